Source: an optimization exercise on an open RTL-to-GDS flow (aim: small area and a short achievable clock period). Production flows keep margins and buffers that such runs may drop.
Where RTL was checked, it was by simulation tests only, not by an equivalence proof against the original.
The runs stand in the order in which they began. Some may have run side by side, so a run need not build on the results above it, and the first need not be the original design.
The series may have gaps, and a smaller design here may also do less where the tests do not look.
Function not checked in run 5: the RTL went through the layout flow alone.
Power is estimated from default activity; no workload was simulated.

$ cat flow/config.mk
export PLATFORM = sky130hd
export DESIGN_NAME = register_access_top
export DESIGN_NICKNAME = register_access_top
export VERILOG_FILES = /design/flow/design.v
export SDC_FILE = /design/flow/constraint.sdc
export NUM_CORES = 4
export LEC_CHECK = 0
export CAP_MARGIN = 20
export CORE_MARGIN = 2
export CORE_UTILIZATION = 40
export SLEW_MARGIN = 20
$ cat flow/constraint.sdc
create_clock -name core_clock -period 5.0 [get_ports {clk}]
set_input_delay 1.0000 -clock core_clock [delete_from_list [all_inputs] [get_ports {clk}]]
set_output_delay 1.0000 -clock core_clock [all_outputs]
set_load 0.01 [all_outputs]
$ cat flow/design.v
package decode_pkg;
    typedef enum logic [2:0] {
        NONE      = 3'd0,
        REG       = 3'd1,
        MEM       = 3'd2,
        MODRM_REG = 3'd4
    } op_kind_t;
    typedef struct packed {
        logic pop;
        logic push;
    } stack_op_t;
    typedef struct packed {
        logic [15:0] opcode;
        logic [2:0]  size;
        op_kind_t    op0_kind;
        op_kind_t    op1_kind;
        logic [2:0]  op0_reg;
        logic [2:0]  op1_reg;
        logic [7:0]  modrm;
        logic [2:0]  seg_override;
        logic        seg_override_valid;
        stack_op_t   stack_op;
        logic        dest_valid;
        logic [2:0]  dest_reg;
    } decode_bundle_t;
    typedef struct packed {
        decode_bundle_t instr;
        logic [2:0]     op0_sel;
        logic [2:0]     op1_sel;
        logic [31:0]    op0_value;
        logic [31:0]    op1_value;
        logic [15:0]    seg_value;
        logic [31:0]    stack_address;
    } access_bundle_t;
endpackage
package regfile_pkg;
    localparam int NUM_REGS = 8;
    localparam int NUM_SEGS = 6;
    localparam logic [2:0] ESP_INDEX = 3'd4;
    localparam logic [2:0] CS_INDEX = 3'd1;
    localparam logic [2:0] SS_INDEX = 3'd2;
    localparam logic [2:0] DS_INDEX = 3'd3;
    localparam logic [2:0] SIZE_BYTE  = 3'd0;
    localparam logic [2:0] SIZE_WORD  = 3'd1;
    localparam logic [2:0] SIZE_DWORD = 3'd2;
    typedef struct packed {
        logic        en;
        logic        stack;
        logic [2:0]  number;
        logic [2:0]  size;
        logic [31:0] data;
    } reg_wb_t;
    typedef struct packed {
        logic        en;
        logic [2:0]  number;
        logic [15:0] data;
    } seg_wb_t;
endpackage
`timescale 1ns/1ps
module register_file (
    input  logic                 clk,
    input  logic                 reset,
    input  regfile_pkg::reg_wb_t wb,
    input  logic [2:0]           rd0_sel,
    input  logic [2:0]           rd1_sel,
    output logic [31:0]          rd0_value,
    output logic [31:0]          rd1_value
);
    logic [31:0] regs [regfile_pkg::NUM_REGS];
    logic [31:0] merged;
    always_comb begin
        merged = regs[wb.number];
        case (wb.size)
            regfile_pkg::SIZE_BYTE: begin
                merged[7:0] = wb.data[7:0];
            end
            regfile_pkg::SIZE_WORD: begin
                merged[15:0] = wb.data[15:0];
            end
            regfile_pkg::SIZE_DWORD: begin
                merged = wb.data;
            end
            default: begin
                merged = regs[wb.number];
            end
        endcase
    end
    always_ff @(posedge clk) begin
        if (reset) begin
            for (int i = 0; i < regfile_pkg::NUM_REGS; i++) begin
                regs[i] <= '0;
            end
        end else if (wb.en) begin
            regs[wb.number] <= merged;
        end
    end
    assign rd0_value = regs[rd0_sel];
    assign rd1_value = regs[rd1_sel];
endmodule
`timescale 1ns/1ps
module segment_register_file (
    input  logic                 clk,
    input  logic                 reset,
    input  regfile_pkg::seg_wb_t wb,
    input  logic [15:0]          write_cs,
    input  logic                 write_cs_enable,
    input  logic [2:0]           seg_override,
    input  logic                 seg_override_valid,
    output logic [15:0]          seg_value,
    output logic [15:0]          ss_value
);
    logic [15:0] segs [regfile_pkg::NUM_SEGS];
    logic [2:0]  seg_sel;
    always_ff @(posedge clk) begin
        if (reset) begin
            for (int i = 0; i < regfile_pkg::NUM_SEGS; i++) begin
                segs[i] <= '0;
            end
        end else begin
            if (wb.en && (int'(wb.number) < regfile_pkg::NUM_SEGS)) begin
                segs[wb.number] <= wb.data;
            end
            if (write_cs_enable) begin
                segs[regfile_pkg::CS_INDEX] <= write_cs;
            end
        end
    end
    assign seg_sel = seg_override_valid ? seg_override : regfile_pkg::DS_INDEX;
    assign seg_value = (int'(seg_sel) < regfile_pkg::NUM_SEGS) ? segs[seg_sel] : 16'd0;
    assign ss_value  = segs[regfile_pkg::SS_INDEX];
endmodule
`timescale 1ns/1ps
module register_access_stall (
    input  logic                 clk,
    input  logic                 reset,
    input  logic                 flush,
    input  logic                 accept,
    input  logic                 dest_valid,
    input  logic [2:0]           dest_reg,
    input  logic                 op0_used,
    input  logic [2:0]           op0_sel,
    input  logic                 op1_used,
    input  logic [2:0]           op1_sel,
    input  logic                 stack_used,
    input  regfile_pkg::reg_wb_t wb,
    output logic                 stall
);
    logic [1:0] pending [regfile_pkg::NUM_REGS];
    logic [regfile_pkg::NUM_REGS-1:0] issue;
    logic [regfile_pkg::NUM_REGS-1:0] retire;
    logic op0_busy;
    logic op1_busy;
    logic esp_busy;
    always_comb begin
        for (int i = 0; i < regfile_pkg::NUM_REGS; i++) begin
            issue[i]  = accept && dest_valid && (dest_reg == 3'(i));
            retire[i] = wb.en && (wb.number == 3'(i));
        end
    end
    always_ff @(posedge clk) begin
        if (reset || flush) begin
            for (int i = 0; i < regfile_pkg::NUM_REGS; i++) begin
                pending[i] <= 2'd0;
            end
        end else begin
            for (int i = 0; i < regfile_pkg::NUM_REGS; i++) begin
                if (issue[i] && !retire[i] && (pending[i] != 2'd3)) begin
                    pending[i] <= pending[i] + 2'd1;
                end else if (retire[i] && !issue[i] && (pending[i] != 2'd0)) begin
                    pending[i] <= pending[i] - 2'd1;
                end
            end
        end
    end
    assign op0_busy = op0_used && (pending[op0_sel] != 2'd0);
    assign op1_busy = op1_used && (pending[op1_sel] != 2'd0);
    assign esp_busy = stack_used && (pending[regfile_pkg::ESP_INDEX] != 2'd0);
    assign stall    = op0_busy || op1_busy || esp_busy;
endmodule
`timescale 1ns/1ps
module stack_pointer_tracker (
    input  logic                  clk,
    input  logic                  reset,
    input  logic                  accept,
    input  decode_pkg::stack_op_t stack_op,
    input  logic [2:0]            size,
    input  logic [15:0]           ss_value,
    input  regfile_pkg::reg_wb_t  wb,
    output logic [31:0]           stack_address
);
    logic [31:0] esp_work;
    logic [31:0] step;
    logic [31:0] esp_push;
    logic [31:0] esp_pop;
    logic [31:0] ss_base;
    logic        reload;
    assign step     = (size == regfile_pkg::SIZE_WORD) ? 32'd2 : 32'd4;
    assign esp_push = esp_work - step;
    assign esp_pop  = esp_work + step;
    assign ss_base = {12'd0, ss_value, 4'd0};
    assign reload = wb.en && !wb.stack && (wb.number == regfile_pkg::ESP_INDEX);
    always_comb begin
        if (stack_op.pop) begin
            stack_address = ss_base + esp_work;
        end else if (stack_op.push) begin
            stack_address = ss_base + esp_push;
        end else begin
            stack_address = 32'd0;
        end
    end
    always_ff @(posedge clk) begin
        if (reset) begin
            esp_work <= 32'd0;
        end else if (reload) begin
            esp_work <= wb.data;
        end else if (accept && stack_op.push) begin
            esp_work <= esp_push;
        end else if (accept && stack_op.pop) begin
            esp_work <= esp_pop;
        end
    end
endmodule
`timescale 1ns/1ps
module register_access_top (
    input  logic                       clk,
    input  logic                       reset,
    input  logic                       flush,
    input  logic [15:0]                write_cs,
    input  logic                       write_cs_enable,
    input  logic                       d_valid,
    output logic                       d_ready,
    input  logic [48:0]                d_bundle_bits,
    output logic                       r_valid,
    input  logic                       r_ready,
    output logic [166:0]               r_bundle_bits,
    input  logic [39:0]                wb_reg_bits,
    input  logic [19:0]                wb_seg_bits
);
    decode_pkg::decode_bundle_t d_bundle;
    decode_pkg::access_bundle_t r_bundle;
    regfile_pkg::reg_wb_t       wb_reg;
    regfile_pkg::seg_wb_t       wb_seg;
    assign d_bundle      = d_bundle_bits;
    assign wb_reg        = wb_reg_bits;
    assign wb_seg        = wb_seg_bits;
    assign r_bundle_bits = r_bundle;
    logic [2:0]  op0_sel;
    logic [2:0]  op1_sel;
    logic        op0_used;
    logic        op1_used;
    logic        stack_used;
    logic [31:0] op0_value;
    logic [31:0] op1_value;
    logic [15:0] seg_value;
    logic [15:0] ss_value;
    logic [31:0] stack_address;
    logic        stall;
    logic        accept;
    decode_pkg::access_bundle_t next_bundle;
    function automatic logic [2:0] operand_sel(
        input decode_pkg::op_kind_t kind,
        input logic [2:0]           reg_field,
        input logic [7:0]           modrm
    );
        operand_sel = (kind == decode_pkg::MODRM_REG) ? modrm[2:0] : reg_field;
    endfunction
    function automatic logic operand_reads_reg(input decode_pkg::op_kind_t kind);
        operand_reads_reg = (kind == decode_pkg::REG) || (kind == decode_pkg::MODRM_REG);
    endfunction
    assign op0_sel = operand_sel(d_bundle.op0_kind, d_bundle.op0_reg, d_bundle.modrm);
    assign op1_sel = operand_sel(d_bundle.op1_kind, d_bundle.op1_reg, d_bundle.modrm);
    assign op0_used   = d_valid && operand_reads_reg(d_bundle.op0_kind);
    assign op1_used   = d_valid && operand_reads_reg(d_bundle.op1_kind);
    assign stack_used = d_valid && (d_bundle.stack_op.push || d_bundle.stack_op.pop);
    assign d_ready = !stall && (!r_valid || r_ready);
    assign accept  = d_valid && d_ready;
    always_comb begin
        next_bundle               = '0;
        next_bundle.instr         = d_bundle;
        next_bundle.op0_sel       = op0_sel;
        next_bundle.op1_sel       = op1_sel;
        next_bundle.op0_value     = op0_value;
        next_bundle.op1_value     = op1_value;
        next_bundle.seg_value     = seg_value;
        next_bundle.stack_address = stack_address;
    end
    always_ff @(posedge clk) begin
        if (reset || flush) begin
            r_valid <= 1'b0;
        end else if (accept) begin
            r_valid <= 1'b1;
        end else if (r_ready) begin
            r_valid <= 1'b0;
        end
    end
    always_ff @(posedge clk) begin
        if (accept) begin
            r_bundle <= next_bundle;
        end
    end
    register_file register_file0 (
        .clk       (clk),
        .reset     (reset),
        .wb        (wb_reg),
        .rd0_sel   (op0_sel),
        .rd1_sel   (op1_sel),
        .rd0_value (op0_value),
        .rd1_value (op1_value)
    );
    segment_register_file segment_register_file0 (
        .clk                (clk),
        .reset              (reset),
        .wb                 (wb_seg),
        .write_cs           (write_cs),
        .write_cs_enable    (write_cs_enable),
        .seg_override       (d_bundle.seg_override),
        .seg_override_valid (d_bundle.seg_override_valid),
        .seg_value          (seg_value),
        .ss_value           (ss_value)
    );
    register_access_stall register_access_stall0 (
        .clk        (clk),
        .reset      (reset),
        .flush      (flush),
        .accept     (accept),
        .dest_valid (d_bundle.dest_valid),
        .dest_reg   (d_bundle.dest_reg),
        .op0_used   (op0_used),
        .op0_sel    (op0_sel),
        .op1_used   (op1_used),
        .op1_sel    (op1_sel),
        .stack_used (stack_used),
        .wb         (wb_reg),
        .stall      (stall)
    );
    stack_pointer_tracker stack_pointer_tracker0 (
        .clk           (clk),
        .reset         (reset),
        .accept        (accept),
        .stack_op      (d_bundle.stack_op),
        .size          (d_bundle.size),
        .ss_value      (ss_value),
        .wb            (wb_reg),
        .stack_address (stack_address)
    );
endmodule
$ cat flow/run.sh
#!/bin/bash
# synth_recipe.tcl (not shown) runs the flow's synth.tcl, then flattens the netlist and writes it again
# the make line also repeats each setting of config.mk as NAME=value (left out here)
make -C /OpenROAD-flow-scripts/flow DESIGN_CONFIG=/design/flow/config.mk WORK_HOME=/design/flow/orfs CLKGATE_MAP_FILE= SYNTH_SCRIPT=/design/flow/synth_recipe.tcl finish
==> run_results.csv, run 1 <==
group,metric,value,unit
finish,layout-drive-gt1-share,0.103,
timing,tightest_slew,1150,ps
yosys,synth-main-ff-cell,"sky130_fd_sc_hd__edfxtp_1",
status,outcome,"timing/DRC/antenna clean",
drt,ant_nets,0,
pwr,vdd_ir_drop_max,0.252,mV
drt,average_wire_per_cell_in_the_routed_design,22.4,um
timing,setup_tns,0,ps
drt,drt-total-wl,97.6,mm
setup_path,critical_path.reg2reg.startpoint,"stack_pointer_tracker0.esp_work[1]",
drt,vias,24900,
yosys,postSynthCellCount,3001,
finish,final_net_count,3500,
timing,final-setup-viol-count,0,
run,maxCapViolations,0,
timing,period_share,0.977,
timing,max_slew_headroom,0.230,
place,gp_congestion,0.891,
drt,detail_route.first_pass.iterations,8,
place,place.detailed.instances,4222,
die,start_util,0.405,
die,core-area,74700,um2
timing,hold_viol_final,0,
setup_path,reg2regPathDepth,17,
timing,report.final.slew_viol_count,0,
worst_hold_path,min_to,"stack_pointer_tracker0.esp_work[0]",
yosys,syn-mean-instance-area,10.1,um2
drt,viasPerCell,5.71,
pwr,total_power,14.4,mW
finish,multi_input_combinational_cell_area,13100,um2
die,dieArea,77900,um2
yosys,synth_edf_count,519,
setup_path,critical_path_peak_fanout,6,
place,place.detailed.hpwl,64.7,mm
worst_hold_path,hold_path.startpoint,"stack_pointer_tracker0.esp_work[0]",
timing,rsz0062_at_grt,"no",
die,die_w,279,um
drt,detailedRoute.firstIterationViolations,2805,
die,design.portCount,300,
grt,first_global_vias,25200,
clock_network,count_of_h_tree_levels_built_during_cts,3,
place,numPortBuffers,299,
clock_network,tritoncts.num_buffers,67,
yosys,yosysWarningCount,6,
grt,grt_util_all_layers,0.248,
setup_path,reg2reg_slack,330,ps
yosys,ys_ff_latch,568,
grt,grt_max_degree,130,
finish,filler_cell_count,6621,
place,place_worst_setup_slack,-1050,ps
setup_path,critical_path.reg2reg.endpoint,"r_bundle[27]",
clock_network,cts.sink_count,568,
clock_network,clk-insertion-delay-late,610,ps
setup_path,setup.worst_path.start_class,"input pin",
yosys,seq_area_frac_synth,0.548,
grt,grt_first_pass_wirelength,149,mm
clock_network,cts-root-to-sink-buffers,3,
timing,final.min_clock_period,4890,ps
grt,initial_antenna_violation_count,10,
setup_path,worst-endpoint-required,5320,ps
setup_path,setup.worst_path.class,"in -> reg",
yosys,synthArstFlopShare,0,
finish,area.growth.synth_to_final,23.6,%
worst_hold_path,min_path_cells,2,
grt,overflow,0,
die,num_rows,100,
clock_network,cell_chosen_for_the_clock_root,"sky130_fd_sc_hd__clkbuf_16",
setup_path,timing.critical_path.arrival,5200,ps
drt,drcViolationCount,0,
die,floorplan.die.height,279,um
finish,seq_area,16600,um2
timing,finClkSkew,20.8,ps
timing,maxClockFrequency,0.205,GHz
yosys,synth.cell_area,30300,um2
pwr,power.density_cell_area,385,nW/um2
timing,final_critical_path_setup_slack,115,ps
pwr,total_leakage_power,14.1,nW
finish,final_cells,4350,
clock_network,cts_tree,"built",
clock_network,clkSlewWorstSetupHoldPaths,60,ps
setup_path,timing.critical_path.to_type,"flop",
worst_hold_path,hp_class,"reg -> reg",
yosys,number_of_distinct_library_cell_variants_in_the_gate_level_netlist_after_synthesis,83,
==> metrics by stage <==
step                 util  instance area [um2]  hold WS [ps]
floorplan               -                30300           432
global placement    0.470                35100           461
detailed placement  0.470                35100           479
CTS                 0.500                37300           488
global route        0.501                37400           519
finish              0.501                37400           477
==> layer usage <==
metal,vias up,share of wire,wire (um),global-route usage
li1,11500,-,-,-
met1,12200,0.42,40600,0.324
met2,1037,0.48,47200,0.416
met3,199,0.070,6870,0.0386
met4,2,0.030,2910,0.0917
met5,-,0.00011,11,0
==> cell families after synthesis <==
kind of cell | Yosys count | synth area share
XOR/XNOR | 78 | 0.0228
AO/OA/AOI/OAI | 490 | 0.109
adder cells (fa/ha/maj) | 43 | 0.0188
flip-flops | 568 | 0.548
buffers and inverters | 242 | 0.0313
AND/OR/NAND/NOR | 1482 | 0.238
multiplexers | 98 | 0.0326
==> Yosys cell counts, types with 14 or more instances <==
master	count	area, um2
sky130_fd_sc_hd__ha_1	39	488
sky130_fd_sc_hd__nand4_1	16	100
sky130_fd_sc_hd__nand3_1	210	1050
sky130_fd_sc_hd__nand2_1	571	2140
sky130_fd_sc_hd__a21oi_1	142	711
sky130_fd_sc_hd__or2_2	31	194
sky130_fd_sc_hd__edfxtp_1	519	15600
sky130_fd_sc_hd__nor3_1	51	255
sky130_fd_sc_hd__a221oi_1	20	175
sky130_fd_sc_hd__a21o_1	14	105
sky130_fd_sc_hd__a22oi_1	43	323
sky130_fd_sc_hd__nand2b_1	20	125
sky130_fd_sc_hd__dfxtp_1	49	981
sky130_fd_sc_hd__inv_1	47	176
sky130_fd_sc_hd__and2_1	276	1730
sky130_fd_sc_hd__mux2i_1	93	931
sky130_fd_sc_hd__xnor2_1	45	394
sky130_fd_sc_hd__or3_1	14	87.6
sky130_fd_sc_hd__buf_1	23	86.3
sky130_fd_sc_hd__o22a_1	14	123
sky130_fd_sc_hd__o21ai_0	78	390
sky130_fd_sc_hd__o22ai_1	22	138
sky130_fd_sc_hd__a22o_1	30	263
sky130_fd_sc_hd__nor2_1	183	687
sky130_fd_sc_hd__a221o_1	28	280
sky130_fd_sc_hd__clkbuf_1	156	586
sky130_fd_sc_hd__nor4_1	38	238
sky130_fd_sc_hd__xor2_1	32	280
sky130_fd_sc_hd__nor3b_1	30	225
==> flip-flops by register name, indices dropped and copies added (netlist names) <==
name,flops
r_valid,1
r_bundle,167
segment_register_file0.segs,96
stack_pointer_tracker0.esp_work,32
register_access_stall0.pending,16
register_file0.regs,256
==> critical path: stages <==
cell	delay (ps)
sky130_fd_sc_hd__clkbuf_2	110
sky130_fd_sc_hd__nor2_4	120
sky130_fd_sc_hd__nand2_4	80
sky130_fd_sc_hd__inv_4	70
sky130_fd_sc_hd__ha_4	110
sky130_fd_sc_hd__inv_1	40
sky130_fd_sc_hd__fa_2	340
sky130_fd_sc_hd__or4_4	500
sky130_fd_sc_hd__or3_4	400
sky130_fd_sc_hd__xnor2_2	140
sky130_fd_sc_hd__ha_2	200
sky130_fd_sc_hd__or3_4	380
sky130_fd_sc_hd__or4_4	560
sky130_fd_sc_hd__a21oi_4	180
sky130_fd_sc_hd__o311ai_4	120
sky130_fd_sc_hd__a31oi_4	250
sky130_fd_sc_hd__o21ai_4	110
sky130_fd_sc_hd__and4bb_2	240
sky130_fd_sc_hd__xnor2_1	130
sky130_fd_sc_hd__o22ai_1	100
==> worst max-delay path by stage <==
stage,startpoint,endpoint,slack [ps],cells after the start
2_1_floorplan,d_bundle_bits[31],r_bundle[27],-50,20
3_3_place_gp,d_bundle_bits[31],r_bundle[28],-1010,21
3_5_place_dp,d_bundle_bits[31],r_bundle[28],-1050,21
4_1_cts,d_bundle_bits[31],r_bundle[27],70,21
5_1_grt,d_bundle_bits[32],r_bundle[27],1,20
6_report,d_bundle_bits[32],r_bundle[27],110,20
==> what timing repair did <==
action                     in CTS  in global routing
hold buffers                    0                  0
gates resized for setup        17                 17
pin swaps                       3                 17
setup buffers                   3                  2
setup endpoints to repair      14                  8
==> final cells by class <==
class | count | share of cell area
sequential | 568 | 0.443
multi-input combinational | 2191 | 0.349
timing repair buffer | 449 | 0.114
clock buffer | 88 | 0.0480
tap | 969 | 0.0324
clock inverter | 29 | 0.00779
inverter | 49 | 0.00522
antenna | 7 | 0.000468
==> power by group <==
| group | switching, mW | internal (mW) |
|---|---|---|
| Clock | 2.02 | 2.72 |
| Combinational | 2.06 | 1.72 |
| Sequential | 0.255 | 5.62 |
==> cell usage in the layout, fill, tap and decap left out, types with 30 or more instances in the layout <==
cell type | Yosys | layout
sky130_fd_sc_hd__nor4_1 | 38 | 36
sky130_fd_sc_hd__nor3b_1 | 30 | 30
sky130_fd_sc_hd__xnor2_1 | 45 | 44
sky130_fd_sc_hd__buf_4 | 3 | 137
sky130_fd_sc_hd__nor3_1 | 51 | 49
sky130_fd_sc_hd__nor2_1 | 183 | 173
sky130_fd_sc_hd__inv_1 | 47 | 42
sky130_fd_sc_hd__a21oi_1 | 142 | 139
sky130_fd_sc_hd__a22oi_1 | 43 | 43
sky130_fd_sc_hd__clkbuf_16 | 0 | 68
sky130_fd_sc_hd__nand2_1 | 571 | 570
sky130_fd_sc_hd__dfxtp_1 | 49 | 49
sky130_fd_sc_hd__o21ai_0 | 78 | 76
sky130_fd_sc_hd__edfxtp_1 | 519 | 519
sky130_fd_sc_hd__a22o_1 | 30 | 30
sky130_fd_sc_hd__clkdlybuf4s50_1 | 0 | 294
sky130_fd_sc_hd__nand3_1 | 210 | 210
sky130_fd_sc_hd__ha_1 | 39 | 36
sky130_fd_sc_hd__or2_2 | 31 | 31
sky130_fd_sc_hd__and2_1 | 276 | 276
sky130_fd_sc_hd__mux2i_1 | 93 | 89
sky130_fd_sc_hd__xor2_1 | 32 | 32
==> run 2: changes to the inputs <==
==> flow/design.v (replaced) <==
package decode_pkg;
    typedef enum logic [2:0] {
        NONE      = 3'd0,
        REG       = 3'd1,
        MEM       = 3'd2,
        MODRM_REG = 3'd4
    } op_kind_t;
    typedef struct packed {
        logic pop;
        logic push;
    } stack_op_t;
    typedef struct packed {
        logic [15:0] opcode;
        logic [2:0]  size;
        op_kind_t    op0_kind;
        op_kind_t    op1_kind;
        logic [2:0]  op0_reg;
        logic [2:0]  op1_reg;
        logic [7:0]  modrm;
        logic [2:0]  seg_override;
        logic        seg_override_valid;
        stack_op_t   stack_op;
        logic        dest_valid;
        logic [2:0]  dest_reg;
    } decode_bundle_t;
    typedef struct packed {
        decode_bundle_t instr;
        logic [2:0]     op0_sel;
        logic [2:0]     op1_sel;
        logic [31:0]    op0_value;
        logic [31:0]    op1_value;
        logic [15:0]    seg_value;
        logic [31:0]    stack_address;
    } access_bundle_t;
endpackage
package regfile_pkg;
    localparam int NUM_REGS = 8;
    localparam int NUM_SEGS = 6;
    localparam logic [2:0] ESP_INDEX = 3'd4;
    localparam logic [2:0] CS_INDEX = 3'd1;
    localparam logic [2:0] SS_INDEX = 3'd2;
    localparam logic [2:0] DS_INDEX = 3'd3;
    localparam logic [2:0] SIZE_BYTE  = 3'd0;
    localparam logic [2:0] SIZE_WORD  = 3'd1;
    localparam logic [2:0] SIZE_DWORD = 3'd2;
    typedef struct packed {
        logic        en;
        logic        stack;
        logic [2:0]  number;
        logic [2:0]  size;
        logic [31:0] data;
    } reg_wb_t;
    typedef struct packed {
        logic        en;
        logic [2:0]  number;
        logic [15:0] data;
    } seg_wb_t;
endpackage
`timescale 1ns/1ps
module register_access_top (
    input  logic                       clk,
    input  logic                       reset,
    input  logic                       flush,
    input  logic [15:0]                write_cs,
    input  logic                       write_cs_enable,
    input  logic                       d_valid,
    output logic                       d_ready,
    input  logic [48:0]                d_bundle_bits,
    output logic                       r_valid,
    input  logic                       r_ready,
    output logic [166:0]               r_bundle_bits,
    input  logic [39:0]                wb_reg_bits,
    input  logic [19:0]                wb_seg_bits
);
    logic [2:0]  d_size;
    logic [2:0]  d_k0;
    logic [2:0]  d_k1;
    logic [2:0]  d_r0;
    logic [2:0]  d_r1;
    logic [2:0]  d_rm;
    logic [2:0]  d_so;
    logic        d_sov;
    logic        d_pop;
    logic        d_push;
    logic        d_dv;
    logic [2:0]  d_dr;
    assign d_size = d_bundle_bits[32:30];
    assign d_k0   = d_bundle_bits[29:27];
    assign d_k1   = d_bundle_bits[26:24];
    assign d_r0   = d_bundle_bits[23:21];
    assign d_r1   = d_bundle_bits[20:18];
    assign d_rm   = d_bundle_bits[12:10];
    assign d_so   = d_bundle_bits[9:7];
    assign d_sov  = d_bundle_bits[6];
    assign d_pop  = d_bundle_bits[5];
    assign d_push = d_bundle_bits[4];
    assign d_dv   = d_bundle_bits[3];
    assign d_dr   = d_bundle_bits[2:0];
    logic        wb_en;
    logic        wb_stack;
    logic [2:0]  wb_num;
    logic [2:0]  wb_size;
    logic [31:0] wb_data;
    logic        ws_en;
    logic [2:0]  ws_num;
    logic [15:0] ws_data;
    assign wb_en    = wb_reg_bits[39];
    assign wb_stack = wb_reg_bits[38];
    assign wb_num   = wb_reg_bits[37:35];
    assign wb_size  = wb_reg_bits[34:32];
    assign wb_data  = wb_reg_bits[31:0];
    assign ws_en    = wb_seg_bits[19];
    assign ws_num   = wb_seg_bits[18:16];
    assign ws_data  = wb_seg_bits[15:0];
    logic [7:0][31:0] gpr;
    logic [5:0][15:0] seg;
    logic [31:0]      esp_work;
    logic [7:0][1:0]  pending;
    logic [48:0]      q_instr;
    logic [31:0]      q_op0;
    logic [31:0]      q_op1;
    logic [15:0]      q_seg;
    logic [31:0]      q_stack;
    logic [2:0] sel0;
    logic [2:0] sel1;
    assign sel0 = (d_k0 == 3'd4) ? d_rm : d_r0;
    assign sel1 = (d_k1 == 3'd4) ? d_rm : d_r1;
    logic [7:0] busy;
    logic       stall;
    logic       accept;
    always_comb begin
        for (int i = 0; i < 8; i++) begin
            busy[i] = |pending[i];
        end
    end
    assign stall = d_valid && (((d_k0 == 3'd1) && busy[d_r0]) ||
                               ((d_k0 == 3'd4) && busy[d_rm]) ||
                               ((d_k1 == 3'd1) && busy[d_r1]) ||
                               ((d_k1 == 3'd4) && busy[d_rm]) ||
                               ((d_push || d_pop) && busy[4]));
    assign d_ready = !stall && (!r_valid || r_ready);
    assign accept  = d_valid && d_ready;
    always_ff @(posedge clk) begin
        for (int i = 0; i < 8; i++) begin
            if (reset) begin
                gpr[i] <= '0;
            end else if (wb_en && (wb_num == 3'(i))) begin
                if (wb_size <= 3'd2) gpr[i][7:0]   <= wb_data[7:0];
                if (wb_size == 3'd1 || wb_size == 3'd2) gpr[i][15:8] <= wb_data[15:8];
                if (wb_size == 3'd2) gpr[i][31:16] <= wb_data[31:16];
            end
        end
    end
    always_ff @(posedge clk) begin
        for (int j = 0; j < 6; j++) begin
            if (reset) begin
                seg[j] <= '0;
            end else if (j == 1 && write_cs_enable) begin
                seg[j] <= write_cs;
            end else if (ws_en && (ws_num == 3'(j))) begin
                seg[j] <= ws_data;
            end
        end
    end
    logic [29:0] esp_dec;
    logic [29:0] esp_inc;
    logic [31:0] esp_m2;
    logic [31:0] esp_m4;
    logic [31:0] esp_p2;
    logic [31:0] esp_p4;
    logic [31:0] esp_push;
    logic [31:0] esp_pop;
    logic        word;
    logic        reload;
    assign esp_dec  = esp_work[31:2] - 30'd1;
    assign esp_inc  = esp_work[31:2] + 30'd1;
    assign esp_m4   = {esp_dec, esp_work[1:0]};
    assign esp_p4   = {esp_inc, esp_work[1:0]};
    assign esp_m2   = esp_work[1] ? {esp_work[31:2], 1'b0, esp_work[0]} : {esp_dec, 1'b1, esp_work[0]};
    assign esp_p2   = esp_work[1] ? {esp_inc, 1'b0, esp_work[0]} : {esp_work[31:2], 1'b1, esp_work[0]};
    assign word     = (d_size == 3'd1);
    assign esp_push = word ? esp_m2 : esp_m4;
    assign esp_pop  = word ? esp_p2 : esp_p4;
    assign reload   = wb_en && !wb_stack && (wb_num == 3'd4);
    always_ff @(posedge clk) begin
        if (reset) begin
            esp_work <= '0;
        end else if (reload) begin
            esp_work <= wb_data;
        end else if (accept && d_push) begin
            esp_work <= esp_push;
        end else if (accept && d_pop) begin
            esp_work <= esp_pop;
        end
    end
    always_ff @(posedge clk) begin
        for (int i = 0; i < 8; i++) begin
            if (reset || flush) begin
                pending[i] <= 2'd0;
            end else begin
                if (accept && d_dv && (d_dr == 3'(i)) && !(wb_en && (wb_num == 3'(i)))) begin
                    if (pending[i] != 2'd3) pending[i] <= pending[i] + 2'd1;
                end else if (wb_en && (wb_num == 3'(i)) && !(accept && d_dv && (d_dr == 3'(i)))) begin
                    if (pending[i] != 2'd0) pending[i] <= pending[i] - 2'd1;
                end
            end
        end
    end
    logic [2:0]  seg_sel;
    logic [15:0] seg_value;
    logic [31:0] stack_base;
    logic [31:0] stack_value;
    assign seg_sel   = d_sov ? d_so : 3'd3;
    assign seg_value = (seg_sel < 3'd6) ? seg[seg_sel] : 16'd0;
    assign stack_base  = d_pop ? esp_work : esp_push;
    assign stack_value = (d_push || d_pop) ? ({12'd0, seg[2], 4'd0} + stack_base) : 32'd0;
    always_ff @(posedge clk) begin
        if (reset || flush) begin
            r_valid <= 1'b0;
        end else if (accept) begin
            r_valid <= 1'b1;
        end else if (r_ready) begin
            r_valid <= 1'b0;
        end
    end
    always_ff @(posedge clk) begin
        if (!r_valid || r_ready) begin
            q_instr <= d_bundle_bits;
            q_op0   <= gpr[sel0];
            q_op1   <= gpr[sel1];
            q_seg   <= seg_value;
            q_stack <= stack_value;
        end
    end
    logic [2:0] q_sel0;
    logic [2:0] q_sel1;
    assign q_sel0 = (q_instr[29:27] == 3'd4) ? q_instr[12:10] : q_instr[23:21];
    assign q_sel1 = (q_instr[26:24] == 3'd4) ? q_instr[12:10] : q_instr[20:18];
    assign r_bundle_bits = {q_instr, q_sel0, q_sel1, q_op0, q_op1, q_seg, q_stack};
endmodule
==> run 2 against run 1 <==
Critical path type is now in -> out. Global-route usage up 1.0 points. First-iteration DRC count shrank 1.3%. Core utilization fell by 1.2 points. Highest routed layer unchanged. Sequential cell count fell by 6. Synthesized cell count is 22% higher. Register-to-register slack improved by 610 ps. Critical path depth decreased by 13. Largest power group unchanged.
==> run_results.csv, run 2 <==
group,metric,value,unit
grt,grt_first_pass_wirelength,151,mm
grt,global_route.usage.met3,0.0376,
clock_network,clk-insertion-delay-late,660,ps
yosys,syn-mean-instance-area,7.82,um2
yosys,seq_area_frac_synth,0.447,
clock_network,cts.repair.resized,0,
setup_path,cpPeakStageDelay,700,ps
run,maxCapViolations,0,
die,core-area,71400,um2
finish,area.growth.synth_to_final,21.3,%
yosys,ys_ff_latch,562,
timing,max_slew_headroom,0.260,
drt,vias,26800,
timing,maxClockFrequency,0.216,GHz
pwr,total_power,11.6,mW
setup_path,timing.critical_path.to_type,"output pin",
yosys,postSynthCellCount,3676,
setup_path,reg2reg_slack,940,ps
yosys,synth.top_cells.by_area,"sky130_fd_sc_hd__dfxtp_1, sky130_fd_sc_hd__edfxtp_1, sky130_fd_sc_hd__nand2_1",
drt,drcViolationCount,0,
yosys,synth-main-ff-cell,"sky130_fd_sc_hd__dfxtp_1",
finish,largest_register_ffs,256,
setup_path,cp_common_cell,"sky130_fd_sc_hd__clkdlybuf4s50_1",
place,gp_congestion,0.925,
setup_path,worst_path_max_delay_cell,"sky130_fd_sc_hd__clkdlybuf4s50_1",
timing,final-setup-viol-count,0,
timing,finClkSkew,29.7,ps
die,die_w,272,um
timing,rsz0062_at_grt,"no",
setup_path,worst-endpoint-required,4000,ps
yosys,yosys.cell_count.top_type,"sky130_fd_sc_hd__nand2_1",
die,dieArea,74100,um2
yosys,post-synth-top-area-cell,"sky130_fd_sc_hd__dfxtp_1",
place,placed_area,32900,um2
grt,met1_capacity_usage_during_global_routing,0.350,
timing,final.min_clock_period,4640,ps
yosys,synthTopCellsByCount,"sky130_fd_sc_hd__nand2_1, sky130_fd_sc_hd__dfxtp_1, sky130_fd_sc_hd__nand3_1",
grt,grt_max_degree,97,
timing,period_share,0.928,
yosys,number_of_distinct_library_cell_variants_in_the_gate_level_netlist_after_synthesis,82,
die,start_util,0.403,
finish,biggestRegsByFlops,"gpr (256), seg (96), q_instr (49)",
setup_path,setup.worst_path.class,"in -> out",
clock_network,cts-root-to-sink-buffers,3,
pwr,vdd_ir_drop_max,0.272,mV
finish,final_net_count,4037,
drt,drt-total-wl,98.3,mm
timing,report.final.slew_viol_count,0,
clock_network,cts_setup_buffers,0,
setup_path,critical_path_peak_fanout,5,
finish,layout.cells.most_common,"sky130_fd_sc_hd__nand2_1",
clock_network,count_of_h_tree_levels_built_during_cts,2,
timing,setup_tns,0,ps
grt,globalRouteMet2Util,0.423,
die,num_rows,98,
setup_path,setup.worst_path.start_class,"input pin",
pwr,power.density_cell_area,334,nW/um2
clock_network,cts_hold_buf,0,
clock_network,tritoncts.num_buffers,61,
yosys,synth.cell_area,28800,um2
finish,top_register_by_number_of_flip_flops,"gpr",
timing,tightest_slew,1110,ps
status,outcome,"timing/DRC/antenna clean",
grt,grt_util_all_layers,0.258,
yosys,synthDominantCellAreaShare,0.279,
grt,globalRoute.busiestLayer,"met2",
timing,hold_viol_final,0,
yosys,yosysWarningCount,1,
finish,post-route-util,0.489,
setup_path,timing.critical_path.arrival,3640,ps
yosys,synth_edf_count,161,
die,design.portCount,300,
drt,viasPerCell,5.50,
clock_network,cts.sink_count,562,
place,place.detailed.hpwl,65.8,mm
drt,average_wire_per_cell_in_the_routed_design,20.1,um
drt,detailedRoute.firstIterationViolations,2768,
worst_hold_path,hp_class,"reg -> reg",
timing,final_critical_path_setup_slack,360,ps
drt,ant_nets,0,
pwr,total_leakage_power,12.5,nW
grt,first_global_vias,24900,
drt,detail_route.first_pass.iterations,7,
grt,overflow,0,
finish,postLayoutCellArea,34900,um2
place,numPortBuffers,299,
grt,initial_antenna_violation_count,6,
setup_path,worstPathCellList,"clkdlybuf4s50_1 > mux4_2 > mux2_2 > o32ai_2 > or2_2 > a21boi_0 > clkdlybuf4s50_1",
clock_network,cts_tree,"built",
finish,layout.cells.most_common_list,"sky130_fd_sc_hd__nand2_1, sky130_fd_sc_hd__dfxtp_1, sky130_fd_sc_hd__nand3_1, sky130_fd_sc_hd__a21oi_1, sky130_fd_sc_hd__clkdlybuf4s50_1",
place,place_worst_setup_slack,123,ps
yosys,synthArstFlopShare,0,
die,floorplan.die.height,272,um
clock_network,clkSlewWorstSetupHoldPaths,60,ps
finish,layout-drive-gt1-share,0.0713,
clock_network,cell_chosen_for_the_clock_root,"sky130_fd_sc_hd__clkbuf_16",
## run 2: cell count changes in the layout (fill, tap and decap cells not counted), sizes merged, moves of 37 or more
cell    previous run  this run
nand2            571      1110
and2             276        23
mux2i             93       130
nor2             183       236
buf              152       115
a21oi            143       322
nand3            210       391
dfxtp             49       401
edfxtp           519       161
## run 2: critical path: cells and delay by family
kind	cells	cell delay, ps
muxes	2	830
buffers and inverters	2	1230
and+or+nand+nor	1	220
AOI/OAI and AO/OA	2	350
## run 2: worst paths after layout
kind | from | cells after the start | to
worst max-delay path | d_bundle_bits[12] | 7 | d_ready
worst min-delay path | seg[14] | 2 | seg[14]
worst max register to register | esp_work[5] | 14 | q_stack[27]
worst min register to register | seg[14] | 2 | seg[14]
## run 2: metrics by stage
| stage | hold WS (ps) | cells |
|---|---|---|
| after floorplan | 432 | 3676 |
| after global placement | 438 | 4763 |
| after detailed placement | 443 | 4763 |
| after CTS | 450 | 4879 |
| after global routing | 471 | 4879 |
| final | 448 | 4881 |
## run 2: cell families after synthesis
group,Yosys count,share of synthesized area
adders and majority gates,30,0.0133
and+or+nand+nor,1942,0.292
muxes,148,0.0543
AOI/OAI and AO/OA,604,0.126
DFF,562,0.447
xor gates and xnor gates,75,0.0228
buffers and inverters,315,0.0449
## run 2: per-layer routing
metal / routed length [um] / part of all wire
met1: 42700 / 0.43
met2: 45600 / 0.46
met3: 6700 / 0.068
met4: 3250 / 0.033
met5: 55 / 0.00056
## run 2: report_power, final
group | switching, mW | leakage [nW] | internal [mW] | total, mW
Combinational | 1.21 | 6.50 | 0.848 | 2.05
Clock | 1.99 | 0.978 | 2.58 | 4.57
Sequential | 0.112 | 5.05 | 4.90 | 5.02
Total | 3.31 | 12.5 | 8.34 | 11.6
## run 2: layout make-up
type	count	area [um2]
fillers	6972	36500
repair buffers	412	3940
clock buffers	75	1600
clock inverters	41	384
well taps	950	1190
diodes	2	5.00
inverters	40	150
multi-input cells	2799	14700
flip-flops and latches	562	12900
==> run 3: changes to the inputs <==
--- a/flow/design.v
+++ b/flow/design.v
@@ -141,24 +141,39 @@
     assign d_ready = !stall && (!r_valid || r_ready);
     assign accept  = d_valid && d_ready;
-    always_ff @(posedge clk) begin
-        for (int i = 0; i < 8; i++) begin
-            if (reset) begin
-                gpr[i] <= '0;
-            end else if (wb_en && (wb_num == 3'(i))) begin
-                if (wb_size <= 3'd2) gpr[i][7:0]   <= wb_data[7:0];
-                if (wb_size == 3'd1 || wb_size == 3'd2) gpr[i][15:8] <= wb_data[15:8];
-                if (wb_size == 3'd2) gpr[i][31:16] <= wb_data[31:16];
-            end
-        end
-    end
-    always_ff @(posedge clk) begin
+    logic [31:0] gpr_wd;
+    logic        lane0;
+    logic        lane1;
+    logic        lane2;
+    logic [7:0]  gpr_hit;
+    assign gpr_wd = reset ? 32'd0 : wb_data;
+    assign lane0  = (wb_size == 3'd0) || (wb_size == 3'd1) || (wb_size == 3'd2);
+    assign lane1  = (wb_size == 3'd1) || (wb_size == 3'd2);
+    assign lane2  = (wb_size == 3'd2);
+    always_comb begin
+        for (int i = 0; i < 8; i++) begin
+            gpr_hit[i] = wb_en && (wb_num == 3'(i));
+        end
+    end
+    always_ff @(posedge clk) begin
+        for (int i = 0; i < 8; i++) begin
+            if (reset || (gpr_hit[i] && lane0)) gpr[i][7:0]   <= gpr_wd[7:0];
+            if (reset || (gpr_hit[i] && lane1)) gpr[i][15:8]  <= gpr_wd[15:8];
+            if (reset || (gpr_hit[i] && lane2)) gpr[i][31:16] <= gpr_wd[31:16];
+        end
+    end
+    logic [15:0] seg_wd;
+    logic [15:0] cs_wd;
+    logic [5:0]  seg_we;
+    assign seg_wd = reset ? 16'd0 : ws_data;
+    assign cs_wd  = reset ? 16'd0 : (write_cs_enable ? write_cs : ws_data);
+    always_comb begin
         for (int j = 0; j < 6; j++) begin
-            if (reset) begin
-                seg[j] <= '0;
-            end else if (j == 1 && write_cs_enable) begin
-                seg[j] <= write_cs;
-            end else if (ws_en && (ws_num == 3'(j))) begin
-                seg[j] <= ws_data;
-            end
+            seg_we[j] = reset || (ws_en && (ws_num == 3'(j)));
+        end
+        seg_we[1] = seg_we[1] || write_cs_enable;
+    end
+    always_ff @(posedge clk) begin
+        for (int j = 0; j < 6; j++) begin
+            if (seg_we[j]) seg[j] <= (j == 1) ? cs_wd : seg_wd;
         end
     end
@@ -183,14 +198,10 @@
     assign esp_pop  = word ? esp_p2 : esp_p4;
     assign reload   = wb_en && !wb_stack && (wb_num == 3'd4);
-    always_ff @(posedge clk) begin
-        if (reset) begin
-            esp_work <= '0;
-        end else if (reload) begin
-            esp_work <= wb_data;
-        end else if (accept && d_push) begin
-            esp_work <= esp_push;
-        end else if (accept && d_pop) begin
-            esp_work <= esp_pop;
-        end
+    logic        esp_we;
+    logic [31:0] esp_wd;
+    assign esp_we = reset || reload || (accept && (d_push || d_pop));
+    assign esp_wd = reset ? 32'd0 : (reload ? wb_data : (d_push ? esp_push : esp_pop));
+    always_ff @(posedge clk) begin
+        if (esp_we) esp_work <= esp_wd;
     end
     always_ff @(posedge clk) begin
==> run 3 against run 2 <==
Still clean on timing, DRC and antenna. Global-route usage down 5.6 points. Worst setup slack better by 92 ps. Fmax rose by 2.0%. Clock-buffer cell count is 1 higher. Sequential cell count is the same. Via count shrank 37%. Core utilization rose by 1.3 points. Worst hold slack better by 55 ps. Synthesized area fell by 6.9%. First-iteration DRC count is 51% lower. Register-to-register slack got worse by 370 ps. Critical path type unchanged. Critical endpoint unchanged.
==> run_results.csv, run 3 <==
group,metric,value,unit
timing,tightest_slew,1180,ps
clock_network,cts.sink_count,562,
clock_network,cts_hold_buf,0,
status,outcome,"timing/DRC/antenna clean",
worst_hold_path,min_to,"pending[13]",
yosys,post-synth-top-area-cell,"sky130_fd_sc_hd__edfxtp_1",
finish,layout.cells.most_common_list,"sky130_fd_sc_hd__edfxtp_1, sky130_fd_sc_hd__clkdlybuf4s50_1, sky130_fd_sc_hd__nor2_1, sky130_fd_sc_hd__mux4_2, sky130_fd_sc_hd__mux2_2",
timing,maxClockFrequency,0.220,GHz
setup_path,reg2regPathDepth,18,
finish,area.growth.synth_to_final,23.6,%
yosys,postSynthCellCount,1790,
setup_path,timing.critical_path.to_type,"output pin",
drt,met3_length,2.96,mm
drt,viasPerCell,5.55,
timing,final-setup-viol-count,0,
setup_path,critical_path.reg2reg.startpoint,"esp_work[2]",
timing,max_slew_headroom,0.209,
pwr,vdd_ir_drop_max,0.249,mV
clock_network,clkSlewWorstSetupHoldPaths,60,ps
worst_hold_path,hold_path.startpoint,"pending[12]",
yosys,synth.cell_area,26800,um2
yosys,yosys.cell_count.top_type,"sky130_fd_sc_hd__edfxtp_1",
pwr,total_leakage_power,11.5,nW
yosys,seq_area_frac_synth,0.624,
grt,grt_util_all_layers,0.203,
grt,overflow,0,
clock_network,cts-root-to-sink-buffers,3,
worst_hold_path,min_path_cells,2,
setup_path,reg2reg_slack,570,ps
drt,vias,16800,
place,numPortBuffers,299,
clock_network,clk-insertion-delay-late,630,ps
yosys,synthDominantCellAreaShare,0.611,
drt,average_wire_per_cell_in_the_routed_design,23.3,um
die,die_w,263,um
yosys,synth_edf_count,545,
pwr,total_power,12.5,mW
timing,period_share,0.910,
setup_path,setup.worst_path.start_class,"input pin",
finish,top_register_by_number_of_flip_flops,"gpr",
clock_network,cts_tree,"built",
die,num_rows,94,
place,place.detailed.hpwl,48.0,mm
setup_path,critical_path_peak_fanout,4,
place,gp_congestion,0.848,
setup_path,worst_path_max_delay_cell,"sky130_fd_sc_hd__clkdlybuf4s50_1",
finish,layout-drive-gt1-share,0.189,
drt,met1_length,30.0,mm
setup_path,timing.critical_path.arrival,3550,ps
setup_path,cpPeakStageDelay,710,ps
run,maxCapViolations,0,
timing,finClkSkew,18.0,ps
yosys,ys_ff_latch,562,
drt,detail_route.first_pass.iterations,5,
grt,grt_max_degree,160,
pwr,power.density_cell_area,379,nW/um2
yosys,synth-main-ff-cell,"sky130_fd_sc_hd__edfxtp_1",
finish,biggestRegsByFlops,"gpr (256), seg (96), q_instr (49)",
die,design.portCount,300,
setup_path,worstPathCellList,"clkdlybuf4s50_1 > mux4_2 > mux2i_1 > a22oi_1 > o221ai_1 > a21boi_0 > clkdlybuf4s50_1",
finish,layout.cells.most_common,"sky130_fd_sc_hd__edfxtp_1",
clock_network,cell_chosen_for_the_clock_root,"sky130_fd_sc_hd__clkbuf_16",
yosys,synthArstFlopShare,0,
setup_path,cp_common_cell,"sky130_fd_sc_hd__clkdlybuf4s50_1",
drt,highest_layer,"met5",
finish,final_net_count,2271,
die,core-area,66000,um2
drt,ant_nets,0,
grt,initial_antenna_violation_count,9,
die,start_util,0.406,
drt,dr_wl_met2,35.4,mm
setup_path,setup.worst_path.class,"in -> out",
drt,drcViolationCount,0,
finish,largest_register_ffs,256,
setup_path,worst-endpoint-required,4000,ps
yosys,synthTopCellsByCount,"sky130_fd_sc_hd__edfxtp_1, sky130_fd_sc_hd__nor2_1, sky130_fd_sc_hd__mux4_2",
yosys,number_of_distinct_library_cell_variants_in_the_gate_level_netlist_after_synthesis,76,
clock_network,tritoncts.num_buffers,59,
die,dieArea,69000,um2
die,floorplan.die.height,263,um
clock_network,cts_setup_buffers,0,
worst_hold_path,hp_class,"reg -> reg",
setup_path,critical_path.reg2reg.endpoint,"q_stack[24]",
drt,drt-total-wl,70.6,mm
yosys,synth.top_cells.by_area,"sky130_fd_sc_hd__edfxtp_1, sky130_fd_sc_hd__mux4_2, sky130_fd_sc_hd__mux2_2",
drt,detailedRoute.firstIterationViolations,1350,
timing,final.min_clock_period,4550,ps
timing,rsz0062_at_grt,"no",
yosys,yosysWarningCount,1,
grt,first_global_vias,17300,
clock_network,cts.repair.resized,0,
timing,report.final.slew_viol_count,0,
grt,grt_first_pass_wirelength,107,mm
clock_network,count_of_h_tree_levels_built_during_cts,2,
timing,setup_tns,0,ps
yosys,syn-mean-instance-area,15.0,um2
timing,hold_viol_final,0,
run 3: stage by stage:
stage | utilization | cells | worst slack, ps | hold slack (ps) | instance area, um2
6_report | 0.501 | 3030 | 452 | 504 | 33100
5_1_grt | 0.501 | 3030 | 119 | 517 | 33100
4_1_cts | 0.501 | 3023 | 413 | 504 | 33100
3_3_place_gp | 0.472 | 2913 | 62.5 | 473 | 31200
2_1_floorplan | - | 1790 | 228 | 463 | 26800
3_5_place_dp | 0.472 | 2913 | 108 | 493 | 31200
run 3: how the worst max path moves through the flow:
| stage | start | end | slack (ps) | cells after the start |
|---|---|---|---|---|
| global route | esp_work[2] | q_stack[24] | 120 | 18 |
| finish | d_bundle_bits[20] | d_ready | 450 | 7 |
| floorplan | esp_work[2] | q_stack[27] | 230 | 16 |
| detailed placement | d_bundle_bits[32] | q_stack[29] | 110 | 17 |
| global placement | d_bundle_bits[32] | q_stack[24] | 60 | 18 |
| CTS | d_bundle_bits[20] | d_ready | 410 | 7 |
run 3: power breakdown:
group          switching [mW]  leakage (nW)  internal [mW]
clock                    1.88         0.911           2.44
sequential              0.258          5.61           5.77
combinational            1.06          4.95           1.14
run 3: cell families after synthesis:
| kind of cell | Yosys count | share of synthesized area |
|---|---|---|
| AND/OR/NAND/NOR | 455 | 0.0855 |
| buffers and inverters | 145 | 0.0209 |
| AO/OA/AOI/OAI | 242 | 0.0594 |
| adder cells (fa/ha/maj) | 33 | 0.0154 |
| multiplexers | 263 | 0.165 |
| XOR/XNOR | 90 | 0.0297 |
| flip-flops | 562 | 0.624 |
run 3: critical path: cells and delay by family:
kind	cells	cell delay [ps]
AOI/OAI and AO/OA	3	620
buffers and inverters	2	1220
muxes	2	710
run 3: final cells by class:
class | count | area, um2
Inverter | 34 | 128
Multi-Input combinational cell | 1083 | 9600
Fill cell | 5547 | 32900
Clock inverter | 34 | 334
Sequential cell | 562 | 16700
Timing Repair Buffer | 370 | 3650
Tap cell | 864 | 1080
Antenna cell | 7 | 17.5
Clock buffer | 76 | 1570
run 3: metal layers:
layer | vias to the layer above | GRT usage
met4 | 2 | 0.0716
li1 | 7676 | -
met5 | - | 0
met2 | 498 | 0.348
met1 | 8543 | 0.265
met3 | 109 | 0.0268
==> run 4: changes to the inputs <==
--- a/flow/config.mk
+++ b/flow/config.mk
@@ -9,3 +9,4 @@
 export CORE_MARGIN = 2
 export CORE_UTILIZATION = 40
+export SETUP_SLACK_MARGIN = 2.0
 export SLEW_MARGIN = 20
==> run 4 against run 3 <==
Via count up 3.2%. Non-clock buffer count up 97. Largest cell class unchanged. Power up 6.2%. Sequential share of layout area down 3.4 points. Worst setup slack better by 420 ps. Synthesized area unchanged. Highest routed layer unchanged. Critical endpoint is now q_stack[29]. Fmax up 10%. Core utilization up 3.7 points. Sequential cell count unchanged.
==> run_results.csv, run 4 <==
group,metric,value,unit
run,maxCapViolations,0,
finish,seq_area,16700,um2
setup_path,critical_path.reg2reg.startpoint,"esp_work[3]",
finish,largest_register_ffs,256,
finish,multi_input_combinational_cell_area,10600,um2
timing,tightest_slew,1130,ps
clock_network,count_of_h_tree_levels_built_during_cts,3,
die,design.portCount,300,
pwr,vdd_ir_drop_max,0.214,mV
setup_path,setup.worst_path.start_class,"flop",
finish,top_register_by_number_of_flip_flops,"gpr",
die,core-area,66000,um2
yosys,ys_ff_latch,562,
pwr,total_leakage_power,12.6,nW
timing,max_slew_headroom,0.245,
drt,detailedRoute.firstIterationViolations,1408,
setup_path,reg2regPathDepth,17,
finish,final_net_count,2377,
timing,setup_tns,0,ps
timing,report.final.slew_viol_count,0,
yosys,yosysWarningCount,1,
clock_network,tritoncts.num_buffers,66,
yosys,synthTopCellsByCount,"sky130_fd_sc_hd__edfxtp_1, sky130_fd_sc_hd__nor2_1, sky130_fd_sc_hd__mux4_2",
grt,first_global_vias,18000,
setup_path,reg2reg_slack,870,ps
worst_hold_path,min_path_cells,2,
timing,finClkSkew,22.3,ps
finish,layout.cells.most_common,"sky130_fd_sc_hd__edfxtp_1",
drt,ant_nets,0,
drt,average_wire_per_cell_in_the_routed_design,24.3,um
yosys,synth_edf_count,545,
yosys,synth.cell_area,26800,um2
setup_path,timing.critical_path.to_type,"flop",
timing,timing.hold.ws,501,ps
place,gp_congestion,0.822,
die,floorplan.die.height,263,um
finish,layout-drive-gt1-share,0.291,
die,num_rows,94,
timing,maxClockFrequency,0.242,GHz
yosys,yosys.cell_count.top_type,"sky130_fd_sc_hd__edfxtp_1",
yosys,post-synth-top-area-cell,"sky130_fd_sc_hd__edfxtp_1",
timing,rsz0062_at_grt,"yes",
setup_path,worst-endpoint-required,5340,ps
grt,grt_first_pass_wirelength,113,mm
die,start_util,0.406,
die,die_w,263,um
pwr,power.density_cell_area,375,nW/um2
setup_path,timing.critical_path.arrival,4470,ps
drt,drt-total-wl,76.1,mm
finish,biggestRegsByFlops,"gpr (256), seg (96), q_instr (49)",
clock_network,clk-insertion-delay-late,600,ps
grt,grt_util_all_layers,0.218,
yosys,synthDominantCellAreaShare,0.611,
finish,area.growth.synth_to_final,32.7,%
drt,drcViolationCount,0,
setup_path,critical_path.reg2reg.endpoint,"q_stack[29]",
die,dieArea,69000,um2
setup_path,critical_path_peak_fanout,4,
clock_network,cts.sink_count,562,
yosys,number_of_distinct_library_cell_variants_in_the_gate_level_netlist_after_synthesis,76,
grt,initial_antenna_violation_count,8,
yosys,synthArstFlopShare,0,
drt,vias,17400,
clock_network,clkSlewWorstSetupHoldPaths,60,ps
clock_network,cts-root-to-sink-buffers,3,
place,place.detailed.hpwl,48.6,mm
yosys,seq_area_frac_synth,0.624,
clock_network,cts_hold_buf,0,
clock_network,cts_tree,"built",
grt,grt_max_degree,163,
worst_hold_path,hp_class,"reg -> reg",
timing,final_critical_path_setup_slack,869,ps
finish,post-route-util,0.538,
grt,overflow,0,
status,outcome,"timing/DRC/antenna clean",
timing,final.min_clock_period,4130,ps
clock_network,cell_chosen_for_the_clock_root,"sky130_fd_sc_hd__clkbuf_16",
timing,period_share,0.826,
timing,hold_viol_final,0,
place,place_worst_setup_slack,27.2,ps
setup_path,setup.worst_path.class,"reg -> reg",
yosys,synth.top_cells.by_area,"sky130_fd_sc_hd__edfxtp_1, sky130_fd_sc_hd__mux4_2, sky130_fd_sc_hd__mux2_2",
finish,filler_cell_count,5283,
place,numPortBuffers,299,
timing,final-setup-viol-count,0,
finish,layout.cells.most_common_list,"sky130_fd_sc_hd__edfxtp_1, sky130_fd_sc_hd__clkdlybuf4s50_1, sky130_fd_sc_hd__mux4_2, sky130_fd_sc_hd__nor2_1, sky130_fd_sc_hd__buf_4",
worst_hold_path,hold_path.startpoint,"pending[10]",
drt,viasPerCell,5.55,
worst_hold_path,min_to,"pending[11]",
yosys,postSynthCellCount,1790,
yosys,syn-mean-instance-area,15.0,um2
drt,detail_route.first_pass.iterations,5,
yosys,synth-main-ff-cell,"sky130_fd_sc_hd__edfxtp_1",
[run 4: report_power, final]
part / switching, mW / internal (mW) / total [mW] / leakage [nW]
clock network: 1.92 / 2.80 / 4.72 / 1.02
logic: 1.22 / 1.36 / 2.58 / 5.96
registers: 0.254 / 5.77 / 6.03 / 5.61
total: 3.40 / 9.93 / 13.3 / 12.6
[run 4: worst max path at each step]
stage                                  from     endpoint  slack (ps)  cells after the start
final                           esp_work[3]  q_stack[29]         870                     17
after global placement    d_bundle_bits[31]  q_stack[21]         140                     15
after CTS                       esp_work[2]  q_stack[27]         870                     16
after floorplan                 esp_work[2]  q_stack[21]         830                     17
after global routing            esp_work[3]  q_stack[27]         710                     17
after detailed placement  d_bundle_bits[31]  q_stack[21]          30                     16
[run 4: logic make-up (layout without fill, tap and decap cells)]
kind of cell,Yosys count,in the layout,share of synthesized area
xor+xnor,90,90,0.0297
other cells,0,4,0
fa+ha+maj,33,33,0.0154
flops,562,562,0.624
simple gates,455,455,0.0855
buf+inv,145,618,0.0209
mux,263,263,0.165
compound gates,242,244,0.0594
[run 4: layout make-up]
type	instances	area share
Sequential cell	562	0.471
Multi-Input combinational cell	1085	0.298
Timing Repair Buffer	467	0.138
Clock buffer	82	0.0493
Tap cell	864	0.0304
Clock inverter	35	0.00958
Inverter	34	0.00359
Antenna cell	4	0.000282
[run 4: worst max-delay path: stages (launching register included)]
cell	delay, ps
sky130_fd_sc_hd__edfxtp_1	420
sky130_fd_sc_hd__inv_2	100
sky130_fd_sc_hd__ha_4	140
sky130_fd_sc_hd__or4b_4	470
sky130_fd_sc_hd__or2b_4	280
sky130_fd_sc_hd__or3_4	330
sky130_fd_sc_hd__or2_4	270
sky130_fd_sc_hd__nor3_4	120
sky130_fd_sc_hd__xor2_1	90
sky130_fd_sc_hd__ha_1	360
sky130_fd_sc_hd__nand2_1	90
sky130_fd_sc_hd__o32a_1	390
sky130_fd_sc_hd__o31ai_4	100
sky130_fd_sc_hd__o41ai_4	120
sky130_fd_sc_hd__buf_4	170
sky130_fd_sc_hd__nor4_4	220
sky130_fd_sc_hd__xnor2_1	160
sky130_fd_sc_hd__nor2_1	60
[run 4: stage by stage]
step / instance area [um2] / instances / power, mW
global placement: 31500 / 2905 / 8.34
finish: 35500 / 3133 / 13.3
floorplan: 27300 / 1790 / 7.33
CTS: 35000 / 3106 / 13.4
global route: 35500 / 3132 / 13.8
detailed placement: 31500 / 2905 / 8.37
[run 4: what timing repair did]
| action | in CTS | in global routing |
|---|---|---|
| gates cloned | 13 | 0 |
| pin swaps | 47 | 47 |
| setup buffers | 71 | 23 |
| endpoints found under the setup margin | 162 | 109 |
| hold endpoints to repair | 0 | 0 |
| resized for setup | 147 | 94 |
[run 4: per-layer routing]
layer,global-route usage,part of all wire,up-vias
met4,0.0854,0.032,4
met1,0.272,0.40,8773
met5,0,0.00032,-
li1,-,-,7891
met3,0.0320,0.050,148
met2,0.384,0.52,558
==> run 5: changes to the inputs <==
--- a/flow/design.v
+++ b/flow/design.v
@@ -188,6 +188,9 @@
     logic        word;
     logic        reload;
-    assign esp_dec  = esp_work[31:2] - 30'd1;
-    assign esp_inc  = esp_work[31:2] + 30'd1;
+    esp_inc_dec esp_inc_dec0 (
+        .x   (esp_work[31:2]),
+        .inc (esp_inc),
+        .dec (esp_dec)
+    );
     assign esp_m4   = {esp_dec, esp_work[1:0]};
     assign esp_p4   = {esp_inc, esp_work[1:0]};
@@ -218,12 +221,43 @@
         end
     end
+    logic [7:0]  sel0_oh;
+    logic [7:0]  sel1_oh;
+    logic [31:0] op0_value;
+    logic [31:0] op1_value;
+    always_comb begin
+        for (int i = 0; i < 8; i++) begin
+            sel0_oh[i] = (sel0 == 3'(i));
+            sel1_oh[i] = (sel1 == 3'(i));
+        end
+    end
+    register_read_mux read_mux0 (
+        .sel   (sel0_oh),
+        .regs  (gpr),
+        .value (op0_value)
+    );
+    register_read_mux read_mux1 (
+        .sel   (sel1_oh),
+        .regs  (gpr),
+        .value (op1_value)
+    );
     logic [2:0]  seg_sel;
     logic [15:0] seg_value;
-    logic [31:0] stack_base;
-    logic [31:0] stack_value;
     assign seg_sel   = d_sov ? d_so : 3'd3;
     assign seg_value = (seg_sel < 3'd6) ? seg[seg_sel] : 16'd0;
-    assign stack_base  = d_pop ? esp_work : esp_push;
-    assign stack_value = (d_push || d_pop) ? ({12'd0, seg[2], 4'd0} + stack_base) : 32'd0;
+    logic [15:0] ss_dec;
+    logic        ss_zero;
+    logic [31:0] ss_term;
+    logic [31:0] stack_value;
+    logic [31:0] stack_sum;
+    assign ss_dec  = seg[2] - 16'd1;
+    assign ss_zero = (seg[2] == 16'd0);
+    assign ss_term = d_pop ? {12'd0, seg[2], 4'd0} :
+                     {{12{ss_zero}}, ss_dec, 2'b11, word, 1'b0};
+    stack_adder stack_adder0 (
+        .a   (esp_work),
+        .b   (ss_term),
+        .sum (stack_sum)
+    );
+    assign stack_value = (d_push || d_pop) ? stack_sum : 32'd0;
     always_ff @(posedge clk) begin
         if (reset || flush) begin
@@ -238,6 +272,6 @@
         if (!r_valid || r_ready) begin
             q_instr <= d_bundle_bits;
-            q_op0   <= gpr[sel0];
-            q_op1   <= gpr[sel1];
+            q_op0   <= op0_value;
+            q_op1   <= op1_value;
             q_seg   <= seg_value;
             q_stack <= stack_value;
@@ -250,2 +284,46 @@
     assign r_bundle_bits = {q_instr, q_sel0, q_sel1, q_op0, q_op1, q_seg, q_stack};
 endmodule
+module register_read_mux (
+    input  logic [7:0]       sel,
+    input  logic [7:0][31:0] regs,
+    output logic [31:0]      value
+);
+    always_comb begin
+        value = '0;
+        for (int i = 0; i < 8; i++) begin
+            value = value | (regs[i] & {32{sel[i]}});
+        end
+    end
+endmodule
+module esp_inc_dec (
+    input  logic [29:0] x,
+    output logic [29:0] inc,
+    output logic [29:0] dec
+);
+    logic [29:0] ones  [6];
+    logic [29:0] zeros [6];
+    always_comb begin
+        ones[0]  = x;
+        zeros[0] = ~x;
+        for (int l = 0; l < 5; l++) begin
+            for (int i = 0; i < 30; i++) begin
+                if (((i >> l) & 1) == 1) begin
+                    ones[l+1][i]  = ones[l][i]  & ones[l][((i >> l) << l) - 1];
+                    zeros[l+1][i] = zeros[l][i] & zeros[l][((i >> l) << l) - 1];
+                end else begin
+                    ones[l+1][i]  = ones[l][i];
+                    zeros[l+1][i] = zeros[l][i];
+                end
+            end
+        end
+    end
+    assign inc = x ^ {ones[5][28:0], 1'b1};
+    assign dec = x ^ {zeros[5][28:0], 1'b1};
+endmodule
+module stack_adder (
+    input  logic [31:0] a,
+    input  logic [31:0] b,
+    output logic [31:0] sum
+);
+    assign sum = a + b;
+endmodule
==> flow/flow/run.sh (new file) <==
#!/bin/bash
# The standard layout, with the smallest buffer on the ports instead of the
# delay buffer buffer_ports picks by default. make's full output goes to
# flow_make.log here; ORFS keeps each step's log under orfs/logs/.
set -euo pipefail
bash standard.sh "BUFFER_PORTS_ARGS=-buffer_cell sky130_fd_sc_hd__buf_1" finish > flow_make.log 2>&1
==> flow/standard.sh (new file) <==
#!/bin/bash
# synth_recipe.tcl (not shown) runs the flow's synth.tcl, then flattens the netlist and writes it again
# the make line also repeats each setting of config.mk as NAME=value (left out here)
make -C /OpenROAD-flow-scripts/flow DESIGN_CONFIG=/design/flow/config.mk WORK_HOME=/design/flow/orfs CLKGATE_MAP_FILE= SYNTH_SCRIPT=/design/flow/synth_recipe.tcl "${@:-finish}"
--- a/flow/config.mk
+++ b/flow/config.mk
@@ -9,4 +9,6 @@
 export CORE_MARGIN = 2
 export CORE_UTILIZATION = 40
-export SETUP_SLACK_MARGIN = 2.0
+export CTS_BUF_LIST = sky130_fd_sc_hd__clkbuf_8
+export SETUP_SLACK_MARGIN = 2.2
 export SLEW_MARGIN = 20
+export SYNTH_HIERARCHICAL = 1
removed: flow/run.sh
==> run 5 against run 4 <==
Clock power decreased by 22%. Synthesized area decreased by 1.3%. Register-to-register slack improved by 470 ps. Via count increased by 10%. Still clean on timing, DRC and antenna. Sequential share of layout area increased by 5.2 points. Synthesized cell count increased by 11%. Die area decreased by 1.3%.
==> run_results.csv, run 5 <==
group,metric,value,unit
yosys,synth_edf_count,545,
worst_hold_path,min_path_cells,1,
timing,final_critical_path_setup_slack,1340,ps
timing,final.min_clock_period,3660,ps
yosys,synthDominantCellAreaShare,0.619,
setup_path,setup.worst_path.class,"reg -> reg",
pwr,internal_dissipation,8.36,mW
finish,multi_input_combinational_cell_area,10000,um2
pwr,pwr-share-comb,0.162,
pwr,pwr-share-seq,0.521,
grt,first_global_vias,19100,
yosys,yosysWarningCount,11,
yosys,muxShareOfSynthArea,0.0239,
yosys,synth_compound_gate_area_share,0.141,
setup_path,worst_path_max_delay_cell,"sky130_fd_sc_hd__or4_4",
place,gp_congestion,0.845,
finish,biggestRegsByFlops,"gpr (256), seg (96), q_instr (49)",
yosys,number_of_distinct_library_cell_variants_in_the_gate_level_netlist_after_synthesis,90,
yosys,postSynthCellCount,1991,
clock_network,cts.sink_count,562,
finish,layout.cells.most_common_list,"sky130_fd_sc_hd__edfxtp_1, sky130_fd_sc_hd__buf_1, sky130_fd_sc_hd__a22oi_1, sky130_fd_sc_hd__buf_4, sky130_fd_sc_hd__nor2_1",
setup_path,critical_path_peak_fanout,4,
worst_hold_path,min_to,"q_instr[42]",
drt,ant_nets,0,
yosys,synth.cell_area,26400,um2
setup_path,timing.critical_path.arrival,4100,ps
status,outcome,"timing/DRC/antenna clean",
drt,detailedRoute.firstIterationViolations,1525,
yosys,synth_comb_area_leader,"compound AO/OA/AOI/OAI gates",
die,start_util,0.403,
yosys,synth_simple_gate_area_share,0.117,
timing,rsz0062_at_grt,"yes",
yosys,post-synth-top-area-cell,"sky130_fd_sc_hd__edfxtp_1",
pwr,power.share.switching,0.284,
finish,seq_area,16700,um2
yosys,synth_xor_area_frac,0.0312,
grt,initial_antenna_violation_count,6,
setup_path,cpPeakStageDelay,590,ps
pwr,total_power,11.7,mW
setup_path,worstPathCellList,"or4_4 > nor3_4 > nand2b_1 > nor2b_2 > nand2b_1 > xnor2_1 > ha_1 > nand4_1 > buf_6 > o311ai_4 > o2bb2ai_4 > o41ai_4 > xor2_1 > nor2b_1",
pwr,power.density_cell_area,365,nW/um2
timing,setup_tns,0,ps
finish,filler_cell_count,5792,
clock_network,clk-insertion-delay-late,710,ps
die,floorplan.die.height,261,um
timing,max_slew_headroom,0.231,
finish,largest_register_ffs,256,
pwr,power.share.clock,0.317,
grt,overflow,0,
die,dieArea,68100,um2
drt,vias,19100,
die,die_w,261,um
die,design.portCount,300,
worst_hold_path,hp_class,"in -> reg",
run,maxCapViolations,0,
pwr,power.switching,3.31,mW
die,num_rows,94,
yosys,yosys.cell_count.top_type,"sky130_fd_sc_hd__edfxtp_1",
timing,finClkSkew,33.9,ps
yosys,post_synth_fa_ha_maj_area_fraction,0.0245,
clock_network,clkSlewWorstSetupHoldPaths,60,ps
clock_network,tritoncts.num_buffers,94,
setup_path,critical_path.reg2reg.startpoint,"seg[33]",
yosys,syn-mean-instance-area,13.3,um2
pwr,total_leakage_power,11.3,nW
pwr,vdd_ir_drop_max,0.212,mV
setup_path,cp_common_cell,"sky130_fd_sc_hd__nand2b_1",
yosys,seq_area_frac_synth,0.632,
finish,post-route-util,0.488,
drt,viasPerCell,5.73,
yosys,synthArstFlopShare,0,
setup_path,setup.worst_path.start_class,"flop",
yosys,ys_ff_latch,562,
clock_network,cts_tree,"built",
drt,drt-total-wl,78.4,mm
yosys,synthTopCellsByCount,"sky130_fd_sc_hd__edfxtp_1, sky130_fd_sc_hd__a22oi_1, sky130_fd_sc_hd__nor2_1",
yosys,synth-main-ff-cell,"sky130_fd_sc_hd__edfxtp_1",
grt,grt_util_all_layers,0.222,
setup_path,worst-endpoint-required,5430,ps
place,place.detailed.hpwl,50.5,mm
finish,area.growth.synth_to_final,21.2,%
timing,report.final.slew_viol_count,0,
worst_hold_path,hold_path.startpoint,"d_bundle_bits[42]",
die,core-area,65600,um2
grt,grt_first_pass_wirelength,114,mm
timing,hold_viol_final,0,
finish,top_register_by_number_of_flip_flops,"gpr",
drt,average_wire_per_cell_in_the_routed_design,23.5,um
finish,layout-drive-gt1-share,0.191,
finish,layout.cells.most_common,"sky130_fd_sc_hd__edfxtp_1",
place,place_worst_setup_slack,521,ps
clock_network,cts-root-to-sink-buffers,3,
timing,final-setup-viol-count,0,
finish,final_net_count,2584,
yosys,synth.top_cells.by_area,"sky130_fd_sc_hd__edfxtp_1, sky130_fd_sc_hd__a22oi_1, sky130_fd_sc_hd__nor2b_1",
timing,period_share,0.733,
drt,detail_route.first_pass.iterations,5,
setup_path,critical_path.reg2reg.endpoint,"q_stack[29]",
drt,drcViolationCount,0,
setup_path,reg2reg_slack,1340,ps
setup_path,timing.critical_path.to_type,"flop",
setup_path,reg2regPathDepth,14,
clock_network,cell_chosen_for_the_clock_root,"sky130_fd_sc_hd__clkbuf_8",
grt,grt_max_degree,77,
clock_network,count_of_h_tree_levels_built_during_cts,3,
timing,maxClockFrequency,0.273,GHz
place,numPortBuffers,299,
timing,tightest_slew,1150,ps
run 5: cell types whose count changed after synthesis, sizes merged, moves of 42 or more:
cell    previous run  this run
a22oi              4       256
mux4             134         0
nand4             15        83
mux2              86        25
buf               29        77
clkbuf            82        40
run 5: cells by family after synthesis:
logic type	Yosys count
adders and majority gates	52
muxes	60
xor gates and xnor gates	94
AOI/OAI and AO/OA	522
buffers and inverters	157
other	1
and+or+nand+nor	543
DFF	562
run 5: power groups by stage:
| stage | Combinational [mW] | Sequential, mW | Clock (mW) |
|---|---|---|---|
| after floorplan | 0.980 | 6.17 | 0 |
| after global placement | 1.64 | 6.15 | 0 |
| after detailed placement | 1.66 | 6.16 | 0 |
| after CTS | 1.77 | 6.08 | 3.80 |
| after global routing | 2.04 | 6.14 | 3.99 |
| final | 1.89 | 6.08 | 3.70 |
run 5: worst max path at each step:
stage,from,endpoint,slack [ps]
after floorplan,d_bundle_bits[5],q_stack[26],940
after detailed placement,d_bundle_bits[5],q_stack[25],520
after CTS,seg[32],q_stack[30],1380
after global routing,seg[33],q_stack[29],1160
final,seg[33],q_stack[29],1340
after global placement,d_bundle_bits[5],q_stack[26],580
run 5: layout make-up:
cell class | instances | share of cell area
Antenna cell | 9 | 0.000704
Inverter | 40 | 0.00469
Clock inverter | 61 | 0.00958
Timing Repair Buffer | 431 | 0.0747
Tap cell | 864 | 0.0338
Sequential cell | 562 | 0.522
Multi-Input combinational cell | 1276 | 0.313
Clock buffer | 97 | 0.0417
run 5: Yosys stat by module, one instance, submodules excluded:
module               flip-flops and latches  area [um2]
register_access_top                     562       20800
stack_adder                               0        1750
register_read_mux                         0        1320
esp_inc_dec                               0        1220
run 5: stage by stage:
step	instance area (um2)	hold WS (ps)	std cells
final	32000	464	3340
after global routing	32000	445	3334
after CTS	30900	409	3277
after detailed placement	28600	539	3077
after global placement	28600	497	3077
after floorplan	26600	485	1991
run 5: timing repair:
action                     in CTS  in global routing
hold buffers                    0                  0
cloned                          2                  2
resized for setup              77                127
setup buffers                  40                 52
setup endpoints to repair     140                152
pin swaps                      35                 60
run 5: worst max-delay path: cells and delay by family (launching register included):
family | cells | cell delay (ps)
AOI/OAI and AO/OA | 3 | 760
adders and majority gates | 1 | 360
buffers and inverters | 1 | 170
DFF | 1 | 390
and+or+nand+nor | 7 | 1500
xor gates and xnor gates | 2 | 240
run 5: layer usage:
layer | track usage | routed length, um | vias up
met4 | 0.0960 | 2980 | 0
met1 | 0.276 | 29600 | 9341
met2 | 0.379 | 39300 | 888
met5 | 0 | 0 | -
li1 | - | - | 8719
met3 | 0.0417 | 6510 | 192
==> run 6: changes to the inputs <==
--- a/flow/design.v
+++ b/flow/design.v
@@ -116,5 +116,5 @@
     logic [5:0][15:0] seg;
     logic [31:0]      esp_work;
-    logic [7:0][1:0]  pending;
+    logic [7:0][2:0]  pending;
     logic [48:0]      q_instr;
     logic [31:0]      q_op0;
@@ -122,23 +122,25 @@
     logic [15:0]      q_seg;
     logic [31:0]      q_stack;
-    logic [2:0] sel0;
-    logic [2:0] sel1;
-    assign sel0 = (d_k0 == 3'd4) ? d_rm : d_r0;
-    assign sel1 = (d_k1 == 3'd4) ? d_rm : d_r1;
     logic [7:0] busy;
-    logic       stall;
     logic       accept;
     always_comb begin
         for (int i = 0; i < 8; i++) begin
-            busy[i] = |pending[i];
+            busy[i] = pending[i][0];
         end
     end
-    assign stall = d_valid && (((d_k0 == 3'd1) && busy[d_r0]) ||
-                               ((d_k0 == 3'd4) && busy[d_rm]) ||
-                               ((d_k1 == 3'd1) && busy[d_r1]) ||
-                               ((d_k1 == 3'd4) && busy[d_rm]) ||
-                               ((d_push || d_pop) && busy[4]));
-    assign d_ready = !stall && (!r_valid || r_ready);
-    assign accept  = d_valid && d_ready;
+    register_access_hazard hazard0 (
+        .d_valid (d_valid),
+        .k0      (d_k0),
+        .k1      (d_k1),
+        .r0      (d_r0),
+        .r1      (d_r1),
+        .rm      (d_rm),
+        .stack   (d_push | d_pop),
+        .busy    (busy),
+        .r_valid (r_valid),
+        .r_ready (r_ready),
+        .d_ready (d_ready),
+        .accept  (accept)
+    );
     logic [31:0] gpr_wd;
     logic        lane0;
@@ -208,14 +210,20 @@
         if (esp_we) esp_work <= esp_wd;
     end
+    logic [7:0] issue;
+    logic [7:0] retire;
+    always_comb begin
+        for (int i = 0; i < 8; i++) begin
+            issue[i]  = accept && d_dv && (d_dr == 3'(i));
+            retire[i] = wb_en && (wb_num == 3'(i));
+        end
+    end
     always_ff @(posedge clk) begin
         for (int i = 0; i < 8; i++) begin
             if (reset || flush) begin
-                pending[i] <= 2'd0;
-            end else begin
-                if (accept && d_dv && (d_dr == 3'(i)) && !(wb_en && (wb_num == 3'(i)))) begin
-                    if (pending[i] != 2'd3) pending[i] <= pending[i] + 2'd1;
-                end else if (wb_en && (wb_num == 3'(i)) && !(accept && d_dv && (d_dr == 3'(i)))) begin
-                    if (pending[i] != 2'd0) pending[i] <= pending[i] - 2'd1;
-                end
+                pending[i] <= 3'd0;
+            end else if (issue[i] && !retire[i]) begin
+                pending[i] <= {pending[i][1:0], 1'b1};
+            end else if (retire[i] && !issue[i]) begin
+                pending[i] <= {1'b0, pending[i][2:1]};
             end
         end
@@ -225,10 +233,13 @@
     logic [31:0] op0_value;
     logic [31:0] op1_value;
-    always_comb begin
-        for (int i = 0; i < 8; i++) begin
-            sel0_oh[i] = (sel0 == 3'(i));
-            sel1_oh[i] = (sel1 == 3'(i));
-        end
-    end
+    operand_select operand_select0 (
+        .k0  (d_k0),
+        .k1  (d_k1),
+        .r0  (d_r0),
+        .r1  (d_r1),
+        .rm  (d_rm),
+        .oh0 (sel0_oh),
+        .oh1 (sel1_oh)
+    );
     register_read_mux read_mux0 (
         .sel   (sel0_oh),
@@ -245,19 +256,13 @@
     assign seg_sel   = d_sov ? d_so : 3'd3;
     assign seg_value = (seg_sel < 3'd6) ? seg[seg_sel] : 16'd0;
-    logic [15:0] ss_dec;
-    logic        ss_zero;
-    logic [31:0] ss_term;
     logic [31:0] stack_value;
-    logic [31:0] stack_sum;
-    assign ss_dec  = seg[2] - 16'd1;
-    assign ss_zero = (seg[2] == 16'd0);
-    assign ss_term = d_pop ? {12'd0, seg[2], 4'd0} :
-                     {{12{ss_zero}}, ss_dec, 2'b11, word, 1'b0};
-    stack_adder stack_adder0 (
-        .a   (esp_work),
-        .b   (ss_term),
-        .sum (stack_sum)
+    stack_address stack_address0 (
+        .esp  (esp_work),
+        .ss   (seg[2]),
+        .push (d_push),
+        .pop  (d_pop),
+        .word (word),
+        .addr (stack_value)
     );
-    assign stack_value = (d_push || d_pop) ? stack_sum : 32'd0;
     always_ff @(posedge clk) begin
         if (reset || flush) begin
@@ -284,4 +289,56 @@
     assign r_bundle_bits = {q_instr, q_sel0, q_sel1, q_op0, q_op1, q_seg, q_stack};
 endmodule
+module register_access_hazard (
+    input  logic       d_valid,
+    input  logic [2:0] k0,
+    input  logic [2:0] k1,
+    input  logic [2:0] r0,
+    input  logic [2:0] r1,
+    input  logic [2:0] rm,
+    input  logic       stack,
+    input  logic [7:0] busy,
+    input  logic       r_valid,
+    input  logic       r_ready,
+    output logic       d_ready,
+    output logic       accept
+);
+    logic reg0;
+    logic reg1;
+    logic modrm;
+    logic hit_r0;
+    logic hit_r1;
+    logic hit_rm;
+    logic stall;
+    assign reg0   = (k0 == 3'd1);
+    assign reg1   = (k1 == 3'd1);
+    assign modrm  = (k0 == 3'd4) || (k1 == 3'd4);
+    assign hit_r0 = busy[r0];
+    assign hit_r1 = busy[r1];
+    assign hit_rm = busy[rm];
+    assign stall  = d_valid && ((reg0 && hit_r0) || (reg1 && hit_r1) ||
+                                (modrm && hit_rm) || (stack && busy[4]));
+    assign d_ready = !stall && (!r_valid || r_ready);
+    assign accept  = d_valid && d_ready;
+endmodule
+module operand_select (
+    input  logic [2:0] k0,
+    input  logic [2:0] k1,
+    input  logic [2:0] r0,
+    input  logic [2:0] r1,
+    input  logic [2:0] rm,
+    output logic [7:0] oh0,
+    output logic [7:0] oh1
+);
+    logic m0;
+    logic m1;
+    assign m0 = (k0 == 3'd4);
+    assign m1 = (k1 == 3'd4);
+    always_comb begin
+        for (int i = 0; i < 8; i++) begin
+            oh0[i] = m0 ? (rm == 3'(i)) : (r0 == 3'(i));
+            oh1[i] = m1 ? (rm == 3'(i)) : (r1 == 3'(i));
+        end
+    end
+endmodule
 module register_read_mux (
     input  logic [7:0]       sel,
@@ -321,9 +378,45 @@
     assign dec = x ^ {zeros[5][28:0], 1'b1};
 endmodule
-module stack_adder (
-    input  logic [31:0] a,
-    input  logic [31:0] b,
-    output logic [31:0] sum
+module stack_address (
+    input  logic [31:0] esp,
+    input  logic [15:0] ss,
+    input  logic        push,
+    input  logic        pop,
+    input  logic        word,
+    output logic [31:0] addr
 );
-    assign sum = a + b;
+    logic [27:0] a;
+    logic [27:0] b;
+    logic [27:0] s;
+    assign a = esp[31:4];
+    assign b = {12'd0, ss};
+    assign s = a + b;
+    logic [27:0] z;
+    logic [27:0] zero_below [6];
+    always_comb begin
+        z[0] = ~(a[0] ^ b[0]);
+        for (int i = 1; i < 28; i++) begin
+            z[i] = ~((a[i] ^ b[i]) ^ (a[i-1] | b[i-1]));
+        end
+        zero_below[0] = z;
+        for (int l = 0; l < 5; l++) begin
+            for (int i = 0; i < 28; i++) begin
+                if (((i >> l) & 1) == 1) begin
+                    zero_below[l+1][i] = zero_below[l][i] & zero_below[l][((i >> l) << l) - 1];
+                end else begin
+                    zero_below[l+1][i] = zero_below[l][i];
+                end
+            end
+        end
+    end
+    logic [3:0] low_m2;
+    logic [3:0] low_m4;
+    logic       borrow;
+    assign low_m2 = esp[3:0] - 4'd2;
+    assign low_m4 = esp[3:0] - 4'd4;
+    assign borrow = word ? (esp[3:1] == 3'd0) : (esp[3:2] == 2'd0);
+    logic [27:0] flip;
+    assign flip = {zero_below[5][26:0], 1'b1} & {28{push & borrow}};
+    assign addr[31:4] = {28{push | pop}} & (s ^ flip);
+    assign addr[3:0]  = pop ? esp[3:0] : (push ? (word ? low_m2 : low_m4) : 4'd0);
 endmodule
--- a/flow/config.mk
+++ b/flow/config.mk
@@ -9,6 +9,8 @@
 export CORE_MARGIN = 2
 export CORE_UTILIZATION = 40
-export CTS_BUF_LIST = sky130_fd_sc_hd__clkbuf_8
-export SETUP_SLACK_MARGIN = 2.2
+export CTS_BUF_LIST = sky130_fd_sc_hd__clkbuf_16
+export CTS_CLUSTER_DIAMETER = 80
+export CTS_CLUSTER_SIZE = 25
+export SETUP_SLACK_MARGIN = 1.6
 export SLEW_MARGIN = 20
 export SYNTH_HIERARCHICAL = 1
==> run 6 against run 5 <==
Sequential cell count is 8 higher. Sequential power up 0.7%. Still clean on timing, DRC and antenna. Synthesized area grew 4.0%. Power fell by 4.9%. Via count is 0.49% lower.
==> run_results.csv, run 6 <==
group,metric,value,unit
status,outcome,"timing/DRC/antenna clean",
yosys,synth.cell_area,27500,um2
timing,maxClockFrequency,0.292,GHz
timing,hold_viol_final,0,
yosys,synth_xor_area_frac,0.0385,
clock_network,cts.sink_count,570,
die,design.portCount,300,
setup_path,timing.critical_path.arrival,2420,ps
drt,met3_length,7.05,mm
finish,biggestRegsByFlops,"gpr (256), seg (96), q_instr (49)",
die,core-area,68300,um2
drt,dr_wl_met2,39.4,mm
yosys,synth.top_cells.by_area,"sky130_fd_sc_hd__edfxtp_1, sky130_fd_sc_hd__a22oi_1, sky130_fd_sc_hd__ha_1",
grt,first_global_vias,18700,
yosys,post-synth-top-area-cell,"sky130_fd_sc_hd__edfxtp_1",
yosys,synth_simple_gate_area_share,0.126,
timing,report.final.slew_viol_count,0,
place,place.detailed.hpwl,52.5,mm
timing,final_critical_path_setup_slack,1580,ps
yosys,postSynthCellCount,2053,
finish,final_cells,3196,
setup_path,setup.worst_path.start_class,"input pin",
die,dieArea,70800,um2
place,place.detailed.instances,3131,
yosys,synthDominantCellAreaShare,0.596,
yosys,number_of_distinct_library_cell_variants_in_the_gate_level_netlist_after_synthesis,82,
yosys,ys_ff_latch,570,
finish,filler_cell_count,6137,
timing,period_share,0.684,
die,die_w,266,um
timing,rsz0062_at_grt,"yes",
grt,grt_max_degree,102,
yosys,yosys.cell_count.top_type,"sky130_fd_sc_hd__edfxtp_1",
clock_network,clkSlewWorstSetupHoldPaths,90,ps
finish,final_net_count,2482,
finish,post-route-util,0.447,
grt,grt_util_all_layers,0.220,
timing,finClkSkew,37.4,ps
timing,max_slew_headroom,0.296,
place,placed_area,29300,um2
finish,layout.cells.most_common,"sky130_fd_sc_hd__edfxtp_1",
grt,grt_first_pass_wirelength,117,mm
pwr,power.density_cell_area,363,nW/um2
finish,postLayoutCellArea,30600,um2
drt,detail_route.first_pass.iterations,7,
drt,viasPerCell,5.96,
clock_network,cts_tree,"built",
timing,tightest_slew,1050,ps
worst_hold_path,hp_class,"reg -> reg",
drt,average_wire_per_cell_in_the_routed_design,25.0,um
drt,drt-total-wl,79.9,mm
setup_path,timing.critical_path.to_type,"output pin",
yosys,synth_comb_area_leader,"simple AND/OR/NAND/NOR gates",
clock_network,cell_chosen_for_the_clock_root,"sky130_fd_sc_hd__clkbuf_16",
place,gp_congestion,0.869,
timing,setup_tns,0,ps
yosys,synthTopCellsByCount,"sky130_fd_sc_hd__edfxtp_1, sky130_fd_sc_hd__a22oi_1, sky130_fd_sc_hd__nor2_1",
clock_network,clk-insertion-delay-late,590,ps
die,start_util,0.402,
finish,layout.cells.most_common_list,"sky130_fd_sc_hd__edfxtp_1, sky130_fd_sc_hd__buf_1, sky130_fd_sc_hd__a22oi_1, sky130_fd_sc_hd__nor2_1, sky130_fd_sc_hd__inv_1",
pwr,vdd_ir_drop_max,0.238,mV
clock_network,tritoncts.num_buffers,35,
place,place_worst_setup_slack,738,ps
clock_network,count_of_h_tree_levels_built_during_cts,2,
drt,detailedRoute.firstIterationViolations,2032,
die,floorplan.die.height,266,um
place,numPortBuffers,299,
timing,final.min_clock_period,3420,ps
run,maxCapViolations,0,
yosys,syn-mean-instance-area,13.4,um2
setup_path,worst-endpoint-required,4000,ps
drt,met1_length,31.1,mm
yosys,synth_edf_count,545,
clock_network,cts-root-to-sink-buffers,3,
yosys,synth_compound_gate_area_share,0.115,
drt,vias,19000,
grt,overflow,0,
finish,layout-drive-gt1-share,0.0926,
yosys,seq_area_frac_synth,0.614,
timing,final-setup-viol-count,0,
finish,largest_register_ffs,256,
drt,drcViolationCount,0,
grt,initial_antenna_violation_count,8,
setup_path,setup.worst_path.class,"in -> out",
yosys,synthArstFlopShare,0,
finish,area.growth.synth_to_final,11.3,%
yosys,post_synth_fa_ha_maj_area_fraction,0.0285,
drt,highest_layer,"met5",
finish,top_register_by_number_of_flip_flops,"gpr",
die,num_rows,96,
yosys,yosysWarningCount,14,
setup_path,critical_path_peak_fanout,3,
yosys,synth-main-ff-cell,"sky130_fd_sc_hd__edfxtp_1",
drt,ant_nets,0,
yosys,muxShareOfSynthArea,0.0392,
pwr,total_leakage_power,10.5,nW
==> run 6: changes by cell type after synthesis, sizes merged, moves of 16 or more <==
cell,change
o21ai,-38
o22ai,-31
xnor2,+26
nor2,-36
mux4,+19
o221ai,+16
nor2b,-26
nand3b,+46
inv,+41
a221oi,-30
nand3,+34
a311oi,+30
a22oi,+17
a21oi,-34
==> run 6: final timing paths <==
kind         cells past startpoint              start  slack [ps]     endpoint
max                              7  d_bundle_bits[18]        1580      d_ready
min                              2         pending[2]         460   pending[2]
max reg2reg                      9        esp_work[9]        1800  q_stack[31]
min reg2reg                      2         pending[2]         460   pending[2]
==> run 6: timing repair <==
item,CTS,global route
setup endpoints to repair,45,55
gates resized for setup,12,12
hold buffers,0,0
setup buffers,3,0
gates cloned,0,0
pin swaps,2,3
==> run 6: critical path, stage by stage <==
cell and delay (ps):
sky130_fd_sc_hd__buf_1 80, sky130_fd_sc_hd__buf_6 110, sky130_fd_sc_hd__mux4_2 500, sky130_fd_sc_hd__nor2b_2 130, sky130_fd_sc_hd__nor3_2 80, sky130_fd_sc_hd__o32ai_2 310
sky130_fd_sc_hd__buf_2 200
==> run 6: stage by stage <==
| stage | hold WS, ps | total power, mW |
|---|---|---|
| 2_1_floorplan | 429 | 7.23 |
| 5_1_grt | 486 | 11.5 |
| 6_report | 457 | 11.1 |
| 4_1_cts | 461 | 11.2 |
| 3_3_place_gp | 435 | 7.86 |
| 3_5_place_dp | 447 | 7.91 |
==> run 6: per-layer routing <==
layer / vias to the layer above / global-route usage
met5: - / 0
met4: 12 / 0.0700
met3: 148 / 0.0440
met2: 923 / 0.374
met1: 9490 / 0.282
li1: 8474 / -
==> run 6: cells by family (layout without fill, tap and decap cells) <==
| kind of cell | Yosys count | in the layout |
|---|---|---|
| XOR/XNOR | 120 | 120 |
| AND/OR/NAND/NOR | 577 | 577 |
| AO/OA/AOI/OAI | 422 | 422 |
| other | 0 | 3 |
| buffers and inverters | 221 | 479 |
| flip-flops | 570 | 570 |
| multiplexers | 81 | 81 |
| adder cells (fa/ha/maj) | 62 | 62 |
==> run 6: report_power, final <==
group,leakage [nW],switching (mW),internal (mW)
clock network,0.593,1.78,1.51
registers,5.71,0.310,5.81
logic,4.21,1.08,0.606
total,10.5,3.17,7.93
==> run 6: area by class of cell <==
cell class	instances	area, um2	area share
flip-flops and latches	570	16900	0.552
diodes	3	7.51	0.000245
multi-input cells	1262	9630	0.315
repair buffers	339	1470	0.0480
clock buffers	36	901	0.0295
well taps	882	1100	0.0361
inverters	81	304	0.00994
clock inverters	23	299	0.00978
==> run 6: per-module statistics from Yosys (local to each module, per instance) <==
module | cells | area (um2) | flops+latches | copies in the design
register_access_top | 1091 | 20400 | 570 | 1
stack_address | 334 | 2430 | 0 | 1
esp_inc_dec | 183 | 1320 | 0 | 1
register_read_mux | 184 | 1320 | 0 | 2
operand_select | 44 | 380 | 0 | 1
register_access_hazard | 33 | 298 | 0 | 1
==> run 7: changes to the inputs <==
--- a/flow/design.v
+++ b/flow/design.v
@@ -136,5 +136,6 @@
         .r1      (d_r1),
         .rm      (d_rm),
-        .stack   (d_push | d_pop),
+        .push    (d_push),
+        .pop     (d_pop),
         .busy    (busy),
         .r_valid (r_valid),
@@ -180,50 +181,48 @@
         end
     end
-    logic [29:0] esp_dec;
-    logic [29:0] esp_inc;
-    logic [31:0] esp_m2;
-    logic [31:0] esp_m4;
-    logic [31:0] esp_p2;
-    logic [31:0] esp_p4;
-    logic [31:0] esp_push;
-    logic [31:0] esp_pop;
+    logic [31:0] esp_next;
     logic        word;
     logic        reload;
-    esp_inc_dec esp_inc_dec0 (
-        .x   (esp_work[31:2]),
-        .inc (esp_inc),
-        .dec (esp_dec)
-    );
-    assign esp_m4   = {esp_dec, esp_work[1:0]};
-    assign esp_p4   = {esp_inc, esp_work[1:0]};
-    assign esp_m2   = esp_work[1] ? {esp_work[31:2], 1'b0, esp_work[0]} : {esp_dec, 1'b1, esp_work[0]};
-    assign esp_p2   = esp_work[1] ? {esp_inc, 1'b0, esp_work[0]} : {esp_work[31:2], 1'b1, esp_work[0]};
-    assign word     = (d_size == 3'd1);
-    assign esp_push = word ? esp_m2 : esp_m4;
-    assign esp_pop  = word ? esp_p2 : esp_p4;
-    assign reload   = wb_en && !wb_stack && (wb_num == 3'd4);
+    esp_step esp_step0 (
+        .esp  (esp_work),
+        .push (d_push),
+        .word (word),
+        .next (esp_next)
+    );
+    assign word   = (d_size == 3'd1);
+    assign reload = wb_en && !wb_stack && (wb_num == 3'd4);
     logic        esp_we;
     logic [31:0] esp_wd;
     assign esp_we = reset || reload || (accept && (d_push || d_pop));
-    assign esp_wd = reset ? 32'd0 : (reload ? wb_data : (d_push ? esp_push : esp_pop));
+    assign esp_wd = reset ? 32'd0 : (reload ? wb_data : esp_next);
     always_ff @(posedge clk) begin
         if (esp_we) esp_work <= esp_wd;
     end
-    logic [7:0] issue;
     logic [7:0] retire;
     always_comb begin
         for (int i = 0; i < 8; i++) begin
-            issue[i]  = accept && d_dv && (d_dr == 3'(i));
             retire[i] = wb_en && (wb_num == 3'(i));
         end
     end
+    logic [7:0][2:0] pending_acc;
+    logic [7:0][2:0] pending_idle;
+    always_comb begin
+        for (int i = 0; i < 8; i++) begin
+            if (d_dv && (d_dr == 3'(i)) && !retire[i]) begin
+                pending_acc[i] = {pending[i][1:0], 1'b1};
+            end else if (retire[i] && !(d_dv && (d_dr == 3'(i)))) begin
+                pending_acc[i] = {1'b0, pending[i][2:1]};
+            end else begin
+                pending_acc[i] = pending[i];
+            end
+            pending_idle[i] = retire[i] ? {1'b0, pending[i][2:1]} : pending[i];
+        end
+    end
     always_ff @(posedge clk) begin
         for (int i = 0; i < 8; i++) begin
             if (reset || flush) begin
                 pending[i] <= 3'd0;
-            end else if (issue[i] && !retire[i]) begin
-                pending[i] <= {pending[i][1:0], 1'b1};
-            end else if (retire[i] && !issue[i]) begin
-                pending[i] <= {1'b0, pending[i][2:1]};
+            end else begin
+                pending[i] <= accept ? pending_acc[i] : pending_idle[i];
             end
         end
@@ -296,5 +295,6 @@
     input  logic [2:0] r1,
     input  logic [2:0] rm,
-    input  logic       stack,
+    input  logic       push,
+    input  logic       pop,
     input  logic [7:0] busy,
     input  logic       r_valid,
@@ -303,21 +303,118 @@
     output logic       accept
 );
-    logic reg0;
-    logic reg1;
-    logic modrm;
-    logic hit_r0;
-    logic hit_r1;
-    logic hit_rm;
-    logic stall;
-    assign reg0   = (k0 == 3'd1);
-    assign reg1   = (k1 == 3'd1);
-    assign modrm  = (k0 == 3'd4) || (k1 == 3'd4);
-    assign hit_r0 = busy[r0];
-    assign hit_r1 = busy[r1];
-    assign hit_rm = busy[rm];
-    assign stall  = d_valid && ((reg0 && hit_r0) || (reg1 && hit_r1) ||
-                                (modrm && hit_rm) || (stack && busy[4]));
-    assign d_ready = !stall && (!r_valid || r_ready);
-    assign accept  = d_valid && d_ready;
+    logic [7:0] b0;
+    logic [7:0] b1;
+    logic [7:0] bm;
+    logic       en0;
+    logic       en1;
+    logic       enm0;
+    logic       enm1;
+    logic       ens;
+    logic       full;
+    logic [7:0] op_ok;
+    logic [7:0] m_ok;
+    logic [3:0] group_stall;
+    for (genvar i = 0; i < 8; i++) begin : g_field
+        gate_match #(.V(3'(i))) match_r0 (.e(busy[i]), .r(r0), .y(b0[i]));
+        gate_match #(.V(3'(i))) match_r1 (.e(busy[i]), .r(r1), .y(b1[i]));
+        gate_match #(.V(3'(i))) match_rm (.e(busy[i]), .r(rm), .y(bm[i]));
+    end
+    gate_match #(.V(3'd1)) match_k0  (.e(d_valid), .r(k0), .y(en0));
+    gate_match #(.V(3'd1)) match_k1  (.e(d_valid), .r(k1), .y(en1));
+    gate_match #(.V(3'd4)) match_km0 (.e(d_valid), .r(k0), .y(enm0));
+    gate_match #(.V(3'd4)) match_km1 (.e(d_valid), .r(k1), .y(enm1));
+    gate_oa21 stack_read (.a(push), .b(pop), .c(d_valid), .y(ens));
+    gate_andn out_full (.a(r_valid), .b_n(r_ready), .y(full));
+    for (genvar i = 0; i < 8; i++) begin : g_reg
+        gate_aoi22 op_read (.a1(en0), .a2(b0[i]), .b1(en1), .b2(b1[i]), .y(op_ok[i]));
+        if (i == 4) begin : g_esp
+            gate_aoi222 m_read (.a1(enm0), .a2(bm[i]), .b1(enm1), .b2(bm[i]),
+                                .c1(ens), .c2(busy[i]), .y(m_ok[i]));
+        end else if (i == 7) begin : g_full
+            gate_aoi221 m_read (.a1(enm0), .a2(bm[i]), .b1(enm1), .b2(bm[i]),
+                                .c(full), .y(m_ok[i]));
+        end else begin : g_plain
+            gate_aoi22 m_read (.a1(enm0), .a2(bm[i]), .b1(enm1), .b2(bm[i]), .y(m_ok[i]));
+        end
+    end
+    gate_nand4 group0 (.a(op_ok[0]), .b(op_ok[1]), .c(op_ok[2]), .d(op_ok[3]), .y(group_stall[0]));
+    gate_nand4 group1 (.a(op_ok[4]), .b(op_ok[5]), .c(op_ok[6]), .d(op_ok[7]), .y(group_stall[1]));
+    gate_nand4 group2 (.a(m_ok[0]),  .b(m_ok[1]),  .c(m_ok[2]),  .d(m_ok[3]),  .y(group_stall[2]));
+    gate_nand4 group3 (.a(m_ok[4]),  .b(m_ok[5]),  .c(m_ok[6]),  .d(m_ok[7]),  .y(group_stall[3]));
+    gate_nor4 ready (.a(group_stall[0]), .b(group_stall[1]), .c(group_stall[2]),
+                     .d(group_stall[3]), .y(d_ready));
+    assign accept = d_valid && d_ready;
+endmodule
+module gate_match #(
+    parameter logic [2:0] V = 3'd0
+) (
+    input  logic       e,
+    input  logic [2:0] r,
+    output logic       y
+);
+    assign y = e && (r == V);
+endmodule
+module gate_oa21 (
+    input  logic a,
+    input  logic b,
+    input  logic c,
+    output logic y
+);
+    assign y = (a || b) && c;
+endmodule
+module gate_andn (
+    input  logic a,
+    input  logic b_n,
+    output logic y
+);
+    assign y = a && !b_n;
+endmodule
+module gate_aoi22 (
+    input  logic a1,
+    input  logic a2,
+    input  logic b1,
+    input  logic b2,
+    output logic y
+);
+    assign y = !((a1 && a2) || (b1 && b2));
+endmodule
+module gate_aoi221 (
+    input  logic a1,
+    input  logic a2,
+    input  logic b1,
+    input  logic b2,
+    input  logic c,
+    output logic y
+);
+    assign y = !((a1 && a2) || (b1 && b2) || c);
+endmodule
+module gate_aoi222 (
+    input  logic a1,
+    input  logic a2,
+    input  logic b1,
+    input  logic b2,
+    input  logic c1,
+    input  logic c2,
+    output logic y
+);
+    assign y = !((a1 && a2) || (b1 && b2) || (c1 && c2));
+endmodule
+module gate_nand4 (
+    input  logic a,
+    input  logic b,
+    input  logic c,
+    input  logic d,
+    output logic y
+);
+    assign y = !(a && b && c && d);
+endmodule
+module gate_nor4 (
+    input  logic a,
+    input  logic b,
+    input  logic c,
+    input  logic d,
+    output logic y
+);
+    assign y = !(a || b || c || d);
 endmodule
 module operand_select (
@@ -353,11 +450,14 @@
     end
 endmodule
-module esp_inc_dec (
-    input  logic [29:0] x,
-    output logic [29:0] inc,
-    output logic [29:0] dec
+module esp_step (
+    input  logic [31:0] esp,
+    input  logic        push,
+    input  logic        word,
+    output logic [31:0] next
 );
+    logic [29:0] x;
     logic [29:0] ones  [6];
     logic [29:0] zeros [6];
+    assign x = esp[31:2];
     always_comb begin
         ones[0]  = x;
@@ -375,6 +475,11 @@
         end
     end
-    assign inc = x ^ {ones[5][28:0], 1'b1};
-    assign dec = x ^ {zeros[5][28:0], 1'b1};
+    logic        c2;
+    logic [29:0] reach;
+    assign c2    = word ? (push ? !esp[1] : esp[1]) : 1'b1;
+    assign reach = push ? {zeros[5][28:0], 1'b1} : {ones[5][28:0], 1'b1};
+    assign next[0]    = esp[0];
+    assign next[1]    = esp[1] ^ word;
+    assign next[31:2] = x ^ (reach & {30{c2}});
 endmodule
 module stack_address (
--- a/flow/config.mk
+++ b/flow/config.mk
@@ -12,5 +12,5 @@
 export CTS_CLUSTER_DIAMETER = 80
 export CTS_CLUSTER_SIZE = 25
-export SETUP_SLACK_MARGIN = 1.6
+export SETUP_SLACK_MARGIN = 1.8
 export SLEW_MARGIN = 20
 export SYNTH_HIERARCHICAL = 1
==> run 7 against run 6 <==
Power fell by 0.91%. Critical path type unchanged. Largest cell class unchanged. Synthesized area fell by 1.5%. Clock-buffer cell count did not move. Fmax rose by 1.5%. Clock skew rose by 8.6 ps. Sequential power fell by 0.7%. Still clean. Clock power fell by 1%. Final area barely moved. Sequential share of layout area barely moved. Via count fell by 1.5%. Combinational power barely moved. Cell count did not move.
==> run_results.csv, run 7 <==
group,metric,value,unit
setup_path,setup.worst_path.start_class,"input pin",
pwr,pwr-share-comb,0.151,
yosys,synth.cell_area,27100,um2
clock_network,cell_chosen_for_the_clock_root,"sky130_fd_sc_hd__clkbuf_16",
pwr,pwr-share-seq,0.553,
timing,final-setup-viol-count,0,
clock_network,clk-insertion-delay-late,600,ps
grt,globalRouteMet2Util,0.362,
timing,final.min_clock_period,3370,ps
clock_network,cts-root-to-sink-buffers,3,
finish,biggestRegsByFlops,"gpr (256), seg (96), q_instr (49)",
timing,period_share,0.674,
finish,layout.cells.most_common,"sky130_fd_sc_hd__edfxtp_1",
timing,hold_viol_final,0,
drt,average_wire_per_cell_in_the_routed_design,23.6,um
yosys,ys_ff_latch,570,
yosys,seq_area_frac_synth,0.623,
clock_network,cts.sink_count,570,
setup_path,reg2regPathDepth,8,
clock_network,count_of_h_tree_levels_built_during_cts,2,
finish,postLayoutCellArea,30600,um2
die,num_rows,95,
grt,grt_util_all_layers,0.210,
setup_path,timing.critical_path.to_type,"output pin",
pwr,power.density_cell_area,360,nW/um2
timing,timing.hold.ws,471,ps
grt,overflow,0,
pwr,vdd_ir_drop_max,0.253,mV
finish,layout-drive-gt1-share,0.110,
drt,vias,18800,
die,core-area,67000,um2
finish,largest_register_ffs,256,
grt,globalRoute.busiestLayer,"met2",
finish,top_register_by_number_of_flip_flops,"gpr",
pwr,internal_dissipation,7.92,mW
grt,met1_capacity_usage_during_global_routing,0.260,
finish,area.growth.synth_to_final,13.0,%
die,start_util,0.404,
place,gp_congestion,0.849,
yosys,yosys.cell_count.top_type,"sky130_fd_sc_hd__edfxtp_1",
timing,rsz0062_at_grt,"yes",
grt,initial_antenna_violation_count,3,
pwr,power.share.clock,0.295,
timing,maxClockFrequency,0.297,GHz
grt,first_global_vias,18400,
yosys,synthTopCellsByCount,"sky130_fd_sc_hd__edfxtp_1, sky130_fd_sc_hd__a22oi_1, sky130_fd_sc_hd__nand2_1",
grt,grt_first_pass_wirelength,112,mm
die,design.portCount,300,
die,dieArea,69700,um2
setup_path,setup.worst_path.class,"in -> out",
yosys,synthDominantCellAreaShare,0.605,
grt,global_route.usage.met3,0.0420,
drt,drcViolationCount,0,
drt,drt-total-wl,75.5,mm
setup_path,timing.critical_path.arrival,2370,ps
pwr,total_power,11.0,mW
timing,setup_tns,0,ps
clock_network,tritoncts.num_buffers,36,
pwr,total_leakage_power,10.5,nW
die,floorplan.die.height,264,um
run,maxCapViolations,0,
finish,final_net_count,2480,
place,numPortBuffers,299,
worst_hold_path,hp_class,"reg -> reg",
yosys,synth.top_cells.by_area,"sky130_fd_sc_hd__edfxtp_1, sky130_fd_sc_hd__a22oi_1, sky130_fd_sc_hd__xnor2_1",
yosys,number_of_distinct_library_cell_variants_in_the_gate_level_netlist_after_synthesis,88,
pwr,power.switching,3.07,mW
setup_path,critical_path_peak_fanout,6,
timing,max_slew_headroom,0.335,
status,outcome,"timing/DRC/antenna clean",
timing,report.final.slew_viol_count,0,
place,place.detailed.instances,3105,
pwr,power.share.switching,0.280,
clock_network,cts_tree,"built",
yosys,syn-mean-instance-area,13.4,um2
drt,ant_nets,0,
drt,detailedRoute.firstIterationViolations,1782,
yosys,postSynthCellCount,2022,
drt,detail_route.first_pass.iterations,6,
yosys,yosysWarningCount,14,
clock_network,cts_hold_buf,0,
finish,layout.cells.most_common_list,"sky130_fd_sc_hd__edfxtp_1, sky130_fd_sc_hd__buf_1, sky130_fd_sc_hd__a22oi_1, sky130_fd_sc_hd__nand2_1, sky130_fd_sc_hd__nand4_1",
yosys,synth_edf_count,545,
place,place.detailed.hpwl,49.1,mm
place,placed_area,29000,um2
setup_path,worst-endpoint-required,4000,ps
die,die_w,264,um
worst_hold_path,min_path_cells,2,
yosys,post-synth-top-area-cell,"sky130_fd_sc_hd__edfxtp_1",
yosys,synth-main-ff-cell,"sky130_fd_sc_hd__edfxtp_1",
finish,final_cells,3196,
timing,tightest_slew,997,ps
drt,viasPerCell,5.87,
grt,grt_max_degree,95,
yosys,synthArstFlopShare,0,
timing,finClkSkew,46.0,ps
clock_network,clkSlewWorstSetupHoldPaths,90,ps
## run 7: critical path, stage by stage
cell and delay, ps:
sky130_fd_sc_hd__buf_8 110, sky130_fd_sc_hd__and4bb_4 220, sky130_fd_sc_hd__a222oi_1 340, sky130_fd_sc_hd__nand4_1 230
sky130_fd_sc_hd__nor4_4 280, sky130_fd_sc_hd__buf_2 190
## run 7: cell type report
cell class / count / area (um2)
inverters: 75 / 282
clock buffers: 36 / 901
well taps: 873 / 1090
multi-input cells: 1257 / 9370
fillers: 6076 / 36500
clock inverters: 21 / 295
flip-flops and latches: 570 / 16900
diodes: 2 / 5.00
repair buffers: 362 / 1770
## run 7: stage by stage
step / utilization / setup slack, ps
after floorplan: - / 1550
final: 0.456 / 1630
after global routing: 0.456 / 1600
after detailed placement: 0.432 / 1170
after global placement: 0.432 / 1230
after CTS: 0.451 / 1640
## run 7: cell families (layout without fill, tap and decap cells)
| group | after synthesis | count (layout) | share of synthesized area |
|---|---|---|---|
| adders and majority gates | 47 | 47 | 0.0220 |
| muxes | 56 | 56 | 0.0284 |
| buffers and inverters | 195 | 494 | 0.0349 |
| AOI/OAI and AO/OA | 496 | 496 | 0.133 |
| other | 0 | 2 | 0 |
| DFF | 570 | 570 | 0.623 |
| and+or+nand+nor | 552 | 552 | 0.123 |
| xor gates and xnor gates | 106 | 106 | 0.0346 |
## run 7: path summary, 6_finish.rpt
kind	from	to	slack (ps)
worst max-delay path	d_valid	d_ready	1630
worst min-delay path	pending[5]	pending[5]	470
worst max register to register	esp_work[21]	q_stack[31]	1960
worst min register to register	pending[5]	pending[5]	470
## run 7: per-layer routing
metal,part of all wire,up-vias
met5,0.00017,-
met4,0.032,2
met3,0.082,161
li1,-,8490
met2,0.50,832
met1,0.39,9274
## run 7: timing repair
item / 4_1_cts / 5_1_grt
pin swaps: 2 / 11
setup buffers: 4 / 28
resized for setup: 17 / 45
setup endpoints to repair: 5 / 10
## run 7: per-module statistics from Yosys (local to each module, per instance), excerpt
| module | flops+latches | cells |
|---|---|---|
| gate_aoi222 | 0 | 1 |
| gate_nand4 | 0 | 1 |
| register_access_top | 570 | 1054 |
| register_access_hazard | 0 | 1 |
| register_read_mux | 0 | 184 |
| operand_select | 0 | 44 |
| gate_andn | 0 | 1 |
| gate_oa21 | 0 | 1 |
| stack_address | 0 | 334 |
| gate_nor4 | 0 | 1 |
| gate_aoi221 | 0 | 1 |
| gate_aoi22 | 0 | 1 |
| esp_step | 0 | 170 |
## run 7: power by group through the flow
stage	Sequential [mW]	Combinational (mW)	Clock (mW)
floorplan	6.21	0.943	0
global placement	6.18	1.58	0
detailed placement	6.20	1.60	0
CTS	6.09	1.62	3.33
global route	6.14	1.81	3.51
finish	6.08	1.66	3.25
==> run 8: changes to the inputs <==
--- a/flow/design.v
+++ b/flow/design.v
@@ -158,10 +158,38 @@
         end
     end
-    always_ff @(posedge clk) begin
+    logic [7:0][2:0] gpr_we;
+    logic [7:0][31:0] gpr_d;
+    always_comb begin
         for (int i = 0; i < 8; i++) begin
-            if (reset || (gpr_hit[i] && lane0)) gpr[i][7:0]   <= gpr_wd[7:0];
-            if (reset || (gpr_hit[i] && lane1)) gpr[i][15:8]  <= gpr_wd[15:8];
-            if (reset || (gpr_hit[i] && lane2)) gpr[i][31:16] <= gpr_wd[31:16];
-        end
+            gpr_we[i][0] = reset || (gpr_hit[i] && lane0);
+            gpr_we[i][1] = reset || (gpr_hit[i] && lane1);
+            gpr_we[i][2] = reset || (gpr_hit[i] && lane2);
+        end
+    end
+    for (genvar i = 0; i < 8; i++) begin : g_gpr
+        hold_mux #(.W(8)) lane0_mux (
+            .en   (gpr_we[i][0]),
+            .en_n (!gpr_we[i][0]),
+            .d    (gpr_wd[7:0]),
+            .q    (gpr[i][7:0]),
+            .y    (gpr_d[i][7:0])
+        );
+        hold_mux #(.W(8)) lane1_mux (
+            .en   (gpr_we[i][1]),
+            .en_n (!gpr_we[i][1]),
+            .d    (gpr_wd[15:8]),
+            .q    (gpr[i][15:8]),
+            .y    (gpr_d[i][15:8])
+        );
+        hold_mux #(.W(16)) lane2_mux (
+            .en   (gpr_we[i][2]),
+            .en_n (!gpr_we[i][2]),
+            .d    (gpr_wd[31:16]),
+            .q    (gpr[i][31:16]),
+            .y    (gpr_d[i][31:16])
+        );
+    end
+    always_ff @(posedge clk) begin
+        gpr <= gpr_d;
     end
     logic [15:0] seg_wd;
@@ -176,8 +204,16 @@
         seg_we[1] = seg_we[1] || write_cs_enable;
     end
+    logic [5:0][15:0] seg_d;
+    for (genvar j = 0; j < 6; j++) begin : g_seg
+        hold_mux #(.W(16)) seg_mux (
+            .en   (seg_we[j]),
+            .en_n (!seg_we[j]),
+            .d    ((j == 1) ? cs_wd : seg_wd),
+            .q    (seg[j]),
+            .y    (seg_d[j])
+        );
+    end
     always_ff @(posedge clk) begin
-        for (int j = 0; j < 6; j++) begin
-            if (seg_we[j]) seg[j] <= (j == 1) ? cs_wd : seg_wd;
-        end
+        seg <= seg_d;
     end
     logic [31:0] esp_next;
@@ -196,6 +232,14 @@
     assign esp_we = reset || reload || (accept && (d_push || d_pop));
     assign esp_wd = reset ? 32'd0 : (reload ? wb_data : esp_next);
+    logic [31:0] esp_d;
+    hold_mux #(.W(32)) esp_mux (
+        .en   (esp_we),
+        .en_n (!esp_we),
+        .d    (esp_wd),
+        .q    (esp_work),
+        .y    (esp_d)
+    );
     always_ff @(posedge clk) begin
-        if (esp_we) esp_work <= esp_wd;
+        esp_work <= esp_d;
     end
     logic [7:0] retire;
@@ -241,12 +285,24 @@
         .oh1 (sel1_oh)
     );
+    logic load;
+    logic hold;
+    assign load = !r_valid || r_ready;
+    assign hold = !load;
+    logic [7:0] sel0_ld;
+    logic [7:0] sel1_ld;
+    assign sel0_ld = sel0_oh & {8{load}};
+    assign sel1_ld = sel1_oh & {8{load}};
     register_read_mux read_mux0 (
-        .sel   (sel0_oh),
+        .sel   (sel0_ld),
         .regs  (gpr),
+        .hold  (hold),
+        .q     (q_op0),
         .value (op0_value)
     );
     register_read_mux read_mux1 (
-        .sel   (sel1_oh),
+        .sel   (sel1_ld),
         .regs  (gpr),
+        .hold  (hold),
+        .q     (q_op1),
         .value (op1_value)
     );
@@ -273,12 +329,34 @@
         end
     end
+    logic [48:0] q_instr_d;
+    logic [15:0] q_seg_d;
+    logic [31:0] q_stack_d;
+    hold_mux #(.W(49)) instr_mux (
+        .en   (load),
+        .en_n (hold),
+        .d    (d_bundle_bits),
+        .q    (q_instr),
+        .y    (q_instr_d)
+    );
+    hold_mux #(.W(16)) seg_out_mux (
+        .en   (load),
+        .en_n (hold),
+        .d    (seg_value),
+        .q    (q_seg),
+        .y    (q_seg_d)
+    );
+    hold_mux #(.W(32)) stack_out_mux (
+        .en   (load),
+        .en_n (hold),
+        .d    (stack_value),
+        .q    (q_stack),
+        .y    (q_stack_d)
+    );
     always_ff @(posedge clk) begin
-        if (!r_valid || r_ready) begin
-            q_instr <= d_bundle_bits;
-            q_op0   <= op0_value;
-            q_op1   <= op1_value;
-            q_seg   <= seg_value;
-            q_stack <= stack_value;
-        end
+        q_instr <= q_instr_d;
+        q_op0   <= op0_value;
+        q_op1   <= op1_value;
+        q_seg   <= q_seg_d;
+        q_stack <= q_stack_d;
     end
     logic [2:0] q_sel0;
@@ -441,8 +519,10 @@
     input  logic [7:0]       sel,
     input  logic [7:0][31:0] regs,
+    input  logic             hold,
+    input  logic [31:0]      q,
     output logic [31:0]      value
 );
     always_comb begin
-        value = '0;
+        value = q & {32{hold}};
         for (int i = 0; i < 8; i++) begin
             value = value | (regs[i] & {32{sel[i]}});
@@ -450,4 +530,15 @@
     end
 endmodule
+module hold_mux #(
+    parameter int W = 1
+) (
+    input  logic         en,
+    input  logic         en_n,
+    input  logic [W-1:0] d,
+    input  logic [W-1:0] q,
+    output logic [W-1:0] y
+);
+    assign y = (d & {W{en}}) | (q & {W{en_n}});
+endmodule
 module esp_step (
     input  logic [31:0] esp,
==> flow/flow/run.sh (replaced) <==
#!/bin/bash
# The standard layout with two changes to how it is made:
#  - after synthesis, every combinational cell is set to the smallest drive
#    strength of its kind and the floorplan step removes synthesis's buffers
#    (REMOVE_ABC_BUFFERS), so the timing repair of the later steps sizes up
#    and buffers only what the placed design needs;
#  - the ports get the smallest buffer instead of the delay buffer that
#    buffer_ports picks by default.
# Each tool's output goes to a log file of its own here; ORFS also keeps
# each step's log under orfs/logs/.
set -euo pipefail
results=orfs/results/${FLOW_PLATFORM}/register_access_top/base
bash standard.sh synth > synth_make.log 2>&1
LIB_FILE=${FLOW_HOME}/platforms/${FLOW_PLATFORM}/lib/sky130_fd_sc_hd__tt_025C_1v80.lib \
ODB_IN=${results}/1_synth.odb ODB_OUT=${results}/1_synth.odb \
    openroad -no_init -exit flow/downsize.tcl > downsize.log 2>&1
bash standard.sh "BUFFER_PORTS_ARGS=-buffer_cell sky130_fd_sc_hd__buf_1" REMOVE_ABC_BUFFERS=1 finish \
    > flow_make.log 2>&1
==> flow/flow/downsize.tcl (new file) <==
# Set every combinational cell of the synthesized netlist to the smallest
# drive strength of its kind; the timing repair of the later steps sizes up
# only what the layout needs. Flip-flops keep the cell synthesis gave them.
read_liberty $::env(LIB_FILE)
read_db $::env(ODB_IN)
set db [ord::get_db]
set block [ord::get_db_block]
array set smallest {}
foreach lib [$db getLibs] {
  foreach m [$lib getMasters] {
    set n [$m getName]
    if {![regexp {^(sky130_fd_sc_hd__[a-z0-9]+)_([0-9]+)$} $n -> kind drive]} continue
    if {[regexp {probe|lpflow|clkdly|dlygate|dlymetal} $n]} continue
    set a [expr {[$m getWidth] * [$m getHeight]}]
    if {![info exists smallest($kind)] || $a < [lindex $smallest($kind) 1]} {
      set smallest($kind) [list $m $a]
    }
  }
}
set swapped 0
set saved 0
foreach inst [$block getInsts] {
  set m [$inst getMaster]
  set n [$m getName]
  if {![regexp {^(sky130_fd_sc_hd__[a-z0-9]+)_([0-9]+)$} $n -> kind drive]} continue
  if {[regexp {^sky130_fd_sc_hd__(df|edf|sdf|sedf|dl|conb)} $n]} continue
  if {![info exists smallest($kind)]} continue
  set sm [lindex $smallest($kind) 0]
  if {$sm ne $m} {
    set saved [expr {$saved + [$m getWidth]*[$m getHeight] - [lindex $smallest($kind) 1]}]
    $inst swapMaster $sm
    incr swapped
  }
}
puts "downsize: swapped $swapped cells, saved [expr {$saved / 1e6}] um2"
write_db $::env(ODB_OUT)
--- a/flow/config.mk
+++ b/flow/config.mk
@@ -12,5 +12,5 @@
 export CTS_CLUSTER_DIAMETER = 80
 export CTS_CLUSTER_SIZE = 25
-export SETUP_SLACK_MARGIN = 1.8
+export SETUP_SLACK_MARGIN = 1.9
 export SLEW_MARGIN = 20
 export SYNTH_HIERARCHICAL = 1
==> run 8 against run 7 <==
Clock power is essentially flat. Non-clock buffer count is 8 higher. Largest cell class is now multi-input combinational cells. Critical path type unchanged. Clock-buffer cell count rose by 1. Sequential power down 9.2%. Clock skew fell by 22 ps. Critical path depth unchanged.
==> run_results.csv, run 8 <==
group,metric,value,unit
grt,grt_max_degree,128,
worst_hold_path,hp_class,"reg -> reg",
timing,rsz0062_at_grt,"yes",
clock_network,count_of_h_tree_levels_built_during_cts,2,
clock_network,cts_tree,"built",
timing,report.final.slew_viol_count,0,
setup_path,setup.worst_path.start_class,"input pin",
finish,layout.cells.most_common_list,"sky130_fd_sc_hd__dfxtp_1, sky130_fd_sc_hd__a22o_1, sky130_fd_sc_hd__buf_1, sky130_fd_sc_hd__nand3_1, sky130_fd_sc_hd__nand2_1",
grt,first_global_vias,23000,
grt,grt_first_pass_wirelength,140,mm
setup_path,reg2reg_slack,2040,ps
place,numPortBuffers,299,
setup_path,timing.critical_path.arrival,2200,ps
die,start_util,0.406,
finish,area.growth.synth_to_final,12.8,%
clock_network,cts-root-to-sink-buffers,3,
finish,final_net_count,3037,
setup_path,critical_path.reg2reg.endpoint,"esp_work[30]",
clock_network,cts.sink_count,570,
drt,drcViolationCount,0,
yosys,synth.cell_area,26200,um2
clock_network,tritoncts.num_buffers,35,
timing,max_slew_headroom,0.160,
die,core-area,64600,um2
setup_path,timing.critical_path.to_type,"output pin",
drt,detailedRoute.firstIterationViolations,2563,
drt,viasPerCell,6.40,
timing,final.min_clock_period,3200,ps
pwr,power.density_cell_area,381,nW/um2
setup_path,worstPathCellList,"buf_8 > and4bb_4 > a222oi_1 > nand4_1 > nor4_2 > buf_2",
finish,multi_input_combinational_cell_area,13700,um2
die,num_rows,93,
drt,ant_nets,0,
setup_path,critical_path.reg2reg.startpoint,"esp_work[17]",
finish,filler_cell_count,6216,
finish,largest_register_ffs,256,
timing,hold_viol_final,0,
grt,overflow,0,
finish,biggestRegsByFlops,"gpr (256), seg (96), q_instr (49)",
place,place.detailed.instances,3659,
timing,final-setup-viol-count,0,
setup_path,worst-endpoint-required,4000,ps
setup_path,worst_path_max_delay_cell,"sky130_fd_sc_hd__a222oi_1",
die,die_w,260,um
timing,period_share,0.641,
finish,top_register_by_number_of_flip_flops,"gpr",
drt,detail_route.first_pass.iterations,9,
die,design.portCount,300,
yosys,syn-mean-instance-area,9.74,um2
pwr,vdd_ir_drop_max,0.195,mV
status,outcome,"timing/DRC/antenna clean",
die,floorplan.die.height,260,um
setup_path,setup.worst_path.class,"in -> out",
setup_path,reg2regPathDepth,8,
run,maxCapViolations,0,
setup_path,cpPeakStageDelay,330,ps
yosys,postSynthCellCount,2691,
worst_hold_path,hold_path.startpoint,"seg[4]",
place,gp_congestion,0.889,
die,dieArea,67600,um2
grt,grt_util_all_layers,0.263,
yosys,yosysWarningCount,14,
drt,drt-total-wl,92.8,mm
timing,tightest_slew,1260,ps
clock_network,clk-insertion-delay-late,580,ps
finish,seq_area,11400,um2
clock_network,cell_chosen_for_the_clock_root,"sky130_fd_sc_hd__clkbuf_16",
clock_network,cts_hold_buf,0,
finish,postLayoutCellArea,29600,um2
place,place.detailed.hpwl,59.1,mm
timing,maxClockFrequency,0.312,GHz
finish,layout.cells.most_common,"sky130_fd_sc_hd__dfxtp_1",
finish,final_cells,3736,
clock_network,clkSlewWorstSetupHoldPaths,90,ps
drt,vias,23900,
finish,layout-drive-gt1-share,0.0695,
setup_path,critical_path_peak_fanout,7,
grt,initial_antenna_violation_count,2,
worst_hold_path,min_to,"seg[4]",
place,placed_area,28000,um2
pwr,total_leakage_power,11.6,nW
worst_hold_path,min_path_cells,1,
drt,average_wire_per_cell_in_the_routed_design,24.8,um
timing,finClkSkew,24.4,ps
[run 8: cell types whose count changed in the layout (fill, tap and decap cells not counted), moves of 30 or more]
cell,delta
sky130_fd_sc_hd__a22o_1,+546
sky130_fd_sc_hd__nand3_1,+66
sky130_fd_sc_hd__nand4_1,-66
sky130_fd_sc_hd__a22oi_1,-201
sky130_fd_sc_hd__mux2i_1,+33
sky130_fd_sc_hd__dfxtp_1,+530
sky130_fd_sc_hd__o22ai_1,+30
sky130_fd_sc_hd__a222oi_1,+64
sky130_fd_sc_hd__edfxtp_1,-545
sky130_fd_sc_hd__a221oi_1,+64
[run 8: final cells by class]
class	instances	share of cell area
Multi-Input combinational cell	1793	0.464
Sequential cell	570	0.386
Timing Repair Buffer	370	0.0616
Tap cell	855	0.0362
Clock buffer	37	0.0313
Inverter	88	0.0115
Clock inverter	20	0.00854
Timing Repair inverter	1	0.000254
Antenna cell	2	0.000169
[run 8: what timing repair did]
| item | CTS | global route |
|---|---|---|
| setup endpoints to repair | 65 | 70 |
| cloned | 1 | 0 |
| gates resized for setup | 73 | 33 |
| pin swaps | 17 | 3 |
| endpoints found under the hold margin | 0 | 0 |
| setup buffers | 9 | 8 |
[run 8: layer usage]
layer,track usage,vias up,part of all wire
met5,0,-,0
met4,0.0904,0,0.032
met3,0.0517,223,0.091
met2,0.428,1176,0.46
met1,0.348,11800,0.42
li1,-,10700,-
[run 8: power by group]
part	total, mW	leakage (nW)	switching (mW)	internal [mW]
logic	2.49	6.31	1.43	1.05
clock network	3.25	0.565	1.77	1.48
registers	5.52	4.74	0.482	5.04
total	11.3	11.6	3.69	7.58
[run 8: critical path, delay by kind of cell]
kind / cells / cell delay [ps]
AOI/OAI and AO/OA: 1 / 330
buffers and inverters: 2 / 300
and+or+nand+nor: 3 / 580
[run 8: how the worst max path moves through the flow]
| stage | from | slack [ps] | cells past startpoint | to |
|---|---|---|---|---|
| after floorplan | r_ready | -1510 | 5 | q_op0[29] |
| after global placement | d_bundle_bits[10] | 710 | 10 | esp_work[28] |
| after detailed placement | d_bundle_bits[10] | 680 | 10 | esp_work[29] |
| after CTS | d_valid | 1830 | 6 | d_ready |
| after global routing | d_valid | 1680 | 6 | d_ready |
| final | d_valid | 1800 | 6 | d_ready |
[run 8: stage by stage]
stage	utilization	worst slack, ps	total power, mW	hold slack [ps]	TNS (ps)
after floorplan	-	-1510	7.07	432	-218660
after global placement	0.433	709	7.94	444	0
after detailed placement	0.433	683	7.99	449	0
after CTS	0.456	1830	11.3	472	0
after global routing	0.458	1680	11.8	482	0
final	0.458	1800	11.3	471	0
==> run 9: changes to the inputs <==
--- a/flow/design.v
+++ b/flow/design.v
@@ -228,15 +228,19 @@
     assign word   = (d_size == 3'd1);
     assign reload = wb_en && !wb_stack && (wb_num == 3'd4);
-    logic        esp_we;
-    logic [31:0] esp_wd;
-    assign esp_we = reset || reload || (accept && (d_push || d_pop));
-    assign esp_wd = reset ? 32'd0 : (reload ? wb_data : esp_next);
+    logic esp_load;
+    logic esp_step_en;
+    logic esp_hold;
+    assign esp_load    = !reset && reload;
+    assign esp_step_en = !reset && !reload && accept && (d_push || d_pop);
+    assign esp_hold    = !reset && !reload && !(accept && (d_push || d_pop));
     logic [31:0] esp_d;
-    hold_mux #(.W(32)) esp_mux (
-        .en   (esp_we),
-        .en_n (!esp_we),
-        .d    (esp_wd),
-        .q    (esp_work),
-        .y    (esp_d)
+    select3 #(.W(32)) esp_mux (
+        .s0 (esp_load),
+        .d0 (wb_data),
+        .s1 (esp_step_en),
+        .d1 (esp_next),
+        .s2 (esp_hold),
+        .d2 (esp_work),
+        .y  (esp_d)
     );
     always_ff @(posedge clk) begin
@@ -308,8 +312,20 @@
     );
     logic [2:0]  seg_sel;
-    logic [15:0] seg_value;
-    assign seg_sel   = d_sov ? d_so : 3'd3;
-    assign seg_value = (seg_sel < 3'd6) ? seg[seg_sel] : 16'd0;
-    logic [31:0] stack_value;
+    logic [5:0]  seg_ld;
+    logic [15:0] q_seg_d;
+    assign seg_sel = d_sov ? d_so : 3'd3;
+    always_comb begin
+        for (int j = 0; j < 6; j++) begin
+            seg_ld[j] = load && (seg_sel == 3'(j));
+        end
+    end
+    segment_read_mux seg_read0 (
+        .sel   (seg_ld),
+        .segs  (seg),
+        .hold  (hold),
+        .q     (q_seg),
+        .value (q_seg_d)
+    );
+    logic [31:0] q_stack_d;
     stack_address stack_address0 (
         .esp  (esp_work),
@@ -318,5 +334,8 @@
         .pop  (d_pop),
         .word (word),
-        .addr (stack_value)
+        .en   (load && (d_push || d_pop)),
+        .hold (hold),
+        .q    (q_stack),
+        .addr (q_stack_d)
     );
     always_ff @(posedge clk) begin
@@ -330,6 +349,4 @@
     end
     logic [48:0] q_instr_d;
-    logic [15:0] q_seg_d;
-    logic [31:0] q_stack_d;
     hold_mux #(.W(49)) instr_mux (
         .en   (load),
@@ -339,18 +356,4 @@
         .y    (q_instr_d)
     );
-    hold_mux #(.W(16)) seg_out_mux (
-        .en   (load),
-        .en_n (hold),
-        .d    (seg_value),
-        .q    (q_seg),
-        .y    (q_seg_d)
-    );
-    hold_mux #(.W(32)) stack_out_mux (
-        .en   (load),
-        .en_n (hold),
-        .d    (stack_value),
-        .q    (q_stack),
-        .y    (q_stack_d)
-    );
     always_ff @(posedge clk) begin
         q_instr <= q_instr_d;
@@ -384,8 +387,8 @@
     logic [7:0] b1;
     logic [7:0] bm;
-    logic       en0;
-    logic       en1;
-    logic       enm0;
-    logic       enm1;
+    logic [1:0] en0;
+    logic [1:0] en1;
+    logic [1:0] enm0;
+    logic [1:0] enm1;
     logic       ens;
     logic       full;
@@ -398,20 +401,24 @@
         gate_match #(.V(3'(i))) match_rm (.e(busy[i]), .r(rm), .y(bm[i]));
     end
-    gate_match #(.V(3'd1)) match_k0  (.e(d_valid), .r(k0), .y(en0));
-    gate_match #(.V(3'd1)) match_k1  (.e(d_valid), .r(k1), .y(en1));
-    gate_match #(.V(3'd4)) match_km0 (.e(d_valid), .r(k0), .y(enm0));
-    gate_match #(.V(3'd4)) match_km1 (.e(d_valid), .r(k1), .y(enm1));
-    gate_oa21 stack_read (.a(push), .b(pop), .c(d_valid), .y(ens));
+    for (genvar h = 0; h < 2; h++) begin : g_kind
+        gate_match #(.V(3'd1)) match_k0  (.e(d_valid), .r(k0), .y(en0[h]));
+        gate_match #(.V(3'd1)) match_k1  (.e(d_valid), .r(k1), .y(en1[h]));
+        gate_match #(.V(3'd4)) match_km0 (.e(d_valid), .r(k0), .y(enm0[h]));
+        gate_match #(.V(3'd4)) match_km1 (.e(d_valid), .r(k1), .y(enm1[h]));
+    end
+    gate_oa211 stack_read (.a(push), .b(pop), .c(d_valid), .d(busy[4]), .y(ens));
     gate_andn out_full (.a(r_valid), .b_n(r_ready), .y(full));
     for (genvar i = 0; i < 8; i++) begin : g_reg
-        gate_aoi22 op_read (.a1(en0), .a2(b0[i]), .b1(en1), .b2(b1[i]), .y(op_ok[i]));
         if (i == 4) begin : g_esp
-            gate_aoi222 m_read (.a1(enm0), .a2(bm[i]), .b1(enm1), .b2(bm[i]),
-                                .c1(ens), .c2(busy[i]), .y(m_ok[i]));
-        end else if (i == 7) begin : g_full
-            gate_aoi221 m_read (.a1(enm0), .a2(bm[i]), .b1(enm1), .b2(bm[i]),
+            gate_aoi221 op_read (.a1(en0[i/4]), .a2(b0[i]), .b1(en1[i/4]), .b2(b1[i]), .c(ens),
+                                 .y(op_ok[i]));
+        end else begin : g_op
+            gate_aoi22 op_read (.a1(en0[i/4]), .a2(b0[i]), .b1(en1[i/4]), .b2(b1[i]), .y(op_ok[i]));
+        end
+        if (i == 7) begin : g_full
+            gate_aoi221 m_read (.a1(enm0[i/4]), .a2(bm[i]), .b1(enm1[i/4]), .b2(bm[i]),
                                 .c(full), .y(m_ok[i]));
         end else begin : g_plain
-            gate_aoi22 m_read (.a1(enm0), .a2(bm[i]), .b1(enm1), .b2(bm[i]), .y(m_ok[i]));
+            gate_aoi22 m_read (.a1(enm0[i/4]), .a2(bm[i]), .b1(enm1[i/4]), .b2(bm[i]), .y(m_ok[i]));
         end
     end
@@ -433,11 +440,12 @@
     assign y = e && (r == V);
 endmodule
-module gate_oa21 (
+module gate_oa211 (
     input  logic a,
     input  logic b,
     input  logic c,
+    input  logic d,
     output logic y
 );
-    assign y = (a || b) && c;
+    assign y = (a || b) && c && d;
 endmodule
 module gate_andn (
@@ -467,15 +475,4 @@
     assign y = !((a1 && a2) || (b1 && b2) || c);
 endmodule
-module gate_aoi222 (
-    input  logic a1,
-    input  logic a2,
-    input  logic b1,
-    input  logic b2,
-    input  logic c1,
-    input  logic c2,
-    output logic y
-);
-    assign y = !((a1 && a2) || (b1 && b2) || (c1 && c2));
-endmodule
 module gate_nand4 (
     input  logic a,
@@ -530,4 +527,31 @@
     end
 endmodule
+module segment_read_mux (
+    input  logic [5:0]       sel,
+    input  logic [5:0][15:0] segs,
+    input  logic             hold,
+    input  logic [15:0]      q,
+    output logic [15:0]      value
+);
+    always_comb begin
+        value = q & {16{hold}};
+        for (int j = 0; j < 6; j++) begin
+            value = value | (segs[j] & {16{sel[j]}});
+        end
+    end
+endmodule
+module select3 #(
+    parameter int W = 1
+) (
+    input  logic         s0,
+    input  logic [W-1:0] d0,
+    input  logic         s1,
+    input  logic [W-1:0] d1,
+    input  logic         s2,
+    input  logic [W-1:0] d2,
+    output logic [W-1:0] y
+);
+    assign y = (d0 & {W{s0}}) | (d1 & {W{s1}}) | (d2 & {W{s2}});
+endmodule
 module hold_mux #(
     parameter int W = 1
@@ -580,4 +604,7 @@
     input  logic        pop,
     input  logic        word,
+    input  logic        en,
+    input  logic        hold,
+    input  logic [31:0] q,
     output logic [31:0] addr
 );
@@ -614,5 +641,7 @@
     logic [27:0] flip;
     assign flip = {zero_below[5][26:0], 1'b1} & {28{push & borrow}};
-    assign addr[31:4] = {28{push | pop}} & (s ^ flip);
-    assign addr[3:0]  = pop ? esp[3:0] : (push ? (word ? low_m2 : low_m4) : 4'd0);
+    logic [31:0] value;
+    assign value[31:4] = s ^ flip;
+    assign value[3:0]  = pop ? esp[3:0] : (word ? low_m2 : low_m4);
+    assign addr = (value & {32{en}}) | (q & {32{hold}});
 endmodule
==> run 9 against run 8 <==
Clock power fell by 3%. Non-clock buffer count fell by 2. Clock skew rose by 11 ps. Final area fell by 1.7%. Die area fell by 2.4%. Synthesized cell count fell by 4.2%. Sequential share of layout area rose by 0.66 points. First-iteration DRC count barely moved. Largest power group unchanged. Largest cell class unchanged. Fmax fell by 2.0%. Clock-buffer cell count fell by 2. Still clean on timing, DRC and antenna. Critical endpoint unchanged. Register-to-register slack barely moved.
==> run_results.csv, run 9 <==
group,metric,value,unit
timing,timing.hold.ws,471,ps
die,num_rows,92,
finish,layout-drive-gt1-share,0.0743,
grt,grt_max_degree,95,
pwr,total_leakage_power,11.5,nW
die,dieArea,66000,um2
drt,viasPerCell,6.46,
die,start_util,0.405,
finish,top_register_by_number_of_flip_flops,"gpr",
clock_network,clkSlewWorstSetupHoldPaths,90,ps
drt,detail_route.first_pass.iterations,8,
clock_network,cts-root-to-sink-buffers,3,
yosys,syn-mean-instance-area,9.92,um2
timing,final-setup-viol-count,0,
drt,average_wire_per_cell_in_the_routed_design,25.5,um
clock_network,cts_tree,"built",
setup_path,timing.critical_path.to_type,"output pin",
run,maxCapViolations,0,
setup_path,worst-endpoint-required,4000,ps
finish,layout.cells.most_common,"sky130_fd_sc_hd__dfxtp_1",
timing,final.min_clock_period,3270,ps
setup_path,setup.worst_path.start_class,"input pin",
setup_path,critical_path_peak_fanout,7,
place,numPortBuffers,299,
grt,grt_first_pass_wirelength,138,mm
drt,drcViolationCount,0,
clock_network,count_of_h_tree_levels_built_during_cts,2,
place,gp_congestion,0.857,
place,place.detailed.hpwl,59.1,mm
worst_hold_path,hp_class,"reg -> reg",
yosys,yosysWarningCount,15,
finish,area.growth.synth_to_final,13.6,%
grt,initial_antenna_violation_count,4,
drt,detailedRoute.firstIterationViolations,2562,
timing,max_slew_headroom,0.224,
timing,period_share,0.654,
status,outcome,"timing/DRC/antenna clean",
finish,largest_register_ffs,256,
finish,layout.cells.most_common_list,"sky130_fd_sc_hd__dfxtp_1, sky130_fd_sc_hd__a22o_1, sky130_fd_sc_hd__buf_1, sky130_fd_sc_hd__nand3_1, sky130_fd_sc_hd__inv_1",
drt,ant_nets,0,
timing,report.final.slew_viol_count,0,
timing,tightest_slew,1160,ps
clock_network,tritoncts.num_buffers,34,
pwr,vdd_ir_drop_max,0.180,mV
yosys,postSynthCellCount,2579,
yosys,synth.cell_area,25600,um2
die,design.portCount,300,
setup_path,setup.worst_path.class,"in -> out",
timing,maxClockFrequency,0.306,GHz
die,floorplan.die.height,257,um
grt,overflow,0,
timing,hold_viol_final,0,
timing,finClkSkew,34.9,ps
die,core-area,63200,um2
finish,biggestRegsByFlops,"gpr (256), seg (96), q_instr (49)",
grt,first_global_vias,22800,
grt,grt_util_all_layers,0.265,
die,die_w,257,um
drt,drt-total-wl,92.4,mm
finish,filler_cell_count,5947,
clock_network,cell_chosen_for_the_clock_root,"sky130_fd_sc_hd__clkbuf_16",
finish,final_net_count,2934,
pwr,total_power,10.3,mW
timing,rsz0062_at_grt,"yes",
clock_network,clk-insertion-delay-late,600,ps
pwr,power.density_cell_area,355,nW/um2
drt,vias,23400,
clock_network,cts.sink_count,570,
setup_path,timing.critical_path.arrival,2270,ps
[run 9: cell count changes in the layout (fill, tap and decap cells not counted), sizes merged, moves of 32 or more]
cell    before  now
a22oi       78  110
a222oi      65  112
nand2      102   63
a22o       547  472
nor2        93   51
a21oi       79   44
[run 9: metal layers]
layer  global-route usage  wire length [um]  up-vias
met1                0.334             37000    11600
met3               0.0501              7920      232
met5                    0                21        -
li1                     -                 -    10400
met4                0.107              3390        4
met2                0.446             44100     1151
[run 9: power by group]
group	total, mW	internal, mW	switching (mW)	leakage [nW]
Sequential	5.35	4.97	0.380	4.73
Clock	3.14	1.40	1.74	0.551
Combinational	1.84	0.743	1.10	6.19
Total	10.3	7.12	3.22	11.5
[run 9: timing repair]
action / in CTS / in global routing
resized for setup: 64 / 55
gates cloned: 1 / 2
pin swaps: 12 / 8
hold buffers: 0 / 0
setup endpoints to repair: 81 / 82
setup buffers: 2 / 11
[run 9: layout make-up]
cell class,count,area [um2],share of cell area
multi-input cells,1664,13100,0.452
diodes,2,5.00,0.000172
inverters,118,460,0.0158
flip-flops and latches,570,11400,0.393
repair buffers,368,1860,0.0641
well taps,846,1060,0.0364
clock inverters,19,235,0.00809
clock buffers,35,876,0.0301
[run 9: worst paths after layout]
check | slack [ps] | startpoint | endpoint | cells after the start
hold / removal | 470 | q_stack[21] | q_stack[21] | 2
setup reg to reg | 2040 | esp_work[16] | esp_work[30] | 7
hold reg to reg | 470 | q_stack[21] | q_stack[21] | 2
setup / recovery | 1730 | d_bundle_bits[11] | d_ready | 6
[run 9: through the flow]
step / std cells / utilization / setup TNS, ps / cell area, um2 / worst slack [ps]
floorplan: 2352 / - / -61690 / 24700 / -1390
global placement: 3549 / 0.434 / 0 / 27400 / 1030
detailed placement: 3550 / 0.434 / 0 / 27400 / 812
CTS: 3607 / 0.455 / 0 / 28700 / 1730
global route: 3621 / 0.460 / 0 / 29100 / 1680
finish: 3622 / 0.460 / 0 / 29100 / 1730
[run 9: critical path: stages]
cell and delay [ps]:
sky130_fd_sc_hd__buf_12 110, sky130_fd_sc_hd__and4bb_2 240, sky130_fd_sc_hd__a22oi_2 190, sky130_fd_sc_hd__nand4_1 160, sky130_fd_sc_hd__nor4_2 360, sky130_fd_sc_hd__buf_2 210
==> run 10: changes to the inputs <==
--- a/flow/config.mk
+++ b/flow/config.mk
@@ -8,5 +8,5 @@
 export CAP_MARGIN = 20
 export CORE_MARGIN = 2
-export CORE_UTILIZATION = 40
+export CORE_UTILIZATION = 65
 export CTS_BUF_LIST = sky130_fd_sc_hd__clkbuf_16
 export CTS_CLUSTER_DIAMETER = 80
==> run 10 against run 9 <==
Register-to-register slack got worse by 40 ps. Clock-buffer cell count decreased by 4. Fmax increased by 2.1%. Via count increased by 0.61%. Wire length decreased by 9.0%. Clock skew decreased by 19 ps. First-iteration DRC count increased by 24%. Worst setup slack improved by 68 ps. Final area decreased by 2.8%. Sequential cell count unchanged. Non-clock buffer count decreased by 18. Critical endpoint unchanged. Largest power group unchanged. Highest routed layer unchanged.
==> run_results.csv, run 10 <==
group,metric,value,unit
pwr,vdd_ir_drop_max,0.259,mV
grt,grt_util_all_layers,0.393,
timing,final.min_clock_period,3200,ps
worst_hold_path,min_to,"q_stack[4]",
grt,initial_antenna_violation_count,2,
finish,biggestRegsByFlops,"gpr (256), seg (96), q_instr (49)",
place,place.detailed.hpwl,52.8,mm
setup_path,worst_path_max_delay_cell,"sky130_fd_sc_hd__nor4_2",
clock_network,tritoncts.num_buffers,30,
pwr,total_leakage_power,11.3,nW
clock_network,cts-root-to-sink-buffers,3,
finish,layout-drive-gt1-share,0.0607,
setup_path,timing.critical_path.to_type,"output pin",
timing,maxClockFrequency,0.312,GHz
worst_hold_path,hp_class,"reg -> reg",
worst_hold_path,min_path_cells,2,
setup_path,setup.worst_path.class,"in -> out",
finish,antenna_cells,0,
clock_network,cts_tree,"built",
drt,detailedRoute.firstIterationViolations,3167,
timing,hold_viol_final,0,
setup_path,critical_path.reg2reg.startpoint,"esp_work[17]",
setup_path,critical_path_peak_fanout,5,
finish,post-route-util,0.729,
drt,drt-total-wl,84.1,mm
finish,top_register_by_number_of_flip_flops,"gpr",
timing,finClkSkew,16.2,ps
clock_network,clkSlewWorstSetupHoldPaths,90,ps
yosys,synth.cell_area,25600,um2
setup_path,reg2reg_slack,2000,ps
grt,first_global_vias,22800,
drt,average_wire_per_cell_in_the_routed_design,25.7,um
finish,final_cells,3269,
clock_network,cts.sink_count,570,
die,die_w,202,um
worst_hold_path,hold_path.startpoint,"q_stack[4]",
die,dieArea,41000,um2
die,core-area,38700,um2
yosys,postSynthCellCount,2579,
setup_path,critical_path.reg2reg.endpoint,"q_stack[29]",
setup_path,path_buf_inv,2,
drt,detail_route.first_pass.iterations,10,
yosys,syn-mean-instance-area,9.92,um2
timing,period_share,0.640,
timing,rsz0062_at_grt,"yes",
timing,tightest_slew,1150,ps
drt,drcViolationCount,0,
die,start_util,0.661,
finish,largest_register_ffs,256,
place,gp_congestion,0.920,
finish,layout.cells.most_common_list,"sky130_fd_sc_hd__dfxtp_1, sky130_fd_sc_hd__a22o_1, sky130_fd_sc_hd__buf_1, sky130_fd_sc_hd__nand3_1, sky130_fd_sc_hd__inv_1",
setup_path,cpPeakStageDelay,310,ps
timing,report.final.slew_viol_count,0,
drt,viasPerCell,7.20,
grt,grt_first_pass_wirelength,128,mm
setup_path,worstPathCellList,"buf_12 > and4bb_2 > a22oi_1 > nand4_1 > nor4_2 > buf_2",
place,place.detailed.instances,3216,
setup_path,timing.critical_path.arrival,2200,ps
finish,area.growth.synth_to_final,10.4,%
run,maxCapViolations,0,
setup_path,worst-endpoint-required,4000,ps
grt,overflow,0,
drt,ant_nets,0,
die,floorplan.die.height,202,um
yosys,yosysWarningCount,15,
finish,final_net_count,2912,
status,outcome,"timing/DRC/antenna clean",
place,numPortBuffers,299,
setup_path,reg2regPathDepth,10,
setup_path,cp_delay_by_family_top,"simple AND/OR/NAND/NOR gates",
clock_network,clk-insertion-delay-late,610,ps
drt,vias,23500,
setup_path,setup.worst_path.start_class,"input pin",
die,design.portCount,300,
clock_network,cell_chosen_for_the_clock_root,"sky130_fd_sc_hd__clkbuf_16",
timing,final-setup-viol-count,0,
timing,max_slew_headroom,0.232,
grt,grt_max_degree,105,
clock_network,count_of_h_tree_levels_built_during_cts,1,
pwr,power.density_cell_area,355,nW/um2
die,num_rows,72,
timing,timing.hold.ws,471,ps
finish,layout.cells.most_common,"sky130_fd_sc_hd__dfxtp_1",
run 10: per-layer routing:
layer	track usage	wire (um)
met2	0.629	38500
met4	0.185	3820
met3	0.0792	9170
met1	0.511	32700
met5	0	28
run 10: worst register-to-register path, delay by kind of cell, from the launching register on:
kind / cells / cell delay (ps)
and+or+nand+nor: 4 / 1120
DFF: 1 / 490
adders and majority gates: 1 / 430
buffers and inverters: 2 / 300
AOI/OAI and AO/OA: 1 / 280
xor gates and xnor gates: 2 / 270
run 10: how the worst max path moves through the flow:
stage | startpoint | end | slack, ps | depth (start not counted)
floorplan | r_ready | q_seg[14] | -1390 | 5
global placement | d_bundle_bits[4] | q_stack[17] | 990 | 9
detailed placement | d_bundle_bits[21] | esp_work[17] | 870 | 12
CTS | d_valid | d_ready | 1810 | 6
global route | d_bundle_bits[5] | d_ready | 1690 | 6
finish | d_valid | d_ready | 1800 | 6
run 10: stage by stage:
step | TNS, ps | setup slack (ps) | instance area, um2 | power, mW
3_3_place_gp | 0 | 989 | 27000 | 7.08
5_1_grt | 0 | 1690 | 28200 | 10.4
3_5_place_dp | 0 | 873 | 27000 | 7.14
4_1_cts | 0 | 1810 | 28200 | 9.95
2_1_floorplan | -61690 | -1390 | 24700 | 6.44
6_report | 0 | 1800 | 28200 | 10.0
run 10: final cells by class:
cell class,count,area (um2)
fillers,2893,10500
flip-flops and latches,570,11400
multi-input cells,1664,13100
well taps,518,648
clock inverters,18,216
inverters,118,445
clock buffers,31,776
repair buffers,350,1680
run 10: repair_timing:
action,CTS,global route
gates cloned,1,0
setup buffers,2,0
resized for setup,71,17
hold buffers,0,0
endpoints found under the setup margin,61,25
pin swaps,21,3
run 10: where the power goes:
| group | switching [mW] | internal, mW | total (mW) |
|---|---|---|---|
| Sequential | 0.374 | 4.97 | 5.34 |
| Clock | 1.55 | 1.31 | 2.87 |
| Combinational | 1.08 | 0.725 | 1.80 |
==> run 11: changes to the inputs <==
--- a/flow/design.v
+++ b/flow/design.v
@@ -427,7 +427,10 @@
     gate_nand4 group2 (.a(m_ok[0]),  .b(m_ok[1]),  .c(m_ok[2]),  .d(m_ok[3]),  .y(group_stall[2]));
     gate_nand4 group3 (.a(m_ok[4]),  .b(m_ok[5]),  .c(m_ok[6]),  .d(m_ok[7]),  .y(group_stall[3]));
+    logic ready_copy;
     gate_nor4 ready (.a(group_stall[0]), .b(group_stall[1]), .c(group_stall[2]),
                      .d(group_stall[3]), .y(d_ready));
-    assign accept = d_valid && d_ready;
+    gate_nor4 ready_for_accept (.a(group_stall[0]), .b(group_stall[1]), .c(group_stall[2]),
+                                .d(group_stall[3]), .y(ready_copy));
+    assign accept = d_valid && ready_copy;
 endmodule
 module gate_match #(
--- a/flow/config.mk
+++ b/flow/config.mk
@@ -8,5 +8,5 @@
 export CAP_MARGIN = 20
 export CORE_MARGIN = 2
-export CORE_UTILIZATION = 65
+export CORE_UTILIZATION = 70
 export CTS_BUF_LIST = sky130_fd_sc_hd__clkbuf_16
 export CTS_CLUSTER_DIAMETER = 80
==> run 11 against run 10 <==
Die area shrank 7.0%. Worst hold slack lost 2.3 ps. Power fell by 3.2%. Global-route usage increased by 1.8 points. Clock power shrank 11%. Critical path type unchanged. Synthesized area barely moved.
==> run_results.csv, run 11 <==
group,metric,value,unit
grt,grt_max_degree,94,
clock_network,cts_tree,"built",
timing,tightest_slew,1230,ps
worst_hold_path,hp_class,"reg -> reg",
pwr,total_power,9.70,mW
finish,final_cells,3215,
finish,biggestRegsByFlops,"gpr (256), seg (96), q_instr (49)",
pwr,pwr-share-comb,0.186,
finish,layout.cells.most_common_list,"sky130_fd_sc_hd__dfxtp_1, sky130_fd_sc_hd__a22o_1, sky130_fd_sc_hd__buf_1, sky130_fd_sc_hd__nand3_1, sky130_fd_sc_hd__inv_1",
setup_path,setup.worst_path.start_class,"input pin",
timing,maxClockFrequency,0.303,GHz
clock_network,cts-root-to-sink-buffers,3,
drt,vias,23600,
pwr,power.share.clock,0.263,
status,outcome,"timing/DRC/antenna clean",
pwr,power.density_cell_area,346,nW/um2
finish,filler_cell_count,2578,
drt,detail_route.first_pass.iterations,10,
finish,postLayoutCellArea,28000,um2
yosys,syn-mean-instance-area,9.92,um2
setup_path,critical_path_peak_fanout,3,
finish,top_register_by_number_of_flip_flops,"gpr",
clock_network,cts_hold_buf,0,
pwr,power.share.switching,0.300,
worst_hold_path,hold_path.startpoint,"q_stack[27]",
finish,post-route-util,0.771,
die,dieArea,38100,um2
die,floorplan.die.height,195,um
drt,ant_nets,0,
die,start_util,0.704,
grt,overflow,0,
finish,layout.cells.most_common,"sky130_fd_sc_hd__dfxtp_1",
setup_path,critical_path.reg2reg.endpoint,"esp_work[31]",
pwr,pwr-share-seq,0.551,
timing,finClkSkew,29.8,ps
clock_network,cell_chosen_for_the_clock_root,"sky130_fd_sc_hd__clkbuf_16",
setup_path,setup.worst_path.class,"in -> out",
pwr,internal_dissipation,6.79,mW
timing,rsz0062_at_grt,"yes",
worst_hold_path,min_path_cells,2,
die,num_rows,70,
setup_path,worst-endpoint-required,4000,ps
timing,final.min_clock_period,3300,ps
place,place.detailed.hpwl,52.1,mm
timing,report.final.slew_viol_count,0,
place,placed_area,26900,um2
clock_network,count_of_h_tree_levels_built_during_cts,1,
yosys,postSynthCellCount,2580,
timing,setup_tns,0,ps
clock_network,clk-insertion-delay-late,620,ps
finish,multi_input_combinational_cell_area,13100,um2
finish,area.growth.synth_to_final,9.46,%
yosys,yosysWarningCount,15,
place,gp_congestion,0.926,
finish,layout-drive-gt1-share,0.0536,
clock_network,tritoncts.num_buffers,27,
drt,viasPerCell,7.35,
die,die_w,195,um
finish,largest_register_ffs,256,
grt,grt_util_all_layers,0.411,
timing,final-setup-viol-count,0,
timing,final_critical_path_setup_slack,1700,ps
die,core-area,36300,um2
timing,max_slew_headroom,0.183,
clock_network,clkSlewWorstSetupHoldPaths,100,ps
timing,period_share,0.660,
setup_path,critical_path.reg2reg.startpoint,"esp_work[17]",
drt,detailedRoute.firstIterationViolations,3268,
run,maxCapViolations,0,
place,place_worst_setup_slack,848,ps
die,design.portCount,300,
pwr,total_leakage_power,11.2,nW
grt,initial_antenna_violation_count,2,
setup_path,timing.critical_path.to_type,"output pin",
yosys,synth.cell_area,25600,um2
clock_network,cts.sink_count,570,
timing,timing.hold.ws,468,ps
timing,hold_viol_final,0,
pwr,power.switching,2.91,mW
setup_path,reg2regPathDepth,7,
finish,seq_area,11400,um2
setup_path,reg2reg_slack,2030,ps
drt,drt-total-wl,82.4,mm
worst_hold_path,min_to,"q_stack[27]",
drt,average_wire_per_cell_in_the_routed_design,25.6,um
finish,final_net_count,2916,
drt,drcViolationCount,0,
grt,first_global_vias,22300,
grt,grt_first_pass_wirelength,126,mm
place,numPortBuffers,299,
place,place.detailed.instances,3170,
setup_path,timing.critical_path.arrival,2300,ps
pwr,vdd_ir_drop_max,0.318,mV
## run 11: routing by layer
layer	wire length [um]	global-route usage	vias to the layer above
met1	31500	0.538	11300
met2	37000	0.658	1601
met3	9780	0.0820	293
met4	4080	0.192	4
met5	26	0	-
li1	-	-	10400
## run 11: repair_timing
action	in CTS	in global routing
endpoints found under the setup margin	63	72
resized for setup	20	76
cloned	0	1
pin swaps	2	10
setup buffers	0	5
## run 11: critical path, stage by stage
cell and delay (ps):
sky130_fd_sc_hd__buf_6 90, sky130_fd_sc_hd__buf_6 120, sky130_fd_sc_hd__o211a_4 250, sky130_fd_sc_hd__a221oi_2 170, sky130_fd_sc_hd__nand4_1 180, sky130_fd_sc_hd__nor4_2 320
sky130_fd_sc_hd__buf_2 180
## run 11: power by group through the flow
| stage | Combinational [mW] | Clock, mW | Sequential (mW) |
|---|---|---|---|
| after floorplan | 1.04 | 0 | 5.40 |
| after global placement | 1.68 | 0 | 5.39 |
| after detailed placement | 1.71 | 0 | 5.42 |
| after CTS | 1.73 | 2.54 | 5.32 |
| after global routing | 1.93 | 2.69 | 5.38 |
| final | 1.81 | 2.55 | 5.34 |
## run 11: worst max-delay path by stage
stage	to	cells past startpoint	startpoint
after global placement	esp_work[30]	11	d_bundle_bits[21]
final	d_ready	7	d_bundle_bits[5]
after CTS	d_ready	6	d_bundle_bits[27]
after global routing	d_ready	7	d_bundle_bits[5]
after detailed placement	esp_work[30]	11	d_bundle_bits[21]
after floorplan	q_seg[14]	5	r_ready
## run 11: layout make-up
| type | count | share of cell area |
|---|---|---|
| inverter | 118 | 0.0159 |
| tap | 468 | 0.0209 |
| sequential | 570 | 0.408 |
| antenna | 2 | 0.000179 |
| clock inverter | 9 | 0.00371 |
| clock buffer | 27 | 0.0241 |
| timing repair buffer | 356 | 0.0616 |
| multi-input combinational | 1665 | 0.466 |
==> run 12: changes to the inputs <==
--- a/flow/config.mk
+++ b/flow/config.mk
@@ -8,5 +8,5 @@
 export CAP_MARGIN = 20
 export CORE_MARGIN = 2
-export CORE_UTILIZATION = 70
+export CORE_UTILIZATION = 75
 export CTS_BUF_LIST = sky130_fd_sc_hd__clkbuf_16
 export CTS_CLUSTER_DIAMETER = 80
==> run 12 against run 11 <==
Clock-buffer cell count did not move. Critical endpoint unchanged. Core utilization rose by 6.1 points. Sequential cell count is the same. Via count increased by 2.6%. Clock power shrank 4%.
==> run_results.csv, run 12 <==
group,metric,value,unit
status,outcome,"timing/DRC/antenna clean",
place,place_worst_setup_slack,879,ps
drt,drt-total-wl,83.7,mm
place,numPortBuffers,299,
finish,seq_area,11400,um2
timing,final-setup-viol-count,0,
finish,layout.cells.most_common,"sky130_fd_sc_hd__dfxtp_1",
timing,finClkSkew,28.2,ps
timing,period_share,0.662,
finish,top_register_by_number_of_flip_flops,"gpr",
yosys,yosysWarningCount,15,
finish,post-route-util,0.832,
grt,grt_max_degree,89,
grt,grt_util_all_layers,0.443,
clock_network,tritoncts.num_buffers,27,
die,dieArea,35600,um2
clock_network,cts_tree,"built",
die,num_rows,67,
timing,final.min_clock_period,3310,ps
yosys,syn-mean-instance-area,9.92,um2
drt,average_wire_per_cell_in_the_routed_design,26.3,um
finish,area.growth.synth_to_final,8.97,%
place,gp_congestion,0.953,
die,design.portCount,300,
drt,met3_length,11.4,mm
drt,viasPerCell,7.61,
timing,tightest_slew,1200,ps
pwr,power.switching,2.93,mW
worst_hold_path,hp_class,"reg -> reg",
pwr,power.share.switching,0.305,
grt,initial_antenna_violation_count,6,
drt,detailedRoute.firstIterationViolations,3765,
clock_network,cts.sink_count,570,
pwr,vdd_ir_drop_max,0.333,mV
finish,biggestRegsByFlops,"gpr (256), seg (96), q_instr (49)",
setup_path,critical_path.reg2reg.endpoint,"q_stack[29]",
worst_hold_path,hold_path.startpoint,"q_stack[30]",
clock_network,cell_chosen_for_the_clock_root,"sky130_fd_sc_hd__clkbuf_16",
setup_path,worst-endpoint-required,4000,ps
pwr,internal_dissipation,6.68,mW
drt,detail_route.first_pass.iterations,8,
setup_path,setup.worst_path.class,"in -> out",
die,start_util,0.763,
place,place.detailed.hpwl,52.3,mm
finish,layout-drive-gt1-share,0.0545,
finish,largest_register_ffs,256,
drt,vias,24200,
drt,highest_layer,"met5",
timing,max_slew_headroom,0.193,
pwr,pwr-share-comb,0.189,
setup_path,timing.critical_path.arrival,2310,ps
drt,ant_nets,0,
pwr,power.share.clock,0.254,
timing,final_critical_path_setup_slack,1690,ps
clock_network,clkSlewWorstSetupHoldPaths,90,ps
finish,final_net_count,2906,
timing,hold_viol_final,0,
drt,drcViolationCount,0,
grt,first_global_vias,23200,
run,maxCapViolations,0,
finish,multi_input_combinational_cell_area,13100,um2
timing,report.final.slew_viol_count,0,
pwr,total_leakage_power,11.2,nW
clock_network,cts-root-to-sink-buffers,3,
worst_hold_path,min_to,"q_stack[30]",
die,die_w,189,um
clock_network,count_of_h_tree_levels_built_during_cts,1,
die,floorplan.die.height,189,um
setup_path,timing.critical_path.to_type,"output pin",
clock_network,clk-insertion-delay-late,600,ps
setup_path,reg2regPathDepth,9,
yosys,postSynthCellCount,2580,
setup_path,critical_path.reg2reg.startpoint,"esp_work[8]",
grt,grt_first_pass_wirelength,127,mm
yosys,synth.cell_area,25600,um2
clock_network,cts_hold_buf,0,
timing,maxClockFrequency,0.302,GHz
timing,rsz0062_at_grt,"yes",
setup_path,critical_path_peak_fanout,17,
pwr,pwr-share-seq,0.557,
grt,overflow,0,
setup_path,reg2reg_slack,2030,ps
setup_path,setup.worst_path.start_class,"input pin",
finish,layout.cells.most_common_list,"sky130_fd_sc_hd__dfxtp_1, sky130_fd_sc_hd__a22o_1, sky130_fd_sc_hd__buf_1, sky130_fd_sc_hd__nand3_1, sky130_fd_sc_hd__inv_1",
die,core-area,33500,um2
pwr,power.density_cell_area,345,nW/um2
finish,filler_cell_count,2019,
worst_hold_path,min_path_cells,2,
drt,dr_wl_met2,37.6,mm
drt,met1_length,29.8,mm
-- run 12: changes by cell type in the layout (fill, tap and decap cells not counted), moves of 3 or more --
cell                      before  now
sky130_fd_sc_hd__a22oi_2       0    3
sky130_fd_sc_hd__and2_1        6    2
sky130_fd_sc_hd__inv_1       120  117
sky130_fd_sc_hd__dfxtp_1     564  561
sky130_fd_sc_hd__a22oi_1     110  107
sky130_fd_sc_hd__dfxtp_2       6    9
sky130_fd_sc_hd__and2_0        9   13
sky130_fd_sc_hd__buf_4        57   50
-- run 12: area by class of cell --
class | instances | area share
multi-input cells | 1665 | 0.469
flip-flops and latches | 570 | 0.410
repair buffers | 346 | 0.0589
clock buffers | 27 | 0.0242
well taps | 448 | 0.0201
inverters | 118 | 0.0160
clock inverters | 6 | 0.00179
diodes | 3 | 0.000269
-- run 12: critical path, stage by stage --
cell and delay (ps):
sky130_fd_sc_hd__buf_4 180, sky130_fd_sc_hd__and4bb_1 250, sky130_fd_sc_hd__a22oi_1 210, sky130_fd_sc_hd__nand4_1 210, sky130_fd_sc_hd__nor4_2 280, sky130_fd_sc_hd__buf_2 180
-- run 12: metrics by stage --
stage | instance area (um2) | hold WS (ps) | cells | power (mW) | setup TNS (ps)
after floorplan | 24700 | 439 | 2353 | 6.44 | -61690
after global placement | 26800 | 438 | 3145 | 7.04 | 0
after detailed placement | 26800 | 445 | 3145 | 7.13 | 0
after CTS | 27600 | 467 | 3178 | 9.47 | 0
after global routing | 27900 | 489 | 3180 | 9.89 | 0
final | 27900 | 465 | 3183 | 9.61 | 0
-- run 12: power groups by stage --
stage | Clock [mW] | Combinational (mW) | Sequential [mW]
finish | 2.44 | 1.82 | 5.35
global route | 2.58 | 1.93 | 5.39
CTS | 2.42 | 1.72 | 5.33
detailed placement | 0 | 1.71 | 5.42
global placement | 0 | 1.65 | 5.39
floorplan | 0 | 1.04 | 5.40
-- run 12: worst max path at each step --
stage	start	to	cells after the start
after floorplan	r_ready	q_seg[14]	5
after global placement	d_bundle_bits[21]	esp_work[30]	11
after detailed placement	d_bundle_bits[21]	esp_work[14]	11
after CTS	d_bundle_bits[24]	d_ready	6
after global routing	d_bundle_bits[27]	d_ready	6
final	d_bundle_bits[20]	d_ready	6
-- run 12: per-layer routing --
layer / GRT usage / up-vias
met4: 0.226 / 4
li1: - / 10400
met1: 0.565 / 11600
met5: 0 / -
met3: 0.105 / 416
met2: 0.701 / 1896
-- run 12: what timing repair did --
| item | in CTS | in global routing |
|---|---|---|
| endpoints found under the setup margin | 61 | 73 |
| cloned | 0 | 1 |
| setup buffers | 0 | 1 |
| gates resized for setup | 20 | 91 |
| pin swaps | 4 | 12 |
==> run 13: changes to the inputs <==
--- a/flow/design.v
+++ b/flow/design.v
@@ -427,10 +427,7 @@
     gate_nand4 group2 (.a(m_ok[0]),  .b(m_ok[1]),  .c(m_ok[2]),  .d(m_ok[3]),  .y(group_stall[2]));
     gate_nand4 group3 (.a(m_ok[4]),  .b(m_ok[5]),  .c(m_ok[6]),  .d(m_ok[7]),  .y(group_stall[3]));
-    logic ready_copy;
     gate_nor4 ready (.a(group_stall[0]), .b(group_stall[1]), .c(group_stall[2]),
                      .d(group_stall[3]), .y(d_ready));
-    gate_nor4 ready_for_accept (.a(group_stall[0]), .b(group_stall[1]), .c(group_stall[2]),
-                                .d(group_stall[3]), .y(ready_copy));
-    assign accept = d_valid && ready_copy;
+    assign accept = d_valid && d_ready;
 endmodule
 module gate_match #(
--- a/flow/config.mk
+++ b/flow/config.mk
@@ -8,5 +8,5 @@
 export CAP_MARGIN = 20
 export CORE_MARGIN = 2
-export CORE_UTILIZATION = 75
+export CORE_UTILIZATION = 70
 export CTS_BUF_LIST = sky130_fd_sc_hd__clkbuf_16
 export CTS_CLUSTER_DIAMETER = 80
==> run 13 against run 12 <==
Core utilization is 5.9 points lower. Cell count is 0.82% higher. Worst hold slack better by 6.0 ps. Final area is 0.47% higher. Largest cell class unchanged. Sequential cell count stayed put. Critical endpoint unchanged. Critical path type unchanged.
==> run_results.csv, run 13 <==
group,metric,value,unit
clock_network,count_of_h_tree_levels_built_during_cts,1,
timing,report.final.slew_viol_count,0,
place,placed_area,26900,um2
yosys,yosysWarningCount,15,
die,design.portCount,300,
drt,drt-total-wl,83.9,mm
setup_path,setup.worst_path.start_class,"input pin",
drt,drcViolationCount,0,
drt,detail_route.first_pass.iterations,8,
setup_path,critical_path_peak_fanout,2,
finish,postLayoutCellArea,28000,um2
die,num_rows,70,
grt,grt_max_degree,98,
place,place.detailed.hpwl,52.6,mm
timing,final-setup-viol-count,0,
grt,grt_first_pass_wirelength,128,mm
clock_network,cell_chosen_for_the_clock_root,"sky130_fd_sc_hd__clkbuf_16",
yosys,synth.cell_area,25600,um2
die,start_util,0.706,
place,place.detailed.instances,3162,
die,core-area,36300,um2
timing,max_slew_headroom,0.213,
place,numPortBuffers,299,
clock_network,clk-insertion-delay-late,610,ps
timing,tightest_slew,1180,ps
grt,global_route.usage.met3,0.0867,
setup_path,timing.critical_path.to_type,"output pin",
finish,final_cells,3209,
timing,maxClockFrequency,0.309,GHz
pwr,power.density_cell_area,350,nW/um2
clock_network,cts.sink_count,570,
die,die_w,195,um
drt,average_wire_per_cell_in_the_routed_design,26.1,um
clock_network,cts_tree,"built",
finish,layout.cells.most_common,"sky130_fd_sc_hd__dfxtp_1",
finish,top_register_by_number_of_flip_flops,"gpr",
yosys,postSynthCellCount,2579,
finish,post-route-util,0.773,
setup_path,timing.critical_path.arrival,2240,ps
timing,rsz0062_at_grt,"yes",
timing,setup_tns,0,ps
pwr,vdd_ir_drop_max,0.344,mV
timing,hold_viol_final,0,
status,outcome,"timing/DRC/antenna clean",
finish,layout-drive-gt1-share,0.0577,
setup_path,critical_path.reg2reg.startpoint,"esp_work[16]",
clock_network,tritoncts.num_buffers,29,
grt,initial_antenna_violation_count,4,
setup_path,reg2reg_slack,2050,ps
setup_path,cp-startpoint,"d_bundle_bits[5]",
setup_path,setup.worst_path.class,"in -> out",
yosys,syn-mean-instance-area,9.92,um2
clock_network,cts-root-to-sink-buffers,3,
finish,area.growth.synth_to_final,9.50,%
worst_hold_path,hp_class,"reg -> reg",
worst_hold_path,min_to,"q_stack[6]",
grt,grt_util_all_layers,0.419,
clock_network,clkSlewWorstSetupHoldPaths,90,ps
worst_hold_path,min_path_cells,2,
drt,vias,23900,
setup_path,worst-endpoint-required,4000,ps
timing,final.min_clock_period,3240,ps
finish,final_net_count,2905,
place,place_worst_setup_slack,805,ps
timing,finClkSkew,15.9,ps
grt,first_global_vias,22900,
pwr,total_power,9.81,mW
finish,biggestRegsByFlops,"gpr (256), seg (96), q_instr (49)",
drt,viasPerCell,7.45,
die,floorplan.die.height,195,um
grt,globalRoute.busiestLayer,"met2",
place,gp_congestion,0.969,
setup_path,reg2regPathDepth,7,
drt,detailedRoute.firstIterationViolations,3469,
pwr,total_leakage_power,11.2,nW
grt,met1_capacity_usage_during_global_routing,0.541,
worst_hold_path,hold_path.startpoint,"q_stack[6]",
drt,ant_nets,0,
finish,largest_register_ffs,256,
timing,period_share,0.648,
grt,globalRouteMet2Util,0.676,
timing,timing.hold.ws,471,ps
timing,final_critical_path_setup_slack,1760,ps
finish,layout.cells.most_common_list,"sky130_fd_sc_hd__dfxtp_1, sky130_fd_sc_hd__a22o_1, sky130_fd_sc_hd__buf_1, sky130_fd_sc_hd__nand3_1, sky130_fd_sc_hd__inv_1",
setup_path,critical_path.reg2reg.endpoint,"esp_work[30]",
die,dieArea,38100,um2
grt,overflow,0,
run,maxCapViolations,0,
run 13: how the worst max path moves through the flow:
stage | end | cells past startpoint
2_1_floorplan | q_seg[14] | 5
3_3_place_gp | esp_work[30] | 11
3_5_place_dp | esp_work[30] | 11
4_1_cts | d_ready | 6
5_1_grt | d_ready | 6
6_report | d_ready | 7
run 13: layer usage:
metal	routed length (um)	part of all wire
met5	0	0
met2	38100	0.45
met3	10000	0.12
met4	4550	0.054
met1	31300	0.37
run 13: final cells by class:
type                       count  area [um2]
multi-input combinational   1664       13100
antenna                        4        10.0
inverter                     118         445
tap                          468         586
timing repair buffer         344        1610
sequential                   570       11400
clock buffer                  29         726
fill                        2567        8240
clock inverter                12         135
run 13: critical path, stage by stage:
cell	delay [ps]
sky130_fd_sc_hd__buf_1	80
sky130_fd_sc_hd__buf_6	120
sky130_fd_sc_hd__o211a_4	240
sky130_fd_sc_hd__a221oi_2	170
sky130_fd_sc_hd__nand4_1	150
sky130_fd_sc_hd__nor4_2	280
sky130_fd_sc_hd__buf_2	190
run 13: what timing repair did:
item                                   in CTS  in global routing
gates resized for setup                    17                 85
setup buffers                               0                  2
hold buffers                                0                  0
pin swaps                                   2                 11
setup endpoints to repair                  62                 64
endpoints found under the hold margin       0                  0
run 13: where the power goes:
group          internal, mW  switching, mW
clock network          1.13           1.53
logic                 0.723           1.08
registers              4.97          0.373
==> run 14: changes to the inputs <==
--- a/flow/config.mk
+++ b/flow/config.mk
@@ -8,9 +8,9 @@
 export CAP_MARGIN = 20
 export CORE_MARGIN = 2
-export CORE_UTILIZATION = 70
+export CORE_UTILIZATION = 65
 export CTS_BUF_LIST = sky130_fd_sc_hd__clkbuf_16
 export CTS_CLUSTER_DIAMETER = 80
 export CTS_CLUSTER_SIZE = 25
-export SETUP_SLACK_MARGIN = 1.9
+export SETUP_SLACK_MARGIN = 2.0
 export SLEW_MARGIN = 20
 export SYNTH_HIERARCHICAL = 1
==> run 14 against run 13 <==
Clock power is 7.9% higher. Non-clock buffer count is 8 higher. Via count is 1.6% lower. Critical path type unchanged.
==> run_results.csv, run 14 <==
group,metric,value,unit
finish,area.growth.synth_to_final,10.7,%
finish,final_cells,3271,
pwr,power.share.switching,0.300,
clock_network,cell_chosen_for_the_clock_root,"sky130_fd_sc_hd__clkbuf_16",
drt,average_wire_per_cell_in_the_routed_design,25.8,um
finish,layout-drive-gt1-share,0.0661,
timing,finClkSkew,20.2,ps
yosys,synth.cell_area,25600,um2
drt,drcViolationCount,0,
setup_path,critical_path.reg2reg.startpoint,"seg[40]",
drt,vias,23500,
setup_path,reg2reg_slack,2090,ps
clock_network,tritoncts.num_buffers,30,
timing,report.final.slew_viol_count,0,
place,place.detailed.instances,3216,
setup_path,critical_path.endpoint,"d_ready",
setup_path,worst_path_max_delay_cell,"sky130_fd_sc_hd__nor4_2",
clock_network,clkSlewWorstSetupHoldPaths,90,ps
timing,setup_tns,0,ps
yosys,yosysWarningCount,15,
grt,first_global_vias,22800,
setup_path,worstPathCellList,"buf_12 > and4bb_2 > a22oi_1 > nand4_1 > nor4_2 > buf_2",
timing,hold_viol_final,0,
place,numPortBuffers,299,
timing,timing.hold.ws,468,ps
finish,layout.cells.most_common_list,"sky130_fd_sc_hd__dfxtp_1, sky130_fd_sc_hd__a22o_1, sky130_fd_sc_hd__buf_1, sky130_fd_sc_hd__nand3_1, sky130_fd_sc_hd__inv_1",
die,design.portCount,300,
die,start_util,0.661,
finish,filler_cell_count,2880,
clock_network,cts-root-to-sink-buffers,3,
setup_path,worst-endpoint-required,4000,ps
status,outcome,"timing/DRC/antenna clean",
grt,initial_antenna_violation_count,2,
pwr,pwr-share-seq,0.533,
finish,biggestRegsByFlops,"gpr (256), seg (96), q_instr (49)",
die,dieArea,41000,um2
clock_network,cts.sink_count,570,
run,maxCapViolations,0,
finish,final_net_count,2914,
drt,ant_nets,0,
finish,antenna_cells,0,
die,floorplan.die.height,202,um
setup_path,critical_path_peak_fanout,5,
finish,largest_register_ffs,256,
setup_path,reg2regPathDepth,10,
setup_path,setup.worst_path.start_class,"input pin",
drt,viasPerCell,7.19,
pwr,power.share.clock,0.286,
die,num_rows,72,
timing,tightest_slew,1160,ps
clock_network,cts_hold_buf,0,
clock_network,cts_tree,"built",
grt,grt_first_pass_wirelength,128,mm
pwr,pwr-share-comb,0.181,
setup_path,cpPeakStageDelay,320,ps
yosys,syn-mean-instance-area,9.92,um2
finish,top_register_by_number_of_flip_flops,"gpr",
timing,rsz0062_at_grt,"yes",
setup_path,timing.critical_path.arrival,2220,ps
drt,drt-total-wl,84.3,mm
die,core-area,38700,um2
setup_path,cp-startpoint,"d_valid",
place,place_worst_setup_slack,873,ps
die,die_w,202,um
grt,overflow,0,
pwr,power.density_cell_area,354,nW/um2
timing,final-setup-viol-count,0,
clock_network,count_of_h_tree_levels_built_during_cts,1,
clock_network,clk-insertion-delay-late,610,ps
drt,detailedRoute.firstIterationViolations,3102,
setup_path,critical_path.reg2reg.endpoint,"q_stack[29]",
setup_path,setup.worst_path.class,"in -> out",
timing,maxClockFrequency,0.311,GHz
timing,final_critical_path_setup_slack,1780,ps
pwr,power.switching,3.01,mW
timing,final.min_clock_period,3220,ps
timing,period_share,0.644,
grt,grt_util_all_layers,0.392,
place,gp_congestion,0.920,
worst_hold_path,hp_class,"reg -> reg",
finish,layout.cells.most_common,"sky130_fd_sc_hd__dfxtp_1",
pwr,vdd_ir_drop_max,0.256,mV
setup_path,timing.critical_path.to_type,"output pin",
grt,grt_max_degree,105,
pwr,total_leakage_power,11.3,nW
yosys,postSynthCellCount,2579,
place,place.detailed.hpwl,52.8,mm
pwr,internal_dissipation,7.01,mW
drt,detail_route.first_pass.iterations,10,
timing,max_slew_headroom,0.225,
finish,post-route-util,0.731,
==> run 14: worst min path at each step <==
| stage | startpoint | to | slack [ps] | cells after the start |
|---|---|---|---|---|
| 2_1_floorplan | seg[64] | seg[64] | 440 | 1 |
| 3_3_place_gp | q_stack[14] | q_stack[14] | 440 | 2 |
| 3_5_place_dp | q_stack[19] | q_stack[19] | 450 | 2 |
| 4_1_cts | q_stack[4] | q_stack[4] | 470 | 2 |
| 5_1_grt | seg[82] | seg[82] | 490 | 1 |
| 6_report | q_stack[4] | q_stack[4] | 470 | 2 |
==> run 14: final cells by class <==
cell class | count | area, um2 | share of cell area
clock buffers | 31 | 776 | 0.0274
clock inverters | 18 | 216 | 0.00764
inverters | 118 | 445 | 0.0157
multi-input cells | 1664 | 13100 | 0.463
flip-flops and latches | 570 | 11400 | 0.404
well taps | 518 | 648 | 0.0229
repair buffers | 352 | 1690 | 0.0597
==> run 14: critical path, delay by kind of cell <==
family	cells	cell delay (ps)
AO/OA/AOI/OAI	1	180
buffers and inverters	2	300
AND/OR/NAND/NOR	3	730
==> run 14: routing by layer <==
| layer | routed length, um | global-route usage | vias up | part of all wire |
|---|---|---|---|---|
| li1 | - | - | 10400 | - |
| met1 | 32400 | 0.510 | 11300 | 0.38 |
| met2 | 38500 | 0.632 | 1566 | 0.46 |
| met3 | 9550 | 0.0777 | 265 | 0.11 |
| met4 | 3790 | 0.180 | 4 | 0.045 |
| met5 | 28 | 0 | - | 0.00033 |
==> run 14: power by group through the flow <==
stage               logic (mW)  clock network (mW)  registers [mW]
floorplan                 1.04                   0            5.40
detailed placement        1.71                   0            5.42
CTS                       1.75                2.88            5.32
global route              1.93                3.04            5.39
finish                    1.81                2.87            5.35
global placement          1.68                   0            5.40
==> run 14: timing repair <==
action                                  in CTS  in global routing
setup buffers                                2                  2
gates resized for setup                     76                 29
pin swaps                                   21                  5
cloned                                       1                  0
endpoints found under the setup margin      71                 63
endpoints found under the hold margin        0                  0
==> run 14: stage by stage <==
step	power, mW	area, um2
after floorplan	6.44	24700
after global placement	7.08	27000
after detailed placement	7.14	27000
after CTS	9.96	28200
after global routing	10.4	28300
final	10.0	28300
==> run 15: changes to the inputs <==
--- a/flow/design.v
+++ b/flow/design.v
@@ -384,59 +384,68 @@
     output logic       accept
 );
-    logic [7:0] b0;
-    logic [7:0] b1;
-    logic [7:0] bm;
-    logic [1:0] en0;
-    logic [1:0] en1;
-    logic [1:0] enm0;
-    logic [1:0] enm1;
-    logic       ens;
-    logic       full;
-    logic [7:0] op_ok;
-    logic [7:0] m_ok;
-    logic [3:0] group_stall;
+    logic [7:0]  b0_n;
+    logic [7:0]  b1_n;
+    logic [7:0]  bm_n;
+    logic [1:0]  en0_n;
+    logic [1:0]  en1_n;
+    logic [1:0]  enm0_n;
+    logic [1:0]  enm1_n;
+    logic [17:0] stall;
+    logic [5:0]  none;
+    logic [1:0]  any;
+    logic [2:0] r0_n;
+    logic [2:0] r1_n;
+    logic [2:0] rm_n;
+    logic [2:0] k0_n;
+    logic [2:0] k1_n;
+    for (genvar j = 0; j < 3; j++) begin : g_inv
+        gate_inv inv_r0 (.a(r0[j]), .y(r0_n[j]));
+        gate_inv inv_r1 (.a(r1[j]), .y(r1_n[j]));
+        gate_inv inv_rm (.a(rm[j]), .y(rm_n[j]));
+        gate_inv inv_k0 (.a(k0[j]), .y(k0_n[j]));
+        gate_inv inv_k1 (.a(k1[j]), .y(k1_n[j]));
+    end
     for (genvar i = 0; i < 8; i++) begin : g_field
-        gate_match #(.V(3'(i))) match_r0 (.e(busy[i]), .r(r0), .y(b0[i]));
-        gate_match #(.V(3'(i))) match_r1 (.e(busy[i]), .r(r1), .y(b1[i]));
-        gate_match #(.V(3'(i))) match_rm (.e(busy[i]), .r(rm), .y(bm[i]));
+        gate_nmatch #(.V(3'(i))) match_r0 (.e(busy[i]), .r(r0), .r_n(r0_n), .y(b0_n[i]));
+        gate_nmatch #(.V(3'(i))) match_r1 (.e(busy[i]), .r(r1), .r_n(r1_n), .y(b1_n[i]));
+        gate_nmatch #(.V(3'(i))) match_rm (.e(busy[i]), .r(rm), .r_n(rm_n), .y(bm_n[i]));
     end
     for (genvar h = 0; h < 2; h++) begin : g_kind
-        gate_match #(.V(3'd1)) match_k0  (.e(d_valid), .r(k0), .y(en0[h]));
-        gate_match #(.V(3'd1)) match_k1  (.e(d_valid), .r(k1), .y(en1[h]));
-        gate_match #(.V(3'd4)) match_km0 (.e(d_valid), .r(k0), .y(enm0[h]));
-        gate_match #(.V(3'd4)) match_km1 (.e(d_valid), .r(k1), .y(enm1[h]));
+        gate_nmatch #(.V(3'd1)) match_k0  (.e(d_valid), .r(k0), .r_n(k0_n), .y(en0_n[h]));
+        gate_nmatch #(.V(3'd1)) match_k1  (.e(d_valid), .r(k1), .r_n(k1_n), .y(en1_n[h]));
+        gate_nmatch #(.V(3'd4)) match_km0 (.e(d_valid), .r(k0), .r_n(k0_n), .y(enm0_n[h]));
+        gate_nmatch #(.V(3'd4)) match_km1 (.e(d_valid), .r(k1), .r_n(k1_n), .y(enm1_n[h]));
     end
-    gate_oa211 stack_read (.a(push), .b(pop), .c(d_valid), .d(busy[4]), .y(ens));
-    gate_andn out_full (.a(r_valid), .b_n(r_ready), .y(full));
+    gate_oa211 stack_read (.a(push), .b(pop), .c(d_valid), .d(busy[4]), .y(stall[16]));
+    gate_andn out_full (.a(r_valid), .b_n(r_ready), .y(stall[17]));
     for (genvar i = 0; i < 8; i++) begin : g_reg
-        if (i == 4) begin : g_esp
-            gate_aoi221 op_read (.a1(en0[i/4]), .a2(b0[i]), .b1(en1[i/4]), .b2(b1[i]), .c(ens),
-                                 .y(op_ok[i]));
-        end else begin : g_op
-            gate_aoi22 op_read (.a1(en0[i/4]), .a2(b0[i]), .b1(en1[i/4]), .b2(b1[i]), .y(op_ok[i]));
-        end
-        if (i == 7) begin : g_full
-            gate_aoi221 m_read (.a1(enm0[i/4]), .a2(bm[i]), .b1(enm1[i/4]), .b2(bm[i]),
-                                .c(full), .y(m_ok[i]));
-        end else begin : g_plain
-            gate_aoi22 m_read (.a1(enm0[i/4]), .a2(bm[i]), .b1(enm1[i/4]), .b2(bm[i]), .y(m_ok[i]));
-        end
+        gate_oai22 op_read (.a1(en0_n[i/4]), .a2(b0_n[i]), .b1(en1_n[i/4]), .b2(b1_n[i]),
+                            .y(stall[i]));
+        gate_oai22 m_read (.a1(enm0_n[i/4]), .a2(bm_n[i]), .b1(enm1_n[i/4]), .b2(bm_n[i]),
+                           .y(stall[8+i]));
+    end
+    for (genvar g = 0; g < 6; g++) begin : g_group
+        gate_nor3 group (.a(stall[3*g]), .b(stall[3*g+1]), .c(stall[3*g+2]), .y(none[g]));
     end
-    gate_nand4 group0 (.a(op_ok[0]), .b(op_ok[1]), .c(op_ok[2]), .d(op_ok[3]), .y(group_stall[0]));
-    gate_nand4 group1 (.a(op_ok[4]), .b(op_ok[5]), .c(op_ok[6]), .d(op_ok[7]), .y(group_stall[1]));
-    gate_nand4 group2 (.a(m_ok[0]),  .b(m_ok[1]),  .c(m_ok[2]),  .d(m_ok[3]),  .y(group_stall[2]));
-    gate_nand4 group3 (.a(m_ok[4]),  .b(m_ok[5]),  .c(m_ok[6]),  .d(m_ok[7]),  .y(group_stall[3]));
-    gate_nor4 ready (.a(group_stall[0]), .b(group_stall[1]), .c(group_stall[2]),
-                     .d(group_stall[3]), .y(d_ready));
+    gate_nand3 half0 (.a(none[0]), .b(none[1]), .c(none[2]), .y(any[0]));
+    gate_nand3 half1 (.a(none[3]), .b(none[4]), .c(none[5]), .y(any[1]));
+    gate_nor2 ready (.a(any[0]), .b(any[1]), .y(d_ready));
     assign accept = d_valid && d_ready;
 endmodule
-module gate_match #(
+module gate_nmatch #(
     parameter logic [2:0] V = 3'd0
 ) (
     input  logic       e,
     input  logic [2:0] r,
+    input  logic [2:0] r_n,
     output logic       y
 );
-    assign y = e && (r == V);
+    assign y = !(e && (V[2] ? r[2] : r_n[2]) && (V[1] ? r[1] : r_n[1]) && (V[0] ? r[0] : r_n[0]));
+endmodule
+module gate_inv (
+    input  logic a,
+    output logic y
+);
+    assign y = !a;
 endmodule
 module gate_oa211 (
@@ -456,5 +465,5 @@
     assign y = a && !b_n;
 endmodule
-module gate_aoi22 (
+module gate_oai22 (
     input  logic a1,
     input  logic a2,
@@ -463,33 +472,28 @@
     output logic y
 );
-    assign y = !((a1 && a2) || (b1 && b2));
+    assign y = !((a1 || a2) && (b1 || b2));
 endmodule
-module gate_aoi221 (
-    input  logic a1,
-    input  logic a2,
-    input  logic b1,
-    input  logic b2,
+module gate_nor3 (
+    input  logic a,
+    input  logic b,
     input  logic c,
     output logic y
 );
-    assign y = !((a1 && a2) || (b1 && b2) || c);
+    assign y = !(a || b || c);
 endmodule
-module gate_nand4 (
+module gate_nand3 (
     input  logic a,
     input  logic b,
     input  logic c,
-    input  logic d,
     output logic y
 );
-    assign y = !(a && b && c && d);
+    assign y = !(a && b && c);
 endmodule
-module gate_nor4 (
+module gate_nor2 (
     input  logic a,
     input  logic b,
-    input  logic c,
-    input  logic d,
     output logic y
 );
-    assign y = !(a || b || c || d);
+    assign y = !(a || b);
 endmodule
 module operand_select (
--- a/flow/config.mk
+++ b/flow/config.mk
@@ -12,5 +12,5 @@
 export CTS_CLUSTER_DIAMETER = 80
 export CTS_CLUSTER_SIZE = 25
-export SETUP_SLACK_MARGIN = 2.0
+export SETUP_SLACK_MARGIN = 2.1
 export SLEW_MARGIN = 20
 export SYNTH_HIERARCHICAL = 1
==> run 15 against run 14 <==
Still clean on timing, DRC and antenna. Wire length barely moved. Fmax rose by 5.4%. First-iteration DRC count rose by 8.1%. Final area fell by 0.55%. Power fell by 0.68%. Critical endpoint unchanged.
==> run_results.csv, run 15 <==
group,metric,value,unit
status,outcome,"timing/DRC/antenna clean",
die,design.portCount,300,
setup_path,worstPathCellList,"buf_6 > inv_1 > nand4_1 > o22ai_1 > nor3_2 > nand3_1 > nor2_2 > buf_6",
drt,detail_route.first_pass.iterations,14,
worst_hold_path,hp_class,"reg -> reg",
clock_network,cell_chosen_for_the_clock_root,"sky130_fd_sc_hd__clkbuf_16",
pwr,total_power,9.95,mW
timing,hold_viol_final,0,
pwr,vdd_ir_drop_max,0.381,mV
drt,viasPerCell,7.23,
grt,overflow,0,
setup_path,timing.critical_path.to_type,"output pin",
finish,layout.cells.most_common_list,"sky130_fd_sc_hd__dfxtp_1, sky130_fd_sc_hd__a22o_1, sky130_fd_sc_hd__buf_1, sky130_fd_sc_hd__nand3_1, sky130_fd_sc_hd__inv_1",
pwr,power.density_cell_area,353,nW/um2
die,die_w,202,um
die,core-area,38600,um2
clock_network,cts-root-to-sink-buffers,3,
drt,ant_nets,0,
clock_network,clkSlewWorstSetupHoldPaths,90,ps
drt,drt-total-wl,84.3,mm
clock_network,cts_tree,"built",
yosys,synth.cell_area,25500,um2
yosys,yosysWarningCount,15,
finish,top_register_by_number_of_flip_flops,"gpr",
finish,layout-drive-gt1-share,0.0650,
timing,tightest_slew,1230,ps
timing,rsz0062_at_grt,"yes",
clock_network,tritoncts.num_buffers,31,
finish,area.growth.synth_to_final,10.5,%
place,gp_congestion,0.961,
setup_path,cp_delay_by_family_top,"simple AND/OR/NAND/NOR gates",
timing,maxClockFrequency,0.328,GHz
yosys,syn-mean-instance-area,9.81,um2
setup_path,worst-endpoint-required,4000,ps
place,place.detailed.hpwl,53.2,mm
clock_network,count_of_h_tree_levels_built_during_cts,1,
clock_network,cts.sink_count,570,
drt,vias,23800,
timing,final.min_clock_period,3050,ps
clock_network,cts_hold_buf,0,
finish,filler_cell_count,2900,
setup_path,path_buf_inv,3,
die,floorplan.die.height,202,um
run,maxCapViolations,0,
grt,initial_antenna_violation_count,5,
yosys,postSynthCellCount,2598,
die,start_util,0.659,
grt,first_global_vias,22600,
setup_path,worst_path_max_delay_cell,"sky130_fd_sc_hd__nor3_2",
die,dieArea,40800,um2
setup_path,critical_path_peak_fanout,14,
setup_path,cp_common_cell,"sky130_fd_sc_hd__buf_6",
finish,biggestRegsByFlops,"gpr (256), seg (96), q_instr (49)",
drt,average_wire_per_cell_in_the_routed_design,25.6,um
setup_path,cpPeakStageDelay,220,ps
pwr,total_leakage_power,11.2,nW
grt,grt_max_degree,68,
timing,final_critical_path_setup_slack,1950,ps
clock_network,clk-insertion-delay-late,620,ps
timing,period_share,0.610,
finish,largest_register_ffs,256,
place,numPortBuffers,299,
timing,max_slew_headroom,0.180,
finish,final_net_count,2933,
grt,grt_util_all_layers,0.394,
setup_path,setup.worst_path.class,"in -> out",
die,num_rows,72,
timing,report.final.slew_viol_count,0,
place,place_worst_setup_slack,763,ps
timing,final-setup-viol-count,0,
finish,layout.cells.most_common,"sky130_fd_sc_hd__dfxtp_1",
setup_path,setup.worst_path.start_class,"input pin",
drt,drcViolationCount,0,
drt,detailedRoute.firstIterationViolations,3352,
timing,finClkSkew,18.1,ps
setup_path,timing.critical_path.arrival,2050,ps
grt,grt_first_pass_wirelength,128,mm
==> run 15: path summary, 6_finish.rpt <==
path                      from     endpoint  slack, ps  depth (start not counted)
max          d_bundle_bits[18]      d_ready       1950                          8
min                q_stack[28]  q_stack[28]        470                          2
max reg2reg        esp_work[8]  q_stack[29]       2050                          9
min reg2reg        q_stack[28]  q_stack[28]        470                          2
==> run 15: final cells by class <==
class                           instances  area [um2]  area share
Multi-Input combinational cell       1668       13000       0.460
Timing Repair Buffer                  351        1670      0.0593
Tap cell                              518         648      0.0230
Antenna cell                            4        10.0    0.000355
Clock inverter                         15         160     0.00569
Inverter                              133         507      0.0180
Sequential cell                       570       11400       0.406
Clock buffer                           31         776      0.0275
==> run 15: metrics by stage <==
step / TNS, ps / std cells / utilization / cell area, um2 / hold slack (ps)
2_1_floorplan: -61690 / 2371 / - / 24600 / 439
3_3_place_gp: 0 / 3236 / 0.695 / 26800 / 444
3_5_place_dp: 0 / 3236 / 0.695 / 26800 / 451
4_1_cts: 0 / 3284 / 0.724 / 28000 / 476
5_1_grt: 0 / 3287 / 0.729 / 28200 / 489
6_report: 0 / 3290 / 0.729 / 28200 / 472
==> run 15: power by group <==
| group | internal (mW) | leakage [nW] | switching, mW |
|---|---|---|---|
| Sequential | 4.97 | 4.73 | 0.376 |
| Combinational | 0.733 | 6.02 | 1.09 |
| Clock | 1.18 | 0.451 | 1.61 |
| Total | 6.88 | 11.2 | 3.08 |
==> run 15: metal layers <==
layer  up-vias  share of wire  GRT usage
li1      10400              -          -
met1     11400           0.38      0.513
met2      1619           0.45      0.634
met3       334           0.12     0.0811
met4         2          0.053      0.173
met5         -        0.00012          0
==> run 15: worst reg2reg max path, delay by kind of cell (launching register included) <==
kind,cells,cell delay [ps]
AOI/OAI and AO/OA,4,1080
and+or+nand+nor,3,730
DFF,1,540
adders and majority gates,1,420
buffers and inverters,1,80
==> run 15: timing repair <==
action / CTS / global route
pin swaps: 8 / 9
setup buffers: 2 / 2
resized for setup: 74 / 38
setup endpoints to repair: 146 / 95
==> run 16: changes to the inputs <==
--- a/flow/config.mk
+++ b/flow/config.mk
@@ -8,9 +8,9 @@
 export CAP_MARGIN = 20
 export CORE_MARGIN = 2
-export CORE_UTILIZATION = 65
+export CORE_UTILIZATION = 70
 export CTS_BUF_LIST = sky130_fd_sc_hd__clkbuf_16
 export CTS_CLUSTER_DIAMETER = 80
 export CTS_CLUSTER_SIZE = 25
-export SETUP_SLACK_MARGIN = 2.1
+export SETUP_SLACK_MARGIN = 2.0
 export SLEW_MARGIN = 20
 export SYNTH_HIERARCHICAL = 1
==> run 16 against run 15 <==
Still clean on timing, DRC and antenna. Critical path depth did not move. Sequential power about the same. Final area is 0.64% lower. Critical endpoint unchanged.
==> run_results.csv, run 16 <==
group,metric,value,unit
yosys,syn-mean-instance-area,9.81,um2
drt,drcViolationCount,0,
die,floorplan.die.height,195,um
finish,top_register_by_number_of_flip_flops,"gpr",
yosys,synth.cell_area,25500,um2
setup_path,critical_path_peak_fanout,4,
place,gp_congestion,0.940,
timing,final_critical_path_setup_slack,1930,ps
drt,average_wire_per_cell_in_the_routed_design,26.1,um
setup_path,worst_path_max_delay_cell,"sky130_fd_sc_hd__nor3_1",
die,die_w,195,um
setup_path,setup.worst_path.start_class,"input pin",
yosys,postSynthCellCount,2598,
pwr,total_leakage_power,11.1,nW
finish,area.growth.synth_to_final,9.82,%
die,core-area,35700,um2
timing,rsz0062_at_grt,"yes",
pwr,total_power,9.75,mW
finish,layout-drive-gt1-share,0.0622,
place,numPortBuffers,299,
setup_path,worstPathCellList,"buf_6 > inv_2 > nand4_1 > o22ai_1 > nor3_1 > nand3_1 > nor2_1 > buf_2",
place,place.detailed.hpwl,53.0,mm
worst_hold_path,hold_path.startpoint,"q_stack[26]",
timing,report.final.slew_viol_count,0,
pwr,power.density_cell_area,348,nW/um2
drt,vias,24100,
finish,final_net_count,2932,
die,num_rows,69,
drt,detailedRoute.firstIterationViolations,3542,
yosys,yosysWarningCount,15,
worst_hold_path,hp_class,"reg -> reg",
status,outcome,"timing/DRC/antenna clean",
timing,hold_viol_final,0,
finish,layout.cells.most_common_list,"sky130_fd_sc_hd__dfxtp_1, sky130_fd_sc_hd__a22o_1, sky130_fd_sc_hd__buf_1, sky130_fd_sc_hd__nand3_1, sky130_fd_sc_hd__inv_1",
pwr,vdd_ir_drop_max,0.386,mV
setup_path,path_buf_inv,3,
setup_path,cpPeakStageDelay,230,ps
drt,viasPerCell,7.47,
drt,detail_route.first_pass.iterations,11,
grt,grt_max_degree,80,
grt,first_global_vias,23200,
grt,grt_util_all_layers,0.423,
grt,overflow,0,
setup_path,timing.critical_path.arrival,2070,ps
clock_network,count_of_h_tree_levels_built_during_cts,1,
finish,layout.cells.most_common,"sky130_fd_sc_hd__dfxtp_1",
setup_path,cp-startpoint,"d_bundle_bits[28]",
place,place_worst_setup_slack,812,ps
drt,drt-total-wl,84.3,mm
clock_network,cell_chosen_for_the_clock_root,"sky130_fd_sc_hd__clkbuf_16",
timing,setup_tns,0,ps
timing,max_slew_headroom,0.218,
grt,initial_antenna_violation_count,5,
timing,tightest_slew,1170,ps
finish,biggestRegsByFlops,"gpr (256), seg (96), q_instr (49)",
setup_path,timing.critical_path.to_type,"output pin",
setup_path,setup.worst_path.class,"in -> out",
die,start_util,0.713,
timing,finClkSkew,18.2,ps
clock_network,clkSlewWorstSetupHoldPaths,90,ps
setup_path,worst-endpoint-required,4000,ps
grt,grt_first_pass_wirelength,129,mm
setup_path,critical_path.reg2reg.startpoint,"seg[38]",
die,design.portCount,300,
clock_network,cts-root-to-sink-buffers,3,
clock_network,clk-insertion-delay-late,600,ps
run,maxCapViolations,0,
clock_network,cts.sink_count,570,
die,dieArea,37900,um2
timing,final-setup-viol-count,0,
timing,maxClockFrequency,0.326,GHz
timing,final.min_clock_period,3070,ps
finish,filler_cell_count,2475,
timing,period_share,0.613,
drt,ant_nets,0,
finish,largest_register_ffs,256,
clock_network,cts_tree,"built",
clock_network,tritoncts.num_buffers,28,
setup_path,cp_delay_by_family_top,"simple AND/OR/NAND/NOR gates",
-- run 16: repair_timing --
action,CTS,global route
resized for setup,67,39
pin swaps,18,8
setup endpoints to repair,79,114
hold buffers,0,0
setup buffers,6,0
hold endpoints to repair,0,0
cloned,1,0
-- run 16: per-layer routing --
metal  global-route usage  vias to the layer above  share of wire
met5                    0                        -        0.00036
met2                0.680                     1897           0.45
met4                0.215                        4          0.055
li1                     -                    10400              -
met1                0.541                    11500           0.36
met3               0.0887                      361           0.13
-- run 16: worst reg2reg max path, cell delays in order, from the launching register on --
cell,delay (ps)
sky130_fd_sc_hd__dfxtp_1,480
sky130_fd_sc_hd__inv_1,80
sky130_fd_sc_hd__ha_1,370
sky130_fd_sc_hd__a21oi_1,370
sky130_fd_sc_hd__nor2_1,90
sky130_fd_sc_hd__a21oi_1,360
sky130_fd_sc_hd__a31oi_4,180
sky130_fd_sc_hd__o21ai_0,420
sky130_fd_sc_hd__o21ai_0,160
sky130_fd_sc_hd__a32o_1,260
-- run 16: cell type report --
cell class / count / area (um2) / share of cell area
tap: 461 / 577 / 0.0206
timing repair buffer: 353 / 1700 / 0.0606
sequential: 570 / 11400 / 0.408
clock inverter: 13 / 121 / 0.00434
clock buffer: 28 / 701 / 0.0250
multi-input combinational: 1668 / 12900 / 0.462
antenna: 4 / 10.0 / 0.000358
inverter: 133 / 512 / 0.0183
-- run 16: per-stage QoR --
stage | utilization | cells | instance area (um2) | hold slack [ps]
2_1_floorplan | - | 2371 | 24600 | 439
3_3_place_gp | 0.749 | 3177 | 26800 | 439
3_5_place_dp | 0.749 | 3177 | 26800 | 445
4_1_cts | 0.779 | 3225 | 27800 | 470
5_1_grt | 0.783 | 3226 | 28000 | 494
6_report | 0.783 | 3230 | 28000 | 468
-- run 16: power by group --
| part | internal (mW) | switching, mW | total (mW) | leakage, nW |
|---|---|---|---|---|
| combinational | 0.728 | 1.10 | 1.82 | 6.01 |
| sequential | 4.97 | 0.379 | 5.35 | 4.73 |
| clock | 1.09 | 1.49 | 2.58 | 0.405 |
| total | 6.79 | 2.96 | 9.75 | 11.1 |
-- run 16: path summary, 6_finish.rpt --
kind / endpoint / slack (ps) / cells past startpoint
worst max-delay path: d_ready / 1930 / 8
worst min-delay path: q_stack[26] / 470 / 2
worst min register to register: q_stack[26] / 470 / 2
worst max register to register: q_stack[29] / 2140 / 9
==> run 17: changes to the inputs <==
--- a/flow/design.v
+++ b/flow/design.v
@@ -392,6 +392,6 @@
     logic [1:0]  enm1_n;
     logic [17:0] stall;
-    logic [5:0]  none;
-    logic [1:0]  any;
+    logic [8:0]  none;
+    logic [2:0]  any;
     logic [2:0] r0_n;
     logic [2:0] r1_n;
@@ -425,10 +425,11 @@
                            .y(stall[8+i]));
     end
-    for (genvar g = 0; g < 6; g++) begin : g_group
-        gate_nor3 group (.a(stall[3*g]), .b(stall[3*g+1]), .c(stall[3*g+2]), .y(none[g]));
+    for (genvar g = 0; g < 9; g++) begin : g_group
+        gate_nor2 group (.a(stall[2*g]), .b(stall[2*g+1]), .y(none[g]));
     end
-    gate_nand3 half0 (.a(none[0]), .b(none[1]), .c(none[2]), .y(any[0]));
-    gate_nand3 half1 (.a(none[3]), .b(none[4]), .c(none[5]), .y(any[1]));
-    gate_nor2 ready (.a(any[0]), .b(any[1]), .y(d_ready));
+    for (genvar g = 0; g < 3; g++) begin : g_third
+        gate_nand3 third (.a(none[3*g]), .b(none[3*g+1]), .c(none[3*g+2]), .y(any[g]));
+    end
+    gate_nor3 ready (.a(any[0]), .b(any[1]), .c(any[2]), .y(d_ready));
     assign accept = d_valid && d_ready;
 endmodule
--- a/flow/config.mk
+++ b/flow/config.mk
@@ -8,9 +8,9 @@
 export CAP_MARGIN = 20
 export CORE_MARGIN = 2
-export CORE_UTILIZATION = 70
+export CORE_UTILIZATION = 65
 export CTS_BUF_LIST = sky130_fd_sc_hd__clkbuf_16
 export CTS_CLUSTER_DIAMETER = 80
 export CTS_CLUSTER_SIZE = 25
-export SETUP_SLACK_MARGIN = 2.0
+export SETUP_SLACK_MARGIN = 2.1
 export SLEW_MARGIN = 20
 export SYNTH_HIERARCHICAL = 1
==> run 17 against run 16 <==
Register-to-register slack worse by 70 ps. Largest cell class unchanged. Critical endpoint unchanged. Clock skew about the same. Worst setup slack better by 4.1 ps. Sequential share of layout area decreased by 0.39 points. Synthesized cell count increased by 0.15%. Global-route usage down 2.3 points. Sequential power about the same.
==> run_results.csv, run 17 <==
group,metric,value,unit
pwr,vdd_ir_drop_max,0.383,mV
grt,grt_first_pass_wirelength,130,mm
setup_path,worstPathCellList,"buf_6 > inv_2 > nand4_1 > o22ai_2 > nor2_1 > nand3_1 > nor3_2 > buf_2",
pwr,power.share.switching,0.309,
grt,initial_antenna_violation_count,3,
drt,ant_nets,0,
grt,first_global_vias,22800,
pwr,power.share.clock,0.276,
die,dieArea,40800,um2
die,die_w,202,um
finish,final_cells,3298,
place,place.detailed.hpwl,53.4,mm
timing,report.final.slew_viol_count,0,
place,gp_congestion,0.919,
setup_path,reg2reg_slack,2070,ps
place,place.detailed.instances,3237,
timing,rsz0062_at_grt,"yes",
setup_path,timing.critical_path.to_type,"output pin",
run,maxCapViolations,0,
worst_hold_path,min_path_cells,2,
grt,grt_util_all_layers,0.400,
finish,final_net_count,2942,
timing,final-setup-viol-count,0,
drt,detailedRoute.firstIterationViolations,3233,
finish,area.growth.synth_to_final,10.9,%
pwr,total_leakage_power,11.3,nW
setup_path,critical_path.reg2reg.startpoint,"esp_work[19]",
timing,period_share,0.613,
finish,layout.cells.most_common,"sky130_fd_sc_hd__dfxtp_1",
drt,vias,23700,
grt,overflow,0,
pwr,power.switching,3.08,mW
pwr,power.density_cell_area,352,nW/um2
setup_path,worst-endpoint-required,4000,ps
drt,drcViolationCount,0,
clock_network,clkSlewWorstSetupHoldPaths,80,ps
pwr,pwr-share-comb,0.187,
grt,grt_max_degree,76,
drt,viasPerCell,7.19,
yosys,synth.cell_area,25500,um2
pwr,pwr-share-seq,0.537,
clock_network,cell_chosen_for_the_clock_root,"sky130_fd_sc_hd__clkbuf_16",
clock_network,count_of_h_tree_levels_built_during_cts,1,
drt,average_wire_per_cell_in_the_routed_design,26.0,um
timing,max_slew_headroom,0.229,
finish,layout.cells.most_common_list,"sky130_fd_sc_hd__dfxtp_1, sky130_fd_sc_hd__a22o_1, sky130_fd_sc_hd__buf_1, sky130_fd_sc_hd__nand3_1, sky130_fd_sc_hd__inv_1",
timing,finClkSkew,18.7,ps
worst_hold_path,hold_path.startpoint,"q_stack[14]",
yosys,syn-mean-instance-area,9.80,um2
finish,layout-drive-gt1-share,0.0716,
setup_path,timing.critical_path.arrival,2060,ps
setup_path,reg2regPathDepth,9,
setup_path,setup.worst_path.class,"in -> out",
finish,biggestRegsByFlops,"gpr (256), seg (96), q_instr (49)",
finish,largest_register_ffs,256,
timing,timing.hold.ws,475,ps
finish,postLayoutCellArea,28300,um2
pwr,internal_dissipation,6.88,mW
worst_hold_path,hp_class,"reg -> reg",
die,num_rows,72,
worst_hold_path,min_to,"q_stack[14]",
drt,drt-total-wl,85.8,mm
timing,final.min_clock_period,3060,ps
clock_network,clk-insertion-delay-late,620,ps
die,core-area,38600,um2
clock_network,cts_tree,"built",
timing,maxClockFrequency,0.327,GHz
die,design.portCount,300,
setup_path,setup.worst_path.start_class,"input pin",
clock_network,cts-root-to-sink-buffers,3,
clock_network,tritoncts.num_buffers,30,
timing,hold_viol_final,0,
timing,tightest_slew,1160,ps
yosys,yosysWarningCount,15,
setup_path,worst_path_max_delay_cell,"sky130_fd_sc_hd__nor3_2",
clock_network,cts.sink_count,570,
yosys,postSynthCellCount,2602,
setup_path,critical_path.reg2reg.endpoint,"q_stack[29]",
setup_path,critical_path_peak_fanout,14,
place,placed_area,26800,um2
drt,detail_route.first_pass.iterations,9,
place,numPortBuffers,299,
status,outcome,"timing/DRC/antenna clean",
die,start_util,0.660,
die,floorplan.die.height,202,um
setup_path,cpPeakStageDelay,220,ps
finish,top_register_by_number_of_flip_flops,"gpr",
## run 17: repair_timing
item / in CTS / in global routing
setup buffers: 6 / 6
resized for setup: 76 / 59
hold buffers: 0 / 0
endpoints found under the hold margin: 0 / 0
gates cloned: 1 / 0
setup endpoints to repair: 125 / 114
pin swaps: 22 / 13
## run 17: worst max path at each step
stage / slack, ps / to / cells after the start / from
5_1_grt: 1820 / d_ready / 7 / d_bundle_bits[26]
3_5_place_dp: 710 / q_stack[29] / 9 / d_bundle_bits[31]
6_report: 1940 / d_ready / 8 / d_bundle_bits[11]
4_1_cts: 1950 / q_stack[29] / 9 / esp_work[19]
3_3_place_gp: 800 / q_stack[29] / 9 / d_bundle_bits[31]
2_1_floorplan: -1390 / q_seg[14] / 5 / r_ready
## run 17: worst max-delay path, delay by kind of cell
kind / cells / cell delay (ps)
AND/OR/NAND/NOR: 4 / 560
buffers and inverters: 3 / 380
AO/OA/AOI/OAI: 1 / 110
## run 17: final cells by class
type,instances,area [um2]
timing repair buffer,357,1750
antenna,1,2.50
tap,518,648
clock buffer,31,776
fill,2865,10400
clock inverter,16,150
inverter,133,504
multi-input combinational,1672,13000
sequential,570,11400
## run 17: per-stage QoR
step / TNS, ps / power (mW) / setup slack [ps] / utilization
2_1_floorplan: -61690 / 6.44 / -1390 / -
3_3_place_gp: 0 / 7.09 / 799 / 0.694
3_5_place_dp: 0 / 7.15 / 711 / 0.694
4_1_cts: 0 / 9.83 / 1950 / 0.725
5_1_grt: 0 / 10.3 / 1820 / 0.732
6_report: 0 / 9.96 / 1940 / 0.732
## run 17: routing by layer
metal	vias up	part of all wire	wire, um	GRT usage
li1	10400	-	-	-
met1	11400	0.38	32700	0.524
met2	1575	0.45	38600	0.633
met3	305	0.12	10600	0.0974
met4	4	0.045	3900	0.168
met5	-	0.00029	25	0
## run 17: power groups by stage
stage | Clock [mW] | Sequential, mW | Combinational, mW
2_1_floorplan | 0 | 5.40 | 1.04
3_3_place_gp | 0 | 5.40 | 1.69
3_5_place_dp | 0 | 5.42 | 1.72
4_1_cts | 2.74 | 5.33 | 1.76
5_1_grt | 2.90 | 5.39 | 1.98
6_report | 2.75 | 5.35 | 1.86
==> run 18: changes to the inputs <==
--- a/flow/config.mk
+++ b/flow/config.mk
@@ -12,5 +12,5 @@
 export CTS_CLUSTER_DIAMETER = 80
 export CTS_CLUSTER_SIZE = 25
-export SETUP_SLACK_MARGIN = 2.1
+export SETUP_SLACK_MARGIN = 2.2
 export SLEW_MARGIN = 20
 export SYNTH_HIERARCHICAL = 1
==> run 18 against run 17 <==
Via count increased by 0.71%. Final area increased by 0.92%. Clock skew about the same. Core utilization increased by 0.68 points. Fmax increased by 0.16%. Largest cell class unchanged. Clock-buffer cell count unchanged. Clock power about the same.
==> run_results.csv, run 18 <==
group,metric,value,unit
status,outcome,"timing/DRC/antenna clean",
timing,period_share,0.612,
yosys,syn-mean-instance-area,9.80,um2
grt,grt_util_all_layers,0.400,
clock_network,cell_chosen_for_the_clock_root,"sky130_fd_sc_hd__clkbuf_16",
clock_network,cts-root-to-sink-buffers,3,
timing,max_slew_headroom,0.246,
grt,first_global_vias,22800,
drt,ant_nets,0,
finish,layout-drive-gt1-share,0.0890,
worst_hold_path,hold_path.startpoint,"q_stack[15]",
clock_network,count_of_h_tree_levels_built_during_cts,1,
timing,rsz0062_at_grt,"yes",
grt,overflow,0,
drt,vias,23900,
finish,filler_cell_count,2812,
drt,detail_route.first_pass.iterations,9,
yosys,yosysWarningCount,15,
die,dieArea,40800,um2
finish,layout.cells.most_common_list,"sky130_fd_sc_hd__dfxtp_1, sky130_fd_sc_hd__a22o_1, sky130_fd_sc_hd__buf_1, sky130_fd_sc_hd__nand3_1, sky130_fd_sc_hd__inv_1",
setup_path,worst-endpoint-required,4000,ps
finish,top_register_by_number_of_flip_flops,"gpr",
clock_network,clkSlewWorstSetupHoldPaths,80,ps
die,num_rows,72,
setup_path,cp-startpoint,"d_valid",
setup_path,worst_path_max_delay_cell,"sky130_fd_sc_hd__nand4_1",
setup_path,worstPathCellList,"buf_16 > nand4_1 > o22ai_1 > nor2_1 > nand3_1 > nor3_2 > buf_2",
clock_network,tritoncts.num_buffers,30,
drt,average_wire_per_cell_in_the_routed_design,26.1,um
setup_path,critical_path.reg2reg.startpoint,"esp_work[19]",
setup_path,reg2reg_slack,2190,ps
place,place.detailed.hpwl,53.4,mm
finish,final_net_count,2951,
timing,tightest_slew,1130,ps
yosys,postSynthCellCount,2602,
die,core-area,38600,um2
finish,post-route-util,0.739,
die,start_util,0.660,
timing,final.min_clock_period,3060,ps
finish,largest_register_ffs,256,
drt,detailedRoute.firstIterationViolations,3252,
clock_network,cts_hold_buf,0,
pwr,total_power,10.0,mW
timing,final-setup-viol-count,0,
setup_path,reg2regPathDepth,9,
timing,report.final.slew_viol_count,0,
die,design.portCount,300,
timing,maxClockFrequency,0.327,GHz
clock_network,cts.sink_count,570,
drt,drt-total-wl,86.2,mm
setup_path,setup.worst_path.start_class,"input pin",
grt,initial_antenna_violation_count,3,
place,gp_congestion,0.919,
worst_hold_path,min_to,"q_stack[15]",
timing,finClkSkew,19.2,ps
grt,grt_first_pass_wirelength,131,mm
setup_path,timing.critical_path.arrival,2060,ps
setup_path,cp_delay_by_family_top,"simple AND/OR/NAND/NOR gates",
clock_network,clk-insertion-delay-late,620,ps
worst_hold_path,min_path_cells,2,
yosys,synth.cell_area,25500,um2
setup_path,setup.worst_path.class,"in -> out",
clock_network,cts_tree,"built",
finish,area.growth.synth_to_final,12.0,%
setup_path,timing.critical_path.to_type,"output pin",
drt,viasPerCell,7.22,
timing,hold_viol_final,0,
setup_path,cpPeakStageDelay,220,ps
pwr,total_leakage_power,11.4,nW
die,floorplan.die.height,202,um
setup_path,critical_path_peak_fanout,4,
finish,biggestRegsByFlops,"gpr (256), seg (96), q_instr (49)",
setup_path,path_buf_inv,2,
run,maxCapViolations,0,
die,die_w,202,um
setup_path,critical_path.reg2reg.endpoint,"q_stack[29]",
drt,drcViolationCount,0,
finish,layout.cells.most_common,"sky130_fd_sc_hd__dfxtp_1",
pwr,power.density_cell_area,350,nW/um2
place,numPortBuffers,299,
worst_hold_path,hp_class,"reg -> reg",
pwr,vdd_ir_drop_max,0.382,mV
grt,grt_max_degree,76,
## run 18: power breakdown
group          switching (mW)  internal [mW]
sequential              0.379           4.97
clock                    1.59           1.16
combinational            1.13          0.772
total                    3.10           6.91
## run 18: worst max-delay path by stage
| stage | endpoint | slack (ps) | cells past startpoint |
|---|---|---|---|
| 4_1_cts | q_stack[29] | 1950 | 9 |
| 3_5_place_dp | q_stack[29] | 710 | 9 |
| 2_1_floorplan | q_seg[14] | -1390 | 5 |
| 6_report | d_ready | 1940 | 7 |
| 3_3_place_gp | q_stack[29] | 800 | 9 |
| 5_1_grt | d_ready | 1820 | 7 |
## run 18: tightest hold or removal path, delay by kind of cell (launching register included)
family          cells  cell delay, ps
simple gates        1              60
flops               1             320
compound gates      1              50
## run 18: routing by layer
metal / vias up / share of wire / global-route usage
li1: 10500 / - / -
met1: 11500 / 0.38 / 0.523
met2: 1610 / 0.45 / 0.635
met3: 341 / 0.12 / 0.0971
met4: 4 / 0.046 / 0.169
met5: - / 0.00029 / 0
## run 18: through the flow
| stage | setup TNS, ps | instances | instance area [um2] | setup slack, ps | hold slack, ps |
|---|---|---|---|---|---|
| detailed placement | 0 | 3237 | 26800 | 711 | 451 |
| finish | 0 | 3308 | 28500 | 1940 | 468 |
| CTS | 0 | 3291 | 28100 | 1950 | 475 |
| global placement | 0 | 3237 | 26800 | 799 | 442 |
| floorplan | -61690 | 2375 | 24600 | -1390 | 439 |
| global route | 0 | 3306 | 28500 | 1820 | 486 |
## run 18: cell type report
class	count	area [um2]	share of cell area
antenna	2	5.00	0.000175
clock buffer	31	776	0.0272
clock inverter	16	150	0.00526
inverter	133	504	0.0177
multi-input combinational	1672	13100	0.461
sequential	570	11500	0.402
tap	518	648	0.0227
timing repair buffer	366	1840	0.0645
## run 18: what timing repair did
action | 4_1_cts | 5_1_grt
pin swaps | 24 | 30
gates cloned | 1 | 0
setup buffers | 6 | 15
gates resized for setup | 93 | 107
setup endpoints to repair | 164 | 158

[what the ideal ports hide]
Ports are ideal in the flow. The routed layouts listed here were re-timed in OpenROAD.
Step 1, drivers: a clkbuf_16 drives clk and a buf_2 each remaining input, both assumed.
Step 2 times the ports against the registers' clock, not the clock port: input delays grow and output delays shrink by t, the midpoint of the rising clock arrivals with the driver on.
a / b / c = no drivers / after step 1 / after step 2; a / b = the first two.
run	t (ns)	setup slack, ns	hold slack, ns	worst register clock-pin slew, ns
run 1	0.665	0.115 / 0.119 / -0.509	0.477 / 0.477 / 0.477	0.07 / 0.07
run 2	0.708	0.360 / 0.320 / 0.011	0.448 / 0.448 / 0.448	0.07 / 0.07
run 3	0.677	0.452 / 0.424 / 0.050	0.504 / 0.504 / 0.504	0.07 / 0.07
run 4	0.647	0.869 / 0.869 / 0.385	0.501 / 0.501 / 0.501	0.07 / 0.07
run 5	0.752	1.337 / 1.337 / 0.657	0.464 / 0.424 / 0.536	0.08 / 0.08
run 6	0.641	1.578 / 1.552 / 1.140	0.457 / 0.457 / 0.457	0.10 / 0.10
run 7	0.639	1.629 / 1.577 / 1.453	0.471 / 0.471 / 0.471	0.10 / 0.10
run 8	0.629	1.796 / 1.729 / 1.463	0.471 / 0.471 / 0.471	0.10 / 0.10
run 9	0.645	1.731 / 1.617 / 1.270	0.471 / 0.471 / 0.471	0.11 / 0.11
run 10	0.661	1.799 / 1.688 / 1.307	0.471 / 0.471 / 0.471	0.10 / 0.10
run 11	0.660	1.698 / 1.629 / 1.256	0.468 / 0.468 / 0.468	0.10 / 0.10
run 12	0.641	1.691 / 1.634 / 1.344	0.465 / 0.465 / 0.465	0.10 / 0.10
run 13	0.656	1.762 / 1.712 / 1.387	0.471 / 0.471 / 0.471	0.10 / 0.10
run 14	0.659	1.781 / 1.670 / 1.319	0.468 / 0.468 / 0.468	0.10 / 0.10
run 15	0.669	1.948 / 1.894 / 1.478	0.472 / 0.472 / 0.472	0.10 / 0.10
run 16	0.644	1.933 / 1.850 / 1.392	0.468 / 0.468 / 0.468	0.10 / 0.10
run 17	0.665	1.937 / 1.831 / 1.517	0.475 / 0.475 / 0.475	0.10 / 0.10
run 18	0.669	1.942 / 1.827 / 1.560	0.468 / 0.468 / 0.468	0.10 / 0.10
Met with ideal ports but missed after step 2: setup timing in run 1. For run 5, which loses most, drivers alone change the setup slack by 0.000 ns; drivers and shift together by -0.680 ns.
